Context: an optimization exercise on an open-source flow, tuned for small area and a short achievable clock period. The choices shown serve that exercise and are no tape-out recipe. Where RTL was checked, it was by simulation tests only, not by an equivalence proof against the original. Order is by start time. A run may have started before the one above it ended, and the first run may already hold edits. The series may have gaps, and a smaller design here may also do less where the tests do not look. Function not checked in runs 2 to 4: the RTL went through the layout flow alone. Power and IR drop assume default switching activity.

### flow/config.mk
export PLATFORM = sky130hd
export DESIGN_NAME = decode_regfile
export DESIGN_NICKNAME = decode_regfile
export VERILOG_FILES = /design/flow/design.v
export SDC_FILE = /design/flow/constraint.sdc
export NUM_CORES = 8
export LEC_CHECK = 0
export CAP_MARGIN = 20
export CORE_MARGIN = 2
export CORE_UTILIZATION = 40
export PLACE_DENSITY = 0.6
export SLEW_MARGIN = 20
### flow/constraint.sdc
create_clock -name core_clock -period 3.3 [get_ports {clk}]
set_input_delay 0.6600 -clock core_clock [delete_from_list [all_inputs] [get_ports {clk}]]
set_output_delay 0.6600 -clock core_clock [all_outputs]
set_load 0.01 [all_outputs]
### flow/design.v
package y86_pkg;
   localparam logic [3:0] I_HALT   = 4'h0;
   localparam logic [3:0] I_NOP    = 4'h1;
   localparam logic [3:0] I_RRMOVQ = 4'h2;
   localparam logic [3:0] I_IRMOVQ = 4'h3;
   localparam logic [3:0] I_RMMOVQ = 4'h4;
   localparam logic [3:0] I_MRMOVQ = 4'h5;
   localparam logic [3:0] I_OPQ    = 4'h6;
   localparam logic [3:0] I_JXX    = 4'h7;
   localparam logic [3:0] I_CALL   = 4'h8;
   localparam logic [3:0] I_RET    = 4'h9;
   localparam logic [3:0] I_PUSHQ  = 4'hA;
   localparam logic [3:0] I_POPQ   = 4'hB;
   localparam logic [3:0]  RNONE       = 4'hF;
   localparam int unsigned RSP_DEFAULT = 4;
   localparam int unsigned ID_W        = 4;
   typedef struct packed {
      logic [ID_W-1:0] src_a;
      logic [ID_W-1:0] src_b;
      logic [ID_W-1:0] dst_e;
      logic [ID_W-1:0] dst_m;
   } dec_ids_t;
endpackage
module regfile_2r2w #(
   parameter int unsigned DATA_W   = 64,
   parameter int unsigned NREGS    = 15,
   parameter int unsigned INIT_IDX = 1
) (
   input  logic              clk,
   input  logic              rst,
   input  logic [3:0]        i_raddr_a,
   input  logic [3:0]        i_raddr_b,
   output logic [DATA_W-1:0] o_rdata_a_c,
   output logic [DATA_W-1:0] o_rdata_b_c,
   input  logic              i_we_e,
   input  logic [3:0]        i_wdst_e,
   input  logic [DATA_W-1:0] i_wval_e,
   input  logic              i_we_m,
   input  logic [3:0]        i_wdst_m,
   input  logic [DATA_W-1:0] i_wval_m
);
   localparam logic [3:0] ID_LIMIT = 4'(NREGS);
   logic [DATA_W-1:0] r_regs [NREGS];
   for (genvar g = 0; g < NREGS; g++) begin : g_reg
      always_ff @(posedge clk or posedge rst) begin
         if (rst)
            r_regs[g] <= (INIT_IDX != 0) ? DATA_W'(g) : '0;
         else if (i_we_m && (i_wdst_m == 4'(g)))
            r_regs[g] <= i_wval_m;
         else if (i_we_e && (i_wdst_e == 4'(g)))
            r_regs[g] <= i_wval_e;
      end
   end
   assign o_rdata_a_c = (i_raddr_a >= ID_LIMIT)                ? '0       :
                        (i_we_m && (i_wdst_m == i_raddr_a))    ? i_wval_m :
                        (i_we_e && (i_wdst_e == i_raddr_a))    ? i_wval_e :
                                                                 r_regs[i_raddr_a];
   assign o_rdata_b_c = (i_raddr_b >= ID_LIMIT)                ? '0       :
                        (i_we_m && (i_wdst_m == i_raddr_b))    ? i_wval_m :
                        (i_we_e && (i_wdst_e == i_raddr_b))    ? i_wval_e :
                                                                 r_regs[i_raddr_b];
endmodule
import y86_pkg::*;
module decode_regfile #(
   parameter int unsigned DATA_W   = 64,
   parameter int unsigned NREGS    = 15,
   parameter int unsigned RSP_ID   = y86_pkg::RSP_DEFAULT,
   parameter int unsigned INIT_IDX = 1
) (
   input  logic              clk,
   input  logic              rst,
   input  logic [3:0]        d_icode,
   input  logic [3:0]        d_rA,
   input  logic [3:0]        d_rB,
   input  logic              e_stall,
   input  logic              e_bubble,
   input  logic              we_e,
   input  logic [3:0]        wdst_e,
   input  logic [DATA_W-1:0] wval_e,
   input  logic              we_m,
   input  logic [3:0]        wdst_m,
   input  logic [DATA_W-1:0] wval_m,
   output logic [3:0]        e_icode,
   output logic [DATA_W-1:0] e_valA,
   output logic [DATA_W-1:0] e_valB,
   output logic [3:0]        e_srcA,
   output logic [3:0]        e_srcB,
   output logic [3:0]        e_dstE,
   output logic [3:0]        e_dstM
);
   localparam logic [3:0] RSP = 4'(RSP_ID);
   y86_pkg::dec_ids_t          w_ids;
   logic [DATA_W-1:0] w_val_a;
   logic [DATA_W-1:0] w_val_b;
   y86_pkg::dec_ids_t          r_ids;
   logic [3:0]        r_icode;
   logic [DATA_W-1:0] r_val_a;
   logic [DATA_W-1:0] r_val_b;
   always_comb begin
      w_ids.src_a = RNONE;
      w_ids.src_b = RNONE;
      w_ids.dst_e = RNONE;
      w_ids.dst_m = RNONE;
      case (d_icode)
         I_RRMOVQ: begin
            w_ids.src_a = d_rA;
            w_ids.dst_e = d_rB;
         end
         I_IRMOVQ: w_ids.dst_e = d_rB;
         I_RMMOVQ: begin
            w_ids.src_a = d_rA;
            w_ids.src_b = d_rB;
         end
         I_MRMOVQ: begin
            w_ids.src_b = d_rB;
            w_ids.dst_m = d_rA;
         end
         I_OPQ: begin
            w_ids.src_a = d_rA;
            w_ids.src_b = d_rB;
            w_ids.dst_e = d_rB;
         end
         I_CALL: begin
            w_ids.src_b = RSP;
            w_ids.dst_e = RSP;
         end
         I_RET: begin
            w_ids.src_a = RSP;
            w_ids.src_b = RSP;
            w_ids.dst_e = RSP;
         end
         I_PUSHQ: begin
            w_ids.src_a = d_rA;
            w_ids.src_b = RSP;
            w_ids.dst_e = RSP;
         end
         I_POPQ: begin
            w_ids.src_a = RSP;
            w_ids.src_b = RSP;
            w_ids.dst_e = RSP;
            w_ids.dst_m = d_rA;
         end
         default: ;
      endcase
   end
   regfile_2r2w #(
      .DATA_W   (DATA_W),
      .NREGS    (NREGS),
      .INIT_IDX (INIT_IDX)
   ) u_regfile (
      .clk         (clk),
      .rst         (rst),
      .i_raddr_a   (w_ids.src_a),
      .i_raddr_b   (w_ids.src_b),
      .o_rdata_a_c (w_val_a),
      .o_rdata_b_c (w_val_b),
      .i_we_e      (we_e),
      .i_wdst_e    (wdst_e),
      .i_wval_e    (wval_e),
      .i_we_m      (we_m),
      .i_wdst_m    (wdst_m),
      .i_wval_m    (wval_m)
   );
   always_ff @(posedge clk or posedge rst) begin
      if (rst) begin
         r_icode <= I_NOP;
         r_ids   <= {RNONE, RNONE, RNONE, RNONE};
         r_val_a <= '0;
         r_val_b <= '0;
      end else if (e_stall) begin
         r_icode <= r_icode;
      end else if (e_bubble) begin
         r_icode <= I_NOP;
         r_ids   <= {RNONE, RNONE, RNONE, RNONE};
         r_val_a <= '0;
         r_val_b <= '0;
      end else begin
         r_icode <= d_icode;
         r_ids   <= w_ids;
         r_val_a <= w_val_a;
         r_val_b <= w_val_b;
      end
   end
   assign e_icode = r_icode;
   assign e_valA  = r_val_a;
   assign e_valB  = r_val_b;
   assign e_srcA  = r_ids.src_a;
   assign e_srcB  = r_ids.src_b;
   assign e_dstE  = r_ids.dst_e;
   assign e_dstM  = r_ids.dst_m;
endmodule
### flow/run.sh
#!/bin/bash
# synth_recipe.tcl (not shown) runs the flow's synth.tcl, then flattens the netlist and writes it again
# the make line also repeats each setting of config.mk as NAME=value (left out here)
make -C /OpenROAD-flow-scripts/flow DESIGN_CONFIG=/design/flow/config.mk WORK_HOME=/design/flow/orfs CLKGATE_MAP_FILE= SYNTH_SCRIPT=/design/flow/synth_recipe.tcl finish
==> results of run 1 <==
## layer usage
| metal | part of all wire [%] | vias to the layer above | GRT usage [%] | routed length, microns |
|---|---|---|---|---|
| li1 | - | 28400 | - | - |
| met1 | 37 | 35600 | 64.1 | 160000 |
| met2 | 39 | 7033 | 67.6 | 169000 |
| met3 | 15 | 2075 | 18.8 | 63500 |
| met4 | 9.4 | 30 | 36.2 | 40800 |
| met5 | 0.048 | - | 0.0848 | 206 |
## cell families after synthesis
| kind of cell | Yosys count |
|---|---|
| multiplexers | 1036 |
| XOR/XNOR | 1 |
| AO/OA/AOI/OAI | 2485 |
| AND/OR/NAND/NOR | 1773 |
| buffers and inverters | 935 |
| flip-flops | 1108 |
## state kept, by name, summed over array words and instances (netlist names)
| name | cells |
|---|---|
| r_val_a | 64 |
| u_regfile.r_regs | 960 |
| r_val_b | 64 |
| r_icode | 4 |
| r_ids | 16 |
## through the flow
step                      hold slack [ns]  power [mW]  instances  worst slack (ns)  TNS (ns)
final                               0.281        47.0      10300            0.0944         0
after global placement              0.451        30.0       9998            -0.622    -44.46
after global routing                0.273        48.1      10300             0.116         0
after CTS                           0.240        46.3      10200             0.202         0
after floorplan                     0.470        24.6       7338            -12.61         -
after detailed placement            0.454        30.2       9998            -0.630    -41.70
## area by class of cell
type	instances	area (sq um)
multi-input combinational	5295	35200
antenna	14	35.0
inverter	22	86.3
fill	15100	79100
clock inverter	56	728
timing repair buffer	1384	15100
tap	2189	2740
sequential	1108	27800
clock buffer	195	4030
## report_power, final
group / total (mW) / internal [mW] / switching (mW)
Clock: 16.2 / 9.45 / 6.79
Sequential: 20.8 / 16.8 / 3.99
Combinational: 9.95 / 4.34 / 5.61
Total: 47.0 / 30.6 / 16.4
## final timing paths
kind                                           end               startpoint  slack (ns)
min in group core_clock                r_val_b[33]                  e_stall        0.30
min reg2reg                               r_ids[0]                 r_ids[0]        0.46
max                                    r_val_a[58]               d_icode[2]        0.09
min                        u_regfile.r_regs[10][9]                      rst        0.28
max reg2reg                            r_val_b[13]  u_regfile.r_regs[3][13]        0.85
max in group asynchronous                 r_ids[4]                      rst        1.81
## cell usage in the layout, fill, tap and decap left out, types with 29 or more instances in the layout
cell,synthesis,final
a32oi_1,62,62
nand2_1,639,633
o22ai_1,29,29
o221ai_1,61,61
clkbuf_8,0,32
nand4_1,53,53
nand3_1,117,112
clkdlybuf4s50_1,0,295
dfstp_2,45,45
dfrtp_1,1063,1063
buf_4,19,765
buf_12,0,321
mux2i_1,1003,1003
a21oi_1,703,699
mux2_2,30,30
a22o_1,114,114
nor2_1,727,716
a22oi_1,450,450
o211ai_1,36,36
a222oi_1,83,83
o21ai_1,34,33
nor3_1,50,46
clkbuf_16,0,140
o21ai_0,568,567
a221oi_1,68,68
## worst max-delay path: cells and delay by family
family	cells	cell delay, ns
compound gates	6	1.49
buf+inv	6	1.47
simple gates	1	0.26
==> summary.txt, run 1 <==
Result of the run: complete, no violations
Syn Area/Cell: 9.03 sq um
Die span in y: 411 microns
Top area cells in the synthesized netlist: dfrtp_1 (40%), mux2i_1 (15%), a21oi_1 (5.3%)
Die boundary width: 411 microns
Synthesized cell area: 66,300 sq um
Clock buffer count from CTS: 137
Maximum root-to-sink buffer count: 3
Path depth of the worst reg2reg path: 8
Fraction of registers with async set or reset after synthesis: 100%
Worst setup skew after layout: 0.0336 ns
Number of buffers added on ports: 301
Setup bufs post-CTS: 0
Worst-skew pair later-pin latency: 0.82 ns
Arrival time reported for the critical path endpoint: 3.93 ns
Number of sinks driven by the clock tree: 1,108
Root cell of the clock tree: clkbuf_16
Pleak: 35.9 nW
Power density over cell area: 548 nW/um^2
Kind of start point of the critical path: input port
Slew at the pin with the worst max-slew slack: 1.27 ns
Final setup violation count: 0
Xor/xnor share of the synthesized area: 0.0132%
Setup repair after global routing missed its margin: false
Vias after detailed routing: 73,100
CP endpoint kind: register
Number of distinct library cells after synthesis: 98
Clk slew on worst S/H paths: 0.06 ns
Placer's final routability congestion estimate: 1.08
Commonest cells in the synthesized netlist: dfrtp_1 (1,063), mux2i_1 (1,003), nor2_1 (727)
GRT overflow: 0
Number of enable flip-flop cells after synthesis: 0
Overall routing resource usage: 49.8%
Warning count from the yosys run: 3
Top cell type's share of synthesized area: 40.1%
Number of failing hold endpoints at the final stage: 0
Leading cell type by number of instances after synthesis: dfrtp_1
Number of instances in the synthesized netlist: 7,338
Share of post-route cells with drive strength above 1: 18.9%
Pin count of the biggest net entering global routing: 87
Final number of max-transition violations: 0
Post-route cell area: 85,700 sq um
Post-Place Cell Area: 80,900 sq um
Top achievable clock speed: 312 MHz
Post-layout minimum cycle time: 3.21 ns
Full die area: 169,000 sq um
Leading register cell type out of synthesis: dfrtp_1
Placeable core region: 165,000 sq um
Final period util: 97.1%
Initial antenna violation count: 36
Compound-gate portion of the synthesized area: 24.7%
Worst EP required: 4.03 ns
TritonRoute pass-1 iters: 11
Max-Slew Margin vs Limit: 15.1%
Category of the most critical setup path: input port to register
Largest stage delay, worst path: 0.80 ns
1st-iter DRT viols: 13,600
# resized after CTS: 0
CTS Hold Bufs: 0
Post-synthesis mux area share: 15.8%
Average detailed-routed wire length per instance: 42.2 microns
Adder and majority gate portion of the synthesized area: 0%
Ports: 302
Detail Route Antenna Nets: 0
Half-perimeter wire length after detailed placement: 305 mm
Core Util, Final: 52.0%
Register bit total from synthesis: 1,108
Sequential cell area fraction in the yosys report: 41.9%
Final wirelength: 433 mm
H-tree levels: 4
Starting density of the core: 40.2%
Synth area leader: dfrtp_1
Largest family of logic cells by synthesized area: compound AO/OA/AOI/OAI gates
Average vias per placed instance: 7.12
Simple-gate share of the synthesized area: 11.6%
List of cells traversed by the critical path: clkdlybuf4s50_1 > buf_12 > nand2b_1 > buf_4 > a2111oi_4 > buf_4 > buf_12 > buf_4 > a22o_1 > a21oi_1 > o21ai_0 > o31ai_1 > a32oi_1
DRC errors left: 0
Max rail drop VDD: 0.000564 V
Wire length of the first global-routing pass: 582 mm
Synth-to-Final Area Change: 29.3%
Number of standard-cell rows in the floorplan: 149
Synthesized net count: 7,492
Number of maximum-capacitance constraint violations: 0
Worst Path Max Fanout: 13
Final #Nets: 8,102
Number of global-route vias before repair: 67,400
Max stage delay cell, worst path: a2111oi_4
CTS tree: done
Path class of the lowest-slack min-delay path: input port to asynchronous set/reset pin
Crit path top cell by count: buf_4
==> run 2: changes to the inputs <==
==> flow/design.v (replaced) <==
package y86_pkg;
   localparam logic [3:0] I_HALT   = 4'h0;
   localparam logic [3:0] I_NOP    = 4'h1;
   localparam logic [3:0] I_RRMOVQ = 4'h2;
   localparam logic [3:0] I_IRMOVQ = 4'h3;
   localparam logic [3:0] I_RMMOVQ = 4'h4;
   localparam logic [3:0] I_MRMOVQ = 4'h5;
   localparam logic [3:0] I_OPQ    = 4'h6;
   localparam logic [3:0] I_JXX    = 4'h7;
   localparam logic [3:0] I_CALL   = 4'h8;
   localparam logic [3:0] I_RET    = 4'h9;
   localparam logic [3:0] I_PUSHQ  = 4'hA;
   localparam logic [3:0] I_POPQ   = 4'hB;
   localparam logic [3:0]  RNONE       = 4'hF;
   localparam int unsigned RSP_DEFAULT = 4;
   localparam int unsigned ID_W        = 4;
   typedef struct packed {
      logic [ID_W-1:0] src_a;
      logic [ID_W-1:0] src_b;
      logic [ID_W-1:0] dst_e;
      logic [ID_W-1:0] dst_m;
   } dec_ids_t;
endpackage
module regfile_2r2w #(
   parameter int unsigned DATA_W = 64,
   parameter int unsigned NREGS  = 15
) (
   input  logic                          clk,
   input  logic                          rst,
   input  logic                          i_we_e,
   input  logic [3:0]                    i_wdst_e,
   input  logic [DATA_W-1:0]             i_wval_e,
   input  logic                          i_we_m,
   input  logic [3:0]                    i_wdst_m,
   input  logic [DATA_W-1:0]             i_wval_m,
   output logic [NREGS-1:0]              o_wr,
   output logic [NREGS-1:0]              o_vld,
   output logic [NREGS-1:0][DATA_W-1:0]  o_regs
);
   for (genvar g = 0; g < NREGS; g++) begin : g_reg
      logic wm, we, hold;
      assign wm   = i_we_m && (i_wdst_m == 4'(g));
      assign we   = i_we_e && (i_wdst_e == 4'(g)) && !wm;
      assign hold = !(wm || we);
      assign o_wr[g] = !hold;
      always_ff @(posedge clk) begin
         o_regs[g] <= ({DATA_W{wm}}   & i_wval_m) |
                      ({DATA_W{we}}   & i_wval_e) |
                      ({DATA_W{hold}} & o_regs[g]);
      end
      always_ff @(posedge clk or posedge rst) begin
         if (rst)
            o_vld[g] <= 1'b0;
         else if (!hold)
            o_vld[g] <= 1'b1;
      end
   end
endmodule
module rf_read_port #(
   parameter int unsigned DATA_W = 64,
   parameter int unsigned NREGS  = 15
) (
   input  logic                          clk,
   input  logic                          rst,
   input  logic                          i_stall,
   input  logic                          i_bubble,
   input  logic [3:0]                    i_src,
   input  logic                          i_we_e,
   input  logic [3:0]                    i_wdst_e,
   input  logic [DATA_W-1:0]             i_wval_e,
   input  logic                          i_we_m,
   input  logic [3:0]                    i_wdst_m,
   input  logic [DATA_W-1:0]             i_wval_m,
   input  logic [NREGS-1:0]              i_wr,
   input  logic [NREGS-1:0]              i_vld,
   input  logic [NREGS-1:0][DATA_W-1:0]  i_regs,
   output logic [DATA_W-1:0]             o_val
);
   logic [DATA_W-1:0] r_val;
   wire take  = !i_stall && !i_bubble;
   wire valid = (i_src != 4'hF);
   wire hit_m = take && valid && i_we_m && (i_wdst_m == i_src);
   wire hit_e = take && valid && i_we_e && (i_wdst_e == i_src) && !hit_m;
   logic [NREGS-1:0] sel;
   logic [3:0]       cst;
   always_comb begin
      cst = 4'd0;
      for (int i = 0; i < NREGS; i++) begin
         sel[i] = take && (i_src == 4'(i)) && !i_wr[i] && i_vld[i];
         if (take && (i_src == 4'(i)) && !i_wr[i] && !i_vld[i])
            cst = cst | 4'(i);
      end
   end
   logic [DATA_W-1:0] nxt;
   always_comb begin
      nxt = ({DATA_W{i_stall}} & r_val)    |
            ({DATA_W{hit_m}}   & i_wval_m) |
            ({DATA_W{hit_e}}   & i_wval_e);
      nxt[3:0] = nxt[3:0] | cst;
      for (int i = 0; i < NREGS; i++) begin
         nxt = nxt | ({DATA_W{sel[i]}} & i_regs[i]);
      end
   end
   always_ff @(posedge clk or posedge rst) begin
      if (rst)
         r_val <= '0;
      else
         r_val <= nxt;
   end
   assign o_val = r_val;
endmodule
import y86_pkg::*;
module decode_regfile #(
   parameter int unsigned DATA_W   = 64,
   parameter int unsigned NREGS    = 15,
   parameter int unsigned RSP_ID   = y86_pkg::RSP_DEFAULT
) (
   input  logic              clk,
   input  logic              rst,
   input  logic [3:0]        d_icode,
   input  logic [3:0]        d_rA,
   input  logic [3:0]        d_rB,
   input  logic              e_stall,
   input  logic              e_bubble,
   input  logic              we_e,
   input  logic [3:0]        wdst_e,
   input  logic [DATA_W-1:0] wval_e,
   input  logic              we_m,
   input  logic [3:0]        wdst_m,
   input  logic [DATA_W-1:0] wval_m,
   output logic [3:0]        e_icode,
   output logic [DATA_W-1:0] e_valA,
   output logic [DATA_W-1:0] e_valB,
   output logic [3:0]        e_srcA,
   output logic [3:0]        e_srcB,
   output logic [3:0]        e_dstE,
   output logic [3:0]        e_dstM
);
   localparam logic [3:0] RSP = 4'(RSP_ID);
   y86_pkg::dec_ids_t w_ids;
   y86_pkg::dec_ids_t r_ids;
   logic [3:0]        r_icode;
   always_comb begin
      w_ids.src_a = RNONE;
      w_ids.src_b = RNONE;
      w_ids.dst_e = RNONE;
      w_ids.dst_m = RNONE;
      case (d_icode)
         I_RRMOVQ: begin
            w_ids.src_a = d_rA;
            w_ids.dst_e = d_rB;
         end
         I_IRMOVQ: w_ids.dst_e = d_rB;
         I_RMMOVQ: begin
            w_ids.src_a = d_rA;
            w_ids.src_b = d_rB;
         end
         I_MRMOVQ: begin
            w_ids.src_b = d_rB;
            w_ids.dst_m = d_rA;
         end
         I_OPQ: begin
            w_ids.src_a = d_rA;
            w_ids.src_b = d_rB;
            w_ids.dst_e = d_rB;
         end
         I_CALL: begin
            w_ids.src_b = RSP;
            w_ids.dst_e = RSP;
         end
         I_RET: begin
            w_ids.src_a = RSP;
            w_ids.src_b = RSP;
            w_ids.dst_e = RSP;
         end
         I_PUSHQ: begin
            w_ids.src_a = d_rA;
            w_ids.src_b = RSP;
            w_ids.dst_e = RSP;
         end
         I_POPQ: begin
            w_ids.src_a = RSP;
            w_ids.src_b = RSP;
            w_ids.dst_e = RSP;
            w_ids.dst_m = d_rA;
         end
         default: ;
      endcase
   end
   logic [NREGS-1:0]             rf_wr;
   logic [NREGS-1:0]             rf_vld;
   logic [NREGS-1:0][DATA_W-1:0] rf_regs;
   regfile_2r2w #(
      .DATA_W (DATA_W),
      .NREGS  (NREGS)
   ) u_regfile (
      .clk      (clk),
      .rst      (rst),
      .i_we_e   (we_e),
      .i_wdst_e (wdst_e),
      .i_wval_e (wval_e),
      .i_we_m   (we_m),
      .i_wdst_m (wdst_m),
      .i_wval_m (wval_m),
      .o_wr     (rf_wr),
      .o_vld    (rf_vld),
      .o_regs   (rf_regs)
   );
   rf_read_port #(
      .DATA_W (DATA_W),
      .NREGS  (NREGS)
   ) u_port_a (
      .clk      (clk),
      .rst      (rst),
      .i_stall  (e_stall),
      .i_bubble (e_bubble),
      .i_src    (w_ids.src_a),
      .i_we_e   (we_e),
      .i_wdst_e (wdst_e),
      .i_wval_e (wval_e),
      .i_we_m   (we_m),
      .i_wdst_m (wdst_m),
      .i_wval_m (wval_m),
      .i_wr     (rf_wr),
      .i_vld    (rf_vld),
      .i_regs   (rf_regs),
      .o_val    (e_valA)
   );
   rf_read_port #(
      .DATA_W (DATA_W),
      .NREGS  (NREGS)
   ) u_port_b (
      .clk      (clk),
      .rst      (rst),
      .i_stall  (e_stall),
      .i_bubble (e_bubble),
      .i_src    (w_ids.src_b),
      .i_we_e   (we_e),
      .i_wdst_e (wdst_e),
      .i_wval_e (wval_e),
      .i_we_m   (we_m),
      .i_wdst_m (wdst_m),
      .i_wval_m (wval_m),
      .i_wr     (rf_wr),
      .i_vld    (rf_vld),
      .i_regs   (rf_regs),
      .o_val    (e_valB)
   );
   always_ff @(posedge clk or posedge rst) begin
      if (rst) begin
         r_icode <= I_NOP;
         r_ids   <= {RNONE, RNONE, RNONE, RNONE};
      end else if (e_stall) begin
         r_icode <= r_icode;
      end else if (e_bubble) begin
         r_icode <= I_NOP;
         r_ids   <= {RNONE, RNONE, RNONE, RNONE};
      end else begin
         r_icode <= d_icode;
         r_ids   <= w_ids;
      end
   end
   assign e_icode = r_icode;
   assign e_srcA  = r_ids.src_a;
   assign e_srcB  = r_ids.src_b;
   assign e_dstE  = r_ids.dst_e;
   assign e_dstM  = r_ids.dst_m;
endmodule
==> summary.txt, run 2 <==
Number of distinct library cells after synthesis: 84 (was 98)
Synthesized net count: 7,072 (was 7,492)
Combinational cell fraction of total power: 15.0% (was 21.2%)
Category of the most critical setup path: input port to register (unchanged)
Initial antenna violation count: 26 (was 36)
CTS Hold Bufs: 0 (unchanged)
Die span in y: 387 microns (was 411 microns)
Final setup violation count: 0 (unchanged)
Max stage delay cell, worst path: nor3_4 (was a2111oi_4)
Core Util, Final: 50.7% (was 52.0%)
Synth-to-Final Area Change: 25.8% (was 29.3%)
Buffers & Inverters on Critical Path: 4 (was 6)
Destination of the worst register-to-register timing path: u_port_a.r_val[57] (was r_val_b[13])
Worst setup skew after layout: 0.0566 ns (was 0.0336 ns)
Number of instances in the synthesized netlist: 6,918 (was 7,338)
DRC errors left: 0 (unchanged)
Leading cell type in the layout, fill and taps excluded: dfxtp_1 (was dfrtp_1)
Number of global-route vias before repair: 57,700 (was 67,400)
Number of sinks driven by the clock tree: 1,123 (was 1,108)
Power share of the sequential group: 49.4% (was 44.3%)
Final-layout fill cell count: 13,500 (was 15,100)
Final Instance Count excl. Fillers: 9,258 (was 10,300)
Starting density of the core: 40.3% (was 40.2%)
Kind of start point of the critical path: input port (unchanged)
Met3 usage in global routing: 12.3% (was 18.8%)
Critical register-to-register path startpoint: u_regfile.o_vld[4] (was u_regfile.r_regs[3][13])
CP endpoint kind: register (unchanged)
Maximum root-to-sink buffer count: 3 (unchanged)
CTS tree: done (unchanged)
Result of the run: complete, no violations (unchanged)
Synthesized cell area: 58,700 sq um (was 66,300 sq um)
Die boundary width: 387 microns (was 411 microns)
Final number of max-transition violations: 0 (unchanged)
Final wirelength: 309 mm (was 433 mm)
Number of standard-cell rows in the floorplan: 140 (was 149)
Endpoint, Worst Hold: r_ids[8]
Power share of the clock group: 35.6% (was 34.5%)
Average detailed-routed wire length per instance: 33.4 microns (was 42.2 microns)
Cells after DPL: 9,003 (was 9,998)
Top area cells in the synthesized netlist: dfxtp_1 (33%), mux2i_1 (15%), dfrtp_1 (6.2%) (was dfrtp_1 (40%), mux2i_1 (15%), a21oi_1 (5.3%))
Top achievable clock speed: 319 MHz (was 312 MHz)
Register with the most flip-flops: u_regfile.o_regs (was u_regfile.r_regs)
Final period util: 95.0% (was 97.1%)
Overall routing resource usage: 39.1% (was 49.8%)
Arrival time reported for the critical path endpoint: 3.84 ns (was 3.93 ns)
Max-Slew Margin vs Limit: 19.7% (was 15.1%)
Delay-heaviest family, CP: buffers and inverters (was compound AO/OA/AOI/OAI gates)
Synth area leader: dfxtp_1 (was dfrtp_1)
Half-perimeter wire length after detailed placement: 198 mm (was 305 mm)
Clock buffer count from CTS: 121 (was 137)
Worst EP required: 4.01 ns (was 4.03 ns)
Clk slew on worst S/H paths: 0.06 ns (about the same)
GRT overflow: 0 (unchanged)
Placer's final routability congestion estimate: 0.986 (was 1.08)
Path depth of the worst reg2reg path: 8 (unchanged)
Ports: 302 (unchanged)
Root cell of the clock tree: clkbuf_16 (unchanged)
Wire length of the first global-routing pass: 431 mm (was 582 mm)
Syn Area/Cell: 8.48 sq um (was 9.03 sq um)
Crit path top cell by count: buf_4 (unchanged)
H-tree levels: 3 (was 4)
TritonRoute pass-1 iters: 9 (was 11)
Commonest cells after routing, fill and taps aside: dfxtp_1 (960), mux2i_1 (890), nand2_1 (779) (was dfrtp_1 (1,063), mux2i_1 (1,003), buf_4 (765))
Number of enable flip-flop cells after synthesis: 0 (unchanged)
Slew at the pin with the worst max-slew slack: 1.20 ns (was 1.27 ns)
Switching fraction of total power: 31.1% (was 34.9%)
Area of the multi-input gates: 32,400 sq um (was 35,200 sq um)
Number of maximum-capacitance constraint violations: 0 (unchanged)
Detail Route Antenna Nets: 0 (unchanged)
GR met1 Demand/Resource: 51.1% (was 64.1%)
Fraction of registers with async set or reset after synthesis: 14.5% (was 100%)
Leading register cell type out of synthesis: dfxtp_1 (was dfrtp_1)
Max reg flops: 960 (unchanged)
Warning count from the yosys run: 3 (unchanged)
Power density over cell area: 561 nW/um^2 (was 548 nW/um^2)
Final #Nets: 7,369 (was 8,102)
Max rail drop VDD: 0.000512 V (was 0.000564 V)
Post-layout minimum cycle time: 3.14 ns (was 3.21 ns)
Worst-skew pair later-pin latency: 0.81 ns (was 0.82 ns)
Slack of the worst reg-to-reg path: 0.90 ns (was 0.85 ns)
Average vias per placed instance: 6.78 (was 7.12)
Pin count of the biggest net entering global routing: 111 (was 87)
Met2 track utilization from global routing: 55.8% (was 67.6%)
Top cell type's share of synthesized area: 32.8% (was 40.1%)
Largest stage delay, worst path: 0.62 ns (was 0.80 ns)
Share of post-route cells with drive strength above 1: 14.1% (was 18.9%)
Sequential cell area fraction in the yosys report: 39.7% (was 41.9%)
Number of failing hold endpoints at the final stage: 0 (unchanged)
Worst Path Max Fanout: 10 (was 13)
List of cells traversed by the critical path: clkdlybuf4s50_1 > and2_1 > o41a_1 > buf_4 > nor3_4 > buf_4 > buf_4 > a22oi_1 > nand4_1 > a221o_1 (was clkdlybuf4s50_1 > buf_12 > nand2b_1 > buf_4 > a2111oi_4 > buf_4 > buf_12 > buf_4 > a22o_1 > a21oi_1 > o21ai_0 > o31ai_1 > a32oi_1)
Switching power summed over all nets: 12.9 mW (was 16.4 mW)
Leading cell type by number of instances after synthesis: dfxtp_1 (was dfrtp_1)
1st-iter DRT viols: 11,800 (was 13,600)
Total internal power: 28.5 mW (was 30.6 mW)
Vias after detailed routing: 62,800 (was 73,100)
Largest regs: u_regfile.o_regs x960, u_port_a.r_val x64, u_port_b.r_val x64 (was u_regfile.r_regs x960, r_val_a x64, r_val_b x64)
Placeable core region: 146,000 sq um (was 165,000 sq um)
Layer with the highest usage: met2 (unchanged)
Full die area: 150,000 sq um (was 169,000 sq um)
Setup repair after global routing missed its margin: false (unchanged)
Number of buffers added on ports: 301 (unchanged)
Commonest cells in the synthesized netlist: dfxtp_1 (960), mux2i_1 (890), nand2_1 (790) (was dfrtp_1 (1,063), mux2i_1 (1,003), nor2_1 (727))
Path class of the lowest-slack min-delay path: input port to register (was input port to asynchronous set/reset pin)
Number of cells traversed by the worst hold path: 2
Hold Crit Start: e_stall
Reg area: 23,300 sq um (was 27,800 sq um)
Register bit total from synthesis: 1,123 (was 1,108)
Pleak: 28.9 nW (was 35.9 nW)
[run 2: changes by cell type in the layout (fill, tap and decap cells not counted), moves of 56 or more]
cell / before / now
o21ai_0: 567 / 406
a21oi_1: 699 / 553
mux2i_1: 1003 / 890
dfrtp_1: 1063 / 146
dfxtp_1: 0 / 960
nor2_1: 716 / 605
a32oi_1: 62 / 0
a221oi_1: 68 / 173
buf_4: 765 / 494
a31oi_1: 14 / 70
buf_12: 321 / 226
a221o_1: 23 / 108
nand2_1: 633 / 779
[run 2: timing repair]
action	CTS	global route
setup endpoints to repair	0	16
gates resized for setup	0	1
setup buffers	0	6
hold endpoints to repair	0	0
[run 2: cell type report]
class,count,share of cell area (%)
multi-input combinational,4925,44.0
inverter,23,0.122
clock inverter,40,0.761
antenna,18,0.0610
timing repair buffer,1021,15.2
tap,1917,3.25
clock buffer,191,5.03
sequential,1123,31.6
[run 2: power by group through the flow]
stage / combinational [mW] / clock [mW] / sequential, mW
3_3_place_gp: 5.84 / 0 / 20.4
5_1_grt: 6.80 / 15.2 / 20.6
2_1_floorplan: 4.14 / 0 / 19.1
6_report: 6.21 / 14.7 / 20.4
4_1_cts: 6.11 / 14.7 / 20.2
3_5_place_dp: 6.10 / 0 / 20.4
[run 2: worst max path at each step]
stage                                    end  cells after the start  slack, ns  startpoint
after floorplan           u_port_a.r_val[34]                     10       0.22   wdst_e[2]
after global placement    u_port_a.r_val[57]                     10      -0.66  d_icode[3]
after detailed placement  u_port_a.r_val[57]                     10      -0.74  d_icode[3]
after CTS                 u_port_a.r_val[57]                     10       0.06  d_icode[3]
after global routing      u_port_b.r_val[28]                     11       0.04  d_icode[3]
final                     u_port_a.r_val[57]                     10       0.16  d_icode[3]
[run 2: metrics by stage]
| stage | setup WS [ns] | power (mW) | hold slack, ns | TNS (ns) | area (sq um) |
|---|---|---|---|---|---|
| after floorplan | 0.220 | 23.3 | 0.459 | 0 | 58700 |
| after global routing | 0.0402 | 42.6 | 0.167 | 0 | 73800 |
| final | 0.164 | 41.4 | 0.142 | 0 | 73800 |
| after CTS | 0.0627 | 41.0 | 0.125 | 0 | 73700 |
| after global placement | -0.657 | 26.2 | 0.455 | -53.05 | 69400 |
| after detailed placement | -0.737 | 26.5 | 0.457 | -62.36 | 69400 |
[run 2: logic make-up after synthesis]
logic type      synth area share, %
mux                            15.2
compound gates                 25.0
xor+xnor                     0.0746
simple gates                   14.1
buf+inv                        5.83
flops                          39.7
[run 2: routing by layer]
layer / wire (microns) / share of wire (%)
met1: 117000 / 38
met2: 125000 / 40
met3: 44200 / 14
met4: 22100 / 7.2
met5: 171 / 0.055
==> run 3: changes to the inputs <==
--- a/flow/config.mk
+++ b/flow/config.mk
@@ -9,4 +9,5 @@
 export CORE_MARGIN = 2
 export CORE_UTILIZATION = 40
 export PLACE_DENSITY = 0.6
+export SETUP_SLACK_MARGIN = 1.2
 export SLEW_MARGIN = 20
==> summary.txt, run 3 <==
H-tree levels: 4 (was 3)
Path class of the lowest-slack min-delay path: input port to asynchronous set/reset pin (was input port to register)
Maximum root-to-sink buffer count: 3 (unchanged)
Post-layout minimum cycle time: 2.59 ns (was 3.14 ns)
Post-route cell area: 80,800 sq um (was 73,800 sq um)
Vias after detailed routing: 66,000 (was 62,800)
TritonRoute pass-1 iters: 11 (was 9)
Leading register cell type out of synthesis: dfxtp_1 (unchanged)
Final period util: 78.4% (was 95.0%)
Largest stage delay, worst path: 0.49 ns (was 0.62 ns)
DRC errors left: 0 (unchanged)
Power share of the sequential group: 48.4% (was 49.4%)
Worst EP required: 4.01 ns (about the same)
GRT overflow: 0 (unchanged)
Worst-skew pair later-pin latency: 0.83 ns (was 0.81 ns)
Crit path top cell by count: buf_6 (was buf_4)
Post-Place Cell Area: 69,900 sq um (was 69,400 sq um)
Result of the run: complete, no violations (unchanged)
Top achievable clock speed: 386 MHz (was 319 MHz)
Sequential cell area fraction in the yosys report: 39.7% (unchanged)
Worst hold margin: 0.145 ns (was 0.142 ns)
Register with the most flip-flops: u_regfile.o_regs (unchanged)
Commonest cells after routing, fill and taps aside: dfxtp_1 (960), mux2i_1 (890), nand2_1 (766) (was dfxtp_1 (960), mux2i_1 (890), nand2_1 (779))
Register bit total from synthesis: 1,123 (unchanged)
Worst setup skew after layout: 0.0231 ns (was 0.0566 ns)
Die boundary width: 387 microns (unchanged)
CP endpoint kind: register (unchanged)
Placer's final routability congestion estimate: 1.04 (was 0.986)
Leading cell type in the layout, fill and taps excluded: dfxtp_1 (unchanged)
Wire length of the first global-routing pass: 466 mm (was 431 mm)
Largest regs: u_regfile.o_regs x960, u_port_a.r_val x64, u_port_b.r_val x64 (unchanged)
Number of maximum-capacitance constraint violations: 0 (unchanged)
Pleak: 32.3 nW (was 28.9 nW)
Leading cell type by number of instances after synthesis: dfxtp_1 (unchanged)
Ports: 302 (unchanged)
Warning count from the yosys run: 3 (unchanged)
Average vias per placed instance: 6.88 (was 6.78)
Number of buffers added on ports: 301 (unchanged)
Number of global-route vias before repair: 60,800 (was 57,700)
Final number of max-transition violations: 0 (unchanged)
Number of failing hold endpoints at the final stage: 0 (unchanged)
Number of sinks driven by the clock tree: 1,123 (unchanged)
Max stage delay cell, worst path: or4_1 (was nor3_4)
1st-iter DRT viols: 13,000 (was 11,800)
Overall routing resource usage: 42.8% (was 39.1%)
Half-perimeter wire length after detailed placement: 203 mm (was 198 mm)
Synthesized net count: 7,072 (unchanged)
Max reg flops: 960 (unchanged)
Final #Nets: 7,694 (was 7,369)
Syn Area/Cell: 8.48 sq um (unchanged)
Average detailed-routed wire length per instance: 35.4 microns (was 33.4 microns)
Slack of the worst reg-to-reg path: 0.88 ns (was 0.90 ns)
Fraction of registers with async set or reset after synthesis: 14.5% (unchanged)
Core Util, Final: 55.4% (was 50.7%)
Final Instance Count excl. Fillers: 9,588 (was 9,258)
Combinational cell fraction of total power: 15.4% (was 15.0%)
Critical register-to-register path startpoint: u_regfile.o_vld[3] (was u_regfile.o_vld[4])
Full die area: 150,000 sq um (unchanged)
Share of post-route cells with drive strength above 1: 24.6% (was 14.1%)
Number of instances in the synthesized netlist: 6,918 (unchanged)
Synth-to-Final Area Change: 37.7% (was 25.8%)
Commonest cells in the synthesized netlist: dfxtp_1 (960), mux2i_1 (890), nand2_1 (790) (unchanged)
Worst Path Max Fanout: 6 (was 10)
Slew at the pin with the worst max-slew slack: 1.18 ns (was 1.20 ns)
Path depth of the worst reg2reg path: 8 (unchanged)
Clock buffer count from CTS: 130 (was 121)
Arrival time reported for the critical path endpoint: 3.30 ns (was 3.84 ns)
Synth area leader: dfxtp_1 (unchanged)
Starting density of the core: 40.3% (unchanged)
Power share of the clock group: 36.2% (was 35.6%)
List of cells traversed by the critical path: buf_6 > buf_8 > buf_6 > nand3b_1 > buf_4 > o41a_1 > nor3_4 > buf_6 > buf_16 > a22o_1 > a221o_1 > or4_1 > a221o_1 (was clkdlybuf4s50_1 > and2_1 > o41a_1 > buf_4 > nor3_4 > buf_4 > buf_4 > a22oi_1 > nand4_1 > a221o_1)
Max-Slew Margin vs Limit: 20.5% (was 19.7%)
Number of distinct library cells after synthesis: 84 (unchanged)
Synthesized cell area: 58,700 sq um (unchanged)
Post-layout power: 42.9 mW (was 41.4 mW)
Detail Route Antenna Nets: 0 (unchanged)
Number of standard-cell rows in the floorplan: 140 (unchanged)
Clk slew on worst S/H paths: 0.06 ns (about the same)
Die span in y: 387 microns (unchanged)
Root cell of the clock tree: clkbuf_16 (unchanged)
Final-layout fill cell count: 12,800 (was 13,500)
Final wirelength: 340 mm (was 309 mm)
Kind of start point of the critical path: input port (unchanged)
Top cell type's share of synthesized area: 32.8% (unchanged)
Final setup violation count: 0 (unchanged)
Switching fraction of total power: 31.7% (was 31.1%)
Number of enable flip-flop cells after synthesis: 0 (unchanged)
Initial antenna violation count: 29 (was 26)
Switching power summed over all nets: 13.6 mW (was 12.9 mW)
Placeable core region: 146,000 sq um (unchanged)
Total internal power: 29.3 mW (was 28.5 mW)
Top area cells in the synthesized netlist: dfxtp_1 (33%), mux2i_1 (15%), dfrtp_1 (6.2%) (unchanged)
Category of the most critical setup path: input port to register (unchanged)
Area of the multi-input gates: 34,600 sq um (was 32,400 sq um)
Setup repair after global routing missed its margin: true (was false)
Reg area: 23,400 sq um (was 23,300 sq um)
Destination of the worst register-to-register timing path: u_port_a.r_val[10] (was u_port_a.r_val[57])
Pin count of the biggest net entering global routing: 111 (unchanged)
Max rail drop VDD: 0.000452 V (was 0.000512 V)
Power density over cell area: 531 nW/um^2 (was 561 nW/um^2)
Cells after DPL: 8,975 (was 9,003)
CTS tree: done (unchanged)
## run 3: cell counts after synthesis
Identical to the previous run, type by type.
## run 3: worst max-delay path by stage
stage	from	end	slack (ns)	cells past startpoint
after CTS	wdst_m[3]	u_port_a.r_val[5]	0.86	11
after global routing	d_icode[3]	u_port_a.r_val[15]	0.72	13
after global placement	d_rB[0]	u_port_b.r_val[30]	-0.74	10
after detailed placement	d_rB[0]	u_port_b.r_val[31]	-0.58	9
after floorplan	wdst_e[2]	u_port_a.r_val[34]	0.32	10
final	d_icode[3]	u_port_a.r_val[14]	0.71	13
## run 3: what timing repair did
item	in CTS	in global routing
pin swaps	232	156
setup endpoints to repair	736	205
gates cloned	39	12
resized for setup	1195	174
setup buffers	243	56
hold buffers	0	0
## run 3: routing by layer
metal  vias up  track usage [%]  wire [microns]
met3      1838             16.8           52100
met5         -            0.255             151
met2      6125             59.7          134000
met1     31100             53.5          123000
met4        14             30.4           30100
li1      26900                -               -
## run 3: power groups by stage
stage,logic (mW),clock network (mW),registers (mW)
after global routing,7.19,16.1,20.9
after CTS,6.34,15.5,20.4
after floorplan,4.18,0,19.2
final,6.61,15.5,20.8
after global placement,5.87,0,20.5
after detailed placement,6.12,0,20.5
## run 3: cells by family after synthesis
family          Yosys count  synth area share (%)
flops                  1123                  39.7
compound gates         2136                  25.0
buf+inv                 870                  5.83
simple gates           1894                  14.1
xor+xnor                  5                0.0746
mux                     890                  15.2
## run 3: layout make-up
cell class,instances,area share [%]
antenna,25,0.0774
clock buffer,194,4.94
clock inverter,44,0.635
inverter,23,0.111
multi-input combinational,4927,42.8
sequential,1123,28.9
tap,1917,2.97
timing repair buffer,1335,19.6
## run 3: per-stage QoR
step / setup TNS [ns] / setup slack [ns]
global placement: -70.44 / -0.740
CTS: 0 / 0.864
floorplan: 0 / 0.317
global route: 0 / 0.719
finish: 0 / 0.712
detailed placement: -68.67 / -0.580
## run 3: worst max-delay path, delay by kind of cell
| family | cells | cell delay [ns] |
|---|---|---|
| buf+inv | 6 | 0.82 |
| compound gates | 4 | 1.02 |
| simple gates | 3 | 0.78 |
==> run 4: changes to the inputs <==
==> flow/design.v (replaced) <==
package y86_pkg;
   localparam logic [3:0] I_HALT   = 4'h0;
   localparam logic [3:0] I_NOP    = 4'h1;
   localparam logic [3:0] I_RRMOVQ = 4'h2;
   localparam logic [3:0] I_IRMOVQ = 4'h3;
   localparam logic [3:0] I_RMMOVQ = 4'h4;
   localparam logic [3:0] I_MRMOVQ = 4'h5;
   localparam logic [3:0] I_OPQ    = 4'h6;
   localparam logic [3:0] I_JXX    = 4'h7;
   localparam logic [3:0] I_CALL   = 4'h8;
   localparam logic [3:0] I_RET    = 4'h9;
   localparam logic [3:0] I_PUSHQ  = 4'hA;
   localparam logic [3:0] I_POPQ   = 4'hB;
   localparam logic [3:0]  RNONE       = 4'hF;
   localparam int unsigned RSP_DEFAULT = 4;
   localparam int unsigned ID_W        = 4;
   typedef struct packed {
      logic [ID_W-1:0] src_a;
      logic [ID_W-1:0] src_b;
      logic [ID_W-1:0] dst_e;
      logic [ID_W-1:0] dst_m;
   } dec_ids_t;
endpackage
module regfile_2r2w #(
   parameter int unsigned SLICE_W = 16,
   parameter int unsigned LSB     = 0,
   parameter int unsigned NREGS   = 15
) (
   input  logic               clk,
   input  logic               rst,
   input  logic               i_vld,
   input  logic               i_stall,
   input  logic               i_bubble,
   input  logic [3:0]         i_src_a,
   input  logic [3:0]         i_src_b,
   input  logic               i_we_e,
   input  logic [3:0]         i_wdst_e,
   input  logic [SLICE_W-1:0] i_wval_e,
   input  logic               i_we_m,
   input  logic [3:0]         i_wdst_m,
   input  logic [SLICE_W-1:0] i_wval_m,
   output logic [SLICE_W-1:0] o_val_a,
   output logic [SLICE_W-1:0] o_val_b
);
   logic [NREGS-1:0][SLICE_W-1:0] r_regs;
   logic [NREGS-1:0][SLICE_W-1:0] next;
   for (genvar g = 0; g < NREGS; g++) begin : g_reg
      localparam logic [SLICE_W+LSB-1:0] INIT_FULL = g;
      localparam logic [SLICE_W-1:0]     INIT      = INIT_FULL[SLICE_W+LSB-1:LSB];
      logic wm, we, keep, init;
      assign wm   = i_we_m && (i_wdst_m == 4'(g));
      assign we   = i_we_e && (i_wdst_e == 4'(g)) && !wm;
      assign keep = !(wm || we) && i_vld;
      assign init = !(wm || we) && !i_vld;
      assign next[g] = ({SLICE_W{wm}}   & i_wval_m)  |
                       ({SLICE_W{we}}   & i_wval_e)  |
                       ({SLICE_W{keep}} & r_regs[g]) |
                       ({SLICE_W{init}} & INIT);
      always_ff @(posedge clk) begin
         r_regs[g] <= next[g];
      end
   end
   logic [SLICE_W-1:0] r_val_a, r_val_b;
   logic [SLICE_W-1:0] nxt_a, nxt_b;
   wire take = !i_stall && !i_bubble;
   always_comb begin
      nxt_a = {SLICE_W{i_stall}} & r_val_a;
      nxt_b = {SLICE_W{i_stall}} & r_val_b;
      for (int i = 0; i < NREGS; i++) begin
         nxt_a = nxt_a | ({SLICE_W{take && (i_src_a == 4'(i))}} & next[i]);
         nxt_b = nxt_b | ({SLICE_W{take && (i_src_b == 4'(i))}} & next[i]);
      end
   end
   always_ff @(posedge clk or posedge rst) begin
      if (rst) begin
         r_val_a <= '0;
         r_val_b <= '0;
      end else begin
         r_val_a <= nxt_a;
         r_val_b <= nxt_b;
      end
   end
   assign o_val_a = r_val_a;
   assign o_val_b = r_val_b;
endmodule
import y86_pkg::*;
module decode_regfile #(
   parameter int unsigned DATA_W   = 64,
   parameter int unsigned NREGS    = 15,
   parameter int unsigned RSP_ID   = y86_pkg::RSP_DEFAULT,
   parameter int unsigned SLICE_W  = 16
) (
   input  logic              clk,
   input  logic              rst,
   input  logic [3:0]        d_icode,
   input  logic [3:0]        d_rA,
   input  logic [3:0]        d_rB,
   input  logic              e_stall,
   input  logic              e_bubble,
   input  logic              we_e,
   input  logic [3:0]        wdst_e,
   input  logic [DATA_W-1:0] wval_e,
   input  logic              we_m,
   input  logic [3:0]        wdst_m,
   input  logic [DATA_W-1:0] wval_m,
   output logic [3:0]        e_icode,
   output logic [DATA_W-1:0] e_valA,
   output logic [DATA_W-1:0] e_valB,
   output logic [3:0]        e_srcA,
   output logic [3:0]        e_srcB,
   output logic [3:0]        e_dstE,
   output logic [3:0]        e_dstM
);
   localparam logic [3:0] RSP = 4'(RSP_ID);
   y86_pkg::dec_ids_t w_ids;
   y86_pkg::dec_ids_t r_ids;
   logic [3:0]        r_icode;
   always_comb begin
      w_ids.src_a = RNONE;
      w_ids.src_b = RNONE;
      w_ids.dst_e = RNONE;
      w_ids.dst_m = RNONE;
      case (d_icode)
         I_RRMOVQ: begin
            w_ids.src_a = d_rA;
            w_ids.dst_e = d_rB;
         end
         I_IRMOVQ: w_ids.dst_e = d_rB;
         I_RMMOVQ: begin
            w_ids.src_a = d_rA;
            w_ids.src_b = d_rB;
         end
         I_MRMOVQ: begin
            w_ids.src_b = d_rB;
            w_ids.dst_m = d_rA;
         end
         I_OPQ: begin
            w_ids.src_a = d_rA;
            w_ids.src_b = d_rB;
            w_ids.dst_e = d_rB;
         end
         I_CALL: begin
            w_ids.src_b = RSP;
            w_ids.dst_e = RSP;
         end
         I_RET: begin
            w_ids.src_a = RSP;
            w_ids.src_b = RSP;
            w_ids.dst_e = RSP;
         end
         I_PUSHQ: begin
            w_ids.src_a = d_rA;
            w_ids.src_b = RSP;
            w_ids.dst_e = RSP;
         end
         I_POPQ: begin
            w_ids.src_a = RSP;
            w_ids.src_b = RSP;
            w_ids.dst_e = RSP;
            w_ids.dst_m = d_rA;
         end
         default: ;
      endcase
   end
   logic r_vld;
   always_ff @(posedge clk or posedge rst) begin
      if (rst)
         r_vld <= 1'b0;
      else
         r_vld <= 1'b1;
   end
   for (genvar s = 0; s < DATA_W / SLICE_W; s++) begin : g_slice
      regfile_2r2w #(
         .SLICE_W (SLICE_W),
         .LSB     (s * SLICE_W),
         .NREGS   (NREGS)
      ) u_slice (
         .clk      (clk),
         .rst      (rst),
         .i_vld    (r_vld),
         .i_stall  (e_stall),
         .i_bubble (e_bubble),
         .i_src_a  (w_ids.src_a),
         .i_src_b  (w_ids.src_b),
         .i_we_e   (we_e),
         .i_wdst_e (wdst_e),
         .i_wval_e (wval_e[s*SLICE_W +: SLICE_W]),
         .i_we_m   (we_m),
         .i_wdst_m (wdst_m),
         .i_wval_m (wval_m[s*SLICE_W +: SLICE_W]),
         .o_val_a  (e_valA[s*SLICE_W +: SLICE_W]),
         .o_val_b  (e_valB[s*SLICE_W +: SLICE_W])
      );
   end
   always_ff @(posedge clk or posedge rst) begin
      if (rst) begin
         r_icode <= I_NOP;
         r_ids   <= {RNONE, RNONE, RNONE, RNONE};
      end else if (e_stall) begin
         r_icode <= r_icode;
      end else if (e_bubble) begin
         r_icode <= I_NOP;
         r_ids   <= {RNONE, RNONE, RNONE, RNONE};
      end else begin
         r_icode <= d_icode;
         r_ids   <= w_ids;
      end
   end
   assign e_icode = r_icode;
   assign e_srcA  = r_ids.src_a;
   assign e_srcB  = r_ids.src_b;
   assign e_dstE  = r_ids.dst_e;
   assign e_dstM  = r_ids.dst_m;
endmodule
==> flow/flow/run.sh (new file) <==
#!/bin/bash
# Own layout flow: the standard ORFS flow (standard.sh), with
#  - the synthesis's ABC mapping run with an area script (flow/area.abc),
#  - extra ORFS make variables from flow/extra.mk.
# Each tool's output goes to the ORFS logs under orfs/logs; make's own output
# goes to flow_make.log here.
set -euo pipefail
W=$(pwd)
export FLOW_WORK=$W
export FLOW_ABC_SCRIPT=$W/flow/area.abc
# standard.sh with our synthesis script and extra variables on make's line
EXTRA=$(grep -v '^#' $W/flow/extra.mk | tr '\n' ' ')
sed -e "s#SYNTH_SCRIPT=[^ ]*#SYNTH_SCRIPT=$W/flow/synth.tcl $EXTRA#" standard.sh > own_standard.sh
grep -q "flow/synth.tcl" own_standard.sh
bash own_standard.sh ${FLOW_TARGETS:-finish} > flow_make.log 2>&1
[[ -n "${FLOW_TARGETS:-}" ]] || test -s out/final.def
==> flow/flow/area.abc (new file) <==
strash
&get -n
&dch -f
&nf -a -R 1000
&put
==> flow/flow/extra.mk (new file) <==
# extra ORFS make variables, one shell-quoted assignment per line
'BUFFER_PORTS_ARGS=-buffer_cell sky130_fd_sc_hd__buf_2'
==> flow/flow/synth.tcl (new file) <==
# The standard flow's synthesis (synth_recipe.tcl in the work folder), with ABC's mapping
# run with an area-oriented script (FLOW_ABC_SCRIPT) instead of ORFS's.
# Only the combinational mapping changes: the registers are the ones the
# standard synthesis makes, under the same names.
proc abc {args} {
   set i [lsearch -exact $args -script]
   if { $i >= 0 } {
      set args [lreplace $args [expr {$i + 1}] [expr {$i + 1}] $::env(FLOW_ABC_SCRIPT)]
   }
   puts "flow/synth.tcl: abc $args"
   yosys abc {*}$args
}
source $::env(FLOW_WORK)/synth_recipe.tcl
==> flow/standard.sh (new file) <==
#!/bin/bash
# synth_recipe.tcl (not shown) runs the flow's synth.tcl, then flattens the netlist and writes it again
# the make line also repeats each setting of config.mk as NAME=value (left out here)
make -C /OpenROAD-flow-scripts/flow DESIGN_CONFIG=/design/flow/config.mk WORK_HOME=/design/flow/orfs CLKGATE_MAP_FILE= SYNTH_SCRIPT=/design/flow/synth_recipe.tcl "${@:-finish}"
--- a/flow/config.mk
+++ b/flow/config.mk
@@ -11,3 +11,4 @@
 export PLACE_DENSITY = 0.6
 export SETUP_SLACK_MARGIN = 1.2
 export SLEW_MARGIN = 20
+export SYNTH_HIERARCHICAL = 1
removed: flow/run.sh
==> summary.txt, run 4 <==
CP endpoint kind: register (unchanged)
Result of the run: failed layout checks (was complete, no violations)
Starting density of the core: 40.2% (was 40.3%)
Wire length of the first global-routing pass: 401 mm (was 466 mm)
Max rail drop VDD: 0.000465 V (was 0.000452 V)
Sequential cell area fraction in the yosys report: 45.6% (was 39.7%)
Number of maximum-capacitance constraint violations: 0 (unchanged)
Fraction of registers with async set or reset after synthesis: 13.4% (was 14.5%)
Maximum root-to-sink buffer count: 3 (unchanged)
Full die area: 129,000 sq um (was 150,000 sq um)
Setup repair after global routing missed its margin: true (unchanged)
Placeable core region: 125,000 sq um (was 146,000 sq um)
Max-Slew Margin vs Limit: 12.5% (was 20.5%)
Top cell type's share of synthesized area: 38.1% (was 32.8%)
Worst setup skew after layout: 0.0362 ns (was 0.0231 ns)
Number of distinct library cells after synthesis: 42 (was 84)
Top area cells in the synthesized netlist: dfxtp_1 (38%), nand2_1 (10%), a22oi_1 (9.1%) (was dfxtp_1 (33%), mux2i_1 (15%), dfrtp_1 (6.2%))
Number of enable flip-flop cells after synthesis: 0 (unchanged)
Clk slew on worst S/H paths: 0.06 ns (about the same)
Worst Path Max Fanout: 7 (was 6)
Register bit total from synthesis: 1,109 (was 1,123)
Leading register cell type out of synthesis: dfxtp_1 (unchanged)
Synth-to-Final Area Change: 53.2% (was 37.7%)
Syn Area/Cell: 8.50 sq um (was 8.48 sq um)
Vias after detailed routing: 64,400 (was 66,000)
Number of buffers added on ports: 301 (unchanged)
Arrival time reported for the critical path endpoint: 4.27 ns (was 3.30 ns)
Clock buffer count from CTS: 120 (was 130)
Synth area leader: dfxtp_1 (unchanged)
Pin count of the biggest net entering global routing: 33 (was 111)
H-tree levels: 3 (was 4)
Commonest cells in the synthesized netlist: nand2_1 (1,397), dfxtp_1 (960), a22oi_1 (613) (was dfxtp_1 (960), mux2i_1 (890), nand2_1 (790))
Number of instances in the synthesized netlist: 5,928 (was 6,918)
Number of global-route vias before repair: 60,500 (was 60,800)
Leading cell type by number of instances after synthesis: nand2_1 (was dfxtp_1)
Overall routing resource usage: 41.2% (was 42.8%)
Root cell of the clock tree: clkbuf_16 (unchanged)
Detail Route Antenna Nets: 0 (unchanged)
Category of the most critical setup path: register to register (was input port to register)
CTS tree: done (unchanged)
Leading cell type in the layout, fill and taps excluded: buf_4 (was dfxtp_1)
Final wirelength: 282 mm (was 340 mm)
Half-perimeter wire length after detailed placement: 188 mm (was 203 mm)
Post-layout minimum cycle time: 3.65 ns (was 2.59 ns)
Slack of the critical path: -0.350 ns (was 0.712 ns)
Worst-skew pair later-pin latency: 0.78 ns (was 0.83 ns)
Synthesized cell area: 50,400 sq um (was 58,700 sq um)
Final setup violation count: 80 (was 0)
Core Util, Final: 61.6% (was 55.4%)
Largest regs: g_slice.u_slice.r_regs x960, g_slice.u_slice.r_val_a x64, g_slice.u_slice.r_val_b x64 (was u_regfile.o_regs x960, u_port_a.r_val x64, u_port_b.r_val x64)
Number of standard-cell rows in the floorplan: 130 (was 140)
Final #Nets: 8,229 (was 7,694)
Final number of max-transition violations: 0 (unchanged)
Ports: 302 (unchanged)
Power density over cell area: 427 nW/um^2 (was 531 nW/um^2)
Average vias per placed instance: 6.55 (was 6.88)
Worst EP required: 3.92 ns (was 4.01 ns)
TritonRoute pass-1 iters: 11 (unchanged)
Placer's final routability congestion estimate: 1.02 (was 1.04)
Top achievable clock speed: 274 MHz (was 386 MHz)
Synthesized net count: 6,082 (was 7,072)
Commonest cells after routing, fill and taps aside: buf_4 (1,402), nand2_1 (1,340), dfxtp_1 (960) (was dfxtp_1 (960), mux2i_1 (890), nand2_1 (766))
Final-layout fill cell count: 10,800 (was 12,800)
Kind of start point of the critical path: register (was input port)
Max reg flops: 960 (unchanged)
Number of sinks driven by the clock tree: 1,109 (was 1,123)
Pleak: 33.0 nW (was 32.3 nW)
Number of failing hold endpoints at the final stage: 0 (unchanged)
DRC errors left: 0 (unchanged)
1st-iter DRT viols: 12,500 (was 13,000)
SO Faults: negative setup slack
Final period util: 111% (was 78.4%)
Warning count from the yosys run: 11 (was 3)
Average detailed-routed wire length per instance: 28.7 microns (was 35.4 microns)
Share of post-route cells with drive strength above 1: 34.9% (was 24.6%)
Register with the most flip-flops: g_slice.u_slice.r_regs (was u_regfile.o_regs)
GRT overflow: 0 (unchanged)
Die span in y: 359 microns (was 387 microns)
Die boundary width: 359 microns (was 387 microns)
Initial antenna violation count: 9 (was 29)
Slew at the pin with the worst max-slew slack: 1.31 ns (was 1.18 ns)
Final setup TNS: -10.58 ns (was 0 ns)
Path class of the lowest-slack min-delay path: input port to asynchronous set/reset pin (unchanged)
[run 4: changes by cell type in the layout (fill, tap and decap cells not counted), sizes merged, moves of 284 or more]
cell,delta
mux2i,-890
buf,+826
nand2,+607
nor2,-398
clkinv,+395
a222oi,+284
[run 4: final timing paths]
kind	from	end	slack [ns]	cells past startpoint
max in group asynchronous	rst	g_slice[0].u_slice.r_val_b[4]	2.37	3
min in group core_clock	d_rB[0]	r_ids[4]	0.17	3
min reg2reg	g_slice[3].u_slice.r_regs[231]	g_slice[3].u_slice.r_regs[231]	0.46	2
min	rst	g_slice[3].u_slice.r_val_b[11]	0.07	2
max	r_vld	g_slice[3].u_slice.r_val_b[0]	-0.35	18
max reg2reg	r_vld	g_slice[3].u_slice.r_val_b[0]	-0.35	18
[run 4: timing repair]
item | CTS | global route
hold endpoints to repair | 0 | 0
gates resized for setup | 568 | 397
hold buffers | 0 | 0
setup endpoints to repair | 489 | 569
pin swaps | 168 | 273
setup buffers | 201 | 121
cloned | 3 | 6
[run 4: logic make-up (layout without fill, tap and decap cells)]
| group | count (synthesis) | count (layout) | synth area share, % |
|---|---|---|---|
| AOI/OAI and AO/OA | 2405 | 2405 | 34.4 |
| DFF | 1109 | 1109 | 45.6 |
| and+or+nand+nor | 2019 | 2022 | 17.1 |
| other | 1 | 4 | 0.00744 |
| buffers and inverters | 394 | 2642 | 2.93 |
[run 4: through the flow]
step	power [mW]	std cells	area (sq um)	worst slack (ns)	hold WS (ns)
floorplan	16.0	5928	51500	-0.0681	0.425
finish	33.0	9832	77200	-0.350	0.0710
detailed placement	18.7	9269	67500	-1.37	0.445
global route	33.7	9830	77200	-0.495	0.0653
CTS	32.5	9699	74600	-0.230	0.0298
global placement	18.6	9268	67500	-1.44	0.439
[run 4: report_power, final]
| group | total [mW] | internal, mW | switching, mW |
|---|---|---|---|
| logic | 4.99 | 1.98 | 3.01 |
| clock network | 13.7 | 7.76 | 5.95 |
| registers | 14.3 | 14.0 | 0.248 |
| total | 33.0 | 23.7 | 9.21 |
[run 4: layer usage]
metal,GRT usage [%],up-vias,share of wire [%]
met4,26.0,8,7.8
met5,0,-,0.032
met1,53.0,30300,37
met2,59.8,5331,41
met3,12.8,1330,15
li1,-,27500,-
[run 4: cell type report]
cell class / count / area (sq um) / share of cell area, %
diodes: 3 / 7.51 / 0.00972
well taps: 1650 / 2060 / 2.67
repair buffers: 2022 / 17300 / 22.4
flip-flops and latches: 1109 / 23000 / 29.8
inverters: 394 / 1500 / 1.94
clock buffers: 183 / 3580 / 4.64
clock inverters: 43 / 353 / 0.457
multi-input cells: 4428 / 29400 / 38.1
[run 4: worst max-delay path, stage by stage, from the launching register on]
cell and delay (ns):
dfrtp_2 0.51, buf_12 0.17, and3b_4 0.26, buf_6 0.17, a222oi_1 0.39, buf_4 0.22, nor2_2 0.03, a221o_1 0.29
a21oi_2 0.11, o21ai_1 0.08, a21oi_1 0.14, o21ai_1 0.09, a21oi_1 0.19, o21ai_1 0.10, a21oi_1 0.14, o21ai_1 0.09
a221o_1 0.29, a21oi_2 0.11, o211ai_1 0.10
==> run 5: changes to the inputs <==
==> flow/design.v (replaced) <==
package y86_pkg;
   localparam logic [3:0] I_HALT   = 4'h0;
   localparam logic [3:0] I_NOP    = 4'h1;
   localparam logic [3:0] I_RRMOVQ = 4'h2;
   localparam logic [3:0] I_IRMOVQ = 4'h3;
   localparam logic [3:0] I_RMMOVQ = 4'h4;
   localparam logic [3:0] I_MRMOVQ = 4'h5;
   localparam logic [3:0] I_OPQ    = 4'h6;
   localparam logic [3:0] I_JXX    = 4'h7;
   localparam logic [3:0] I_CALL   = 4'h8;
   localparam logic [3:0] I_RET    = 4'h9;
   localparam logic [3:0] I_PUSHQ  = 4'hA;
   localparam logic [3:0] I_POPQ   = 4'hB;
   localparam logic [3:0]  RNONE       = 4'hF;
   localparam int unsigned RSP_DEFAULT = 4;
   localparam int unsigned ID_W        = 4;
   typedef struct packed {
      logic [ID_W-1:0] src_a;
      logic [ID_W-1:0] src_b;
      logic [ID_W-1:0] dst_e;
      logic [ID_W-1:0] dst_m;
   } dec_ids_t;
endpackage
module regfile_2r2w #(
   parameter int unsigned DATA_W = 64,
   parameter int unsigned NREGS  = 15
) (
   input  logic              clk,
   input  logic              rst,
   input  logic [NREGS-1:0]  i_wm,
   input  logic [NREGS-1:0]  i_we,
   input  logic [NREGS-1:0]  i_keep,
   input  logic [DATA_W-1:0] i_wval_e,
   input  logic [DATA_W-1:0] i_wval_m,
   output logic [NREGS-1:0][DATA_W-1:0] o_regs
);
   logic [NREGS-1:0][DATA_W-1:0] r_regs;
   for (genvar g = 0; g < NREGS; g++) begin : g_reg
      always_ff @(posedge clk) begin
         r_regs[g] <= ({DATA_W{i_wm[g]}}   & i_wval_m) |
                      ({DATA_W{i_we[g]}}   & i_wval_e) |
                      ({DATA_W{i_keep[g]}} & r_regs[g]);
      end
   end
   assign o_regs = r_regs;
endmodule
module rf_read #(
   parameter int unsigned DATA_W = 64,
   parameter int unsigned NREGS  = 15
) (
   input  logic                          clk,
   input  logic                          rst,
   input  logic [DATA_W-1:0]             i_wval_e,
   input  logic [DATA_W-1:0]             i_wval_m,
   input  logic [NREGS-1:0][DATA_W-1:0]  i_regs,
   input  logic                          i_hold,
   input  logic [NREGS-1:0]              i_sel_a,
   input  logic                          i_hm_a,
   input  logic                          i_he_a,
   input  logic [3:0]                    i_cst_a,
   input  logic [NREGS-1:0]              i_sel_b,
   input  logic                          i_hm_b,
   input  logic                          i_he_b,
   input  logic [3:0]                    i_cst_b,
   output logic [DATA_W-1:0]             o_val_a,
   output logic [DATA_W-1:0]             o_val_b
);
   logic [DATA_W-1:0] r_val_a, r_val_b;
   logic [DATA_W-1:0] nxt_a, nxt_b;
   always_comb begin
      nxt_a = ({DATA_W{i_hold}} & r_val_a) |
              ({DATA_W{i_hm_a}} & i_wval_m) |
              ({DATA_W{i_he_a}} & i_wval_e);
      nxt_b = ({DATA_W{i_hold}} & r_val_b) |
              ({DATA_W{i_hm_b}} & i_wval_m) |
              ({DATA_W{i_he_b}} & i_wval_e);
      nxt_a[3:0] = nxt_a[3:0] | i_cst_a;
      nxt_b[3:0] = nxt_b[3:0] | i_cst_b;
      for (int i = 0; i < NREGS; i++) begin
         nxt_a = nxt_a | ({DATA_W{i_sel_a[i]}} & i_regs[i]);
         nxt_b = nxt_b | ({DATA_W{i_sel_b[i]}} & i_regs[i]);
      end
   end
   always_ff @(posedge clk or posedge rst) begin
      if (rst) begin
         r_val_a <= '0;
         r_val_b <= '0;
      end else begin
         r_val_a <= nxt_a;
         r_val_b <= nxt_b;
      end
   end
   assign o_val_a = r_val_a;
   assign o_val_b = r_val_b;
endmodule
module rf_ctrl #(
   parameter int unsigned NREGS  = 15,
   parameter int unsigned RSP_ID = 4
) (
   input  logic                  clk,
   input  logic                  rst,
   input  logic [3:0]            i_icode,
   input  logic [3:0]            i_ra,
   input  logic [3:0]            i_rb,
   input  logic                  i_stall,
   input  logic                  i_bubble,
   input  logic                  i_we_e,
   input  logic [3:0]            i_wdst_e,
   input  logic                  i_we_m,
   input  logic [3:0]            i_wdst_m,
   output y86_pkg::dec_ids_t     o_ids,
   output logic [NREGS-1:0]      o_wm,
   output logic [NREGS-1:0]      o_we,
   output logic [NREGS-1:0]      o_keep,
   output logic [NREGS-1:0]      o_sel_a,
   output logic                  o_hm_a,
   output logic                  o_he_a,
   output logic [3:0]            o_cst_a,
   output logic [NREGS-1:0]      o_sel_b,
   output logic                  o_hm_b,
   output logic                  o_he_b,
   output logic [3:0]            o_cst_b
);
   localparam logic [3:0] RSP = 4'(RSP_ID);
   always_comb begin
      o_ids.src_a = y86_pkg::RNONE;
      o_ids.src_b = y86_pkg::RNONE;
      o_ids.dst_e = y86_pkg::RNONE;
      o_ids.dst_m = y86_pkg::RNONE;
      case (i_icode)
         y86_pkg::I_RRMOVQ: begin
            o_ids.src_a = i_ra;
            o_ids.dst_e = i_rb;
         end
         y86_pkg::I_IRMOVQ: o_ids.dst_e = i_rb;
         y86_pkg::I_RMMOVQ: begin
            o_ids.src_a = i_ra;
            o_ids.src_b = i_rb;
         end
         y86_pkg::I_MRMOVQ: begin
            o_ids.src_b = i_rb;
            o_ids.dst_m = i_ra;
         end
         y86_pkg::I_OPQ: begin
            o_ids.src_a = i_ra;
            o_ids.src_b = i_rb;
            o_ids.dst_e = i_rb;
         end
         y86_pkg::I_CALL: begin
            o_ids.src_b = RSP;
            o_ids.dst_e = RSP;
         end
         y86_pkg::I_RET: begin
            o_ids.src_a = RSP;
            o_ids.src_b = RSP;
            o_ids.dst_e = RSP;
         end
         y86_pkg::I_PUSHQ: begin
            o_ids.src_a = i_ra;
            o_ids.src_b = RSP;
            o_ids.dst_e = RSP;
         end
         y86_pkg::I_POPQ: begin
            o_ids.src_a = RSP;
            o_ids.src_b = RSP;
            o_ids.dst_e = RSP;
            o_ids.dst_m = i_ra;
         end
         default: ;
      endcase
   end
   logic [NREGS-1:0] r_vld;
   for (genvar g = 0; g < NREGS; g++) begin : g_wr
      assign o_wm[g]   = i_we_m && (i_wdst_m == 4'(g));
      assign o_we[g]   = i_we_e && (i_wdst_e == 4'(g)) && !o_wm[g];
      assign o_keep[g] = !(o_wm[g] || o_we[g]);
      always_ff @(posedge clk or posedge rst) begin
         if (rst)
            r_vld[g] <= 1'b0;
         else if (!o_keep[g])
            r_vld[g] <= 1'b1;
      end
   end
   wire take   = !i_stall && !i_bubble;
   wire a_reg  = take && (i_icode == 4'h2 || i_icode == 4'h4 || i_icode == 4'h6 || i_icode == 4'hA);
   wire a_rsp  = take && (i_icode == 4'h9 || i_icode == 4'hB);
   wire b_reg  = take && (i_icode == 4'h4 || i_icode == 4'h5 || i_icode == 4'h6);
   wire b_rsp  = take && (i_icode == 4'h8 || i_icode == 4'h9 || i_icode == 4'hA || i_icode == 4'hB);
   logic [NREGS-1:0] src_a, src_b;
   for (genvar g = 0; g < NREGS; g++) begin : g_src
      assign src_a[g] = (a_reg && (i_ra == 4'(g))) || (a_rsp && (RSP == 4'(g)));
      assign src_b[g] = (b_reg && (i_rb == 4'(g))) || (b_rsp && (RSP == 4'(g)));
   end
   wire wm_ra  = i_we_m && (i_wdst_m == i_ra) && (i_ra != y86_pkg::RNONE);
   wire we_ra  = i_we_e && (i_wdst_e == i_ra) && (i_ra != y86_pkg::RNONE);
   wire wm_rb  = i_we_m && (i_wdst_m == i_rb) && (i_rb != y86_pkg::RNONE);
   wire we_rb  = i_we_e && (i_wdst_e == i_rb) && (i_rb != y86_pkg::RNONE);
   wire wm_rsp = i_we_m && (i_wdst_m == RSP);
   wire we_rsp = i_we_e && (i_wdst_e == RSP);
   assign o_hm_a = (a_reg && wm_ra) || (a_rsp && wm_rsp);
   assign o_he_a = (a_reg && we_ra && !wm_ra) || (a_rsp && we_rsp && !wm_rsp);
   assign o_hm_b = (b_reg && wm_rb) || (b_rsp && wm_rsp);
   assign o_he_b = (b_reg && we_rb && !wm_rb) || (b_rsp && we_rsp && !wm_rsp);
   always_comb begin
      o_cst_a = 4'd0;
      o_cst_b = 4'd0;
      for (int i = 0; i < NREGS; i++) begin
         o_sel_a[i] = src_a[i] && o_keep[i] && r_vld[i];
         o_sel_b[i] = src_b[i] && o_keep[i] && r_vld[i];
         if (src_a[i] && o_keep[i] && !r_vld[i])
            o_cst_a = o_cst_a | 4'(i);
         if (src_b[i] && o_keep[i] && !r_vld[i])
            o_cst_b = o_cst_b | 4'(i);
      end
   end
endmodule
import y86_pkg::*;
module decode_regfile #(
   parameter int unsigned DATA_W   = 64,
   parameter int unsigned NREGS    = 15,
   parameter int unsigned RSP_ID   = y86_pkg::RSP_DEFAULT
) (
   input  logic              clk,
   input  logic              rst,
   input  logic [3:0]        d_icode,
   input  logic [3:0]        d_rA,
   input  logic [3:0]        d_rB,
   input  logic              e_stall,
   input  logic              e_bubble,
   input  logic              we_e,
   input  logic [3:0]        wdst_e,
   input  logic [DATA_W-1:0] wval_e,
   input  logic              we_m,
   input  logic [3:0]        wdst_m,
   input  logic [DATA_W-1:0] wval_m,
   output logic [3:0]        e_icode,
   output logic [DATA_W-1:0] e_valA,
   output logic [DATA_W-1:0] e_valB,
   output logic [3:0]        e_srcA,
   output logic [3:0]        e_srcB,
   output logic [3:0]        e_dstE,
   output logic [3:0]        e_dstM
);
   y86_pkg::dec_ids_t w_ids;
   y86_pkg::dec_ids_t r_ids;
   logic [3:0]        r_icode;
   logic [NREGS-1:0] wm, we, keep;
   logic [NREGS-1:0] sel_a, sel_b;
   logic             hm_a, he_a, hm_b, he_b;
   logic [3:0]       cst_a, cst_b;
   logic [NREGS-1:0][DATA_W-1:0] rf_regs;
   rf_ctrl #(
      .NREGS  (NREGS),
      .RSP_ID (RSP_ID)
   ) u_ctrl (
      .clk      (clk),
      .rst      (rst),
      .i_icode  (d_icode),
      .i_ra     (d_rA),
      .i_rb     (d_rB),
      .i_stall  (e_stall),
      .i_bubble (e_bubble),
      .i_we_e   (we_e),
      .i_wdst_e (wdst_e),
      .i_we_m   (we_m),
      .i_wdst_m (wdst_m),
      .o_ids    (w_ids),
      .o_wm     (wm),
      .o_we     (we),
      .o_keep   (keep),
      .o_sel_a  (sel_a),
      .o_hm_a   (hm_a),
      .o_he_a   (he_a),
      .o_cst_a  (cst_a),
      .o_sel_b  (sel_b),
      .o_hm_b   (hm_b),
      .o_he_b   (he_b),
      .o_cst_b  (cst_b)
   );
   regfile_2r2w #(
      .DATA_W (DATA_W),
      .NREGS  (NREGS)
   ) u_regfile (
      .clk      (clk),
      .rst      (rst),
      .i_wm     (wm),
      .i_we     (we),
      .i_keep   (keep),
      .i_wval_e (wval_e),
      .i_wval_m (wval_m),
      .o_regs   (rf_regs)
   );
   rf_read #(
      .DATA_W (DATA_W),
      .NREGS  (NREGS)
   ) u_read (
      .clk      (clk),
      .rst      (rst),
      .i_wval_e (wval_e),
      .i_wval_m (wval_m),
      .i_regs   (rf_regs),
      .i_hold   (e_stall),
      .i_sel_a  (sel_a),
      .i_hm_a   (hm_a),
      .i_he_a   (he_a),
      .i_cst_a  (cst_a),
      .i_sel_b  (sel_b),
      .i_hm_b   (hm_b),
      .i_he_b   (he_b),
      .i_cst_b  (cst_b),
      .o_val_a  (e_valA),
      .o_val_b  (e_valB)
   );
   always_ff @(posedge clk or posedge rst) begin
      if (rst) begin
         r_icode <= I_NOP;
         r_ids   <= {RNONE, RNONE, RNONE, RNONE};
      end else if (e_stall) begin
         r_icode <= r_icode;
      end else if (e_bubble) begin
         r_icode <= I_NOP;
         r_ids   <= {RNONE, RNONE, RNONE, RNONE};
      end else begin
         r_icode <= d_icode;
         r_ids   <= w_ids;
      end
   end
   assign e_icode = r_icode;
   assign e_srcA  = r_ids.src_a;
   assign e_srcB  = r_ids.src_b;
   assign e_dstE  = r_ids.dst_e;
   assign e_dstM  = r_ids.dst_m;
endmodule
==> flow/flow/extra.mk (replaced) <==
# extra ORFS make variables, one shell-quoted assignment per line
'BUFFER_PORTS_ARGS=-buffer_cell sky130_fd_sc_hd__buf_2'
'CTS_ARGS=-sink_clustering_enable -repair_clock_nets -sink_clustering_size 24 -sink_clustering_max_diameter 70 -dont_use_dummy_load'
==> flow/flow/synth.tcl (replaced) <==
# The standard flow's synthesis (synth_recipe.tcl in the work folder), with ABC's mapping
# split in two: the control and read modules (rf_ctrl: decode and selects;
# rf_read: operand read; both on the
# critical paths) are mapped with ORFS's speed script, everything else with an
# area-oriented script (FLOW_ABC_SCRIPT). Needs SYNTH_HIERARCHICAL 1 so the
# modules are still apart when ABC runs. Only the combinational mapping
# changes: the registers are the ones the standard synthesis makes, under the
# same names.
proc abc {args} {
   set i [lsearch -exact $args -script]
   set speed [lreplace $args [expr {$i + 1}] [expr {$i + 1}] $::env(SCRIPTS_DIR)/abc_speed.script]
   set area  [lreplace $args [expr {$i + 1}] [expr {$i + 1}] $::env(FLOW_ABC_SCRIPT)]
   puts "flow/synth.tcl: abc (speed) on *rf_ctrl *rf_read"
   yosys abc {*}$speed *rf_ctrl *rf_read
   puts "flow/synth.tcl: abc (area) on the rest"
   yosys abc {*}$area
}
source $::env(FLOW_WORK)/synth_recipe.tcl
--- a/flow/config.mk
+++ b/flow/config.mk
@@ -9,6 +9,6 @@
 export CORE_MARGIN = 2
 export CORE_UTILIZATION = 40
 export PLACE_DENSITY = 0.6
-export SETUP_SLACK_MARGIN = 1.2
-export SLEW_MARGIN = 20
+export SETUP_SLACK_MARGIN = 0.9
+export SLEW_MARGIN = 60
 export SYNTH_HIERARCHICAL = 1
==> summary.txt, run 5 <==
Leading register cell type out of synthesis: dfxtp_1 (unchanged)
Switching power summed over all nets: 11.1 mW (was 9.21 mW)
Initial antenna violation count: 36 (was 9)
Detail Route Antenna Nets: 0 (unchanged)
Final wirelength: 297 mm (was 282 mm)
Ports: 302 (unchanged)
Post-Place Cell Area: 58,400 sq um (was 67,500 sq um)
Switching fraction of total power: 31.9% (was 27.9%)
Pleak: 22.2 nW (was 33.0 nW)
Critical register-to-register path startpoint: u_ctrl.r_vld[2] (was r_vld)
Largest regs: u_regfile.r_regs x960, u_read.r_val_a x64, u_read.r_val_b x64 (was g_slice.u_slice.r_regs x960, g_slice.u_slice.r_val_a x64, g_slice.u_slice.r_val_b x64)
Register bit total from synthesis: 1,123 (was 1,109)
Core Util, Final: 48.2% (was 61.6%)
Worst Path Max Fanout: 41 (was 7)
Fraction of registers with async set or reset after synthesis: 14.5% (was 13.4%)
Area of the multi-input gates: 24,200 sq um (was 29,400 sq um)
Maximum root-to-sink buffer count: 3 (unchanged)
Half-perimeter wire length after detailed placement: 151 mm (was 188 mm)
Final number of max-transition violations: 0 (unchanged)
Path depth of the worst reg2reg path: 8 (was 18)
Pin count of the biggest net entering global routing: 66 (was 33)
CTS tree: done (unchanged)
Leading cell type in the layout, fill and taps excluded: a222oi_1 (was buf_4)
Compound-gate portion of the synthesized area: 38.5% (was 34.4%)
Number of enable flip-flop cells after synthesis: 0 (unchanged)
Total internal power: 23.6 mW (was 23.7 mW)
Max rail drop VDD: 0.000408 V (was 0.000465 V)
Max reg flops: 960 (unchanged)
Max-Slew Margin vs Limit: 52.5% (was 12.5%)
Placer's final routability congestion estimate: 0.946 (was 1.02)
Slack of the worst reg-to-reg path: 1.23 ns (was -0.35 ns)
Combinational cell fraction of total power: 16.5% (was 15.2%)
Synthesized net count: 5,275 (was 6,082)
Final Instance Count excl. Fillers: 7,227 (was 9,832)
Final setup TNS: 0 ns (was -10.58 ns)
Register with the most flip-flops: u_regfile.r_regs (was g_slice.u_slice.r_regs)
Syn Area/Cell: 10.1 sq um (was 8.50 sq um)
Leading cell type by number of instances after synthesis: a222oi_1 (was nand2_1)
Placeable core region: 128,000 sq um (was 125,000 sq um)
Top achievable clock speed: 411 MHz (was 274 MHz)
Vias after detailed routing: 58,500 (was 64,400)
Number of failing hold endpoints at the final stage: 0 (unchanged)
Synth-to-Final Area Change: 19.5% (was 53.2%)
Destination of the worst register-to-register timing path: u_read.r_val_b[32] (was g_slice[3].u_slice.r_val_b[0])
Sequential cell area fraction in the yosys report: 45.3% (was 45.6%)
Synthesized cell area: 51,500 sq um (was 50,400 sq um)
Simple-gate share of the synthesized area: 5.83% (was 17.1%)
Hold Crit Start: d_icode[2]
Number of sinks driven by the clock tree: 1,123 (was 1,109)
Number of buffers added on ports: 301 (unchanged)
Cells after DPL: 7,070 (was 9,269)
Post-layout minimum cycle time: 2.43 ns (was 3.65 ns)
Adder and majority gate portion of the synthesized area: 0% (unchanged)
Full die area: 132,000 sq um (was 129,000 sq um)
Number of global-route vias before repair: 54,000 (was 60,500)
Kind of start point of the critical path: input port (was register)
CP endpoint kind: register (unchanged)
Reg area: 23,300 sq um (was 23,000 sq um)
DRC errors left: 0 (unchanged)
Number of cells traversed by the worst hold path: 2
Final period util: 73.7% (was 111%)
Result of the run: complete, no violations (was failed layout checks)
Clock buffer count from CTS: 80 (was 120)
1st-iter DRT viols: 20,500 (was 12,500)
Endpoint, Worst Hold: r_icode[2]
Post-synthesis mux area share: 0.0656% (was 0%)
Root cell of the clock tree: clkbuf_16 (unchanged)
Worst setup skew after layout: 0.0636 ns (was 0.0362 ns)
Commonest cells after routing, fill and taps aside: a222oi_1 (968), clkinv_1 (960), dfxtp_1 (960) (was buf_4 (1,402), nand2_1 (1,340), dfxtp_1 (960))
Synth area leader: dfxtp_1 (unchanged)
TritonRoute pass-1 iters: 20 (was 11)
Top cell type's share of synthesized area: 37.3% (was 38.1%)
Clk slew on worst S/H paths: 0.08 ns (was 0.06 ns)
Average detailed-routed wire length per instance: 41.1 microns (was 28.7 microns)
Xor/xnor share of the synthesized area: 0.204% (was 0%)
Die span in y: 363 microns (was 359 microns)
Largest family of logic cells by synthesized area: compound AO/OA/AOI/OAI gates (unchanged)
Number of distinct library cells after synthesis: 76 (was 42)
Starting density of the core: 40.3% (was 40.2%)
Slew at the pin with the worst max-slew slack: 0.712 ns (was 1.31 ns)
Setup repair after global routing missed its margin: true (unchanged)
Overall routing resource usage: 42.2% (was 41.2%)
Number of standard-cell rows in the floorplan: 131 (was 130)
Final #Nets: 5,698 (was 8,229)
Worst EP required: 3.95 ns (was 3.92 ns)
Power share of the sequential group: 56.4% (was 43.3%)
Number of maximum-capacitance constraint violations: 0 (unchanged)
Arrival time reported for the critical path endpoint: 3.09 ns (was 4.27 ns)
Category of the most critical setup path: input port to register (was register to register)
Warning count from the yosys run: 10 (was 11)
Number of instances in the synthesized netlist: 5,121 (was 5,928)
H-tree levels: 3 (unchanged)
Top area cells in the synthesized netlist: dfxtp_1 (37%), a222oi_1 (19%), dfrtp_1 (7.1%) (was dfxtp_1 (38%), nand2_1 (10%), a22oi_1 (9.1%))
Post-route cell area: 61,500 sq um (was 77,200 sq um)
Commonest cells in the synthesized netlist: a222oi_1 (968), clkinv_1 (961), dfxtp_1 (960) (was nand2_1 (1,397), dfxtp_1 (960), a22oi_1 (613))
Final-layout fill cell count: 11,800 (was 10,800)
Share of post-route cells with drive strength above 1: 16.7% (was 34.9%)
Worst hold margin: 0.266 ns (was 0.0710 ns)
Wire length of the first global-routing pass: 406 mm (was 401 mm)
Power share of the clock group: 27.1% (was 41.6%)
Die boundary width: 363 microns (was 359 microns)
Average vias per placed instance: 8.10 (was 6.55)
Path class of the lowest-slack min-delay path: input port to register (was input port to asynchronous set/reset pin)
Worst-skew pair later-pin latency: 0.74 ns (was 0.78 ns)
GRT overflow: 0 (unchanged)
Final setup violation count: 0 (was 80)
Power density over cell area: 563 nW/um^2 (was 427 nW/um^2)
-- run 5: changes by cell type after synthesis, sizes merged, moves of 357 or more --
cell,before,now
a222oi,399,968
clkinv,394,961
a22o,9,366
a21oi,447,21
o21ai,465,29
nand2,1397,59
-- run 5: area by class of cell --
cell class / instances / area share [%]
Multi-Input combinational cell: 2740 / 39.4
Sequential cell: 1123 / 37.9
Timing Repair Buffer: 622 / 10.0
Inverter: 977 / 5.99
Tap cell: 1662 / 3.38
Clock buffer: 80 / 3.26
Antenna cell: 23 / 0.0936
-- run 5: per-stage QoR --
| stage | total power, mW | setup slack [ns] |
|---|---|---|
| final | 34.6 | 0.867 |
| after detailed placement | 25.1 | 0.109 |
| after floorplan | 22.6 | -1.62 |
| after global routing | 35.7 | 0.869 |
| after CTS | 34.1 | 0.903 |
| after global placement | 24.8 | 0.134 |
-- run 5: cell families (layout without fill, tap and decap cells) --
family          after synthesis  after routing
xor+xnor                     12             12
buf+inv                    1258           1679
other cells                   0             23
compound gates             2203           2203
flops                      1123           1123
mux                           3              3
simple gates                522            522
-- run 5: repair_timing --
item / in CTS / in global routing
setup buffers: 2 / 28
hold buffers: 1 / 0
cloned: 1 / 8
resized for setup: 8 / 49
setup endpoints to repair: 55 / 124
hold endpoints to repair: 24 / 0
pin swaps: 1 / 16
-- run 5: worst max-delay path by stage --
stage,from,end,slack [ns],cells past startpoint
2_1_floorplan,wdst_m[2],u_regfile.r_regs[575],-1.62,6
3_3_place_gp,d_icode[0],u_read.r_val_a[63],0.13,11
3_5_place_dp,d_icode[0],u_read.r_val_a[41],0.11,11
4_1_cts,wdst_e[1],u_read.r_val_b[32],0.90,11
5_1_grt,wdst_e[1],u_read.r_val_b[8],0.87,11
6_report,wdst_m[3],u_read.r_val_a[37],0.87,9
-- run 5: routing by layer --
| metal | track usage [%] | part of all wire [%] | vias to the layer above | wire length, microns |
|---|---|---|---|---|
| li1 | - | - | 22300 | - |
| met1 | 53.4 | 34 | 27900 | 101000 |
| met2 | 59.8 | 40 | 6587 | 120000 |
| met3 | 14.7 | 18 | 1631 | 52100 |
| met4 | 29.4 | 8.3 | 26 | 24700 |
| met5 | 0 | 0.059 | - | 174 |
-- run 5: power by group through the flow --
stage / logic, mW / clock network, mW / registers, mW
2_1_floorplan: 3.86 / 0 / 18.7
3_3_place_gp: 5.28 / 0 / 19.5
3_5_place_dp: 5.53 / 0 / 19.6
4_1_cts: 5.55 / 9.28 / 19.3
5_1_grt: 6.23 / 9.77 / 19.7
6_report: 5.72 / 9.38 / 19.5
-- run 5: critical path, cell delays in order --
cell      delay (ns)
buf_2           0.23
and3b_2         0.31
a22oi_2         0.40
nand2_1         0.23
nor3_4          0.29
buf_12          0.38
a221oi_1        0.20
and3_1          0.19
nand4_1         0.09
==> run 6: changes to the inputs <==
--- a/flow/config.mk
+++ b/flow/config.mk
@@ -6,6 +6,7 @@
 export NUM_CORES = 8
 export LEC_CHECK = 0
 export CAP_MARGIN = 20
+export CELL_PAD_IN_SITES_DETAIL_PLACEMENT = 1
 export CORE_MARGIN = 2
 export CORE_UTILIZATION = 40
 export PLACE_DENSITY = 0.6
==> summary.txt, run 6 <==
Result of the run: complete, no violations (unchanged)
Average vias per placed instance: 8.39 (was 8.10)
Post-layout minimum cycle time: 2.50 ns (was 2.43 ns)
H-tree levels: 3 (unchanged)
Delay-heaviest family, CP: simple AND/OR/NAND/NOR gates (unchanged)
Power share of the clock group: 27.6% (was 27.1%)
Slack of the critical path: 0.803 ns (was 0.867 ns)
1st-iter DRT viols: 20,000 (was 20,500)
Arrival time reported for the critical path endpoint: 3.11 ns (was 3.09 ns)
Final period util: 75.7% (was 73.7%)
Average detailed-routed wire length per instance: 42.8 microns (was 41.1 microns)
Number of cells traversed by the worst hold path: 2 (unchanged)
Crit path from: d_icode[0] (was wdst_m[3])
Detail Route Antenna Nets: 0 (unchanged)
Switching power summed over all nets: 11.5 mW (was 11.1 mW)
Number of distinct library cells after synthesis: 76 (unchanged)
Final #Nets: 5,698 (unchanged)
Clock buffer count from CTS: 85 (was 80)
Number of global-route vias before repair: 59,200 (was 54,000)
Final Instance Count excl. Fillers: 7,235 (was 7,227)
Final-layout fill cell count: 14,000 (was 11,800)
CP endpoint kind: register (unchanged)
Top area cells in the synthesized netlist: dfxtp_1 (37%), a222oi_1 (19%), dfrtp_1 (7.1%) (unchanged)
Warning count from the yosys run: 10 (unchanged)
Commonest cells after routing, fill and taps aside: a222oi_1 (968), clkinv_1 (960), dfxtp_1 (960) (unchanged)
Number of maximum-capacitance constraint violations: 0 (unchanged)
GRT overflow: 0 (unchanged)
Number of instances in the synthesized netlist: 5,121 (unchanged)
Die boundary width: 363 microns (unchanged)
Leading register cell type out of synthesis: dfxtp_1 (unchanged)
Category of the most critical setup path: input port to register (unchanged)
Path depth of the worst reg2reg path: 8 (unchanged)
TritonRoute pass-1 iters: 15 (was 20)
Setup slack at placement: 0.0790 ns (was 0.109 ns)
Overall routing resource usage: 44.5% (was 42.2%)
Slack of the worst reg-to-reg path: 1.19 ns (was 1.23 ns)
List of cells traversed by the critical path: buf_2 > buf_4 > nor4b_2 > o21ai_1 > or2_4 > nor3_2 > buf_12 > a22oi_1 > nand4_1 (was buf_2 > and3b_2 > a22oi_2 > nand2_1 > nor3_4 > buf_12 > a221oi_1 > and3_1 > nand4_1)
Pleak: 22.3 nW (was 22.2 nW)
Power density over cell area: 574 nW/um^2 (was 563 nW/um^2)
Number of buffers added on ports: 301 (unchanged)
Wire length of the first global-routing pass: 429 mm (was 406 mm)
Starting density of the core: 40.3% (unchanged)
Syn Area/Cell: 10.1 sq um (unchanged)
Synth area leader: dfxtp_1 (unchanged)
Final number of max-transition violations: 0 (unchanged)
Largest stage delay, worst path: 0.47 ns (was 0.40 ns)
Cells after DPL: 7,070 (unchanged)
Worst EP required: 3.91 ns (was 3.95 ns)
Max rail drop VDD: 0.000393 V (was 0.000408 V)
Final setup TNS: 0 ns (unchanged)
Top achievable clock speed: 400 MHz (was 411 MHz)
Synthesized net count: 5,275 (unchanged)
Max stage delay cell, worst path: buf_12 (was a22oi_2)
Largest regs: u_regfile.r_regs x960, u_read.r_val_a x64, u_read.r_val_b x64 (unchanged)
Hold Crit Start: d_icode[2] (unchanged)
Critical path depth: 9 (unchanged)
Worst hold margin: 0.206 ns (was 0.266 ns)
Max reg flops: 960 (unchanged)
Register bit total from synthesis: 1,123 (unchanged)
Leading cell type by number of instances after synthesis: a222oi_1 (unchanged)
Commonest cells in the synthesized netlist: a222oi_1 (968), clkinv_1 (961), dfxtp_1 (960) (unchanged)
Initial antenna violation count: 39 (was 36)
Number of failing hold endpoints at the final stage: 0 (unchanged)
Vias after detailed routing: 60,700 (was 58,500)
Leading cell type in the layout, fill and taps excluded: a222oi_1 (unchanged)
Maximum root-to-sink buffer count: 3 (unchanged)
Destination of the worst register-to-register timing path: u_read.r_val_a[4] (was u_read.r_val_b[32])
Share of post-route cells with drive strength above 1: 16.8% (was 16.7%)
Setup repair after global routing missed its margin: true (unchanged)
Root cell of the clock tree: clkbuf_16 (unchanged)
Placeable core region: 128,000 sq um (unchanged)
Max-Slew Margin vs Limit: 44.8% (was 52.5%)
Slew at the pin with the worst max-slew slack: 0.828 ns (was 0.712 ns)
Kind of start point of the critical path: input port (unchanged)
Top cell type's share of synthesized area: 37.3% (unchanged)
Critical register-to-register path startpoint: u_ctrl.r_vld[9] (was u_ctrl.r_vld[2])
Pin count of the biggest net entering global routing: 66 (unchanged)
Number of enable flip-flop cells after synthesis: 0 (unchanged)
Power share of the sequential group: 55.7% (was 56.4%)
Die span in y: 363 microns (unchanged)
Clk slew on worst S/H paths: 0.07 ns (was 0.08 ns)
Final wirelength: 310 mm (was 297 mm)
Crit path to: u_read.r_val_a[49] (was u_read.r_val_a[37])
Worst Path Max Fanout: 52 (was 41)
Buffers & Inverters on Critical Path: 3 (was 2)
CTS tree: done (unchanged)
Core Util, Final: 48.2% (about the same)
Half-perimeter wire length after detailed placement: 162 mm (was 151 mm)
Placer's final routability congestion estimate: 0.946 (unchanged)
Fraction of registers with async set or reset after synthesis: 14.5% (unchanged)
Synth-to-Final Area Change: 19.6% (was 19.5%)
Switching fraction of total power: 32.6% (was 31.9%)
Total internal power: 23.8 mW (was 23.6 mW)
Worst setup skew after layout: 0.0850 ns (was 0.0636 ns)
Full die area: 132,000 sq um (unchanged)
Worst-skew pair later-pin latency: 0.79 ns (was 0.74 ns)
DRC errors left: 0 (unchanged)
Synthesized cell area: 51,500 sq um (unchanged)
Sequential cell area fraction in the yosys report: 45.3% (unchanged)
Path class of the lowest-slack min-delay path: input port to register (unchanged)
Final setup violation count: 0 (unchanged)
Number of standard-cell rows in the floorplan: 131 (unchanged)
Number of sinks driven by the clock tree: 1,123 (unchanged)
Ports: 302 (unchanged)
Combinational cell fraction of total power: 16.7% (was 16.5%)
Register with the most flip-flops: u_regfile.r_regs (unchanged)
[run 6: kinds of logic after synthesis]
logic type,synth area share [%]
AO/OA/AOI/OAI,38.5
buffers and inverters,10.1
flip-flops,45.3
XOR/XNOR,0.204
multiplexers,0.0656
AND/OR/NAND/NOR,5.83
[run 6: what timing repair did]
action	4_1_cts	5_1_grt
setup endpoints to repair	86	103
cloned	2	4
hold buffers	1	0
pin swaps	4	11
hold endpoints to repair	27	0
resized for setup	12	36
setup buffers	5	21
[run 6: layout make-up]
class / instances / area, sq um / area share (%)
well taps: 1662 / 2080 / 3.38
diodes: 31 / 77.6 / 0.126
clock buffers: 85 / 2130 / 3.45
flip-flops and latches: 1123 / 23300 / 37.9
multi-input cells: 2740 / 24200 / 39.3
repair buffers: 617 / 6110 / 9.93
inverters: 977 / 3680 / 5.98
[run 6: power by group through the flow]
stage / Clock (mW) / Sequential (mW) / Combinational, mW
finish: 9.77 / 19.7 / 5.92
global route: 10.1 / 19.8 / 6.39
CTS: 9.63 / 19.4 / 5.72
detailed placement: 0 / 19.7 / 5.68
global placement: 0 / 19.5 / 5.28
floorplan: 0 / 18.7 / 3.86
[run 6: how the worst min path moves through the flow]
stage,end
finish,r_icode[2]
global route,r_icode[2]
CTS,r_icode[2]
detailed placement,u_regfile.r_regs[943]
global placement,u_ctrl.r_vld[0]
floorplan,u_ctrl.r_vld[0]
[run 6: per-stage QoR]
step | total power [mW] | cell area (sq um)
after global routing | 36.4 | 61500
final | 35.4 | 61600
after global placement | 24.8 | 58100
after detailed placement | 25.3 | 58400
after floorplan | 22.6 | 52400
after CTS | 34.8 | 60700
[run 6: routing by layer]
layer	wire [microns]	GRT usage (%)	share of wire, %	vias to the layer above
li1	-	-	-	22400
met1	102000	53.7	33	29500
met2	125000	63.3	40	6776
met3	54300	17.4	18	1979
met4	28400	34.1	9.2	25
met5	299	0.0740	0.096	-
==> run 7: changes to the inputs <==
--- a/flow/design.v
+++ b/flow/design.v
@@ -27,19 +27,24 @@
 ) (
    input  logic              clk,
    input  logic              rst,
-   input  logic [NREGS-1:0]  i_wm,
-   input  logic [NREGS-1:0]  i_we,
-   input  logic [NREGS-1:0]  i_keep,
+   input  logic              i_we_e,
+   input  logic [3:0]        i_wdst_e,
    input  logic [DATA_W-1:0] i_wval_e,
+   input  logic              i_we_m,
+   input  logic [3:0]        i_wdst_m,
    input  logic [DATA_W-1:0] i_wval_m,
    output logic [NREGS-1:0][DATA_W-1:0] o_regs
 );
    logic [NREGS-1:0][DATA_W-1:0] r_regs;
    for (genvar g = 0; g < NREGS; g++) begin : g_reg
+      logic wm, we, keep;
+      assign wm   = i_we_m && (i_wdst_m == 4'(g));
+      assign we   = i_we_e && (i_wdst_e == 4'(g)) && !wm;
+      assign keep = !(wm || we);
       always_ff @(posedge clk) begin
-         r_regs[g] <= ({DATA_W{i_wm[g]}}   & i_wval_m) |
-                      ({DATA_W{i_we[g]}}   & i_wval_e) |
-                      ({DATA_W{i_keep[g]}} & r_regs[g]);
+         r_regs[g] <= ({DATA_W{wm}}   & i_wval_m) |
+                      ({DATA_W{we}}   & i_wval_e) |
+                      ({DATA_W{keep}} & r_regs[g]);
       end
    end
    assign o_regs = r_regs;
@@ -109,9 +114,6 @@
    input  logic                  i_we_m,
    input  logic [3:0]            i_wdst_m,
    output y86_pkg::dec_ids_t     o_ids,
-   output logic [NREGS-1:0]      o_wm,
-   output logic [NREGS-1:0]      o_we,
-   output logic [NREGS-1:0]      o_keep,
    output logic [NREGS-1:0]      o_sel_a,
    output logic                  o_hm_a,
    output logic                  o_he_a,
@@ -169,15 +171,15 @@
          default: ;
       endcase
    end
+   logic [NREGS-1:0] keep;
    logic [NREGS-1:0] r_vld;
    for (genvar g = 0; g < NREGS; g++) begin : g_wr
-      assign o_wm[g]   = i_we_m && (i_wdst_m == 4'(g));
-      assign o_we[g]   = i_we_e && (i_wdst_e == 4'(g)) && !o_wm[g];
-      assign o_keep[g] = !(o_wm[g] || o_we[g]);
+      assign keep[g] = !(i_we_m && (i_wdst_m == 4'(g))) &&
+                       !(i_we_e && (i_wdst_e == 4'(g)));
       always_ff @(posedge clk or posedge rst) begin
          if (rst)
             r_vld[g] <= 1'b0;
-         else if (!o_keep[g])
+         else if (!keep[g])
             r_vld[g] <= 1'b1;
       end
    end
@@ -205,11 +207,11 @@
       o_cst_a = 4'd0;
       o_cst_b = 4'd0;
       for (int i = 0; i < NREGS; i++) begin
-         o_sel_a[i] = src_a[i] && o_keep[i] && r_vld[i];
-         o_sel_b[i] = src_b[i] && o_keep[i] && r_vld[i];
-         if (src_a[i] && o_keep[i] && !r_vld[i])
+         o_sel_a[i] = src_a[i] && keep[i] && r_vld[i];
+         o_sel_b[i] = src_b[i] && keep[i] && r_vld[i];
+         if (src_a[i] && keep[i] && !r_vld[i])
             o_cst_a = o_cst_a | 4'(i);
-         if (src_b[i] && o_keep[i] && !r_vld[i])
+         if (src_b[i] && keep[i] && !r_vld[i])
             o_cst_b = o_cst_b | 4'(i);
       end
    end
@@ -244,7 +246,6 @@
    y86_pkg::dec_ids_t w_ids;
    y86_pkg::dec_ids_t r_ids;
    logic [3:0]        r_icode;
-   logic [NREGS-1:0] wm, we, keep;
    logic [NREGS-1:0] sel_a, sel_b;
    logic             hm_a, he_a, hm_b, he_b;
    logic [3:0]       cst_a, cst_b;
@@ -265,9 +266,6 @@
       .i_we_m   (we_m),
       .i_wdst_m (wdst_m),
       .o_ids    (w_ids),
-      .o_wm     (wm),
-      .o_we     (we),
-      .o_keep   (keep),
       .o_sel_a  (sel_a),
       .o_hm_a   (hm_a),
       .o_he_a   (he_a),
@@ -283,10 +281,11 @@
    ) u_regfile (
       .clk      (clk),
       .rst      (rst),
-      .i_wm     (wm),
-      .i_we     (we),
-      .i_keep   (keep),
+      .i_we_e   (we_e),
+      .i_wdst_e (wdst_e),
       .i_wval_e (wval_e),
+      .i_we_m   (we_m),
+      .i_wdst_m (wdst_m),
       .i_wval_m (wval_m),
       .o_regs   (rf_regs)
    );
==> flow/flow/run.sh (replaced) <==
#!/bin/bash
# Own layout flow: the standard ORFS flow (standard.sh), with
#  - the synthesis's ABC mapping run with an area script (flow/area.abc),
#  - extra ORFS make variables from flow/extra.mk,
#  - one more timing repair at the end of global routing (flow/grt_repair.tcl).
# Each tool's output goes to the ORFS logs under orfs/logs; make's own output
# goes to flow_make.log here.
set -euo pipefail
W=$(pwd)
export FLOW_WORK=$W
export FLOW_ABC_SCRIPT=$W/flow/area.abc
# standard.sh with our synthesis script and extra variables on make's line
EXTRA=$(grep -v '^#' $W/flow/extra.mk | tr '\n' ' ')
EXTRA="$EXTRA POST_GLOBAL_ROUTE_TCL=$W/flow/grt_repair.tcl"
sed -e "s#SYNTH_SCRIPT=[^ ]*#SYNTH_SCRIPT=$W/flow/synth.tcl $EXTRA#" standard.sh > own_standard.sh
grep -q "flow/synth.tcl" own_standard.sh
bash own_standard.sh ${FLOW_TARGETS:-finish} > flow_make.log 2>&1
[[ -n "${FLOW_TARGETS:-}" ]] || test -s out/final.def
==> flow/flow/ctrl.abc (new file) <==
strash
dch -f
map -D 100
strash
dch -f
map -D 100
topo
upsize -c
dnsize -c
==> flow/flow/ctrl_dont_use.txt (new file) <==
sky130_fd_sc_hd__nor4_1
sky130_fd_sc_hd__nor4_2
sky130_fd_sc_hd__nor4_4
sky130_fd_sc_hd__nor4b_1
sky130_fd_sc_hd__nor4b_2
sky130_fd_sc_hd__nor4b_4
sky130_fd_sc_hd__nor4bb_1
sky130_fd_sc_hd__nor4bb_2
sky130_fd_sc_hd__nor4bb_4
sky130_fd_sc_hd__nor3_1
sky130_fd_sc_hd__nor3_2
sky130_fd_sc_hd__nor3_4
sky130_fd_sc_hd__nor3b_1
sky130_fd_sc_hd__nor3b_2
sky130_fd_sc_hd__nor3b_4
sky130_fd_sc_hd__or4_1
sky130_fd_sc_hd__or4_2
sky130_fd_sc_hd__or4_4
sky130_fd_sc_hd__or4b_1
sky130_fd_sc_hd__or4b_2
sky130_fd_sc_hd__or4b_4
sky130_fd_sc_hd__or4bb_1
sky130_fd_sc_hd__or4bb_2
sky130_fd_sc_hd__or4bb_4
sky130_fd_sc_hd__or3_1
sky130_fd_sc_hd__or3_2
sky130_fd_sc_hd__or3_4
sky130_fd_sc_hd__or3b_1
sky130_fd_sc_hd__or3b_2
sky130_fd_sc_hd__or3b_4
sky130_fd_sc_hd__a2111oi_0
sky130_fd_sc_hd__a2111oi_1
sky130_fd_sc_hd__a2111oi_2
sky130_fd_sc_hd__a2111oi_4
sky130_fd_sc_hd__o2111ai_1
sky130_fd_sc_hd__o2111ai_2
sky130_fd_sc_hd__o2111ai_4
sky130_fd_sc_hd__a222oi_1
sky130_fd_sc_hd__o311ai_0
sky130_fd_sc_hd__o311ai_1
sky130_fd_sc_hd__o311ai_2
sky130_fd_sc_hd__o311ai_4
sky130_fd_sc_hd__o221ai_1
sky130_fd_sc_hd__o221ai_2
sky130_fd_sc_hd__o221ai_4
sky130_fd_sc_hd__o2111a_1
sky130_fd_sc_hd__o2111a_2
sky130_fd_sc_hd__o2111a_4
sky130_fd_sc_hd__a2111o_1
sky130_fd_sc_hd__a2111o_2
sky130_fd_sc_hd__a2111o_4
==> flow/flow/grt_repair.tcl (new file) <==
# Runs at the end of ORFS's global route step (POST_GLOBAL_ROUTE_TCL): one
# more setup repair with global-route parasitics, aiming past the flow's own
# margin (the flow's repair stops short of it), then legalize and update the
# global routes of the changed nets as ORFS's own repair does, and check hold.
global_route -start_incremental
estimate_parasitics -global_routing
log_cmd repair_timing -setup -setup_margin 1.15 -max_passes 200 -verbose
detailed_placement
global_route -end_incremental
estimate_parasitics -global_routing
log_cmd repair_timing -hold -hold_margin 0 -verbose
global_route -start_incremental
detailed_placement
global_route -end_incremental
estimate_parasitics -global_routing
report_worst_slack -max
report_worst_slack -min
==> flow/flow/synth.tcl (replaced) <==
# The standard flow's synthesis (synth_recipe.tcl in the work folder), with ABC's mapping
# split by module (needs SYNTH_HIERARCHICAL 1 so the modules are still apart
# when ABC runs):
#  - rf_ctrl (decode and read selects, on the critical paths): a delay-driven
#    script (flow/ctrl.abc) without the slow stacked gates (wide NOR/OR and
#    the like, flow/ctrl_dont_use.txt),
#  - rf_read (operand read): ORFS's speed script,
#  - everything else (register storage): an area script (flow/area.abc).
# Only the combinational mapping changes: the registers are the ones the
# standard synthesis makes, under the same names.
proc abc {args} {
   set i [lsearch -exact $args -script]
   set speed [lreplace $args [expr {$i + 1}] [expr {$i + 1}] $::env(SCRIPTS_DIR)/abc_speed.script]
   set ctrl  [lreplace $args [expr {$i + 1}] [expr {$i + 1}] $::env(FLOW_WORK)/flow/ctrl.abc]
   set area  [lreplace $args [expr {$i + 1}] [expr {$i + 1}] $::env(FLOW_ABC_SCRIPT)]
   set f [open $::env(FLOW_WORK)/flow/ctrl_dont_use.txt]
   foreach c [split [string trim [read $f]]] {
      if { $c ne "" } { lappend ctrl -dont_use $c }
   }
   close $f
   puts "flow/synth.tcl: abc (ctrl script) on *rf_ctrl"
   yosys abc {*}$ctrl *rf_ctrl
   puts "flow/synth.tcl: abc (speed) on *rf_read"
   yosys abc {*}$speed *rf_read
   puts "flow/synth.tcl: abc (area) on the rest"
   yosys abc {*}$area
}
source $::env(FLOW_WORK)/synth_recipe.tcl
--- a/flow/config.mk
+++ b/flow/config.mk
@@ -6,7 +6,6 @@
 export NUM_CORES = 8
 export LEC_CHECK = 0
 export CAP_MARGIN = 20
-export CELL_PAD_IN_SITES_DETAIL_PLACEMENT = 1
 export CORE_MARGIN = 2
 export CORE_UTILIZATION = 40
 export PLACE_DENSITY = 0.6
==> summary.txt, run 7 <==
Synthesized net count: 5,378 (was 5,275)
Compound-gate portion of the synthesized area: 38.5% (about the same)
Core Util, Final: 49.9% (was 48.2%)
Slack of the worst reg-to-reg path: 1.20 ns (was 1.19 ns)
# resized after CTS: 0 (was 12)
Initial antenna violation count: 44 (was 39)
Slew at the pin with the worst max-slew slack: 0.731 ns (was 0.828 ns)
Switching fraction of total power: 31.9% (was 32.6%)
Pin count of the biggest net entering global routing: 66 (unchanged)
Worst-skew pair later-pin latency: 0.78 ns (was 0.79 ns)
Half-perimeter wire length after detailed placement: 162 mm (about the same)
Max reg flops: 960 (unchanged)
Largest regs: u_regfile.r_regs x960, u_read.r_val_a x64, u_read.r_val_b x64 (unchanged)
Final #Nets: 5,945 (was 5,698)
Final period util: 68.4% (was 75.7%)
Kind of start point of the critical path: input port (unchanged)
Hold Crit Start: d_icode[3] (was d_icode[2])
Synth-to-Final Area Change: 23.5% (was 19.6%)
Number of distinct library cells after synthesis: 53 (was 76)
Post-layout power: 34.9 mW (was 35.4 mW)
Number of buffers added on ports: 301 (unchanged)
Combinational cell fraction of total power: 17.0% (was 16.7%)
Average detailed-routed wire length per instance: 41.6 microns (was 42.8 microns)
Ports: 302 (unchanged)
Share of post-route cells with drive strength above 1: 18.8% (was 16.8%)
Commonest cells after routing, fill and taps aside: clkinv_1 (996), a222oi_1 (968), dfxtp_1 (960) (was a222oi_1 (968), clkinv_1 (960), dfxtp_1 (960))
CTS Hold Bufs: 1 (unchanged)
Destination of the worst register-to-register timing path: u_read.r_val_a[44] (was u_read.r_val_a[4])
Result of the run: complete, no violations (unchanged)
Clk slew on worst S/H paths: 0.08 ns (was 0.07 ns)
Worst setup skew after layout: 0.0944 ns (was 0.0850 ns)
Crit path from: d_rB[3] (was d_icode[0])
Starting density of the core: 40.4% (was 40.3%)
Number of sinks driven by the clock tree: 1,123 (unchanged)
Worst EP required: 3.93 ns (was 3.91 ns)
Power density over cell area: 548 nW/um^2 (was 574 nW/um^2)
H-tree levels: 3 (unchanged)
Maximum root-to-sink buffer count: 3 (unchanged)
Setup bufs post-CTS: 0 (was 5)
Register bit total from synthesis: 1,123 (unchanged)
Detail Route Antenna Nets: 0 (unchanged)
Final wirelength: 312 mm (was 310 mm)
Syn Area/Cell: 9.89 sq um (was 10.1 sq um)
Simple-gate share of the synthesized area: 6.31% (was 5.83%)
Top achievable clock speed: 443 MHz (was 400 MHz)
Post-synthesis mux area share: 0% (was 0.0656%)
Die boundary width: 363 microns (about the same)
Max-Slew Margin vs Limit: 51.3% (was 44.8%)
Wire length of the first global-routing pass: 407 mm (was 429 mm)
Leading cell type by number of instances after synthesis: clkinv_1 (was a222oi_1)
Clock buffer count from CTS: 82 (was 85)
Number of cells traversed by the worst hold path: 2 (unchanged)
Placer's final routability congestion estimate: 0.956 (was 0.946)
1st-iter DRT viols: 19,900 (was 20,000)
Post-layout minimum cycle time: 2.26 ns (was 2.50 ns)
Sequential cell area fraction in the yosys report: 45.1% (was 45.3%)
Top area cells in the synthesized netlist: dfxtp_1 (37%), a222oi_1 (19%), clkinv_1 (7.3%) (was dfxtp_1 (37%), a222oi_1 (19%), dfrtp_1 (7.1%))
Endpoint, Worst Hold: r_icode[3] (was r_icode[2])
Final-layout fill cell count: 11,800 (was 14,000)
Number of global-route vias before repair: 54,700 (was 59,200)
Synthesized cell area: 51,700 sq um (was 51,500 sq um)
DRC errors left: 0 (unchanged)
Power share of the sequential group: 55.7% (about the same)
Category of the most critical setup path: input port to register (unchanged)
Number of enable flip-flop cells after synthesis: 0 (unchanged)
Adder and majority gate portion of the synthesized area: 0% (unchanged)
CP endpoint kind: register (unchanged)
TritonRoute pass-1 iters: 20 (was 15)
Number of maximum-capacitance constraint violations: 0 (unchanged)
Leading cell type in the layout, fill and taps excluded: clkinv_1 (was a222oi_1)
Path depth of the worst reg2reg path: 9 (was 8)
Max rail drop VDD: 0.000502 V (was 0.000393 V)
Path class of the lowest-slack min-delay path: input port to register (unchanged)
Overall routing resource usage: 42.2% (was 44.5%)
GRT overflow: 0 (unchanged)
Warning count from the yosys run: 10 (unchanged)
Number of standard-cell rows in the floorplan: 131 (unchanged)
Root cell of the clock tree: clkbuf_16 (unchanged)
Placeable core region: 128,000 sq um (about the same)
Total internal power: 23.8 mW (about the same)
Final setup violation count: 0 (unchanged)
Pleak: 23.2 nW (was 22.3 nW)
Arrival time reported for the critical path endpoint: 2.88 ns (was 3.11 ns)
Full die area: 132,000 sq um (about the same)
Top cell type's share of synthesized area: 37.2% (was 37.3%)
Largest family of logic cells by synthesized area: compound AO/OA/AOI/OAI gates (unchanged)
Commonest cells in the synthesized netlist: clkinv_1 (1,010), a222oi_1 (968), dfxtp_1 (960) (was a222oi_1 (968), clkinv_1 (961), dfxtp_1 (960))
Register with the most flip-flops: u_regfile.r_regs (unchanged)
Fraction of registers with async set or reset after synthesis: 14.5% (unchanged)
Number of failing hold endpoints at the final stage: 0 (unchanged)
Average vias per placed instance: 8.11 (was 8.39)
Switching power summed over all nets: 11.1 mW (was 11.5 mW)
Power share of the clock group: 27.3% (was 27.6%)
Number of instances in the synthesized netlist: 5,224 (was 5,121)
Synth area leader: dfxtp_1 (unchanged)
Xor/xnor share of the synthesized area: 0.0848% (was 0.204%)
Critical register-to-register path startpoint: u_ctrl.r_vld[4] (was u_ctrl.r_vld[9])
Die span in y: 363 microns (about the same)
CTS tree: done (unchanged)
Worst Path Max Fanout: 12 (was 52)
Vias after detailed routing: 60,700 (about the same)
Final number of max-transition violations: 0 (unchanged)
Leading register cell type out of synthesis: dfxtp_1 (unchanged)
==> run 7: cell types whose count changed in the layout (fill, tap and decap cells not counted), moves of 13 or more <==
| cell | before | now |
|---|---|---|
| nor3_2 | 15 | 0 |
| nor2_1 | 52 | 69 |
| nand3_1 | 9 | 27 |
| buf_6 | 15 | 63 |
| nand2_1 | 55 | 97 |
| a22oi_2 | 21 | 3 |
| nor2_4 | 16 | 53 |
| clkbuf_16 | 89 | 116 |
| nand4_1 | 142 | 172 |
| nor2_2 | 1 | 14 |
| buf_4 | 138 | 174 |
| clkinv_1 | 960 | 996 |
==> run 7: layer usage <==
layer / part of all wire (%) / wire (microns) / global-route usage (%) / up-vias
met5: 0.097 / 303 / 0.436 / -
met1: 33 / 103000 / 53.5 / 28900
li1: - / - / - / 23000
met2: 39 / 121000 / 59.3 / 6837
met3: 19 / 57700 / 16.2 / 1985
met4: 9.6 / 30000 / 27.7 / 32
==> run 7: worst max-delay path by stage <==
stage	cells after the start	end
floorplan	5	u_regfile.r_regs[512]
detailed placement	11	u_read.r_val_b[9]
global placement	9	u_regfile.r_regs[634]
CTS	10	u_read.r_val_b[44]
finish	12	u_read.r_val_b[48]
==> run 7: cell families after synthesis <==
family                    count (synthesis)
and+or+nand+nor                         620
AOI/OAI and AO/OA                      2212
DFF                                    1123
xor gates and xnor gates                  5
buffers and inverters                  1264
==> run 7: final cells by class <==
class | count | area, sq um | area share, %
Timing Repair Buffer | 734 | 7750 | 12.1
Sequential cell | 1123 | 23300 | 36.5
Antenna cell | 39 | 97.6 | 0.153
Tap cell | 1662 | 2080 | 3.26
Clock buffer | 82 | 2050 | 3.22
Inverter | 1012 | 3830 | 6.01
Multi-Input combinational cell | 2838 | 24700 | 38.7
==> run 7: power groups by stage <==
stage / Sequential, mW / Clock (mW) / Combinational (mW)
6_report: 19.5 / 9.54 / 5.93
4_1_cts: 19.2 / 9.40 / 5.64
3_5_place_dp: 19.4 / 0 / 5.62
3_3_place_gp: 19.4 / 0 / 5.37
2_1_floorplan: 18.6 / 0 / 3.85
==> run 7: through the flow <==
stage          cell area [sq um]  worst slack [ns]  TNS (ns)  hold WS (ns)  instances
3_3_place_gp               58200            0.0968         0         0.471       7197
6_report                   63800              1.04         0         0.290       7490
4_1_cts                    60700             0.924         0         0.288       7303
3_5_place_dp               58600             0.203         0         0.476       7220
2_1_floorplan              52000            -0.834   -223.17         0.449       5224
==> run 7: worst max-delay path: stages <==
cell and delay, ns:
buf_2 0.16, clkinvlp_4 0.14, buf_4 0.12, o22ai_1 0.07
a221oi_2 0.27, and3_4 0.28, o22ai_4 0.12, buf_12 0.19
a22o_1 0.21, a221oi_1 0.34, and3_1 0.22, nand4_1 0.08
==> run 8: changes to the inputs <==
--- a/flow/config.mk
+++ b/flow/config.mk
@@ -9,6 +9,6 @@
 export CORE_MARGIN = 2
 export CORE_UTILIZATION = 40
 export PLACE_DENSITY = 0.6
-export SETUP_SLACK_MARGIN = 0.9
+export SETUP_SLACK_MARGIN = 1.0
 export SLEW_MARGIN = 60
 export SYNTH_HIERARCHICAL = 1
==> summary.txt, run 8 <==
Result of the run: complete, no violations (unchanged)
Sequential cell area fraction in the yosys report: 45.1% (unchanged)
Pleak: 22.9 nW (was 23.2 nW)
Synthesized cell area: 51,700 sq um (unchanged)
Top area cells in the synthesized netlist: dfxtp_1 (37%), a222oi_1 (19%), clkinv_1 (7.3%) (unchanged)
Max reg flops: 960 (unchanged)
Slack of the critical path: 1.10 ns (was 1.04 ns)
Number of instances in the synthesized netlist: 5,224 (unchanged)
Die boundary width: 363 microns (unchanged)
Number of failing hold endpoints at the final stage: 0 (unchanged)
Top cell type's share of synthesized area: 37.2% (unchanged)
Max-Slew Margin vs Limit: 55.7% (was 51.3%)
Worst hold margin: 0.300 ns (was 0.290 ns)
Number of distinct library cells after synthesis: 53 (unchanged)
Detail Route Antenna Nets: 0 (unchanged)
Number of sinks driven by the clock tree: 1,123 (unchanged)
Final setup violation count: 0 (unchanged)
Vias after detailed routing: 59,900 (was 60,700)
Register with the most flip-flops: u_regfile.r_regs (unchanged)
Half-perimeter wire length after detailed placement: 163 mm (was 162 mm)
Post-Place Cell Area: 58,800 sq um (was 58,600 sq um)
Core Util, Final: 49.3% (was 49.9%)
Worst-skew pair later-pin latency: 0.72 ns (was 0.78 ns)
Commonest cells after routing, fill and taps aside: clkinv_1 (996), a222oi_1 (968), dfxtp_1 (960) (unchanged)
DRC errors left: 0 (unchanged)
Arrival time reported for the critical path endpoint: 2.84 ns (was 2.88 ns)
Syn Area/Cell: 9.89 sq um (unchanged)
Register bit total from synthesis: 1,123 (unchanged)
Post-layout power: 34.7 mW (was 34.9 mW)
Number of buffers added on ports: 301 (unchanged)
Number of maximum-capacitance constraint violations: 0 (unchanged)
Final period util: 66.7% (was 68.4%)
Final #Nets: 5,917 (was 5,945)
Leading cell type in the layout, fill and taps excluded: clkinv_1 (unchanged)
# resized after CTS: 5 (was 0)
Setup bufs post-CTS: 2 (was 0)
Initial antenna violation count: 44 (unchanged)
Worst Path Max Fanout: 23 (was 12)
Final wirelength: 303 mm (was 312 mm)
CTS tree: done (unchanged)
CP endpoint kind: register (unchanged)
Maximum root-to-sink buffer count: 3 (unchanged)
Placeable core region: 128,000 sq um (unchanged)
Post-layout minimum cycle time: 2.20 ns (was 2.26 ns)
Share of post-route cells with drive strength above 1: 17.8% (was 18.8%)
Worst EP required: 3.94 ns (was 3.93 ns)
Commonest cells in the synthesized netlist: clkinv_1 (1,010), a222oi_1 (968), dfxtp_1 (960) (unchanged)
Power density over cell area: 551 nW/um^2 (was 548 nW/um^2)
Slew at the pin with the worst max-slew slack: 0.665 ns (was 0.731 ns)
Synth area leader: dfxtp_1 (unchanged)
Top achievable clock speed: 454 MHz (was 443 MHz)
Leading cell type by number of instances after synthesis: clkinv_1 (unchanged)
Path class of the lowest-slack min-delay path: input port to register (unchanged)
Synth-to-Final Area Change: 21.9% (was 23.5%)
Placer's final routability congestion estimate: 0.950 (was 0.956)
Largest regs: u_regfile.r_regs x960, u_read.r_val_a x64, u_read.r_val_b x64 (unchanged)
Final Instance Count excl. Fillers: 7,466 (was 7,490)
Ports: 302 (unchanged)
Clock buffer count from CTS: 80 (was 82)
Fraction of registers with async set or reset after synthesis: 14.5% (unchanged)
H-tree levels: 3 (unchanged)
1st-iter DRT viols: 19,200 (was 19,900)
Category of the most critical setup path: input port to register (unchanged)
Cells after DPL: 7,246 (was 7,220)
Pin count of the biggest net entering global routing: 66 (unchanged)
Final number of max-transition violations: 0 (unchanged)
Die span in y: 363 microns (unchanged)
Number of global-route vias before repair: 54,500 (was 54,700)
Kind of start point of the critical path: input port (unchanged)
TritonRoute pass-1 iters: 22 (was 20)
Starting density of the core: 40.4% (unchanged)
Leading register cell type out of synthesis: dfxtp_1 (unchanged)
Final setup TNS: 0 ns (unchanged)
Full die area: 132,000 sq um (unchanged)
Warning count from the yosys run: 10 (unchanged)
CTS Hold Bufs: 1 (unchanged)
GRT overflow: 0 (unchanged)
Number of standard-cell rows in the floorplan: 131 (unchanged)
Synthesized net count: 5,378 (unchanged)
Wire length of the first global-routing pass: 406 mm (was 407 mm)
Overall routing resource usage: 42.0% (was 42.2%)
Worst setup skew after layout: 0.0779 ns (was 0.0944 ns)
Max rail drop VDD: 0.000418 V (was 0.000502 V)
Average detailed-routed wire length per instance: 40.5 microns (was 41.6 microns)
Root cell of the clock tree: clkbuf_16 (unchanged)
Post-route cell area: 63,000 sq um (was 63,800 sq um)
Setup slack at placement: 0.0483 ns (was 0.203 ns)
Clk slew on worst S/H paths: 0.09 ns (was 0.08 ns)
Average vias per placed instance: 8.02 (was 8.11)
Number of enable flip-flop cells after synthesis: 0 (unchanged)
[run 8: cell counts after synthesis]
No cell type changed its count.
[run 8: power by group]
| part | internal [mW] | switching, mW | total [mW] |
|---|---|---|---|
| Sequential | 16.6 | 2.82 | 19.4 |
| Combinational | 2.82 | 3.11 | 5.93 |
| Clock | 4.29 | 5.09 | 9.38 |
| Total | 23.7 | 11.0 | 34.7 |
[run 8: area by class of cell]
cell class | count | area (sq um)
flip-flops and latches | 1123 | 23300
fillers | 11900 | 64900
clock buffers | 80 | 2000
multi-input cells | 2838 | 24400
diodes | 43 | 108
inverters | 1012 | 3840
repair buffers | 708 | 7180
well taps | 1662 | 2080
[run 8: cells by family after synthesis]
group,after synthesis,synth area share (%)
AO/OA/AOI/OAI,2212,38.5
AND/OR/NAND/NOR,620,6.31
XOR/XNOR,5,0.0848
flip-flops,1123,45.1
buffers and inverters,1264,9.97
[run 8: final timing paths]
kind	startpoint	endpoint	slack, ns	cells after the start
worst min register to register	r_ids[9]	r_ids[9]	0.48	2
worst min-delay path	e_stall	r_ids[9]	0.30	3
max in group asynchronous	rst	u_read.r_val_a[21]	1.85	6
worst max register to register	u_ctrl.r_vld[7]	u_read.r_val_a[24]	1.25	7
worst max-delay path	wdst_e[1]	u_read.r_val_b[45]	1.10	11
min in group asynchronous	rst	u_read.r_val_a[0]	0.47	3
[run 8: worst max-delay path, stage by stage]
cell and delay (ns):
buf_2 0.18, clkinvlp_4 0.20, nand2_4 0.14, nor2_1 0.07
a31oi_2 0.25, nand2_2 0.16, nor2_4 0.32, buf_6 0.37
a221oi_1 0.14, and3_1 0.23, nand4_1 0.10
[run 8: layer usage]
metal  track usage, %  up-vias  part of all wire, %
met5                0        -                0.041
li1                 -    22900                    -
met1             52.1    28400                   33
met3             14.7     1837                   18
met2             60.7     6689                   40
met4             29.0       18                  9.5
==> run 9: changes to the inputs <==
==> flow/flow/grt_repair.tcl (replaced) <==
# Runs at the end of ORFS's global route step (POST_GLOBAL_ROUTE_TCL): one
# more setup repair with global-route parasitics, by gate sizing and buffering
# only, aiming past the flow's own margin (the flow's repair stops short of
# it); then legalize and update the global routes of the changed nets as
# ORFS's own repair does, and check hold.
global_route -start_incremental
estimate_parasitics -global_routing
log_cmd repair_timing -setup -setup_margin 1.2 -sequence sizeup,buffer -max_passes 200 -verbose
detailed_placement
global_route -end_incremental
estimate_parasitics -global_routing
log_cmd repair_timing -hold -hold_margin 0 -verbose
global_route -start_incremental
detailed_placement
global_route -end_incremental
estimate_parasitics -global_routing
report_worst_slack -max
report_worst_slack -min
==> summary.txt, run 9 <==
Register with the most flip-flops: u_regfile.r_regs (unchanged)
Final #Nets: 5,906 (was 5,917)
Post-layout power: 34.7 mW (about the same)
Pin count of the biggest net entering global routing: 66 (unchanged)
Path class of the lowest-slack min-delay path: input port to register (unchanged)
Wire length of the first global-routing pass: 406 mm (unchanged)
Destination of the worst register-to-register timing path: u_read.r_val_a[20] (was u_read.r_val_a[24])
Post-layout minimum cycle time: 2.17 ns (was 2.20 ns)
# resized after CTS: 5 (unchanged)
Share of post-route cells with drive strength above 1: 18.5% (was 17.8%)
Top cell type's share of synthesized area: 37.2% (unchanged)
Top achievable clock speed: 461 MHz (was 454 MHz)
Half-perimeter wire length after detailed placement: 163 mm (unchanged)
Synthesized cell area: 51,700 sq um (unchanged)
Maximum root-to-sink buffer count: 3 (unchanged)
Ports: 302 (unchanged)
Synth-to-Final Area Change: 22.0% (was 21.9%)
Die boundary width: 363 microns (unchanged)
Detail Route Antenna Nets: 0 (unchanged)
Full die area: 132,000 sq um (unchanged)
Pleak: 22.9 nW (about the same)
Average vias per placed instance: 7.97 (was 8.02)
Worst Path Max Fanout: 40 (was 23)
Vias after detailed routing: 59,300 (was 59,900)
Clock buffer count from CTS: 80 (unchanged)
Number of standard-cell rows in the floorplan: 131 (unchanged)
CP endpoint kind: register (unchanged)
GRT overflow: 0 (unchanged)
List of cells traversed by the critical path: clkbuf_4 > buf_6 > nand4_1 > nand2_2 > nor2_1 > and3_4 > buf_16 > a22o_1 > a221oi_1 > and3_1 > nand4_1 (was buf_2 > clkinvlp_4 > nand2_4 > nor2_1 > a31oi_2 > nand2_2 > nor2_4 > buf_6 > a221oi_1 > and3_1 > nand4_1)
Final setup violation count: 0 (unchanged)
Warning count from the yosys run: 10 (unchanged)
Commonest cells in the synthesized netlist: clkinv_1 (1,010), a222oi_1 (968), dfxtp_1 (960) (unchanged)
Slack of the critical path: 1.13 ns (was 1.10 ns)
DRC errors left: 0 (unchanged)
Register bit total from synthesis: 1,123 (unchanged)
Endpoint, Worst Hold: r_icode[2] (was r_ids[9])
1st-iter DRT viols: 18,600 (was 19,200)
Final number of max-transition violations: 0 (unchanged)
Number of global-route vias before repair: 54,500 (unchanged)
Placer's final routability congestion estimate: 0.950 (unchanged)
Synth area leader: dfxtp_1 (unchanged)
Number of instances in the synthesized netlist: 5,224 (unchanged)
Setup slack at placement: 0.0483 ns (unchanged)
Setup bufs post-CTS: 2 (unchanged)
Hold Crit Start: d_icode[2] (was e_stall)
Slew at the pin with the worst max-slew slack: 0.654 ns (was 0.665 ns)
Max rail drop VDD: 0.000418 V (about the same)
Post-Place Cell Area: 58,800 sq um (unchanged)
Power density over cell area: 551 nW/um^2 (about the same)
Result of the run: complete, no violations (unchanged)
Die span in y: 363 microns (unchanged)
Root cell of the clock tree: clkbuf_16 (unchanged)
Commonest cells after routing, fill and taps aside: clkinv_1 (995), a222oi_1 (968), dfxtp_1 (960) (was clkinv_1 (996), a222oi_1 (968), dfxtp_1 (960))
Kind of start point of the critical path: input port (unchanged)
Largest stage delay, worst path: 0.30 ns (was 0.37 ns)
CTS tree: done (unchanged)
Synthesized net count: 5,378 (unchanged)
Leading cell type in the layout, fill and taps excluded: clkinv_1 (unchanged)
Number of enable flip-flop cells after synthesis: 0 (unchanged)
Clk slew on worst S/H paths: 0.09 ns (about the same)
Overall routing resource usage: 42.0% (unchanged)
Number of cells traversed by the worst hold path: 2 (was 3)
TritonRoute pass-1 iters: 17 (was 22)
Starting density of the core: 40.4% (unchanged)
Syn Area/Cell: 9.89 sq um (unchanged)
Worst EP required: 3.89 ns (was 3.94 ns)
Number of distinct library cells after synthesis: 53 (unchanged)
Number of maximum-capacitance constraint violations: 0 (unchanged)
Path depth of the worst reg2reg path: 7 (unchanged)
Max-Slew Margin vs Limit: 56.4% (was 55.7%)
Core Util, Final: 49.3% (about the same)
Slack of the worst reg-to-reg path: 1.27 ns (was 1.25 ns)
Max stage delay cell, worst path: a22o_1 (was buf_6)
Leading cell type by number of instances after synthesis: clkinv_1 (unchanged)
Final wirelength: 296 mm (was 303 mm)
H-tree levels: 3 (unchanged)
Final setup TNS: 0 ns (unchanged)
Number of failing hold endpoints at the final stage: 0 (unchanged)
Critical register-to-register path startpoint: u_ctrl.r_vld[7] (unchanged)
Largest regs: u_regfile.r_regs x960, u_read.r_val_a x64, u_read.r_val_b x64 (unchanged)
Average detailed-routed wire length per instance: 39.7 microns (was 40.5 microns)
Top area cells in the synthesized netlist: dfxtp_1 (37%), a222oi_1 (19%), clkinv_1 (7.3%) (unchanged)
Number of sinks driven by the clock tree: 1,123 (unchanged)
Cells after DPL: 7,246 (unchanged)
Final Instance Count excl. Fillers: 7,442 (was 7,466)
Crit path top cell by count: nand4_1
Leading register cell type out of synthesis: dfxtp_1 (unchanged)
Max reg flops: 960 (unchanged)
Worst-skew pair later-pin latency: 0.71 ns (was 0.72 ns)
Number of buffers added on ports: 301 (unchanged)
Placeable core region: 128,000 sq um (unchanged)
Sequential cell area fraction in the yosys report: 45.1% (unchanged)
Worst hold margin: 0.272 ns (was 0.300 ns)
Fraction of registers with async set or reset after synthesis: 14.5% (unchanged)
Post-route cell area: 63,000 sq um (about the same)
Initial antenna violation count: 44 (unchanged)
CTS Hold Bufs: 1 (unchanged)
Arrival time reported for the critical path endpoint: 2.76 ns (was 2.84 ns)
Final-layout fill cell count: 11,900 (about the same)
Final period util: 65.8% (was 66.7%)
Category of the most critical setup path: input port to register (unchanged)
Worst setup skew after layout: 0.0747 ns (was 0.0779 ns)
run 9: cell types whose count changed in the layout (fill, tap and decap cells not counted), sizes merged:
cell	previous run	this run
and4	5	4
buf	678	683
clkbuf	109	94
clkinv	999	997
diode	43	30
inv	4	6
run 9: how the worst max path moves through the flow:
| stage | startpoint | to | slack (ns) | cells after the start |
|---|---|---|---|---|
| after global placement | wdst_e[3] | u_regfile.r_regs[701] | 0.21 | 10 |
| after detailed placement | wdst_m[1] | u_regfile.r_regs[107] | 0.05 | 11 |
| after floorplan | wdst_m[2] | u_regfile.r_regs[512] | -0.83 | 5 |
| after CTS | wdst_m[3] | u_read.r_val_a[10] | 1.0 | 12 |
| final | we_e | u_read.r_val_a[33] | 1.13 | 11 |
run 9: cell families after synthesis:
group / count (synthesis) / synth area share, %
flip-flops: 1123 / 45.1
buffers and inverters: 1264 / 9.97
XOR/XNOR: 5 / 0.0848
AO/OA/AOI/OAI: 2212 / 38.5
AND/OR/NAND/NOR: 620 / 6.31
run 9: area by class of cell:
type | instances | area, sq um | area share (%)
Clock buffer | 80 | 2000 | 3.18
Multi-Input combinational cell | 2837 | 24800 | 39.3
Timing Repair Buffer | 698 | 6920 | 11.0
Tap cell | 1662 | 2080 | 3.30
Antenna cell | 30 | 75.1 | 0.119
Sequential cell | 1123 | 23300 | 37.0
Inverter | 1012 | 3840 | 6.09
run 9: metal layers:
layer	track usage (%)	up-vias	wire length (microns)	part of all wire [%]
li1	-	22900	-	-
met4	29.0	20	26500	9.0
met3	14.7	1791	50900	17
met1	52.1	28200	98400	33
met2	60.7	6426	120000	40
met5	0	-	138	0.047
run 9: critical path, delay by kind of cell:
family / cells / cell delay, ns
buffers and inverters: 3 / 0.66
and+or+nand+nor: 6 / 0.84
AOI/OAI and AO/OA: 2 / 0.53
run 9: report_power, final:
group          total (mW)  switching [mW]  leakage (nW)  internal (mW)
sequential           19.4            2.84          10.1           16.6
combinational        5.94            3.10          11.7           2.84
clock                9.35            5.07         0.986           4.29
total                34.7            11.0          22.9           23.7
==> run 10: changes to the inputs <==
--- a/flow/design.v
+++ b/flow/design.v
@@ -59,11 +59,13 @@
    input  logic [DATA_W-1:0]             i_wval_m,
    input  logic [NREGS-1:0][DATA_W-1:0]  i_regs,
    input  logic                          i_hold,
-   input  logic [NREGS-1:0]              i_sel_a,
+   input  logic [NREGS-1:0]              i_src_a,
+   input  logic                          i_rdy_a,
    input  logic                          i_hm_a,
    input  logic                          i_he_a,
    input  logic [3:0]                    i_cst_a,
-   input  logic [NREGS-1:0]              i_sel_b,
+   input  logic [NREGS-1:0]              i_src_b,
+   input  logic                          i_rdy_b,
    input  logic                          i_hm_b,
    input  logic                          i_he_b,
    input  logic [3:0]                    i_cst_b,
@@ -72,19 +74,24 @@
 );
    logic [DATA_W-1:0] r_val_a, r_val_b;
    logic [DATA_W-1:0] nxt_a, nxt_b;
+   logic [DATA_W-1:0] word_a, word_b;
    always_comb begin
-      nxt_a = ({DATA_W{i_hold}} & r_val_a) |
+      word_a = '0;
+      word_b = '0;
+      for (int i = 0; i < NREGS; i++) begin
+         word_a = word_a | ({DATA_W{i_src_a[i]}} & i_regs[i]);
+         word_b = word_b | ({DATA_W{i_src_b[i]}} & i_regs[i]);
+      end
+      nxt_a = ({DATA_W{i_rdy_a}} & word_a) |
+              ({DATA_W{i_hold}} & r_val_a) |
               ({DATA_W{i_hm_a}} & i_wval_m) |
               ({DATA_W{i_he_a}} & i_wval_e);
-      nxt_b = ({DATA_W{i_hold}} & r_val_b) |
+      nxt_b = ({DATA_W{i_rdy_b}} & word_b) |
+              ({DATA_W{i_hold}} & r_val_b) |
               ({DATA_W{i_hm_b}} & i_wval_m) |
               ({DATA_W{i_he_b}} & i_wval_e);
       nxt_a[3:0] = nxt_a[3:0] | i_cst_a;
       nxt_b[3:0] = nxt_b[3:0] | i_cst_b;
-      for (int i = 0; i < NREGS; i++) begin
-         nxt_a = nxt_a | ({DATA_W{i_sel_a[i]}} & i_regs[i]);
-         nxt_b = nxt_b | ({DATA_W{i_sel_b[i]}} & i_regs[i]);
-      end
    end
    always_ff @(posedge clk or posedge rst) begin
       if (rst) begin
@@ -114,11 +121,13 @@
    input  logic                  i_we_m,
    input  logic [3:0]            i_wdst_m,
    output y86_pkg::dec_ids_t     o_ids,
-   output logic [NREGS-1:0]      o_sel_a,
+   output logic [NREGS-1:0]      o_src_a,
+   output logic                  o_rdy_a,
    output logic                  o_hm_a,
    output logic                  o_he_a,
    output logic [3:0]            o_cst_a,
-   output logic [NREGS-1:0]      o_sel_b,
+   output logic [NREGS-1:0]      o_src_b,
+   output logic                  o_rdy_b,
    output logic                  o_hm_b,
    output logic                  o_he_b,
    output logic [3:0]            o_cst_b
@@ -189,6 +198,8 @@
    wire b_reg  = take && (i_icode == 4'h4 || i_icode == 4'h5 || i_icode == 4'h6);
    wire b_rsp  = take && (i_icode == 4'h8 || i_icode == 4'h9 || i_icode == 4'hA || i_icode == 4'hB);
    logic [NREGS-1:0] src_a, src_b;
+   assign o_src_a = src_a;
+   assign o_src_b = src_b;
    for (genvar g = 0; g < NREGS; g++) begin : g_src
       assign src_a[g] = (a_reg && (i_ra == 4'(g))) || (a_rsp && (RSP == 4'(g)));
       assign src_b[g] = (b_reg && (i_rb == 4'(g))) || (b_rsp && (RSP == 4'(g)));
@@ -206,9 +217,11 @@
    always_comb begin
       o_cst_a = 4'd0;
       o_cst_b = 4'd0;
+      o_rdy_a = 1'b0;
+      o_rdy_b = 1'b0;
       for (int i = 0; i < NREGS; i++) begin
-         o_sel_a[i] = src_a[i] && keep[i] && r_vld[i];
-         o_sel_b[i] = src_b[i] && keep[i] && r_vld[i];
+         o_rdy_a = o_rdy_a | (src_a[i] && keep[i] && r_vld[i]);
+         o_rdy_b = o_rdy_b | (src_b[i] && keep[i] && r_vld[i]);
          if (src_a[i] && keep[i] && !r_vld[i])
             o_cst_a = o_cst_a | 4'(i);
          if (src_b[i] && keep[i] && !r_vld[i])
@@ -246,7 +259,8 @@
    y86_pkg::dec_ids_t w_ids;
    y86_pkg::dec_ids_t r_ids;
    logic [3:0]        r_icode;
-   logic [NREGS-1:0] sel_a, sel_b;
+   logic [NREGS-1:0] src_a, src_b;
+   logic             rdy_a, rdy_b;
    logic             hm_a, he_a, hm_b, he_b;
    logic [3:0]       cst_a, cst_b;
    logic [NREGS-1:0][DATA_W-1:0] rf_regs;
@@ -266,11 +280,13 @@
       .i_we_m   (we_m),
       .i_wdst_m (wdst_m),
       .o_ids    (w_ids),
-      .o_sel_a  (sel_a),
+      .o_src_a  (src_a),
+      .o_rdy_a  (rdy_a),
       .o_hm_a   (hm_a),
       .o_he_a   (he_a),
       .o_cst_a  (cst_a),
-      .o_sel_b  (sel_b),
+      .o_src_b  (src_b),
+      .o_rdy_b  (rdy_b),
       .o_hm_b   (hm_b),
       .o_he_b   (he_b),
       .o_cst_b  (cst_b)
@@ -299,11 +315,13 @@
       .i_wval_m (wval_m),
       .i_regs   (rf_regs),
       .i_hold   (e_stall),
-      .i_sel_a  (sel_a),
+      .i_src_a  (src_a),
+      .i_rdy_a  (rdy_a),
       .i_hm_a   (hm_a),
       .i_he_a   (he_a),
       .i_cst_a  (cst_a),
-      .i_sel_b  (sel_b),
+      .i_src_b  (src_b),
+      .i_rdy_b  (rdy_b),
       .i_hm_b   (hm_b),
       .i_he_b   (he_b),
       .i_cst_b  (cst_b),
==> summary.txt, run 10 <==
Pleak: 22.8 nW (was 22.9 nW)
GRT overflow: 0 (unchanged)
Top area cells in the synthesized netlist: dfxtp_1 (37%), a222oi_1 (23%), a22oi_1 (11%) (was dfxtp_1 (37%), a222oi_1 (19%), clkinv_1 (7.3%))
Slack of the worst reg-to-reg path: 1.41 ns (was 1.27 ns)
Ports: 302 (unchanged)
Initial antenna violation count: 15 (was 44)
Worst hold margin: 0.196 ns (was 0.272 ns)
Post-route cell area: 60,900 sq um (was 63,000 sq um)
Post-synthesis mux area share: 0% (unchanged)
Adder and majority gate portion of the synthesized area: 0% (unchanged)
Number of failing hold endpoints at the final stage: 0 (unchanged)
Largest stage delay, worst path: 0.45 ns (was 0.30 ns)
Leading cell type in the layout, fill and taps excluded: a222oi_1 (was clkinv_1)
Power density over cell area: 558 nW/um^2 (was 551 nW/um^2)
Worst setup skew after layout: 0.0660 ns (was 0.0747 ns)
CTS tree: done (unchanged)
Xor/xnor share of the synthesized area: 0.0511% (was 0.0848%)
Half-perimeter wire length after detailed placement: 155 mm (was 163 mm)
Max-Slew Margin vs Limit: 56.6% (was 56.4%)
Kind of start point of the critical path: input port (unchanged)
Number of sinks driven by the clock tree: 1,123 (unchanged)
Overall routing resource usage: 38.7% (was 42.0%)
H-tree levels: 3 (unchanged)
Commonest cells after routing, fill and taps aside: a222oi_1 (1,208), clkinv_1 (987), dfxtp_1 (960) (was clkinv_1 (995), a222oi_1 (968), dfxtp_1 (960))
Number of standard-cell rows in the floorplan: 131 (unchanged)
Critical register-to-register path startpoint: u_ctrl.r_vld[6] (was u_ctrl.r_vld[7])
Warning count from the yosys run: 10 (unchanged)
Worst Path Max Fanout: 64 (was 40)
Detail Route Antenna Nets: 0 (unchanged)
Leading cell type by number of instances after synthesis: a222oi_1 (was clkinv_1)
Commonest cells in the synthesized netlist: a222oi_1 (1,208), clkinv_1 (1,009), dfxtp_1 (960) (was clkinv_1 (1,010), a222oi_1 (968), dfxtp_1 (960))
Final-layout fill cell count: 12,000 (was 11,900)
Arrival time reported for the critical path endpoint: 2.76 ns (about the same)
Pin count of the biggest net entering global routing: 65 (was 66)
Post-Place Cell Area: 57,800 sq um (was 58,800 sq um)
Number of global-route vias before repair: 54,300 (was 54,500)
Max stage delay cell, worst path: a222oi_1 (was a22o_1)
Final setup TNS: 0 ns (unchanged)
Maximum root-to-sink buffer count: 3 (unchanged)
TritonRoute pass-1 iters: 17 (unchanged)
Destination of the worst register-to-register timing path: u_read.r_val_b[61] (was u_read.r_val_a[20])
Cells after DPL: 7,331 (was 7,246)
Power share of the clock group: 28.3% (was 26.9%)
Number of buffers added on ports: 301 (unchanged)
Number of instances in the synthesized netlist: 5,371 (was 5,224)
Post-layout power: 34.0 mW (was 34.7 mW)
1st-iter DRT viols: 17,700 (was 18,600)
Fraction of registers with async set or reset after synthesis: 14.5% (unchanged)
Simple-gate share of the synthesized area: 6.81% (was 6.31%)
# resized after CTS: 1 (was 5)
Number of cells traversed by the worst hold path: 2 (unchanged)
Largest family of logic cells by synthesized area: compound AO/OA/AOI/OAI gates (unchanged)
Average vias per placed instance: 7.71 (was 7.97)
Synthesized net count: 5,525 (was 5,378)
Syn Area/Cell: 9.58 sq um (was 9.89 sq um)
Die boundary width: 363 microns (about the same)
Largest regs: u_regfile.r_regs x960, u_read.r_val_a x64, u_read.r_val_b x64 (unchanged)
Endpoint, Worst Hold: r_icode[2] (unchanged)
Hold Crit Start: d_icode[2] (unchanged)
Max reg flops: 960 (unchanged)
Category of the most critical setup path: input port to register (unchanged)
Share of post-route cells with drive strength above 1: 15.5% (was 18.5%)
Full die area: 132,000 sq um (about the same)
List of cells traversed by the critical path: buf_12 > o211ai_4 > nand2_4 > nand4_1 > clkinv_2 > buf_16 > a222oi_1 > nand3_1 > o21ai_2 > nand2_1 (was clkbuf_4 > buf_6 > nand4_1 > nand2_2 > nor2_1 > and3_4 > buf_16 > a22o_1 > a221oi_1 > and3_1 > nand4_1)
CTS Hold Bufs: 1 (unchanged)
Synth area leader: dfxtp_1 (unchanged)
Number of maximum-capacitance constraint violations: 0 (unchanged)
Worst-skew pair later-pin latency: 0.75 ns (was 0.71 ns)
CP endpoint kind: register (unchanged)
Clock buffer count from CTS: 85 (was 80)
Final period util: 66.4% (was 65.8%)
Wire length of the first global-routing pass: 380 mm (was 406 mm)
Clk slew on worst S/H paths: 0.06 ns (was 0.09 ns)
Path class of the lowest-slack min-delay path: input port to register (unchanged)
Final number of max-transition violations: 0 (unchanged)
Post-layout minimum cycle time: 2.19 ns (was 2.17 ns)
Setup bufs post-CTS: 0 (was 2)
Compound-gate portion of the synthesized area: 37.6% (was 38.5%)
Leading register cell type out of synthesis: dfxtp_1 (unchanged)
Power share of the sequential group: 55.4% (was 56.0%)
Vias after detailed routing: 57,600 (was 59,300)
Top achievable clock speed: 457 MHz (was 461 MHz)
Final Instance Count excl. Fillers: 7,474 (was 7,442)
Placeable core region: 128,000 sq um (about the same)
Slew at the pin with the worst max-slew slack: 0.651 ns (was 0.654 ns)
Synthesized cell area: 51,500 sq um (was 51,700 sq um)
Switching fraction of total power: 30.4% (was 31.7%)
Final wirelength: 270 mm (was 296 mm)
Top cell type's share of synthesized area: 37.3% (was 37.2%)
Result of the run: complete, no violations (unchanged)
Placer's final routability congestion estimate: 0.958 (was 0.950)
Path depth of the worst reg2reg path: 8 (was 7)
Synth-to-Final Area Change: 18.4% (was 22.0%)
Root cell of the clock tree: clkbuf_16 (unchanged)
Total internal power: 23.7 mW (about the same)
Starting density of the core: 40.3% (was 40.4%)
Number of distinct library cells after synthesis: 55 (was 53)
Average detailed-routed wire length per instance: 36.1 microns (was 39.7 microns)
Worst EP required: 3.87 ns (was 3.89 ns)
Switching power summed over all nets: 10.4 mW (was 11.0 mW)
Die span in y: 363 microns (about the same)
Combinational cell fraction of total power: 16.3% (was 17.1%)
Register bit total from synthesis: 1,123 (unchanged)
DRC errors left: 0 (unchanged)
Sequential cell area fraction in the yosys report: 45.3% (was 45.1%)
Number of enable flip-flop cells after synthesis: 0 (unchanged)
Max rail drop VDD: 0.000378 V (was 0.000418 V)
Register with the most flip-flops: u_regfile.r_regs (unchanged)
Final #Nets: 5,961 (was 5,906)
Crit path from: d_icode[2] (was we_e)
Final setup violation count: 0 (unchanged)
[run 10: cell count changes in the layout (fill, tap and decap cells not counted), moves of 113 or more]
cell	before	now
a221oi_1	276	1
o21ai_1	1	114
a22oi_1	419	778
and3_1	119	2
a222oi_1	968	1208
a22o_1	363	3
nand3_1	24	161
[run 10: through the flow]
step	util (%)	setup slack (ns)
2_1_floorplan	-	-0.834
3_3_place_gp	44.9	0.173
3_5_place_dp	45.3	0.265
4_1_cts	47.0	1.04
6_report	47.7	1.11
[run 10: final cells by class]
| type | count | area, sq um | share of cell area [%] |
|---|---|---|---|
| multi-input combinational | 2950 | 23600 | 38.8 |
| sequential | 1123 | 23300 | 38.3 |
| timing repair buffer | 615 | 5750 | 9.44 |
| inverter | 1032 | 3990 | 6.54 |
| clock buffer | 85 | 2130 | 3.49 |
| tap | 1662 | 2080 | 3.41 |
| antenna | 7 | 17.5 | 0.0287 |
[run 10: worst max-delay path: cells and delay by family]
kind                   cells  cell delay [ns]
AO/OA/AOI/OAI              3             0.88
AND/OR/NAND/NOR            4             0.62
buffers and inverters      3             0.48
[run 10: routing by layer]
| layer | up-vias | part of all wire (%) | wire length, microns | GRT usage (%) |
|---|---|---|---|---|
| met5 | - | 0.034 | 93 | 0.111 |
| met4 | 16 | 6.9 | 18500 | 22.5 |
| met3 | 1301 | 16 | 43500 | 12.7 |
| li1 | 23100 | - | - | - |
| met1 | 27600 | 35 | 94500 | 48.5 |
| met2 | 5613 | 42 | 113000 | 57.8 |
[run 10: how the worst max path moves through the flow]
stage / end / slack [ns]
finish: u_read.r_val_a[5] / 1.11
CTS: u_read.r_val_b[61] / 1.04
detailed placement: u_read.r_val_b[61] / 0.26
global placement: u_regfile.r_regs[618] / 0.17
floorplan: u_regfile.r_regs[512] / -0.83
[run 10: power by group through the flow]
stage,sequential (mW),clock (mW),combinational (mW)
detailed placement,19.0,0,5.34
CTS,18.7,9.61,5.36
global placement,18.9,0,5.11
floorplan,18.4,0,3.75
finish,18.9,9.62,5.55
[run 10: kinds of logic after synthesis]
logic type             Yosys count
AND/OR/NAND/NOR                717
buffers and inverters         1298
AO/OA/AOI/OAI                 2230
XOR/XNOR                         3
flip-flops                    1123
==> run 11: changes to the inputs <==
--- a/flow/flow/synth.tcl
+++ b/flow/flow/synth.tcl
@@ -4,7 +4,7 @@
 #  - rf_ctrl (decode and read selects, on the critical paths): a delay-driven
 #    script (flow/ctrl.abc) without the slow stacked gates (wide NOR/OR and
 #    the like, flow/ctrl_dont_use.txt),
-#  - rf_read (operand read): ORFS's speed script,
+#  - rf_read (operand read): ORFS's speed script, also without those gates,
 #  - everything else (register storage): an area script (flow/area.abc).
 # Only the combinational mapping changes: the registers are the ones the
 # standard synthesis makes, under the same names.
@@ -15,7 +15,10 @@
    set area  [lreplace $args [expr {$i + 1}] [expr {$i + 1}] $::env(FLOW_ABC_SCRIPT)]
    set f [open $::env(FLOW_WORK)/flow/ctrl_dont_use.txt]
    foreach c [split [string trim [read $f]]] {
-      if { $c ne "" } { lappend ctrl -dont_use $c }
+      if { $c ne "" } {
+         lappend ctrl -dont_use $c
+         lappend speed -dont_use $c
+      }
    }
    close $f
    puts "flow/synth.tcl: abc (ctrl script) on *rf_ctrl"
==> summary.txt, run 11 <==
Result of the run: complete, no violations (unchanged)
Detail Route Antenna Nets: 0 (unchanged)
Kind of start point of the critical path: input port (unchanged)
Final #Nets: 6,199 (was 5,961)
Average vias per placed instance: 7.49 (was 7.71)
Max stage delay cell, worst path: a211oi_4 (was a222oi_1)
Synthesized net count: 5,773 (was 5,525)
Crit path top cell by count: nand4_1
1st-iter DRT viols: 17,100 (was 17,700)
Worst-skew pair later-pin latency: 0.75 ns (about the same)
Final period util: 64.7% (was 66.4%)
Final Instance Count excl. Fillers: 7,809 (was 7,474)
Number of enable flip-flop cells after synthesis: 0 (unchanged)
Sequential cell area fraction in the yosys report: 44.1% (was 45.3%)
Vias after detailed routing: 58,500 (was 57,600)
Destination of the worst register-to-register timing path: u_read.r_val_a[62] (was u_read.r_val_b[61])
Leading cell type by number of instances after synthesis: a22oi_1 (was a222oi_1)
Synth area leader: dfxtp_1 (unchanged)
Post-layout minimum cycle time: 2.13 ns (was 2.19 ns)
Half-perimeter wire length after detailed placement: 157 mm (was 155 mm)
CTS tree: done (unchanged)
Post-Place Cell Area: 58,700 sq um (was 57,800 sq um)
Setup bufs post-CTS: 1 (was 0)
Syn Area/Cell: 9.42 sq um (was 9.58 sq um)
Placeable core region: 131,000 sq um (was 128,000 sq um)
Number of sinks driven by the clock tree: 1,123 (unchanged)
Category of the most critical setup path: input port to register (unchanged)
Fraction of registers with async set or reset after synthesis: 14.5% (unchanged)
Top cell type's share of synthesized area: 36.3% (was 37.3%)
TritonRoute pass-1 iters: 17 (unchanged)
Max-Slew Margin vs Limit: 55.8% (was 56.6%)
GRT overflow: 0 (unchanged)
Root cell of the clock tree: clkbuf_16 (unchanged)
Max reg flops: 960 (unchanged)
Clk slew on worst S/H paths: 0.06 ns (about the same)
Hold Crit Start: d_icode[2] (unchanged)
Starting density of the core: 40.3% (about the same)
Max rail drop VDD: 0.000404 V (was 0.000378 V)
Final number of max-transition violations: 0 (unchanged)
Average detailed-routed wire length per instance: 35.0 microns (was 36.1 microns)
Ports: 302 (unchanged)
CP endpoint kind: register (unchanged)
Worst EP required: 3.92 ns (was 3.87 ns)
Commonest cells after routing, fill and taps aside: a22oi_1 (1,017), clkinv_1 (988), a222oi_1 (960), dfxtp_1 (960), nand2_1 (341) (was a222oi_1 (1,208), clkinv_1 (987), dfxtp_1 (960))
Die span in y: 368 microns (was 363 microns)
Largest stage delay, worst path: 0.38 ns (was 0.45 ns)
Commonest cells in the synthesized netlist: a22oi_1 (1,027), clkinv_1 (1,009), a222oi_1 (960), dfxtp_1 (960), nand2_1 (353) (was a222oi_1 (1,208), clkinv_1 (1,009), dfxtp_1 (960))
Number of buffers added on ports: 301 (unchanged)
Final wirelength: 273 mm (was 270 mm)
Largest regs: u_regfile.r_regs x960, u_read.r_val_a x64, u_read.r_val_b x64 (unchanged)
Maximum root-to-sink buffer count: 3 (unchanged)
# resized after CTS: 4 (was 1)
Final setup violation count: 0 (unchanged)
Critical register-to-register path startpoint: u_ctrl.r_vld[6] (unchanged)
Arrival time reported for the critical path endpoint: 2.75 ns (was 2.76 ns)
Number of distinct library cells after synthesis: 55 (unchanged)
Path class of the lowest-slack min-delay path: input port to register (unchanged)
Post-route cell area: 61,700 sq um (was 60,900 sq um)
Number of cells traversed by the worst hold path: 2 (unchanged)
Endpoint, Worst Hold: r_icode[2] (unchanged)
Die boundary width: 368 microns (was 363 microns)
Full die area: 135,000 sq um (was 132,000 sq um)
Number of instances in the synthesized netlist: 5,619 (was 5,371)
List of cells traversed by the critical path: buf_4 > a211oi_4 > nand4_1 > o22ai_1 > nor2_1 > nand4_1 > buf_6 > buf_16 > buf_12 > o21ai_1 > nand3_1 (was buf_12 > o211ai_4 > nand2_4 > nand4_1 > clkinv_2 > buf_16 > a222oi_1 > nand3_1 > o21ai_2 > nand2_1)
Clock buffer count from CTS: 83 (was 85)
CTS Hold Bufs: 1 (unchanged)
Register with the most flip-flops: u_regfile.r_regs (unchanged)
Top achievable clock speed: 469 MHz (was 457 MHz)
Overall routing resource usage: 38.0% (was 38.7%)
Initial antenna violation count: 21 (was 15)
Number of standard-cell rows in the floorplan: 133 (was 131)
Leading register cell type out of synthesis: dfxtp_1 (unchanged)
Share of post-route cells with drive strength above 1: 14.9% (was 15.5%)
Setup slack at placement: 0.133 ns (was 0.265 ns)
Number of global-route vias before repair: 55,100 (was 54,300)
H-tree levels: 3 (unchanged)
Final setup TNS: 0 ns (unchanged)
Slack of the critical path: 1.17 ns (was 1.11 ns)
Worst setup skew after layout: 0.0950 ns (was 0.0660 ns)
Wire length of the first global-routing pass: 386 mm (was 380 mm)
Power density over cell area: 549 nW/um^2 (was 558 nW/um^2)
Worst Path Max Fanout: 20 (was 64)
Warning count from the yosys run: 10 (unchanged)
DRC errors left: 0 (unchanged)
Slack of the worst reg-to-reg path: 1.36 ns (was 1.41 ns)
Pin count of the biggest net entering global routing: 68 (was 65)
Pleak: 22.5 nW (was 22.8 nW)
Synth-to-Final Area Change: 16.6% (was 18.4%)
Number of failing hold endpoints at the final stage: 0 (unchanged)
Core Util, Final: 47.0% (was 47.7%)
Top area cells in the synthesized netlist: dfxtp_1 (36%), a222oi_1 (18%), a22oi_1 (15%) (was dfxtp_1 (37%), a222oi_1 (23%), a22oi_1 (11%))
Slew at the pin with the worst max-slew slack: 0.664 ns (was 0.651 ns)
Synthesized cell area: 52,900 sq um (was 51,500 sq um)
Path depth of the worst reg2reg path: 8 (unchanged)
Number of maximum-capacitance constraint violations: 0 (unchanged)
Register bit total from synthesis: 1,123 (unchanged)
Cells after DPL: 7,676 (was 7,331)
Placer's final routability congestion estimate: 0.971 (was 0.958)
Leading cell type in the layout, fill and taps excluded: a22oi_1 (was a222oi_1)
## run 11: logic make-up after synthesis
group                     after synthesis  share of synthesized area (%)
buffers and inverters                1298                           11.6
AOI/OAI and AO/OA                    2230                           35.4
and+or+nand+nor                       965                           8.97
DFF                                  1123                           44.1
xor gates and xnor gates                3                         0.0496
## run 11: layout make-up
class / instances / area (sq um)
fillers: 12600 / 69700
clock buffers: 83 / 2080
inverters: 1032 / 3980
diodes: 11 / 27.5
repair buffers: 607 / 5770
well taps: 1755 / 2200
multi-input cells: 3198 / 24400
flip-flops and latches: 1123 / 23300
## run 11: how the worst max path moves through the flow
stage / endpoint / from / cells past startpoint
2_1_floorplan: u_regfile.r_regs[512] / wdst_m[2] / 5
3_3_place_gp: u_read.r_val_b[6] / wdst_e[2] / 11
3_5_place_dp: u_read.r_val_a[35] / d_icode[0] / 11
4_1_cts: u_read.r_val_a[56] / wdst_m[0] / 12
6_report: u_read.r_val_b[35] / d_icode[0] / 11
## run 11: through the flow
step / hold slack, ns / total power [mW]
after floorplan: 0.447 / 22.2
after global placement: 0.460 / 24.0
after detailed placement: 0.464 / 24.3
after CTS: 0.288 / 33.5
final: 0.289 / 33.9
## run 11: worst max-delay path: cells and delay by family
family                 cells  cell delay, ns
and+or+nand+nor            4            0.61
buffers and inverters      4            0.73
AOI/OAI and AO/OA          3            0.71
## run 11: layer usage
layer | up-vias | GRT usage [%] | part of all wire [%]
li1 | 23600 | - | -
met1 | 28000 | 48.6 | 36
met2 | 5504 | 55.1 | 41
met3 | 1347 | 13.0 | 16
met4 | 22 | 23.1 | 7.1
met5 | - | 0.142 | 0.053
## run 11: power breakdown
| group | switching [mW] | leakage (nW) | internal (mW) | total, mW |
|---|---|---|---|---|
| Clock | 5.07 | 1.02 | 4.44 | 9.51 |
| Sequential | 2.37 | 10.2 | 16.5 | 18.9 |
| Combinational | 2.93 | 11.3 | 2.60 | 5.53 |
| Total | 10.4 | 22.5 | 23.5 | 33.9 |
==> run 12: changes to the inputs <==
--- a/flow/flow/synth.tcl
+++ b/flow/flow/synth.tcl
@@ -4,7 +4,7 @@
 #  - rf_ctrl (decode and read selects, on the critical paths): a delay-driven
 #    script (flow/ctrl.abc) without the slow stacked gates (wide NOR/OR and
 #    the like, flow/ctrl_dont_use.txt),
-#  - rf_read (operand read): ORFS's speed script, also without those gates,
+#  - rf_read (operand read): ORFS's speed script,
 #  - everything else (register storage): an area script (flow/area.abc).
 # Only the combinational mapping changes: the registers are the ones the
 # standard synthesis makes, under the same names.
@@ -15,10 +15,7 @@
    set area  [lreplace $args [expr {$i + 1}] [expr {$i + 1}] $::env(FLOW_ABC_SCRIPT)]
    set f [open $::env(FLOW_WORK)/flow/ctrl_dont_use.txt]
    foreach c [split [string trim [read $f]]] {
-      if { $c ne "" } {
-         lappend ctrl -dont_use $c
-         lappend speed -dont_use $c
-      }
+      if { $c ne "" } { lappend ctrl -dont_use $c }
    }
    close $f
    puts "flow/synth.tcl: abc (ctrl script) on *rf_ctrl"
--- a/flow/config.mk
+++ b/flow/config.mk
@@ -10,5 +10,5 @@
 export CORE_UTILIZATION = 40
 export PLACE_DENSITY = 0.6
 export SETUP_SLACK_MARGIN = 1.0
-export SLEW_MARGIN = 60
+export SLEW_MARGIN = 30
 export SYNTH_HIERARCHICAL = 1
==> summary.txt, run 12 <==
Synth-to-Final Area Change: 17.9% (was 16.6%)
Leading cell type in the layout, fill and taps excluded: a222oi_1 (was a22oi_1)
Destination of the worst register-to-register timing path: u_read.r_val_b[54] (was u_read.r_val_a[62])
DRC errors left: 0 (unchanged)
Top area cells in the synthesized netlist: dfxtp_1 (37%), a222oi_1 (23%), a22oi_1 (11%) (was dfxtp_1 (36%), a222oi_1 (18%), a22oi_1 (15%))
Average detailed-routed wire length per instance: 36.3 microns (was 35.0 microns)
Overall routing resource usage: 38.7% (was 38.0%)
Detail Route Antenna Nets: 0 (unchanged)
Synthesized cell area: 51,500 sq um (was 52,900 sq um)
Top cell type's share of synthesized area: 37.3% (was 36.3%)
Setup bufs post-CTS: 0 (was 1)
Final setup TNS: 0 ns (unchanged)
Worst Path Max Fanout: 19 (was 20)
H-tree levels: 3 (unchanged)
Number of enable flip-flop cells after synthesis: 0 (unchanged)
Result of the run: complete, no violations (unchanged)
Number of standard-cell rows in the floorplan: 131 (was 133)
Max reg flops: 960 (unchanged)
Average vias per placed instance: 7.73 (was 7.49)
Final Instance Count excl. Fillers: 7,448 (was 7,809)
Max rail drop VDD: 0.000403 V (was 0.000404 V)
CTS Hold Bufs: 1 (unchanged)
Full die area: 132,000 sq um (was 135,000 sq um)
Endpoint, Worst Hold: r_icode[1] (was r_icode[2])
Die span in y: 363 microns (was 368 microns)
Wire length of the first global-routing pass: 380 mm (was 386 mm)
Kind of start point of the critical path: input port (unchanged)
Leading register cell type out of synthesis: dfxtp_1 (unchanged)
Arrival time reported for the critical path endpoint: 2.81 ns (was 2.75 ns)
Worst setup skew after layout: 0.0625 ns (was 0.0950 ns)
CTS tree: done (unchanged)
Placer's final routability congestion estimate: 0.958 (was 0.971)
Post-layout power: 33.8 mW (was 33.9 mW)
Final #Nets: 5,939 (was 6,199)
Clock buffer count from CTS: 82 (was 83)
Placeable core region: 128,000 sq um (was 131,000 sq um)
Synthesized net count: 5,525 (was 5,773)
Clk slew on worst S/H paths: 0.06 ns (about the same)
Hold Crit Start: d_icode[1] (was d_icode[2])
Cells after DPL: 7,303 (was 7,676)
Number of buffers added on ports: 301 (unchanged)
Final-layout fill cell count: 12,100 (was 12,600)
Leading cell type by number of instances after synthesis: a222oi_1 (was a22oi_1)
Final number of max-transition violations: 0 (unchanged)
Synth area leader: dfxtp_1 (unchanged)
Top achievable clock speed: 465 MHz (was 469 MHz)
Worst-skew pair later-pin latency: 0.74 ns (was 0.75 ns)
Largest regs: u_regfile.r_regs x960, u_read.r_val_a x64, u_read.r_val_b x64 (unchanged)
Commonest cells in the synthesized netlist: a222oi_1 (1,208), clkinv_1 (1,009), dfxtp_1 (960) (was a22oi_1 (1,027), clkinv_1 (1,009), a222oi_1 (960), dfxtp_1 (960), nand2_1 (353))
Register bit total from synthesis: 1,123 (unchanged)
Path class of the lowest-slack min-delay path: input port to register (unchanged)
Reg area: 23,300 sq um (about the same)
Die boundary width: 363 microns (was 368 microns)
Warning count from the yosys run: 10 (unchanged)
GRT overflow: 0 (unchanged)
Pleak: 22.7 nW (was 22.5 nW)
CP endpoint kind: register (unchanged)
Power density over cell area: 557 nW/um^2 (was 549 nW/um^2)
Number of failing hold endpoints at the final stage: 0 (unchanged)
Final setup violation count: 0 (unchanged)
# resized after CTS: 1 (was 4)
TritonRoute pass-1 iters: 17 (unchanged)
Vias after detailed routing: 57,600 (was 58,500)
Worst EP required: 3.96 ns (was 3.92 ns)
Maximum root-to-sink buffer count: 3 (unchanged)
1st-iter DRT viols: 17,000 (was 17,100)
Share of post-route cells with drive strength above 1: 15.1% (was 14.9%)
Sequential cell area fraction in the yosys report: 45.3% (was 44.1%)
Number of sinks driven by the clock tree: 1,123 (unchanged)
Fraction of registers with async set or reset after synthesis: 14.5% (unchanged)
Initial antenna violation count: 12 (was 21)
Commonest cells after routing, fill and taps aside: a222oi_1 (1,208), clkinv_1 (990), dfxtp_1 (960) (was a22oi_1 (1,017), clkinv_1 (988), a222oi_1 (960), dfxtp_1 (960), nand2_1 (341))
Pin count of the biggest net entering global routing: 167 (was 68)
Post-layout minimum cycle time: 2.15 ns (was 2.13 ns)
Category of the most critical setup path: input port to register (unchanged)
Final wirelength: 270 mm (was 273 mm)
Number of cells traversed by the worst hold path: 2 (unchanged)
Number of distinct library cells after synthesis: 55 (unchanged)
Slew at the pin with the worst max-slew slack: 1.09 ns (was 0.664 ns)
Ports: 302 (unchanged)
Slack of the worst reg-to-reg path: 1.42 ns (was 1.36 ns)
Max-Slew Margin vs Limit: 27.4% (was 55.8%)
Number of global-route vias before repair: 53,900 (was 55,100)
Syn Area/Cell: 9.58 sq um (was 9.42 sq um)
Half-perimeter wire length after detailed placement: 152 mm (was 157 mm)
Root cell of the clock tree: clkbuf_16 (unchanged)
Critical register-to-register path startpoint: u_ctrl.r_vld[14] (was u_ctrl.r_vld[6])
Final period util: 65.1% (was 64.7%)
Register with the most flip-flops: u_regfile.r_regs (unchanged)
Slack of the critical path: 1.15 ns (was 1.17 ns)
Area of the multi-input gates: 23,600 sq um (was 24,400 sq um)
Number of maximum-capacitance constraint violations: 0 (unchanged)
Starting density of the core: 40.3% (about the same)
Setup slack at placement: 0.238 ns (was 0.133 ns)
Number of instances in the synthesized netlist: 5,371 (was 5,619)
Path depth of the worst reg2reg path: 9 (was 8)
## run 12: cell count changes after synthesis, moves of 4 or more
cell / previous run / this run
nand4_1: 300 / 172
buf_1: 4 / 20
nand3_1: 157 / 165
buf_6: 129 / 28
clkbuf_8: 19 / 0
buf_2: 70 / 148
clkbuf_1: 44 / 68
a222oi_1: 960 / 1208
o21ai_0: 30 / 34
a22oi_1: 1027 / 780
o21ai_1: 128 / 124
nand2_1: 353 / 225
## run 12: report_power, final
part	total, mW	switching (mW)	internal [mW]
Clock	9.45	5.06	4.39
Sequential	18.9	2.35	16.5
Combinational	5.51	2.92	2.59
Total	33.8	10.3	23.5
## run 12: worst max-delay path by stage
stage,slack (ns),to,cells past startpoint,from
finish,1.15,u_read.r_val_a[36],11,e_bubble
CTS,1.03,u_read.r_val_b[61],13,we_e
detailed placement,0.24,u_read.r_val_a[5],11,d_icode[0]
global placement,0.17,u_regfile.r_regs[618],8,wdst_m[2]
floorplan,-0.83,u_regfile.r_regs[512],5,wdst_m[2]
## run 12: stage by stage
step	hold slack, ns	cell area, sq um	utilization, %
floorplan	0.447	51800	-
global placement	0.471	57400	44.9
detailed placement	0.477	57500	45.0
CTS	0.245	59600	46.7
finish	0.208	60700	47.5
## run 12: routing by layer
metal / track usage [%] / up-vias / wire length (microns)
met2: 58.4 / 5564 / 114000
met4: 21.2 / 16 / 17800
met5: 0 / - / 99
li1: - / 23100 / -
met1: 48.9 / 27700 / 95000
met3: 12.2 / 1241 / 42800
## run 12: area by class of cell
class | count | area share [%]
diodes | 3 | 0.0124
multi-input cells | 2951 | 38.9
repair buffers | 595 | 9.18
flip-flops and latches | 1123 | 38.4
inverters | 1032 | 6.61
well taps | 1662 | 3.43
clock buffers | 82 | 3.38
## run 12: logic make-up after synthesis
logic type | Yosys count | synth area share, %
xor gates and xnor gates | 3 | 0.0511
DFF | 1123 | 45.3
AOI/OAI and AO/OA | 2230 | 37.6
and+or+nand+nor | 717 | 6.81
buffers and inverters | 1298 | 10.2
## run 12: critical path, cell delays in order
cell	delay (ns)
buf_2	0.15
nor2_8	0.23
buf_4	0.24
nand4_1	0.21
buf_4	0.22
inv_6	0.29
buf_12	0.24
a22oi_1	0.09
nand4_1	0.26
o21ai_1	0.12
nand2_1	0.07
==> run 13: changes to the inputs <==
--- a/flow/design.v
+++ b/flow/design.v
@@ -51,7 +51,8 @@
 endmodule
 module rf_read #(
    parameter int unsigned DATA_W = 64,
-   parameter int unsigned NREGS  = 15
+   parameter int unsigned NREGS  = 15,
+   parameter int unsigned RSP_ID = 4
 ) (
    input  logic                          clk,
    input  logic                          rst,
@@ -59,13 +60,15 @@
    input  logic [DATA_W-1:0]             i_wval_m,
    input  logic [NREGS-1:0][DATA_W-1:0]  i_regs,
    input  logic                          i_hold,
-   input  logic [NREGS-1:0]              i_src_a,
-   input  logic                          i_rdy_a,
+   input  logic [NREGS-1:0]              i_reg_a,
+   input  logic                          i_rdyr_a,
+   input  logic                          i_rdys_a,
    input  logic                          i_hm_a,
    input  logic                          i_he_a,
    input  logic [3:0]                    i_cst_a,
-   input  logic [NREGS-1:0]              i_src_b,
-   input  logic                          i_rdy_b,
+   input  logic [NREGS-1:0]              i_reg_b,
+   input  logic                          i_rdyr_b,
+   input  logic                          i_rdys_b,
    input  logic                          i_hm_b,
    input  logic                          i_he_b,
    input  logic [3:0]                    i_cst_b,
@@ -79,14 +82,16 @@
       word_a = '0;
       word_b = '0;
       for (int i = 0; i < NREGS; i++) begin
-         word_a = word_a | ({DATA_W{i_src_a[i]}} & i_regs[i]);
-         word_b = word_b | ({DATA_W{i_src_b[i]}} & i_regs[i]);
+         word_a = word_a | ({DATA_W{i_reg_a[i]}} & i_regs[i]);
+         word_b = word_b | ({DATA_W{i_reg_b[i]}} & i_regs[i]);
       end
-      nxt_a = ({DATA_W{i_rdy_a}} & word_a) |
+      nxt_a = ({DATA_W{i_rdyr_a}} & word_a) |
+              ({DATA_W{i_rdys_a}} & i_regs[RSP_ID]) |
               ({DATA_W{i_hold}} & r_val_a) |
               ({DATA_W{i_hm_a}} & i_wval_m) |
               ({DATA_W{i_he_a}} & i_wval_e);
-      nxt_b = ({DATA_W{i_rdy_b}} & word_b) |
+      nxt_b = ({DATA_W{i_rdyr_b}} & word_b) |
+              ({DATA_W{i_rdys_b}} & i_regs[RSP_ID]) |
               ({DATA_W{i_hold}} & r_val_b) |
               ({DATA_W{i_hm_b}} & i_wval_m) |
               ({DATA_W{i_he_b}} & i_wval_e);
@@ -121,13 +126,15 @@
    input  logic                  i_we_m,
    input  logic [3:0]            i_wdst_m,
    output y86_pkg::dec_ids_t     o_ids,
-   output logic [NREGS-1:0]      o_src_a,
-   output logic                  o_rdy_a,
+   output logic [NREGS-1:0]      o_reg_a,
+   output logic                  o_rdyr_a,
+   output logic                  o_rdys_a,
    output logic                  o_hm_a,
    output logic                  o_he_a,
    output logic [3:0]            o_cst_a,
-   output logic [NREGS-1:0]      o_src_b,
-   output logic                  o_rdy_b,
+   output logic [NREGS-1:0]      o_reg_b,
+   output logic                  o_rdyr_b,
+   output logic                  o_rdys_b,
    output logic                  o_hm_b,
    output logic                  o_he_b,
    output logic [3:0]            o_cst_b
@@ -198,8 +205,16 @@
    wire b_reg  = take && (i_icode == 4'h4 || i_icode == 4'h5 || i_icode == 4'h6);
    wire b_rsp  = take && (i_icode == 4'h8 || i_icode == 4'h9 || i_icode == 4'hA || i_icode == 4'hB);
    logic [NREGS-1:0] src_a, src_b;
-   assign o_src_a = src_a;
-   assign o_src_b = src_b;
+   logic [NREGS-1:0] rdy;
+   for (genvar g = 0; g < NREGS; g++) begin : g_fld
+      assign o_reg_a[g] = (i_ra == 4'(g));
+      assign o_reg_b[g] = (i_rb == 4'(g));
+      assign rdy[g]     = keep[g] && r_vld[g];
+   end
+   assign o_rdyr_a = a_reg && |(o_reg_a & rdy);
+   assign o_rdyr_b = b_reg && |(o_reg_b & rdy);
+   assign o_rdys_a = a_rsp && rdy[RSP_ID];
+   assign o_rdys_b = b_rsp && rdy[RSP_ID];
    for (genvar g = 0; g < NREGS; g++) begin : g_src
       assign src_a[g] = (a_reg && (i_ra == 4'(g))) || (a_rsp && (RSP == 4'(g)));
       assign src_b[g] = (b_reg && (i_rb == 4'(g))) || (b_rsp && (RSP == 4'(g)));
@@ -217,11 +232,7 @@
    always_comb begin
       o_cst_a = 4'd0;
       o_cst_b = 4'd0;
-      o_rdy_a = 1'b0;
-      o_rdy_b = 1'b0;
       for (int i = 0; i < NREGS; i++) begin
-         o_rdy_a = o_rdy_a | (src_a[i] && keep[i] && r_vld[i]);
-         o_rdy_b = o_rdy_b | (src_b[i] && keep[i] && r_vld[i]);
          if (src_a[i] && keep[i] && !r_vld[i])
             o_cst_a = o_cst_a | 4'(i);
          if (src_b[i] && keep[i] && !r_vld[i])
@@ -259,8 +270,8 @@
    y86_pkg::dec_ids_t w_ids;
    y86_pkg::dec_ids_t r_ids;
    logic [3:0]        r_icode;
-   logic [NREGS-1:0] src_a, src_b;
-   logic             rdy_a, rdy_b;
+   logic [NREGS-1:0] reg_a, reg_b;
+   logic             rdyr_a, rdyr_b, rdys_a, rdys_b;
    logic             hm_a, he_a, hm_b, he_b;
    logic [3:0]       cst_a, cst_b;
    logic [NREGS-1:0][DATA_W-1:0] rf_regs;
@@ -280,13 +291,15 @@
       .i_we_m   (we_m),
       .i_wdst_m (wdst_m),
       .o_ids    (w_ids),
-      .o_src_a  (src_a),
-      .o_rdy_a  (rdy_a),
+      .o_reg_a  (reg_a),
+      .o_rdyr_a (rdyr_a),
+      .o_rdys_a (rdys_a),
       .o_hm_a   (hm_a),
       .o_he_a   (he_a),
       .o_cst_a  (cst_a),
-      .o_src_b  (src_b),
-      .o_rdy_b  (rdy_b),
+      .o_reg_b  (reg_b),
+      .o_rdyr_b (rdyr_b),
+      .o_rdys_b (rdys_b),
       .o_hm_b   (hm_b),
       .o_he_b   (he_b),
       .o_cst_b  (cst_b)
@@ -307,7 +320,8 @@
    );
    rf_read #(
       .DATA_W (DATA_W),
-      .NREGS  (NREGS)
+      .NREGS  (NREGS),
+      .RSP_ID (RSP_ID)
    ) u_read (
       .clk      (clk),
       .rst      (rst),
@@ -315,13 +329,15 @@
       .i_wval_m (wval_m),
       .i_regs   (rf_regs),
       .i_hold   (e_stall),
-      .i_src_a  (src_a),
-      .i_rdy_a  (rdy_a),
+      .i_reg_a  (reg_a),
+      .i_rdyr_a (rdyr_a),
+      .i_rdys_a (rdys_a),
       .i_hm_a   (hm_a),
       .i_he_a   (he_a),
       .i_cst_a  (cst_a),
-      .i_src_b  (src_b),
-      .i_rdy_b  (rdy_b),
+      .i_reg_b  (reg_b),
+      .i_rdyr_b (rdyr_b),
+      .i_rdys_b (rdys_b),
       .i_hm_b   (hm_b),
       .i_he_b   (he_b),
       .i_cst_b  (cst_b),
--- a/flow/config.mk
+++ b/flow/config.mk
@@ -10,5 +10,5 @@
 export CORE_UTILIZATION = 40
 export PLACE_DENSITY = 0.6
 export SETUP_SLACK_MARGIN = 1.0
-export SLEW_MARGIN = 30
+export SLEW_MARGIN = 60
 export SYNTH_HIERARCHICAL = 1
==> summary.txt, run 13 <==
TritonRoute pass-1 iters: 22 (was 17)
Starting density of the core: 40.3% (about the same)
Kind of start point of the critical path: input port (unchanged)
Leading cell type by number of instances after synthesis: a222oi_1 (unchanged)
Number of standard-cell rows in the floorplan: 132 (was 131)
Post-layout minimum cycle time: 2.14 ns (was 2.15 ns)
Max-Slew Margin vs Limit: 52.7% (was 27.4%)
Worst setup skew after layout: 0.0950 ns (was 0.0625 ns)
Synth-to-Final Area Change: 16.1% (was 17.9%)
Crit path from: wdst_e[2] (was e_bubble)
Post-layout power: 35.3 mW (was 33.8 mW)
Number of sinks driven by the clock tree: 1,123 (unchanged)
Die boundary width: 365 microns (was 363 microns)
Clock buffer count from CTS: 81 (was 82)
Clk slew on worst S/H paths: 0.07 ns (was 0.06 ns)
Met2 track utilization from global routing: 59.1% (was 58.4%)
GRT overflow: 0 (unchanged)
Fraction of registers with async set or reset after synthesis: 14.5% (unchanged)
Vias after detailed routing: 59,200 (was 57,600)
Overall routing resource usage: 39.6% (was 38.7%)
Number of global-route vias before repair: 55,200 (was 53,900)
Final period util: 65.0% (was 65.1%)
CTS tree: done (unchanged)
Power density over cell area: 583 nW/um^2 (was 557 nW/um^2)
Warning count from the yosys run: 10 (unchanged)
Path class of the lowest-slack min-delay path: input port to register (unchanged)
Final setup violation count: 0 (unchanged)
Placeable core region: 129,000 sq um (was 128,000 sq um)
Critical register-to-register path startpoint: u_ctrl.r_vld[4] (was u_ctrl.r_vld[14])
Root cell of the clock tree: clkbuf_16 (unchanged)
Worst hold margin: 0.248 ns (was 0.208 ns)
Worst-skew pair later-pin latency: 0.73 ns (was 0.74 ns)
DRC errors left: 0 (unchanged)
Number of failing hold endpoints at the final stage: 0 (unchanged)
Leading cell type in the layout, fill and taps excluded: a222oi_1 (unchanged)
Pleak: 21.9 nW (was 22.7 nW)
Register bit total from synthesis: 1,123 (unchanged)
Syn Area/Cell: 9.53 sq um (was 9.58 sq um)
Setup bufs post-CTS: 0 (unchanged)
Layer with the highest usage: met2 (unchanged)
Detail Route Antenna Nets: 0 (unchanged)
Commonest cells in the synthesized netlist: a222oi_1 (1,096), a22oi_1 (1,015), clkinv_1 (990) (was a222oi_1 (1,208), clkinv_1 (1,009), dfxtp_1 (960))
Synthesized net count: 5,622 (was 5,525)
Leading register cell type out of synthesis: dfxtp_1 (unchanged)
Met3 usage in global routing: 12.8% (was 12.2%)
Worst Path Max Fanout: 64 (was 19)
Number of buffers added on ports: 301 (unchanged)
Arrival time reported for the critical path endpoint: 2.72 ns (was 2.81 ns)
Slew at the pin with the worst max-slew slack: 0.710 ns (was 1.09 ns)
Synthesized cell area: 52,100 sq um (was 51,500 sq um)
Average detailed-routed wire length per instance: 36.8 microns (was 36.3 microns)
Commonest cells after routing, fill and taps aside: a222oi_1 (1,096), a22oi_1 (1,015), clkinv_1 (983) (was a222oi_1 (1,208), clkinv_1 (990), dfxtp_1 (960))
Top cell type's share of synthesized area: 36.9% (was 37.3%)
GR met1 Demand/Resource: 49.1% (was 48.9%)
Final #Nets: 5,963 (was 5,939)
Average vias per placed instance: 7.83 (was 7.73)
Top achievable clock speed: 466 MHz (was 465 MHz)
Top area cells in the synthesized netlist: dfxtp_1 (37%), a222oi_1 (21%), a22oi_1 (15%) (was dfxtp_1 (37%), a222oi_1 (23%), a22oi_1 (11%))
Pin count of the biggest net entering global routing: 70 (was 167)
# resized after CTS: 0 (was 1)
Number of distinct library cells after synthesis: 47 (was 55)
Sequential cell area fraction in the yosys report: 44.7% (was 45.3%)
Register with the most flip-flops: u_regfile.r_regs (unchanged)
Final wirelength: 279 mm (was 270 mm)
Hold Crit Start: d_icode[2] (was d_icode[1])
1st-iter DRT viols: 19,300 (was 17,000)
Placer's final routability congestion estimate: 0.987 (was 0.958)
Number of maximum-capacitance constraint violations: 0 (unchanged)
H-tree levels: 3 (unchanged)
Ports: 302 (unchanged)
Die span in y: 365 microns (was 363 microns)
Number of instances in the synthesized netlist: 5,468 (was 5,371)
Result of the run: complete, no violations (unchanged)
Initial antenna violation count: 22 (was 12)
Final number of max-transition violations: 0 (unchanged)
Final-layout fill cell count: 12,400 (was 12,100)
CP endpoint kind: register (unchanged)
Number of enable flip-flop cells after synthesis: 0 (unchanged)
Maximum root-to-sink buffer count: 3 (unchanged)
Full die area: 133,000 sq um (was 132,000 sq um)
Synth area leader: dfxtp_1 (unchanged)
CTS Hold Bufs: 1 (unchanged)
Category of the most critical setup path: input port to register (unchanged)
Max rail drop VDD: 0.000449 V (was 0.000403 V)
Share of post-route cells with drive strength above 1: 13.5% (was 15.1%)
Worst EP required: 3.87 ns (was 3.96 ns)
Largest regs: u_regfile.r_regs x960, u_read.r_val_a x64, u_read.r_val_b x64 (unchanged)
Wire length of the first global-routing pass: 390 mm (was 380 mm)
Half-perimeter wire length after detailed placement: 147 mm (was 152 mm)
Max reg flops: 960 (unchanged)
[run 13: routing by layer]
layer  wire length, microns  vias up
met5                     84        -
met4                  21300       14
met3                  44500     1454
met2                 117000     6003
met1                  96000    28400
li1                       -    23400
[run 13: power breakdown]
part           switching, mW  leakage, nW  internal [mW]  total, mW
registers               2.56         10.2           16.6       19.1
clock network           5.04        0.998           4.34       9.38
logic                   3.70         10.7           3.04       6.74
total                   11.3         21.9           24.0       35.3
[run 13: critical path: stages]
cell and delay [ns]:
buf_2 0.20, nor2_1 0.30, nand4_1 0.39, nor2b_4 0.26
buf_12 0.26, a222oi_1 0.42, clkinv_1 0.13
[run 13: per-stage QoR]
stage	cell area, sq um	setup WS, ns	util (%)	cells	setup TNS (ns)
2_1_floorplan	52500	-0.834	-	5468	-223.17
6_report	60500	1.16	46.7	7563	0
3_5_place_dp	58000	0.333	44.8	7439	0
4_1_cts	60100	1.08	46.4	7521	0
3_3_place_gp	57600	0.214	44.5	7412	0
[run 13: final timing paths]
path                                               to  slack (ns)  cells past startpoint
max in group asynchronous          u_read.r_val_a[28]        1.93                      5
min in group asynchronous             u_ctrl.r_vld[2]        0.51                      3
worst max-delay path            u_regfile.r_regs[229]        1.16                      7
worst min register to register               r_ids[5]        0.48                      2
worst min-delay path                       r_icode[2]        0.25                      2
worst max register to register     u_read.r_val_a[28]        1.23                      8
[run 13: cell type report]
class | count | area, sq um | area share (%)
diodes | 14 | 35.0 | 0.0579
well taps | 1742 | 2180 | 3.60
clock buffers | 81 | 2030 | 3.35
multi-input cells | 3060 | 24400 | 40.3
repair buffers | 538 | 4790 | 7.91
flip-flops and latches | 1123 | 23300 | 38.5
inverters | 1005 | 3790 | 6.25
[run 13: cell families (layout without fill, tap and decap cells)]
kind of cell    Yosys count  count (layout)  share of synthesized area, %
compound gates         2317            2317                          37.8
buf+inv                1285            1624                          10.0
flops                  1123            1123                          44.7
simple gates            739             739                          7.35
xor+xnor                  4               4                        0.0672
other cells               0              14                             0
==> run 14: changes to the inputs <==
--- a/flow/config.mk
+++ b/flow/config.mk
@@ -9,6 +9,6 @@
 export CORE_MARGIN = 2
 export CORE_UTILIZATION = 40
 export PLACE_DENSITY = 0.6
-export SETUP_SLACK_MARGIN = 1.0
-export SLEW_MARGIN = 60
+export SETUP_SLACK_MARGIN = 1.1
+export SLEW_MARGIN = 30
 export SYNTH_HIERARCHICAL = 1
==> summary.txt, run 14 <==
Initial antenna violation count: 24 (was 22)
Number of distinct library cells after synthesis: 47 (unchanged)
Pleak: 22.1 nW (was 21.9 nW)
Synthesized net count: 5,622 (unchanged)
Final period util: 63.8% (was 65.0%)
Post-route cell area: 60,800 sq um (was 60,500 sq um)
TritonRoute pass-1 iters: 17 (was 22)
Number of failing hold endpoints at the final stage: 0 (unchanged)
Number of instances in the synthesized netlist: 5,468 (unchanged)
Top cell type's share of synthesized area: 36.9% (unchanged)
Synthesized cell area: 52,100 sq um (unchanged)
Max rail drop VDD: 0.000438 V (was 0.000449 V)
Worst-skew pair later-pin latency: 0.74 ns (was 0.73 ns)
Synth-to-Final Area Change: 16.6% (was 16.1%)
Average detailed-routed wire length per instance: 37.1 microns (was 36.8 microns)
Number of enable flip-flop cells after synthesis: 0 (unchanged)
Die span in y: 365 microns (unchanged)
Warning count from the yosys run: 10 (unchanged)
Wire length of the first global-routing pass: 393 mm (was 390 mm)
Path class of the lowest-slack min-delay path: input port to register (unchanged)
Overall routing resource usage: 40.0% (was 39.6%)
Root cell of the clock tree: clkbuf_16 (unchanged)
Leading cell type in the layout, fill and taps excluded: a222oi_1 (unchanged)
CTS tree: done (unchanged)
Maximum root-to-sink buffer count: 3 (unchanged)
Worst setup skew after layout: 0.0675 ns (was 0.0950 ns)
Post-Place Cell Area: 57,800 sq um (was 58,000 sq um)
Max reg flops: 960 (unchanged)
Setup bufs post-CTS: 18 (was 0)
Number of global-route vias before repair: 54,900 (was 55,200)
Number of standard-cell rows in the floorplan: 132 (unchanged)
Starting density of the core: 40.3% (unchanged)
Placer's final routability congestion estimate: 0.984 (was 0.987)
Post-layout power: 35.4 mW (was 35.3 mW)
CP endpoint kind: register (unchanged)
Commonest cells in the synthesized netlist: a222oi_1 (1,096), a22oi_1 (1,015), clkinv_1 (990) (unchanged)
Power density over cell area: 582 nW/um^2 (was 583 nW/um^2)
Placeable core region: 129,000 sq um (unchanged)
GRT overflow: 0 (unchanged)
Top area cells in the synthesized netlist: dfxtp_1 (37%), a222oi_1 (21%), a22oi_1 (15%) (unchanged)
Vias after detailed routing: 59,100 (was 59,200)
Number of sinks driven by the clock tree: 1,123 (unchanged)
Kind of start point of the critical path: input port (unchanged)
Ports: 302 (unchanged)
Category of the most critical setup path: input port to register (unchanged)
DRC errors left: 0 (unchanged)
Syn Area/Cell: 9.53 sq um (unchanged)
Final #Nets: 6,001 (was 5,963)
CTS Hold Bufs: 1 (unchanged)
Core Util, Final: 46.9% (was 46.7%)
Worst Path Max Fanout: 18 (was 64)
H-tree levels: 3 (unchanged)
Share of post-route cells with drive strength above 1: 14.1% (was 13.5%)
Number of maximum-capacitance constraint violations: 0 (unchanged)
Number of buffers added on ports: 301 (unchanged)
Register with the most flip-flops: u_regfile.r_regs (unchanged)
Average vias per placed instance: 7.78 (was 7.83)
Worst hold margin: 0.273 ns (was 0.248 ns)
Arrival time reported for the critical path endpoint: 2.65 ns (was 2.72 ns)
Register bit total from synthesis: 1,123 (unchanged)
Slew at the pin with the worst max-slew slack: 0.997 ns (was 0.710 ns)
Commonest cells after routing, fill and taps aside: a222oi_1 (1,096), a22oi_1 (1,015), clkinv_1 (986) (was a222oi_1 (1,096), a22oi_1 (1,015), clkinv_1 (983))
Full die area: 133,000 sq um (unchanged)
Pin count of the biggest net entering global routing: 67 (was 70)
Leading register cell type out of synthesis: dfxtp_1 (unchanged)
Die boundary width: 365 microns (unchanged)
Final setup TNS: 0 ns (unchanged)
Half-perimeter wire length after detailed placement: 151 mm (was 147 mm)
Clock buffer count from CTS: 81 (unchanged)
Worst EP required: 3.85 ns (was 3.87 ns)
Largest regs: u_regfile.r_regs x960, u_read.r_val_a x64, u_read.r_val_b x64 (unchanged)
Post-layout minimum cycle time: 2.10 ns (was 2.14 ns)
Final setup violation count: 0 (unchanged)
# resized after CTS: 5 (was 0)
Clk slew on worst S/H paths: 0.06 ns (was 0.07 ns)
Detail Route Antenna Nets: 0 (unchanged)
Final number of max-transition violations: 0 (unchanged)
Final wirelength: 282 mm (was 279 mm)
Synth area leader: dfxtp_1 (unchanged)
Fraction of registers with async set or reset after synthesis: 14.5% (unchanged)
Leading cell type by number of instances after synthesis: a222oi_1 (unchanged)
Sequential cell area fraction in the yosys report: 44.7% (unchanged)
Result of the run: complete, no violations (unchanged)
Max-Slew Margin vs Limit: 33.6% (was 52.7%)
Top achievable clock speed: 475 MHz (was 466 MHz)
1st-iter DRT viols: 18,500 (was 19,300)
[run 14: cell types whose count changed in the layout (fill, tap and decap cells not counted), moves of 5 or more]
cell / before / now
buf_2: 294 / 288
nor2_2: 7 / 13
buf_4: 98 / 152
buf_6: 34 / 21
nor2_1: 51 / 46
[run 14: cell type report]
| type | count | area [sq um] |
|---|---|---|
| antenna | 11 | 27.5 |
| timing repair buffer | 573 | 5000 |
| tap | 1742 | 2180 |
| inverter | 1005 | 3780 |
| fill | 12400 | 68700 |
| multi-input combinational | 3063 | 24400 |
| clock buffer | 81 | 2030 |
| sequential | 1123 | 23300 |
[run 14: critical path: stages]
cell        delay (ns)
clkbuf_4          0.19
clkinvlp_4        0.15
nand2_2           0.13
nor2_4            0.08
buf_4             0.25
buf_12            0.24
a222oi_1          0.40
nand3_1           0.14
o21ai_1           0.25
nand3_1           0.12
[run 14: layer usage]
metal	GRT usage (%)	share of wire [%]
met1	49.7	35
met2	59.6	42
met3	13.5	16
met4	24.8	7.3
met5	0.218	0.040
[run 14: power by group]
| part | leakage [nW] | internal, mW | switching, mW |
|---|---|---|---|
| combinational | 10.9 | 3.05 | 3.74 |
| sequential | 10.2 | 16.6 | 2.60 |
| clock | 0.998 | 4.34 | 5.04 |
| total | 22.1 | 24.0 | 11.4 |
[run 14: cells by family after synthesis]
kind of cell           Yosys count  synth area share, %
AO/OA/AOI/OAI                 2317                 37.8
XOR/XNOR                         4               0.0672
buffers and inverters         1285                 10.0
flip-flops                    1123                 44.7
AND/OR/NAND/NOR                739                 7.35
[run 14: metrics by stage]
stage               std cells  setup slack (ns)
finish                   7598              1.20
detailed placement       7437             0.157
global placement         7431            0.0832
floorplan                5468            -0.834
CTS                      7539              1.05
[run 14: worst paths after layout]
kind | slack, ns | cells after the start | start | endpoint
worst max register to register | 1.25 | 8 | u_ctrl.r_vld[2] | u_read.r_val_b[6]
max in group asynchronous | 2.09 | 4 | rst | u_read.r_val_a[31]
min in group asynchronous | 0.51 | 3 | rst | u_read.r_val_a[7]
worst min register to register | 0.48 | 2 | r_ids[15] | r_ids[15]
worst min-delay path | 0.27 | 2 | d_icode[2] | r_icode[2]
worst max-delay path | 1.20 | 10 | d_rA[3] | u_read.r_val_a[0]
==> run 15: changes to the inputs <==
--- a/flow/config.mk
+++ b/flow/config.mk
@@ -10,5 +10,5 @@
 export CORE_UTILIZATION = 40
 export PLACE_DENSITY = 0.6
 export SETUP_SLACK_MARGIN = 1.1
-export SLEW_MARGIN = 30
+export SLEW_MARGIN = 60
 export SYNTH_HIERARCHICAL = 1
==> summary.txt, run 15 <==
Slack of the critical path: 1.17 ns (was 1.20 ns)
Pin count of the biggest net entering global routing: 67 (unchanged)
Total internal power: 23.7 mW (was 24.0 mW)
Ports: 302 (unchanged)
Worst Path Max Fanout: 25 (was 18)
Number of instances in the synthesized netlist: 5,468 (unchanged)
Commonest cells in the synthesized netlist: a222oi_1 (1,096), a22oi_1 (1,015), clkinv_1 (990) (unchanged)
Arrival time reported for the critical path endpoint: 2.73 ns (was 2.65 ns)
Max reg flops: 960 (unchanged)
DRC errors left: 0 (unchanged)
Maximum root-to-sink buffer count: 3 (unchanged)
Number of failing hold endpoints at the final stage: 0 (unchanged)
Final wirelength: 279 mm (was 282 mm)
Synthesized net count: 5,622 (unchanged)
Switching fraction of total power: 32.3% (was 32.2%)
Number of enable flip-flop cells after synthesis: 0 (unchanged)
Full die area: 133,000 sq um (unchanged)
Pleak: 22.0 nW (was 22.1 nW)
Cells after DPL: 7,468 (was 7,437)
Number of maximum-capacitance constraint violations: 0 (unchanged)
Post-route cell area: 60,800 sq um (about the same)
Final number of max-transition violations: 0 (unchanged)
Final setup violation count: 0 (unchanged)
Worst setup skew after layout: 0.0791 ns (was 0.0675 ns)
Worst hold margin: 0.212 ns (was 0.273 ns)
Final-layout fill cell count: 12,400 (about the same)
Post-Place Cell Area: 58,200 sq um (was 57,800 sq um)
# resized after CTS: 3 (was 5)
1st-iter DRT viols: 18,000 (was 18,500)
Number of distinct library cells after synthesis: 47 (unchanged)
Commonest cells after routing, fill and taps aside: a222oi_1 (1,096), a22oi_1 (1,015), clkinv_1 (984) (was a222oi_1 (1,096), a22oi_1 (1,015), clkinv_1 (986))
Result of the run: complete, no violations (unchanged)
Die span in y: 365 microns (unchanged)
Max-Slew Margin vs Limit: 48.2% (was 33.6%)
Power share of the clock group: 25.9% (was 26.5%)
Root cell of the clock tree: clkbuf_16 (unchanged)
Clk slew on worst S/H paths: 0.09 ns (was 0.06 ns)
Leading cell type in the layout, fill and taps excluded: a222oi_1 (unchanged)
Leading register cell type out of synthesis: dfxtp_1 (unchanged)
Die boundary width: 365 microns (unchanged)
Setup bufs post-CTS: 6 (was 18)
Max rail drop VDD: 0.000401 V (was 0.000438 V)
Power share of the sequential group: 54.7% (was 54.3%)
CTS tree: done (unchanged)
Top area cells in the synthesized netlist: dfxtp_1 (37%), a222oi_1 (21%), a22oi_1 (15%) (unchanged)
Post-layout power: 35.0 mW (was 35.4 mW)
Number of standard-cell rows in the floorplan: 132 (unchanged)
CP endpoint kind: register (unchanged)
TritonRoute pass-1 iters: 22 (was 17)
Top achievable clock speed: 471 MHz (was 475 MHz)
Largest regs: u_regfile.r_regs x960, u_read.r_val_a x64, u_read.r_val_b x64 (unchanged)
Placeable core region: 129,000 sq um (unchanged)
CTS Hold Bufs: 1 (unchanged)
Number of buffers added on ports: 301 (unchanged)
Fraction of registers with async set or reset after synthesis: 14.5% (unchanged)
Synthesized cell area: 52,100 sq um (unchanged)
Path depth of the worst reg2reg path: 8 (unchanged)
Slew at the pin with the worst max-slew slack: 0.777 ns (was 0.997 ns)
Final Instance Count excl. Fillers: 7,596 (was 7,598)
Register with the most flip-flops: u_regfile.r_regs (unchanged)
Overall routing resource usage: 39.7% (was 40.0%)
Vias after detailed routing: 58,700 (was 59,100)
Sequential cell area fraction in the yosys report: 44.7% (unchanged)
Final setup TNS: 0 ns (unchanged)
Leading cell type by number of instances after synthesis: a222oi_1 (unchanged)
Wire length of the first global-routing pass: 391 mm (was 393 mm)
Number of sinks driven by the clock tree: 1,123 (unchanged)
Clock buffer count from CTS: 76 (was 81)
Setup slack at placement: 0.156 ns (was 0.157 ns)
Warning count from the yosys run: 10 (unchanged)
Detail Route Antenna Nets: 0 (unchanged)
Top cell type's share of synthesized area: 36.9% (unchanged)
Category of the most critical setup path: input port to register (unchanged)
Half-perimeter wire length after detailed placement: 152 mm (was 151 mm)
Switching power summed over all nets: 11.3 mW (was 11.4 mW)
Core Util, Final: 46.9% (about the same)
Kind of start point of the critical path: input port (unchanged)
Average vias per placed instance: 7.73 (was 7.78)
Final #Nets: 5,998 (was 6,001)
Initial antenna violation count: 16 (was 24)
Combinational cell fraction of total power: 19.4% (was 19.2%)
Worst-skew pair later-pin latency: 0.76 ns (was 0.74 ns)
GRT overflow: 0 (unchanged)
Post-layout minimum cycle time: 2.13 ns (was 2.10 ns)
Placer's final routability congestion estimate: 0.984 (unchanged)
Register bit total from synthesis: 1,123 (unchanged)
Share of post-route cells with drive strength above 1: 14.1% (about the same)
H-tree levels: 3 (unchanged)
Starting density of the core: 40.3% (unchanged)
Synth-to-Final Area Change: 16.6% (about the same)
Final period util: 64.4% (was 63.8%)
Number of cells traversed by the worst hold path: 2 (unchanged)
Synth area leader: dfxtp_1 (unchanged)
Worst EP required: 3.91 ns (was 3.85 ns)
Number of global-route vias before repair: 54,500 (was 54,900)
Power density over cell area: 576 nW/um^2 (was 582 nW/um^2)
Syn Area/Cell: 9.53 sq um (unchanged)
Average detailed-routed wire length per instance: 36.7 microns (was 37.1 microns)
Path class of the lowest-slack min-delay path: input port to register (unchanged)
## run 15: cell families after synthesis
group	share of synthesized area (%)
xor+xnor	0.0672
buf+inv	10.0
simple gates	7.35
flops	44.7
compound gates	37.8
## run 15: path summary, 6_finish.rpt
path	slack, ns	start	endpoint
max reg2reg	1.27	u_ctrl.r_vld[2]	u_read.r_val_b[42]
min	0.21	d_icode[2]	r_icode[2]
max in group asynchronous	2.08	rst	u_read.r_val_a[31]
min reg2reg	0.48	r_ids[5]	r_ids[5]
min in group asynchronous	0.48	rst	u_ctrl.r_vld[1]
max	1.17	wdst_m[3]	u_read.r_val_b[42]
## run 15: critical path, stage by stage
cell and delay (ns):
clkbuf_4 0.20, nor2_1 0.30, nand4_1 0.32, nand4_1 0.20, nand4_1 0.18, nor2_2 0.24, a21oi_4 0.14, buf_12 0.20
o21ai_1 0.14, nand3_1 0.11
## run 15: final cells by class
type | count | area [sq um] | area share (%)
Antenna cell | 12 | 30.0 | 0.0494
Clock buffer | 76 | 1900 | 3.13
Inverter | 1005 | 3780 | 6.23
Multi-Input combinational cell | 3060 | 24400 | 40.2
Sequential cell | 1123 | 23300 | 38.4
Tap cell | 1742 | 2180 | 3.59
Timing Repair Buffer | 578 | 5110 | 8.42
## run 15: routing by layer
metal | track usage (%) | part of all wire, % | wire length (microns)
met1 | 49.9 | 35 | 97400
met2 | 58.7 | 42 | 117000
met3 | 12.3 | 16 | 43700
met4 | 25.7 | 7.5 | 21000
met5 | 0.145 | 0.029 | 80
## run 15: power groups by stage
stage	clock [mW]	combinational (mW)	sequential (mW)
3_3_place_gp	0	6.33	19.2
2_1_floorplan	0	4.47	18.6
6_report	9.06	6.78	19.2
3_5_place_dp	0	6.55	19.3
4_1_cts	9.07	6.58	19.0
==> run 16: changes to the inputs <==
--- a/flow/design.v
+++ b/flow/design.v
@@ -21,30 +21,42 @@
       logic [ID_W-1:0] dst_m;
    } dec_ids_t;
 endpackage
+module rf_wdec #(
+   parameter int unsigned NREGS = 15
+) (
+   input  logic             i_we_e,
+   input  logic [3:0]       i_wdst_e,
+   input  logic             i_we_m,
+   input  logic [3:0]       i_wdst_m,
+   output logic [NREGS-1:0] o_wm,
+   output logic [NREGS-1:0] o_we,
+   output logic [NREGS-1:0] o_keep
+);
+   for (genvar g = 0; g < NREGS; g++) begin : g_dec
+      assign o_wm[g]   = i_we_m && (i_wdst_m == 4'(g));
+      assign o_we[g]   = i_we_e && (i_wdst_e == 4'(g)) && !o_wm[g];
+      assign o_keep[g] = !(o_wm[g] || o_we[g]);
+   end
+endmodule
 module regfile_2r2w #(
    parameter int unsigned DATA_W = 64,
    parameter int unsigned NREGS  = 15
 ) (
    input  logic              clk,
    input  logic              rst,
-   input  logic              i_we_e,
-   input  logic [3:0]        i_wdst_e,
+   input  logic [NREGS-1:0]  i_wm,
+   input  logic [NREGS-1:0]  i_we,
+   input  logic [NREGS-1:0]  i_keep,
    input  logic [DATA_W-1:0] i_wval_e,
-   input  logic              i_we_m,
-   input  logic [3:0]        i_wdst_m,
    input  logic [DATA_W-1:0] i_wval_m,
    output logic [NREGS-1:0][DATA_W-1:0] o_regs
 );
    logic [NREGS-1:0][DATA_W-1:0] r_regs;
    for (genvar g = 0; g < NREGS; g++) begin : g_reg
-      logic wm, we, keep;
-      assign wm   = i_we_m && (i_wdst_m == 4'(g));
-      assign we   = i_we_e && (i_wdst_e == 4'(g)) && !wm;
-      assign keep = !(wm || we);
       always_ff @(posedge clk) begin
-         r_regs[g] <= ({DATA_W{wm}}   & i_wval_m) |
-                      ({DATA_W{we}}   & i_wval_e) |
-                      ({DATA_W{keep}} & r_regs[g]);
+         r_regs[g] <= ({DATA_W{i_wm[g]}}   & i_wval_m) |
+                      ({DATA_W{i_we[g]}}   & i_wval_e) |
+                      ({DATA_W{i_keep[g]}} & r_regs[g]);
       end
    end
    assign o_regs = r_regs;
@@ -304,17 +316,28 @@
       .o_he_b   (he_b),
       .o_cst_b  (cst_b)
    );
+   logic [NREGS-1:0] wr_m, wr_e, wr_keep;
+   rf_wdec #(
+      .NREGS (NREGS)
+   ) u_wdec (
+      .i_we_e   (we_e),
+      .i_wdst_e (wdst_e),
+      .i_we_m   (we_m),
+      .i_wdst_m (wdst_m),
+      .o_wm     (wr_m),
+      .o_we     (wr_e),
+      .o_keep   (wr_keep)
+   );
    regfile_2r2w #(
       .DATA_W (DATA_W),
       .NREGS  (NREGS)
    ) u_regfile (
       .clk      (clk),
       .rst      (rst),
-      .i_we_e   (we_e),
-      .i_wdst_e (wdst_e),
+      .i_wm     (wr_m),
+      .i_we     (wr_e),
+      .i_keep   (wr_keep),
       .i_wval_e (wval_e),
-      .i_we_m   (we_m),
-      .i_wdst_m (wdst_m),
       .i_wval_m (wval_m),
       .o_regs   (rf_regs)
    );
--- a/flow/flow/synth.tcl
+++ b/flow/flow/synth.tcl
@@ -1,7 +1,8 @@
 # The standard flow's synthesis (synth_recipe.tcl in the work folder), with ABC's mapping
 # split by module (needs SYNTH_HIERARCHICAL 1 so the modules are still apart
 # when ABC runs):
-#  - rf_ctrl (decode and read selects, on the critical paths): a delay-driven
+#  - rf_ctrl and rf_wdec (decode, read and write selects, on the critical
+#    paths): a delay-driven
 #    script (flow/ctrl.abc) without the slow stacked gates (wide NOR/OR and
 #    the like, flow/ctrl_dont_use.txt),
 #  - rf_read (operand read): ORFS's speed script,
@@ -18,8 +19,8 @@
       if { $c ne "" } { lappend ctrl -dont_use $c }
    }
    close $f
-   puts "flow/synth.tcl: abc (ctrl script) on *rf_ctrl"
-   yosys abc {*}$ctrl *rf_ctrl
+   puts "flow/synth.tcl: abc (ctrl script) on *rf_ctrl *rf_wdec"
+   yosys abc {*}$ctrl *rf_ctrl *rf_wdec*
    puts "flow/synth.tcl: abc (speed) on *rf_read"
    yosys abc {*}$speed *rf_read
    puts "flow/synth.tcl: abc (area) on the rest"
--- a/flow/config.mk
+++ b/flow/config.mk
@@ -10,5 +10,5 @@
 export CORE_UTILIZATION = 40
 export PLACE_DENSITY = 0.6
 export SETUP_SLACK_MARGIN = 1.1
-export SLEW_MARGIN = 60
+export SLEW_MARGIN = 30
 export SYNTH_HIERARCHICAL = 1
==> summary.txt, run 16 <==
Worst EP required: 3.95 ns (was 3.91 ns)
CTS tree: done (unchanged)
Die span in y: 365 microns (about the same)
Pin count of the biggest net entering global routing: 74 (was 67)
Top achievable clock speed: 467 MHz (was 471 MHz)
Wire length of the first global-routing pass: 389 mm (was 391 mm)
Ports: 302 (unchanged)
Register with the most flip-flops: u_regfile.r_regs (unchanged)
Worst setup skew after layout: 0.0770 ns (was 0.0791 ns)
Share of post-route cells with drive strength above 1: 13.5% (was 14.1%)
Number of enable flip-flop cells after synthesis: 0 (unchanged)
Number of instances in the synthesized netlist: 5,475 (was 5,468)
Final period util: 64.9% (was 64.4%)
Reg area: 23,300 sq um (about the same)
Result of the run: complete, no violations (unchanged)
1st-iter DRT viols: 17,400 (was 18,000)
Warning count from the yosys run: 10 (unchanged)
Wire length on met3: 41.4 mm (was 43.7 mm)
Top cell type's share of synthesized area: 36.8% (was 36.9%)
CP endpoint kind: register (unchanged)
DRC errors left: 0 (unchanged)
Half-perimeter wire length after detailed placement: 151 mm (was 152 mm)
Maximum root-to-sink buffer count: 3 (unchanged)
Power density over cell area: 587 nW/um^2 (was 576 nW/um^2)
Wire length on met2: 117 mm (about the same)
Synth area leader: dfxtp_1 (unchanged)
Full die area: 133,000 sq um (about the same)
Slew at the pin with the worst max-slew slack: 0.990 ns (was 0.777 ns)
Top area cells in the synthesized netlist: dfxtp_1 (37%), a222oi_1 (21%), a22oi_1 (15%) (unchanged)
Final-layout fill cell count: 12,400 (about the same)
Post-layout power: 35.7 mW (was 35.0 mW)
GRT overflow: 0 (unchanged)
TritonRoute pass-1 iters: 22 (unchanged)
Fraction of registers with async set or reset after synthesis: 14.5% (unchanged)
Max rail drop VDD: 0.000400 V (was 0.000401 V)
Final #Nets: 5,964 (was 5,998)
Vias after detailed routing: 58,500 (was 58,700)
Area of the multi-input gates: 24,600 sq um (was 24,400 sq um)
# resized after CTS: 1 (was 3)
Number of buffers added on ports: 301 (unchanged)
Max-Slew Margin vs Limit: 34.0% (was 48.2%)
Commonest cells in the synthesized netlist: a222oi_1 (1,096), a22oi_1 (1,015), clkinv_1 (999) (was a222oi_1 (1,096), a22oi_1 (1,015), clkinv_1 (990))
Worst-skew pair later-pin latency: 0.77 ns (was 0.76 ns)
Arrival time reported for the critical path endpoint: 2.79 ns (was 2.73 ns)
H-tree levels: 3 (unchanged)
Final wirelength: 274 mm (was 279 mm)
Pleak: 22.0 nW (about the same)
Detail Route Antenna Nets: 0 (unchanged)
Largest regs: u_regfile.r_regs x960, u_read.r_val_a x64, u_read.r_val_b x64 (unchanged)
Worst Path Max Fanout: 66 (was 25)
Clock buffer count from CTS: 88 (was 76)
Final setup TNS: 0 ns (unchanged)
Root cell of the clock tree: clkbuf_16 (unchanged)
Number of maximum-capacitance constraint violations: 0 (unchanged)
Detailed-route wire length on metal 1: 96.5 mm (was 97.4 mm)
Die boundary width: 365 microns (about the same)
Final number of max-transition violations: 0 (unchanged)
Overall routing resource usage: 39.3% (was 39.7%)
Commonest cells after routing, fill and taps aside: a222oi_1 (1,096), a22oi_1 (1,014), clkinv_1 (995) (was a222oi_1 (1,096), a22oi_1 (1,015), clkinv_1 (984))
Clk slew on worst S/H paths: 0.07 ns (was 0.09 ns)
Number of sinks driven by the clock tree: 1,123 (unchanged)
Leading cell type by number of instances after synthesis: a222oi_1 (unchanged)
Category of the most critical setup path: input port to register (unchanged)
Kind of start point of the critical path: input port (unchanged)
Number of failing hold endpoints at the final stage: 0 (unchanged)
Final setup violation count: 0 (unchanged)
Starting density of the core: 40.3% (about the same)
Synthesized net count: 5,629 (was 5,622)
Syn Area/Cell: 9.54 sq um (was 9.53 sq um)
Leading cell type in the layout, fill and taps excluded: a222oi_1 (unchanged)
Average vias per placed instance: 7.73 (about the same)
Leading register cell type out of synthesis: dfxtp_1 (unchanged)
Number of standard-cell rows in the floorplan: 132 (unchanged)
CTS Hold Bufs: 1 (unchanged)
Uppermost signal routing layer after detailed routing: met5 (unchanged)
Initial antenna violation count: 25 (was 16)
Synthesized cell area: 52,200 sq um (was 52,100 sq um)
Register bit total from synthesis: 1,123 (unchanged)
Number of global-route vias before repair: 55,000 (was 54,500)
Path class of the lowest-slack min-delay path: input port to register (unchanged)
Placer's final routability congestion estimate: 0.949 (was 0.984)
Number of distinct library cells after synthesis: 49 (was 47)
Max reg flops: 960 (unchanged)
Post-layout minimum cycle time: 2.14 ns (was 2.13 ns)
Placeable core region: 129,000 sq um (unchanged)
Average detailed-routed wire length per instance: 36.3 microns (was 36.7 microns)
Synth-to-Final Area Change: 16.5% (was 16.6%)
Setup bufs post-CTS: 2 (was 6)
Sequential cell area fraction in the yosys report: 44.6% (was 44.7%)
[run 16: critical path, stage by stage]
cell and delay (ns):
buf_2 0.18, inv_2 0.19, nand2_1 0.15, buf_4 0.19
nor2_4 0.14, buf_12 0.47, a22oi_1 0.18, nand3_1 0.28
o21ai_1 0.14, nand3_1 0.13
[run 16: layout make-up]
| type | count | share of cell area, % |
|---|---|---|
| multi-input cells | 3059 | 40.4 |
| flip-flops and latches | 1123 | 38.3 |
| repair buffers | 524 | 7.76 |
| inverters | 1014 | 6.27 |
| clock buffers | 88 | 3.62 |
| well taps | 1742 | 3.58 |
| diodes | 19 | 0.0781 |
[run 16: metal layers]
layer / up-vias / global-route usage [%]
li1: 23400 / -
met1: 28100 / 49.4
met2: 5612 / 58.2
met3: 1339 / 12.2
met4: 14 / 25.3
met5: - / 0
[run 16: path summary, 6_finish.rpt]
check / startpoint / end / slack [ns] / depth (start not counted)
max: d_rA[1] / u_read.r_val_a[42] / 1.16 / 10
min: d_icode[2] / r_icode[2] / 0.23 / 2
max reg2reg: u_ctrl.r_vld[8] / u_read.r_val_b[26] / 1.31 / 8
min reg2reg: r_ids[4] / r_ids[4] / 0.49 / 2
max in group asynchronous: rst / u_read.r_val_b[5] / 1.93 / 4
min in group asynchronous: rst / u_ctrl.r_vld[0] / 0.57 / 3
[run 16: through the flow]
stage | cell area [sq um] | setup WS [ns] | util [%] | hold slack (ns) | instances
floorplan | 52600 | 0.508 | - | 0.455 | 5475
global placement | 58200 | 0.277 | 44.9 | 0.469 | 7439
detailed placement | 58300 | 0.216 | 45.0 | 0.477 | 7443
CTS | 60500 | 1.13 | 46.7 | 0.187 | 7534
finish | 60900 | 1.16 | 47.0 | 0.225 | 7569
[run 16: cell families (layout without fill, tap and decap cells)]
kind of cell	after synthesis	in the layout	synth area share, %
and+or+nand+nor	714	715	7.09
buffers and inverters	1294	1626	10.0
AOI/OAI and AO/OA	2340	2340	38.2
DFF	1123	1123	44.6
other	0	19	0
xor gates and xnor gates	4	4	0.0671
[run 16: power by group]
group | switching, mW | internal [mW]
Combinational | 3.72 | 3.01
Clock | 5.15 | 4.69
Sequential | 2.56 | 16.6
==> run 17: changes to the inputs <==
==> flow/design.v: back to that of run 13 <==
==> flow/flow/synth.tcl (replaced) <==
# The standard flow's synthesis (synth_recipe.tcl in the work folder), with ABC's mapping
# split by module (needs SYNTH_HIERARCHICAL 1 so the modules are still apart
# when ABC runs):
#  - rf_ctrl (decode and read selects, on the critical paths): a delay-driven
#    script (flow/ctrl.abc) without the slow stacked gates (wide NOR/OR and
#    the like, flow/ctrl_dont_use.txt),
#  - rf_read (operand read): ORFS's speed script, also without those gates,
#  - everything else (register storage): an area script (flow/area.abc).
# Only the combinational mapping changes: the registers are the ones the
# standard synthesis makes, under the same names.
proc abc {args} {
   set i [lsearch -exact $args -script]
   set speed [lreplace $args [expr {$i + 1}] [expr {$i + 1}] $::env(SCRIPTS_DIR)/abc_speed.script]
   set ctrl  [lreplace $args [expr {$i + 1}] [expr {$i + 1}] $::env(FLOW_WORK)/flow/ctrl.abc]
   set area  [lreplace $args [expr {$i + 1}] [expr {$i + 1}] $::env(FLOW_ABC_SCRIPT)]
   set f [open $::env(FLOW_WORK)/flow/ctrl_dont_use.txt]
   foreach c [split [string trim [read $f]]] {
      if { $c ne "" } {
         lappend ctrl -dont_use $c
         lappend speed -dont_use $c
      }
   }
   close $f
   puts "flow/synth.tcl: abc (ctrl script) on *rf_ctrl"
   yosys abc {*}$ctrl *rf_ctrl
   puts "flow/synth.tcl: abc (speed) on *rf_read"
   yosys abc {*}$speed *rf_read
   puts "flow/synth.tcl: abc (area) on the rest"
   yosys abc {*}$area
}
source $::env(FLOW_WORK)/synth_recipe.tcl
==> summary.txt, run 17 <==
Result of the run: complete, no violations (unchanged)
Power density over cell area: 589 nW/um^2 (was 587 nW/um^2)
Pin count of the biggest net entering global routing: 67 (was 74)
Die span in y: 370 microns (was 365 microns)
Number of enable flip-flop cells after synthesis: 0 (unchanged)
Overall routing resource usage: 38.7% (was 39.3%)
Register with the most flip-flops: u_regfile.r_regs (unchanged)
Number of failing hold endpoints at the final stage: 0 (unchanged)
Number of instances in the synthesized netlist: 5,604 (was 5,475)
Slack of the worst reg-to-reg path: 1.36 ns (was 1.31 ns)
Number of sinks driven by the clock tree: 1,123 (unchanged)
Register bit total from synthesis: 1,123 (unchanged)
Leading register cell type out of synthesis: dfxtp_1 (unchanged)
Clock buffer count from CTS: 91 (was 88)
Ports: 302 (unchanged)
Final setup violation count: 0 (unchanged)
Detail Route Antenna Nets: 0 (unchanged)
Number of standard-cell rows in the floorplan: 134 (was 132)
Switching fraction of total power: 32.0% (about the same)
Post-layout minimum cycle time: 2.23 ns (was 2.14 ns)
Syn Area/Cell: 9.58 sq um (was 9.54 sq um)
Combinational cell fraction of total power: 18.8% (about the same)
1st-iter DRT viols: 16,600 (was 17,400)
Category of the most critical setup path: input port to register (unchanged)
Die boundary width: 370 microns (was 365 microns)
Starting density of the core: 40.3% (about the same)
Path class of the lowest-slack min-delay path: input port to register (unchanged)
Final period util: 67.7% (was 64.9%)
DRC errors left: 0 (unchanged)
Setup bufs post-CTS: 5 (was 2)
Power share of the clock group: 27.9% (was 27.5%)
Synth-to-Final Area Change: 13.7% (was 16.5%)
Top achievable clock speed: 448 MHz (was 467 MHz)
Max reg flops: 960 (unchanged)
Cells after DPL: 7,593 (was 7,443)
Number of global-route vias before repair: 56,000 (was 55,000)
Commonest cells after routing, fill and taps aside: a22oi_1 (1,149), clkinv_1 (986), a222oi_1 (960), dfxtp_1 (960), nand4_1 (336) (was a222oi_1 (1,096), a22oi_1 (1,014), clkinv_1 (995))
Fraction of registers with async set or reset after synthesis: 14.5% (unchanged)
Total internal power: 24.5 mW (was 24.3 mW)
Maximum root-to-sink buffer count: 3 (unchanged)
GRT overflow: 0 (unchanged)
Wire length of the first global-routing pass: 395 mm (was 389 mm)
Final #Nets: 6,098 (was 5,964)
Pleak: 21.8 nW (was 22.0 nW)
Leading cell type in the layout, fill and taps excluded: a22oi_1 (was a222oi_1)
Final-layout fill cell count: 12,800 (was 12,400)
Switching power summed over all nets: 11.5 mW (was 11.4 mW)
Placeable core region: 133,000 sq um (was 129,000 sq um)
Leading cell type by number of instances after synthesis: a22oi_1 (was a222oi_1)
Warning count from the yosys run: 10 (unchanged)
Final Instance Count excl. Fillers: 7,720 (was 7,569)
Full die area: 137,000 sq um (was 133,000 sq um)
Final setup TNS: 0 ns (unchanged)
Placer's final routability congestion estimate: 0.956 (was 0.949)
# resized after CTS: 0 (was 1)
Kind of start point of the critical path: input port (unchanged)
Max-Slew Margin vs Limit: 10.2% (was 34.0%)
Synth area leader: dfxtp_1 (unchanged)
H-tree levels: 3 (unchanged)
Average vias per placed instance: 7.62 (was 7.73)
Commonest cells in the synthesized netlist: a22oi_1 (1,150), clkinv_1 (990), a222oi_1 (960), dfxtp_1 (960), nand4_1 (336) (was a222oi_1 (1,096), a22oi_1 (1,015), clkinv_1 (999))
Post-layout power: 35.9 mW (was 35.7 mW)
Final wirelength: 280 mm (was 274 mm)
Largest regs: u_regfile.r_regs x960, u_read.r_val_a x64, u_read.r_val_b x64 (unchanged)
Number of distinct library cells after synthesis: 53 (was 49)
Number of maximum-capacitance constraint violations: 0 (unchanged)
Half-perimeter wire length after detailed placement: 154 mm (was 151 mm)
CP endpoint kind: register (unchanged)
Worst EP required: 3.97 ns (was 3.95 ns)
Top area cells in the synthesized netlist: dfxtp_1 (36%), a222oi_1 (18%), a22oi_1 (16%) (was dfxtp_1 (37%), a222oi_1 (21%), a22oi_1 (15%))
Power share of the sequential group: 53.3% (was 53.6%)
Synthesized net count: 5,758 (was 5,629)
Max rail drop VDD: 0.000395 V (was 0.000400 V)
Arrival time reported for the critical path endpoint: 2.90 ns (was 2.79 ns)
Average detailed-routed wire length per instance: 36.2 microns (was 36.3 microns)
Worst hold margin: 0.191 ns (was 0.225 ns)
Root cell of the clock tree: clkbuf_16 (unchanged)
CTS Hold Bufs: 1 (unchanged)
Top cell type's share of synthesized area: 35.8% (was 36.8%)
Slew at the pin with the worst max-slew slack: 1.35 ns (was 0.990 ns)
Clk slew on worst S/H paths: 0.08 ns (was 0.07 ns)
Sequential cell area fraction in the yosys report: 43.5% (was 44.6%)
Initial antenna violation count: 17 (was 25)
Worst Path Max Fanout: 14 (was 66)
CTS tree: done (unchanged)
Final number of max-transition violations: 0 (unchanged)
Worst setup skew after layout: 0.0661 ns (was 0.0770 ns)
Synthesized cell area: 53,700 sq um (was 52,200 sq um)
Number of buffers added on ports: 301 (unchanged)
TritonRoute pass-1 iters: 15 (was 22)
Vias after detailed routing: 58,900 (was 58,500)
Share of post-route cells with drive strength above 1: 13.3% (was 13.5%)
Worst-skew pair later-pin latency: 0.74 ns (was 0.77 ns)
## run 17: worst paths after layout
check / end / from / cells past startpoint
min in group asynchronous: u_read.r_val_a[21] / rst / 3
max in group asynchronous: u_read.r_val_b[27] / rst / 4
min reg2reg: r_ids[0] / r_ids[0] / 2
min: r_icode[2] / d_icode[2] / 2
max reg2reg: u_read.r_val_a[16] / u_ctrl.r_vld[2] / 8
max: u_regfile.r_regs[334] / wdst_e[1] / 6
## run 17: routing by layer
metal  vias to the layer above  part of all wire [%]  track usage [%]
li1                      23600                     -                -
met1                     28500                    35             48.8
met2                      5391                    42             57.7
met3                      1284                    15             11.5
met4                        20                   7.2             23.8
met5                         -                 0.040            0.105
## run 17: critical path, stage by stage
cell and delay [ns]:
clkbuf_4 0.22, nor2b_1 0.25, nand3_1 0.33, nor2_2 1.13, a222oi_1 0.20, clkinv_1 0.09
## run 17: cell families (layout without fill, tap and decap cells)
family / after synthesis / in the layout / synth area share (%)
AOI/OAI and AO/OA: 2317 / 2318 / 36.1
buffers and inverters: 1285 / 1620 / 11.9
DFF: 1123 / 1123 / 43.5
and+or+nand+nor: 875 / 877 / 8.41
xor gates and xnor gates: 4 / 4 / 0.0653
other: 0 / 10 / 0
## run 17: area by class of cell
class	count	area (sq um)	area share (%)
inverter	1005	3790	6.21
antenna	10	25.0	0.0410
clock buffer	91	2280	3.73
timing repair buffer	524	4600	7.54
multi-input combinational	3199	24800	40.6
tap	1768	2210	3.63
sequential	1123	23300	38.2
## run 17: power by group through the flow
stage	registers [mW]	clock network [mW]	logic [mW]
2_1_floorplan	18.6	0	4.54
3_3_place_gp	19.1	0	6.36
3_5_place_dp	19.2	0	6.57
4_1_cts	19.0	10.0	6.60
6_report	19.2	10.0	6.77
## run 17: stage by stage
stage | cell area, sq um | setup WS (ns) | util, %
final | 61000 | 1.07 | 45.8
after detailed placement | 58300 | 0.291 | 43.7
after floorplan | 54000 | -0.834 | -
after global placement | 58200 | 0.270 | 43.6
after CTS | 60600 | 1.10 | 45.5

[re-timing with driven ports]
No port has a modelled driver above. Below, the same layouts with a new extraction and two added sets of constraints. Step 1 sets driving cells, clkbuf_16 on the clock port and buf_2 on the other inputs (assumed; they add their load-dependent delay and slew). Step 2 moves the port delays by t, midway between the first and last clock arrival at a register: inputs arrive t later, outputs are due t later. That takes back most of the time a late clock gives input paths. Slacks: no drivers / after step 1 / after step 2; pairs: no drivers / after step 1.
run | shift t [ns] | setup WS [ns] | worst setup path at the end | latest minus earliest clock arrival (ns) | worst register clock-pin slew, ns
run 1 | 0.903 | 0.094 / 0.163 / -0.739 | input to register | 0.044 / 0.045 | 0.07 / 0.07
run 2 | 0.865 | 0.164 / 0.217 / -0.649 | input to register | 0.059 / 0.059 | 0.07 / 0.07
run 3 | 0.911 | 0.712 / 0.767 / -0.144 | input to register | 0.029 / 0.029 | 0.07 / 0.07
run 4 | 0.841 | -0.350 / -0.350 / -1.159 | input to register | 0.045 / 0.046 | 0.07 / 0.07
run 5 | 0.788 | 0.867 / 0.906 / 0.118 | input to register | 0.068 / 0.068 | 0.10 / 0.10
run 6 | 0.799 | 0.803 / 0.851 / 0.052 | input to register | 0.135 / 0.134 | 0.11 / 0.11
run 7 | 0.808 | 1.044 / 1.051 / 0.280 | input to register | 0.114 / 0.114 | 0.10 / 0.10
run 8 | 0.777 | 1.098 / 1.066 / 0.380 | input to register | 0.106 / 0.106 | 0.10 / 0.10
run 9 | 0.773 | 1.130 / 1.115 / 0.412 | input to register | 0.101 / 0.101 | 0.10 / 0.10
run 10 | 0.792 | 1.110 / 1.138 / 0.346 | input to register | 0.088 / 0.087 | 0.11 / 0.11
run 11 | 0.788 | 1.166 / 1.138 / 0.436 | input to register | 0.095 / 0.095 | 0.10 / 0.10
run 12 | 0.794 | 1.151 / 1.129 / 0.401 | input to register | 0.082 / 0.082 | 0.10 / 0.10
run 13 | 0.768 | 1.156 / 1.121 / 0.445 | input to register | 0.110 / 0.110 | 0.10 / 0.10
run 14 | 0.781 | 1.196 / 1.131 / 0.452 | input to register | 0.078 / 0.078 | 0.10 / 0.10
run 15 | 0.788 | 1.175 / 1.106 / 0.443 | input to register | 0.102 / 0.102 | 0.10 / 0.10
run 16 | 0.812 | 1.157 / 1.130 / 0.395 | input to register | 0.091 / 0.091 | 0.10 / 0.10
run 17 | 0.805 | 1.066 / 1.119 / 0.320 | input to register | 0.093 / 0.093 | 0.10 / 0.10
Met with ideal ports but missed after step 2: setup timing in run 1, run 2 and run 3. For run 3, which loses most, drivers alone change the setup slack by +0.055 ns; drivers and shift together by -0.856 ns.
